What follows belongs to an exercise in optimizing a design on an open flow for small area; a production flow would make more cautious choices. Function was checked by simulation only, so behaviour that the tests miss may differ from the original. Runs are listed by start time; runs that overlapped did not see each other's results, and the first one shown may already differ from the original design. Not every run is shown, and edits may drop behaviour that the tests do not exercise. The clock cells of run 7 come from the design's own scripts or RTL, not from TritonCTS. The flow treats the clock pin as an ideal source. Dropping or thinning the clock tree relies on that and would not hold on a real chip. Power is estimated from default activity; no workload was simulated.

### config.mk
export PLATFORM = sky130hd
export DESIGN_NAME = rename_top
export DESIGN_NICKNAME = rename_top
export VERILOG_FILES = /design/flow/design.v
export SDC_FILE = /design/flow/constraint.sdc
export NUM_CORES = 8
export LEC_CHECK = 0
export CAP_MARGIN = 20
export CORE_MARGIN = 2
export CORE_UTILIZATION = 40
export SLEW_MARGIN = 20
### run.sh
#!/bin/bash
# synth_recipe.tcl (not shown) runs the flow's synth.tcl, then flattens the netlist and writes it again
# the make line also repeats each setting of config.mk as NAME=value (left out here)
make -C /OpenROAD-flow-scripts/flow DESIGN_CONFIG=/design/flow/config.mk WORK_HOME=/design/flow/orfs CLKGATE_MAP_FILE= SYNTH_SCRIPT=/design/flow/synth_recipe.tcl finish
### design.v
`timescale 1ns/1ns
`default_nettype none
package rename_pkg;
    localparam int ARCH_REGS = 32;
    localparam int AREG_W = 5;
    localparam int PHYS_REGS = 32;
    localparam int PREG_W = 5;
    localparam int FREE_DEPTH = 16;
    localparam int FREE_PTR_W = 5;
    localparam int XLEN = 32;
    typedef logic [AREG_W-1:0] areg_t;
    typedef logic [PREG_W-1:0] preg_t;
    typedef logic [XLEN-1:0] word_t;
endpackage
`default_nettype wire
`timescale 1ns/1ns
`default_nettype none
module spec_rat (
    input  logic              clk,
    input  logic              rst_n,
    input  rename_pkg::areg_t rs1_i,
    input  rename_pkg::areg_t rs2_i,
    output rename_pkg::preg_t src1_preg_o,
    output rename_pkg::preg_t src2_preg_o,
    input  rename_pkg::areg_t rd_i,
    input  logic              wr_en_i,
    input  rename_pkg::preg_t wr_preg_i,
    input  logic              restore_i,
    input  rename_pkg::preg_t [rename_pkg::ARCH_REGS-1:0] restore_map_i
);
    rename_pkg::preg_t alias_table [0:rename_pkg::ARCH_REGS-1];
    always_comb begin
        src1_preg_o = alias_table[rs1_i];
        src2_preg_o = alias_table[rs2_i];
    end
    always_ff @(posedge clk or negedge rst_n) begin
        if (!rst_n) begin
            for (int i = 0; i < rename_pkg::ARCH_REGS; i++) begin
                alias_table[i] <= '0;
            end
        end else if (restore_i) begin
            for (int i = 0; i < rename_pkg::ARCH_REGS; i++) begin
                alias_table[i] <= restore_map_i[i];
            end
        end else if (wr_en_i) begin
            alias_table[rd_i] <= wr_preg_i;
        end
    end
endmodule
`default_nettype wire
`timescale 1ns/1ns
`default_nettype none
module arch_rat (
    input  logic              clk,
    input  logic              rst_n,
    input  logic              commit_valid_i,
    input  rename_pkg::areg_t commit_areg_i,
    input  rename_pkg::preg_t commit_preg_i,
    output rename_pkg::preg_t [rename_pkg::ARCH_REGS-1:0] map_o
);
    rename_pkg::preg_t alias_table [0:rename_pkg::ARCH_REGS-1];
    logic  wr_en;
    always_comb begin
        wr_en = commit_valid_i && (commit_preg_i != '0);
    end
    always_ff @(posedge clk or negedge rst_n) begin
        if (!rst_n) begin
            for (int i = 0; i < rename_pkg::ARCH_REGS; i++) begin
                alias_table[i] <= '0;
            end
        end else if (wr_en) begin
            alias_table[commit_areg_i] <= commit_preg_i;
        end
    end
    always_comb begin
        for (int i = 0; i < rename_pkg::ARCH_REGS; i++) begin
            map_o[i] = alias_table[i];
        end
    end
endmodule
`default_nettype wire
`timescale 1ns/1ns
`default_nettype none
module phys_regfile (
    input  logic              clk,
    input  logic              rst_n,
    input  logic              commit_valid_i,
    input  rename_pkg::preg_t commit_preg_i,
    input  rename_pkg::word_t commit_data_i,
    input  logic              alloc_i,
    input  rename_pkg::preg_t alloc_tag_i,
    input  rename_pkg::preg_t rd1_preg_i,
    input  rename_pkg::preg_t rd2_preg_i,
    output rename_pkg::word_t rd1_data_o,
    output rename_pkg::word_t rd2_data_o,
    output logic              rd1_ready_o,
    output logic              rd2_ready_o
);
    rename_pkg::word_t                regs [0:rename_pkg::PHYS_REGS-1];
    logic [rename_pkg::PHYS_REGS-1:0] ready;
    logic                 wr_en;
    always_comb begin
        wr_en = commit_valid_i && (commit_preg_i != '0);
    end
    always_comb begin
        rd1_data_o  = regs[rd1_preg_i];
        rd2_data_o  = regs[rd2_preg_i];
        rd1_ready_o = ready[rd1_preg_i];
        rd2_ready_o = ready[rd2_preg_i];
    end
    always_ff @(posedge clk or negedge rst_n) begin
        if (!rst_n) begin
            for (int i = 0; i < rename_pkg::PHYS_REGS; i++) begin
                regs[i] <= '0;
            end
        end else if (wr_en) begin
            regs[commit_preg_i] <= commit_data_i;
        end
    end
    always_ff @(posedge clk or negedge rst_n) begin
        if (!rst_n) begin
            ready <= '1;
        end else begin
            if (alloc_i && (alloc_tag_i != '0)) begin
                ready[alloc_tag_i] <= 1'b0;
            end
            if (wr_en) begin
                ready[commit_preg_i] <= 1'b1;
            end
        end
    end
endmodule
`default_nettype wire
`timescale 1ns/1ns
`default_nettype none
module free_list_ctr (
    input  logic              clk,
    input  logic              rst_n,
    input  logic              alloc_i,
    input  logic              free_i,
    input  logic              flush_i,
    output rename_pkg::preg_t alloc_tag_o,
    output logic              exhausted_o
);
    localparam int MSB = rename_pkg::FREE_PTR_W - 1;
    logic [rename_pkg::FREE_PTR_W-1:0] alloc_ptr;
    logic [rename_pkg::FREE_PTR_W-1:0] free_ptr;
    logic [rename_pkg::FREE_PTR_W-1:0] free_ptr_next;
    always_comb begin
        alloc_tag_o = rename_pkg::preg_t'(alloc_ptr % rename_pkg::FREE_DEPTH) + rename_pkg::preg_t'(1);
    end
    always_comb begin
        exhausted_o = (alloc_ptr[MSB] != free_ptr[MSB]) &&
                      (alloc_ptr[MSB-1:0] == free_ptr[MSB-1:0]);
    end
    always_comb begin
        free_ptr_next = free_ptr;
        if (free_i) begin
            free_ptr_next = free_ptr + 1'b1;
        end
    end
    always_ff @(posedge clk or negedge rst_n) begin
        if (!rst_n) begin
            free_ptr <= '0;
        end else begin
            free_ptr <= free_ptr_next;
        end
    end
    always_ff @(posedge clk or negedge rst_n) begin
        if (!rst_n) begin
            alloc_ptr <= '0;
        end else if (flush_i) begin
            alloc_ptr <= free_ptr_next;
        end else if (alloc_i) begin
            alloc_ptr <= alloc_ptr + 1'b1;
        end
    end
endmodule
`default_nettype wire
`timescale 1ns/1ns
`default_nettype none
module rename_stage (
    input  logic              clk,
    input  logic              rst_n,
    input  logic              dispatch_valid_i,
    input  rename_pkg::areg_t rs1_i,
    input  rename_pkg::areg_t rs2_i,
    input  rename_pkg::areg_t rd_i,
    input  rename_pkg::word_t imm_i,
    input  logic              src_imm_i,
    output logic              dispatch_ready_o,
    input  logic              stall_i,
    input  logic              flush_i,
    output logic              ren_valid_o,
    output rename_pkg::preg_t rd_tag_o,
    output rename_pkg::preg_t rs1_tag_o,
    output rename_pkg::word_t rs1_data_o,
    output rename_pkg::preg_t rs2_tag_o,
    output rename_pkg::word_t rs2_data_o,
    input  logic              commit_valid_i,
    input  rename_pkg::preg_t commit_preg_i,
    input  rename_pkg::word_t commit_data_i,
    input  rename_pkg::preg_t src1_preg_i,
    input  rename_pkg::preg_t src2_preg_i,
    input  logic              src1_ready_i,
    input  logic              src2_ready_i,
    input  rename_pkg::word_t src1_data_i,
    input  rename_pkg::word_t src2_data_i,
    input  rename_pkg::preg_t alloc_tag_i,
    input  logic              exhausted_i,
    output logic              alloc_o,
    output rename_pkg::areg_t buf_rs1_o,
    output rename_pkg::areg_t buf_rs2_o,
    output rename_pkg::areg_t buf_rd_o
);
    logic  buf_valid;
    rename_pkg::areg_t buf_rs1;
    rename_pkg::areg_t buf_rs2;
    rename_pkg::areg_t buf_rd;
    rename_pkg::word_t buf_imm;
    logic  buf_src_imm;
    logic  fire;
    logic  writes_rd;
    logic  hit1;
    logic  hit2;
    always_comb begin
        writes_rd = (buf_rd != '0);
        fire = buf_valid && !stall_i && !flush_i && (!writes_rd || !exhausted_i);
        dispatch_ready_o = !flush_i && (!buf_valid || fire);
        ren_valid_o = fire;
        alloc_o = fire && writes_rd;
    end
    always_ff @(posedge clk or negedge rst_n) begin
        if (!rst_n) begin
            buf_valid <= 1'b0;
        end else if (flush_i) begin
            buf_valid <= 1'b0;
        end else if (dispatch_ready_o) begin
            buf_valid <= dispatch_valid_i;
        end
    end
    always_ff @(posedge clk) begin
        if (dispatch_ready_o && dispatch_valid_i) begin
            buf_rs1     <= rs1_i;
            buf_rs2     <= rs2_i;
            buf_rd      <= rd_i;
            buf_imm     <= imm_i;
            buf_src_imm <= src_imm_i;
        end
    end
    always_comb begin
        buf_rs1_o = buf_rs1;
        buf_rs2_o = buf_rs2;
        buf_rd_o  = buf_rd;
    end
    always_comb begin
        hit1 = commit_valid_i && (commit_preg_i != '0) && (src1_preg_i == commit_preg_i);
        hit2 = commit_valid_i && (commit_preg_i != '0) && (src2_preg_i == commit_preg_i);
    end
    always_comb begin
        rd_tag_o = writes_rd ? alloc_tag_i : '0;
        if ((buf_rs1 == '0) || src1_ready_i || hit1) begin
            rs1_tag_o = '0;
        end else begin
            rs1_tag_o = src1_preg_i;
        end
        if ((buf_rs1 == '0)) begin
            rs1_data_o = '0;
        end else if (hit1) begin
            rs1_data_o = commit_data_i;
        end else begin
            rs1_data_o = src1_data_i;
        end
        if (buf_src_imm || (buf_rs2 == '0) || src2_ready_i || hit2) begin
            rs2_tag_o = '0;
        end else begin
            rs2_tag_o = src2_preg_i;
        end
        if (buf_src_imm) begin
            rs2_data_o = buf_imm;
        end else if (buf_rs2 == '0) begin
            rs2_data_o = '0;
        end else if (hit2) begin
            rs2_data_o = commit_data_i;
        end else begin
            rs2_data_o = src2_data_i;
        end
    end
endmodule
`default_nettype wire
`timescale 1ns/1ns
`default_nettype none
module rename_top (
    input  logic              clk,
    input  logic              rst_n,
    input  logic              dispatch_valid_i,
    input  rename_pkg::areg_t rs1_i,
    input  rename_pkg::areg_t rs2_i,
    input  rename_pkg::areg_t rd_i,
    input  rename_pkg::word_t imm_i,
    input  logic              src_imm_i,
    output logic              dispatch_ready_o,
    input  logic              stall_i,
    output logic              ren_valid_o,
    output rename_pkg::preg_t rd_tag_o,
    output rename_pkg::preg_t rs1_tag_o,
    output rename_pkg::word_t rs1_data_o,
    output rename_pkg::preg_t rs2_tag_o,
    output rename_pkg::word_t rs2_data_o,
    input  logic              commit_valid_i,
    input  rename_pkg::areg_t commit_areg_i,
    input  rename_pkg::preg_t commit_preg_i,
    input  rename_pkg::word_t commit_data_i,
    input  logic              flush_i
);
    logic  alloc;
    rename_pkg::preg_t alloc_tag;
    logic  exhausted;
    logic  commit_free;
    rename_pkg::areg_t buf_rs1;
    rename_pkg::areg_t buf_rs2;
    rename_pkg::areg_t buf_rd;
    rename_pkg::preg_t src1_preg;
    rename_pkg::preg_t src2_preg;
    logic  src1_ready;
    logic  src2_ready;
    rename_pkg::word_t src1_data;
    rename_pkg::word_t src2_data;
    rename_pkg::preg_t [rename_pkg::ARCH_REGS-1:0] arch_map;
    assign commit_free = commit_valid_i && (commit_preg_i != '0);
    rename_stage u_stage (
        .clk(clk), .rst_n(rst_n),
        .dispatch_valid_i(dispatch_valid_i),
        .rs1_i(rs1_i), .rs2_i(rs2_i), .rd_i(rd_i),
        .imm_i(imm_i), .src_imm_i(src_imm_i),
        .dispatch_ready_o(dispatch_ready_o),
        .stall_i(stall_i), .flush_i(flush_i),
        .ren_valid_o(ren_valid_o), .rd_tag_o(rd_tag_o),
        .rs1_tag_o(rs1_tag_o), .rs1_data_o(rs1_data_o),
        .rs2_tag_o(rs2_tag_o), .rs2_data_o(rs2_data_o),
        .commit_valid_i(commit_valid_i),
        .commit_preg_i(commit_preg_i), .commit_data_i(commit_data_i),
        .src1_preg_i(src1_preg), .src2_preg_i(src2_preg),
        .src1_ready_i(src1_ready), .src2_ready_i(src2_ready),
        .src1_data_i(src1_data), .src2_data_i(src2_data),
        .alloc_tag_i(alloc_tag), .exhausted_i(exhausted),
        .alloc_o(alloc),
        .buf_rs1_o(buf_rs1), .buf_rs2_o(buf_rs2), .buf_rd_o(buf_rd)
    );
    spec_rat u_spec_rat (
        .clk(clk), .rst_n(rst_n),
        .rs1_i(buf_rs1), .rs2_i(buf_rs2),
        .src1_preg_o(src1_preg), .src2_preg_o(src2_preg),
        .rd_i(buf_rd), .wr_en_i(alloc), .wr_preg_i(alloc_tag),
        .restore_i(flush_i), .restore_map_i(arch_map)
    );
    arch_rat u_arch_rat (
        .clk(clk), .rst_n(rst_n),
        .commit_valid_i(commit_valid_i),
        .commit_areg_i(commit_areg_i), .commit_preg_i(commit_preg_i),
        .map_o(arch_map)
    );
    phys_regfile u_prf (
        .clk(clk), .rst_n(rst_n),
        .commit_valid_i(commit_valid_i),
        .commit_preg_i(commit_preg_i), .commit_data_i(commit_data_i),
        .alloc_i(alloc), .alloc_tag_i(alloc_tag),
        .rd1_preg_i(src1_preg), .rd2_preg_i(src2_preg),
        .rd1_data_o(src1_data), .rd2_data_o(src2_data),
        .rd1_ready_o(src1_ready), .rd2_ready_o(src2_ready)
    );
    free_list_ctr u_free_list (
        .clk(clk), .rst_n(rst_n),
        .alloc_i(alloc), .free_i(commit_free), .flush_i(flush_i),
        .alloc_tag_o(alloc_tag), .exhausted_o(exhausted)
    );
endmodule
`default_nettype wire
### constraint.sdc
create_clock -name core_clock -period 12.0 [get_ports {clk}]
set_input_delay 2.4000 -clock core_clock [delete_from_list [all_inputs] [get_ports {clk}]]
set_output_delay 2.4000 -clock core_clock [all_outputs]
set_load 0.01 [all_outputs]
==> results of run 1 <==
[worst max path at each step]
| stage | endpoint | depth (start not counted) |
|---|---|---|
| 2_1_floorplan | rs1_data_o[3] | 17 |
| 3_3_place_gp | rs1_data_o[3] | 16 |
| 3_5_place_dp | rs1_data_o[3] | 16 |
| 4_1_cts | rs1_data_o[3] | 15 |
| 5_1_grt | rs1_data_o[3] | 15 |
| 6_report | rs1_data_o[3] | 15 |
[cells in the final DEF, fill, tap and decap left out, types with 67 or more instances in the layout]
cell type        instances
a21oi_1                163
a221oi_1               199
a22o_1                 143
a22oi_1                391
and3_1                  67
buf_4                  339
clkbuf_16              167
clkdlybuf4s50_1        163
dfrtp_1               1355
mux2_2                1124
mux2i_1                187
nand2_1                577
nand3_1                222
nand4_1                140
nor2_1                 194
nor3_1                 116
o21ai_0                369
[through the flow]
step / hold WS [ps] / cell area [um^2]
2_1_floorplan: 440 / 73700
3_3_place_gp: 378 / 79600
3_5_place_dp: 380 / 79600
4_1_cts: 393 / 85400
5_1_grt: 403 / 85600
6_report: 390 / 85700
[layer usage]
metal | routed length [um] | vias up | share of wire
met5 | 586 | - | 0.0013
met4 | 49200 | 50 | 0.11
met3 | 62700 | 2804 | 0.14
met2 | 175000 | 7051 | 0.40
met1 | 153000 | 35300 | 0.35
li1 | - | 25800 | -
[registers in the layout, summed over array words and instances, names as in the netlist]
name,flops
u_free_list.free_ptr,5
u_prf.regs,1024
u_stage.buf_rs2,5
u_stage.buf_imm,32
u_stage.buf_src_imm,1
u_stage.buf_rs1,5
u_prf.ready,32
u_arch_rat.alias_table,160
u_free_list.alloc_ptr,5
u_stage.buf_rd,5
u_stage.buf_valid,1
u_spec_rat.alias_table,160
[area by class of cell]
class	instances	area, um^2	area share
multi-input cells	4687	35900	0.419
diodes	59	148	0.00172
clock inverters	64	948	0.0111
inverters	22	82.6	0.000964
flip-flops and latches	1435	36200	0.422
clock buffers	235	4770	0.0557
well taps	2464	3080	0.0360
repair buffers	530	4590	0.0535
[critical path, delay by kind of cell, from the launching register on]
family / cells / cell delay (ps)
buf+inv: 4 / 2240
flops: 1 / 620
simple gates: 7 / 3690
compound gates: 4 / 1600
[synth_stat cells, drive strengths merged (30+ instances only)]
cell     number
nand3       229
edfxtp       48
a32oi        39
a221oi      201
a22oi       391
clkbuf      405
buf         216
nor2        283
o21ai       405
and3         67
a22o        143
dfrtp      1355
mux2i       187
a2111oi      31
nor3        140
a211oi       30
nand4       140
a21oi       163
dfstp        32
mux2       1125
nand2       593
[power breakdown]
group	total [uW]	switching, uW	internal [uW]
Clock	5440	2290	3150
Combinational	4380	2860	1520
Sequential	6950	1120	5830
[logic make-up (layout without fill, tap and decap cells)]
kind of cell	Yosys count	count (layout)
adders and majority gates	12	12
DFF	1435	1435
AOI/OAI and AO/OA	1659	1659
buffers and inverters	643	851
and+or+nand+nor	1677	1677
other	0	59
muxes	1313	1313
xor gates and xnor gates	26	26
==> results.cfg, run 1 <==
[synth]
synth.net_count = 6873
yosys.area.top_type = dfrtp_1
seq_area_frac_synth = 0.491
syn_area_um2 = 73700
syn_area_per_cell_um2 = 10.9
ys_async_sr_fraction = 0.967
synth_cell_types = 92
synth_edf_count = 48
yosys_warnings = 8
synth-compound-area-share = 0.161
synth_cells = 6765
yosys.area_share.adder = 0.00204
yosys-top-cells-area = dfrtp_1, mux2_2, a22oi_1
synth_top_area_frac = 0.460
ys_ff_latch = 1435
yosys.area_share.xor_xnor = 0.00309
synth_comb_area_leader = multiplexers
synth_ff_type = dfrtp_1
yosys.area_share.simple = 0.111
synth.area.mux_share = 0.197

[sta]
layout_setup_ws_ps = 455
hold_viol_final = 0
grt_setup_unrepaired = false
setup_tns_ps = 0
post-route-period-util = 0.962
clock.fmax_mhz = 86.6
fin_worst_skew_ps = 44.5
maxSlewHeadroom = 0.0632
worst_slew_pin_slew_ps = 1400
finalSetupViolCount = 0
post-route-min-period_ps = 11550
final_max_slew_viol_count = 0

[grt]
met3_usage = 0.226
first_global_vias = 66100
use_met1 = 0.532
grt_max_degree = 167
grtUsageTotal = 0.461
grt_pass1_wl_mm = 587
antenna_found_initial = 63
overflow = 0
busiest_layer = met2
met2_usage = 0.629

[clock_tree]
cts_buffers = 164
path_clk_slew_ps = 60
cts_buffer_depth = 3
numClockSinks = 1435
cts_tree = done
htreeDepth = 4
post_cts_buffers = 0
cts_resized = 0
ctsRootBufferMaster = clkbuf_16
worst_skew_pair.late_latency_ps = 870
cts-hold-fix-buffers = 0

[min_path]
worst_hold_startpoint = u_prf.regs[0][11]$_DFFE_PN0P_
hold_end = u_prf.regs[0][11]$_DFFE_PN0P_
hold-path-cell-count = 0
hp-class = reg2reg

[routing]
postRouteAntennaNets = 0
firstDrtPassIters = 14
wl_mm = 440
vias = 71100
drt-vias-per-instance = 7.48
drt_iter0_markers = 14800
drcViolationCount = 0
routedWlPerCell_um = 46.4

[setup_path]
cp.arrival_ps = 9150
cpMaxStageDelayCell = nor2_4
reg2reg_slack_ps = 8020
startpoint = u_stage.buf_rs1[0]$_DFFE_PP_
cp_common_cell = buf_4
reg2reg_to = u_stage.buf_imm[7]$_DFFE_PP_
cp-end-kind = primary output
max_stage_delay_ps = 1100
critPathKind = reg2out
worstPathRequired_ps = 9600
ff2ff_path_depth = 9
start_kind = flop
crit_chain = buf_4, and4b_1, a32o_1, nor4_1, nand4_1, o22ai_4, buf_4, nand2_1, nor2_4, buf_4, a22oi_1, nand3_1, nor2_1, a211oi_1, clkdlybuf4s50_1
crit-reg2reg-launch = u_stage.buf_rd[1]$_DFFE_PP_
cp_max_fo = 35

[placement]
place_ws_ps = 1990
portBuffers = 176
dpl.hpwl_mm = 280
place_congestion = 1.09
dp_cells = 9130

[final_layout]
area_delta_synth_final_pct = 16.2
nFillCells = 17000
drive_gt1_frac = 0.284
stdcell_count = 9496
nNetsFinal = 6948
fin_util = 0.468

[floorplan]
fp.dieH_um = 433
die_area_um2 = 188000
pin_count = 177
start_util = 0.403
dieWidth_um = 433
num_rows = 157
core_area_um2 = 183000

[pwr]
p_leak_uw = 0.0361
totalPowerFinal_uw = 16800
cellPowerDensity_nw_per_um2 = 196
ir_drop_mv = 0.127

[run_status]
outcome = timing/DRC/antenna clean

[job]
drv_cap = 0
==> run 2, diff against run 1 <==
==> design.v (replaced) <==
`timescale 1ns/1ns
`default_nettype none
module rename_top (
    input  logic        clk,
    input  logic        rst_n,
    input  logic        dispatch_valid_i,
    input  logic [4:0]  rs1_i,
    input  logic [4:0]  rs2_i,
    input  logic [4:0]  rd_i,
    input  logic [31:0] imm_i,
    input  logic        src_imm_i,
    output logic        dispatch_ready_o,
    input  logic        stall_i,
    output logic        ren_valid_o,
    output logic [4:0]  rd_tag_o,
    output logic [4:0]  rs1_tag_o,
    output logic [31:0] rs1_data_o,
    output logic [4:0]  rs2_tag_o,
    output logic [31:0] rs2_data_o,
    input  logic        commit_valid_i,
    input  logic [4:0]  commit_areg_i,
    input  logic [4:0]  commit_preg_i,
    input  logic [31:0] commit_data_i,
    input  logic        flush_i
);
    logic        buf_valid;
    logic [4:0]  buf_rs1;
    logic [4:0]  buf_rs2;
    logic [4:0]  buf_rd;
    logic [31:0] buf_imm;
    logic        buf_src_imm;
    logic [4:0]  spec_tab [1:31];
    logic [4:0]  arch_tab [1:31];
    logic [31:0] prf [0:15];
    logic [15:0] ready;
    logic [4:0]  alloc_ptr;
    logic [4:0]  free_ptr;
    logic        commit_free;
    logic        writes_rd;
    logic        exhausted;
    logic        fire;
    logic        alloc;
    logic [4:0]  alloc_tag;
    logic [4:0]  free_ptr_next;
    always_comb begin
        commit_free = commit_valid_i && (commit_preg_i != 5'd0);
        writes_rd   = (buf_rd != 5'd0);
        exhausted   = (alloc_ptr[4] != free_ptr[4]) && (alloc_ptr[3:0] == free_ptr[3:0]);
        fire        = buf_valid && !stall_i && !flush_i && (!writes_rd || !exhausted);
        alloc       = fire && writes_rd;
        alloc_tag   = {alloc_ptr[3:0] == 4'd0, alloc_ptr[3:0]};
        free_ptr_next = free_ptr + {4'd0, commit_free};
        dispatch_ready_o = !flush_i && (!buf_valid || fire);
        ren_valid_o      = fire;
        rd_tag_o         = writes_rd ? alloc_tag : 5'd0;
    end
    always_ff @(posedge clk or negedge rst_n) begin
        if (!rst_n) begin
            buf_valid <= 1'b0;
        end else if (flush_i) begin
            buf_valid <= 1'b0;
        end else if (dispatch_ready_o) begin
            buf_valid <= dispatch_valid_i;
        end
    end
    always_ff @(posedge clk) begin
        if (dispatch_ready_o && dispatch_valid_i) begin
            buf_rs1     <= rs1_i;
            buf_rs2     <= rs2_i;
            buf_rd      <= rd_i;
            buf_imm     <= imm_i;
            buf_src_imm <= src_imm_i;
        end
    end
    always_ff @(posedge clk or negedge rst_n) begin
        if (!rst_n) begin
            free_ptr <= 5'd1;
        end else begin
            free_ptr <= free_ptr_next;
        end
    end
    always_ff @(posedge clk or negedge rst_n) begin
        if (!rst_n) begin
            alloc_ptr <= 5'd1;
        end else if (flush_i) begin
            alloc_ptr <= free_ptr_next;
        end else if (alloc) begin
            alloc_ptr <= alloc_ptr + 5'd1;
        end
    end
    always_ff @(posedge clk or negedge rst_n) begin
        if (!rst_n) begin
            for (int r = 1; r < 32; r++) arch_tab[r] <= 5'd0;
        end else begin
            for (int r = 1; r < 32; r++) begin
                if (commit_free && (commit_areg_i == 5'(r))) arch_tab[r] <= commit_preg_i;
            end
        end
    end
    always_ff @(posedge clk or negedge rst_n) begin
        if (!rst_n) begin
            for (int r = 1; r < 32; r++) spec_tab[r] <= 5'd0;
        end else if (flush_i) begin
            for (int r = 1; r < 32; r++) spec_tab[r] <= arch_tab[r];
        end else begin
            for (int r = 1; r < 32; r++) begin
                if (alloc && (buf_rd == 5'(r))) spec_tab[r] <= alloc_tag;
            end
        end
    end
    logic [15:0] wr_sel;
    logic [15:0] al_sel;
    always_comb begin
        for (int i = 0; i < 16; i++) begin
            al_sel[i] = (alloc_ptr[3:0] == 4'(i));
        end
        wr_sel[0] = commit_valid_i && commit_preg_i[4];
        for (int i = 1; i < 16; i++) begin
            wr_sel[i] = commit_valid_i && (commit_preg_i[3:0] == 4'(i));
        end
    end
    always_ff @(posedge clk) begin
        for (int i = 0; i < 16; i++) begin
            if (wr_sel[i]) prf[i] <= commit_data_i;
        end
    end
    always_ff @(posedge clk) begin
        for (int i = 0; i < 16; i++) begin
            if (wr_sel[i]) begin
                ready[i] <= 1'b1;
            end else if (alloc && al_sel[i]) begin
                ready[i] <= 1'b0;
            end
        end
    end
    logic [4:0]  src1;
    logic [4:0]  src2;
    logic [15:0] sel1;
    logic [15:0] sel2;
    logic        rdy1;
    logic        rdy2;
    logic        hit1;
    logic        hit2;
    logic [31:0] val1;
    logic [31:0] val2;
    always_comb begin
        src1 = 5'd0;
        src2 = 5'd0;
        for (int r = 1; r < 32; r++) begin
            if (buf_rs1 == 5'(r)) src1 = spec_tab[r];
            if (buf_rs2 == 5'(r)) src2 = spec_tab[r];
        end
        sel1[0] = src1[4];
        sel2[0] = src2[4];
        for (int i = 1; i < 16; i++) begin
            sel1[i] = (src1[3:0] == 4'(i));
            sel2[i] = (src2[3:0] == 4'(i));
        end
        rdy1 = (src1 == 5'd0);
        rdy2 = (src2 == 5'd0);
        val1 = '0;
        val2 = '0;
        for (int i = 0; i < 16; i++) begin
            rdy1 = rdy1 | (sel1[i] & ready[i]);
            rdy2 = rdy2 | (sel2[i] & ready[i]);
            val1 = val1 | ({32{sel1[i]}} & prf[i]);
            val2 = val2 | ({32{sel2[i]}} & prf[i]);
        end
        hit1 = commit_free && (src1 == commit_preg_i);
        hit2 = commit_free && (src2 == commit_preg_i);
        rs1_tag_o  = (rdy1 || hit1) ? 5'd0 : src1;
        rs1_data_o = hit1 ? commit_data_i : val1;
        if (buf_src_imm) begin
            rs2_tag_o  = 5'd0;
            rs2_data_o = buf_imm;
        end else begin
            rs2_tag_o  = (rdy2 || hit2) ? 5'd0 : src2;
            rs2_data_o = hit2 ? commit_data_i : val2;
        end
    end
endmodule
`default_nettype wire
--- a/config.mk
+++ b/config.mk
@@ -5,6 +5,7 @@
 export SDC_FILE = /design/flow/constraint.sdc
 export NUM_CORES = 8
 export LEC_CHECK = 0
+export ABC_AREA = 1
 export CAP_MARGIN = 20
 export CORE_MARGIN = 2
 export CORE_UTILIZATION = 40
==> results.cfg, run 2 <==
[run_status]
outcome = timing/DRC/antenna clean

[synth]
yosys-top-cells-area = edfxtp_1, dfrtp_1, nand2_1
yosysMostFrequentCell = nand2_1
synth_edf_count = 560
yosys.area.top_type = edfxtp_1
synth_top_area_frac = 0.373
seq_area_frac_synth = 0.558
synth.net_count = 5494
synth_ff_type = edfxtp_1
yosys-top-cells-count = nand2_1, nand3_1, edfxtp_1
synth_cells = 5392
synth_cell_types = 44
syn_area_per_cell_um2 = 8.37
yosys_warnings = 4
syn_area_um2 = 45100
ys_async_sr_fraction = 0.358
ys_ff_latch = 897

[pwr]
sw_frac_of_total = 0.332
pwr-share-seq = 0.427
p_leak_uw = 0.0217
clkPwrFrac = 0.356
internal_power_uw = 6010
power_switching_uw = 2980
power_frac_comb = 0.217
cellPowerDensity_nw_per_um2 = 173
ir_drop_mv = 0.123

[sta]
hold_viol_final = 0
layout_setup_ws_ps = 2120
post-route-period-util = 0.823
grt_setup_unrepaired = false
fin_worst_skew_ps = 45.1
final_max_slew_viol_count = 0
setup_tns_ps = 0
post-route-min-period_ps = 9880
maxSlewHeadroom = 0.272
finalSetupViolCount = 0
worst_slew_pin_slew_ps = 1090
clock.fmax_mhz = 101

[placement]
portBuffers = 176
place_ws_ps = 2850
place_congestion = 0.952
dpl.hpwl_mm = 104
dp_cells = 6859

[min_path]
hp-class = reg2reg
worst_hold_startpoint = arch_tab[5][1]$_DFFE_PN0P_
hold_end = arch_tab[5][1]$_DFFE_PN0P_
hold-path-cell-count = 2

[final_layout]
regMostFlops = prf
largest_reg_flops = 512
nFillCells = 10900
largestRegisters = prf (512), arch_tab (155), spec_tab (155)
regArea_um2 = 25200
layout_commonest_cell = nand2_1
stdcell_count = 7053
final_cell_mix = nand2_1, nand3_1, edfxtp_1
drive_gt1_frac = 0.0573
diodes = 0
nNetsFinal = 5566
multiInputGateArea_um2 = 17700
area_delta_synth_final_pct = 14.9

[floorplan]
die_area_um2 = 115000
core_area_um2 = 112000
dieWidth_um = 340
pin_count = 177
num_rows = 123
start_util = 0.402
fp.dieH_um = 340

[setup_path]
reg2reg_to = buf_imm[27]$_DFFE_PP_
worstPathRequired_ps = 9600
crit-reg2reg-launch = buf_rd[2]$_DFFE_PP_
cp_max_fo = 61
cp.arrival_ps = 7480
startpoint = buf_rs2[4]$_DFFE_PP_
cp-end-kind = primary output
ff2ff_path_depth = 10
critPathKind = reg2out
reg2reg_slack_ps = 8330
start_kind = flop

[clock_tree]
worst_skew_pair.late_latency_ps = 720
numClockSinks = 897
cts_buffer_depth = 3
cts_resized = 0
cts_tree = done
ctsRootBufferMaster = clkbuf_16
htreeDepth = 3
post_cts_buffers = 0
cts-hold-fix-buffers = 0
cts_buffers = 103
path_clk_slew_ps = 70

[grt]
first_global_vias = 38400
grtUsageTotal = 0.295
antenna_found_initial = 4
grt_max_degree = 133
overflow = 0
grt_pass1_wl_mm = 255

[routing]
drcViolationCount = 0
drt-vias-per-instance = 5.79
routedWlPerCell_um = 24.7
wl_mm = 174
firstDrtPassIters = 8
drt_iter0_markers = 5486
postRouteAntennaNets = 0
vias = 40800

[job]
drv_cap = 0
-- run 2: cell types whose count changed in the layout (fill, tap and decap cells not counted), sizes merged, moves of 201 or more --
cell	before	now
mux2	1125	0
dfrtp	1355	319
nand2	593	1463
nand3	229	1073
edfxtp	48	560
a22oi	391	14
inv	26	337
buf	366	78
nor2	283	554
a221oi	201	0
-- run 2: final cells by class --
class / instances / area share
flip-flops and latches: 897 / 0.486
inverters: 335 / 0.0243
multi-input cells: 3875 / 0.342
repair buffers: 252 / 0.0463
well taps: 1500 / 0.0362
clock inverters: 51 / 0.00971
clock buffers: 143 / 0.0560
-- run 2: stage by stage --
stage          area [um^2]  utilization  hold slack (ps)  power (uW)
6_report             51800        0.462              483        8990
2_1_floorplan        45100            -              448        4860
4_1_cts              51800        0.462              480        8970
3_3_place_gp         48400        0.432              467        5780
3_5_place_dp         48400        0.432              473        5790
5_1_grt              51800        0.462              498        9310
-- run 2: cell families (layout without fill, tap and decap cells) --
kind of cell,Yosys count,count (layout),synth area share
AND/OR/NAND/NOR,3216,3216,0.306
adder cells (fa/ha/maj),6,6,0.00166
XOR/XNOR,11,11,0.00214
buffers and inverters,620,781,0.0552
AO/OA/AOI/OAI,642,642,0.0775
flip-flops,897,897,0.558
-- run 2: power by group through the flow --
stage,Clock (uW),Sequential [uW],Combinational (uW)
final,3200,3840,1950
after global routing,3340,3870,2100
after CTS,3230,3830,1910
after detailed placement,0,3880,1910
after global placement,0,3880,1900
after floorplan,0,3790,1070
-- run 2: worst max-delay path: stages, from the launching register on --
cell	delay (ps)
edfxtp_1	600
inv_2	430
nand2_1	180
nor2_1	310
inv_1	150
or2_2	290
nand2_1	80
nand4_1	130
nand2_1	130
nand3_1	90
nand2_1	70
nand4_1	70
nand2_1	90
nand3_1	110
nand2_1	80
nand3_1	80
nand2_1	110
nand3_1	230
nor2_4	610
buf_4	790
nand2_1	650
o21ai_0	380
nor2_1	80
nand2_1	70
o21ai_1	170
nand2_1	120
clkdlybuf4s50_1	530
-- run 2: how the worst max path moves through the flow --
stage / slack (ps) / endpoint / cells past startpoint
3_5_place_dp: 2850 / rs2_data_o[3] / 12
3_3_place_gp: 2900 / rs2_data_o[14] / 12
6_report: 2120 / rs2_data_o[19] / 26
2_1_floorplan: 4770 / buf_imm[0]$_DFFE_PP_ / 5
4_1_cts: 2270 / rs2_data_o[19] / 26
5_1_grt: 1790 / rs2_data_o[16] / 26
-- run 2: metal layers --
| layer | part of all wire | wire length [um] | global-route usage |
|---|---|---|---|
| met2 | 0.44 | 76100 | 0.445 |
| met1 | 0.42 | 73400 | 0.423 |
| met4 | 0.034 | 5900 | 0.102 |
| met3 | 0.11 | 18600 | 0.0575 |
| met5 | 0.00031 | 54 | 0 |
==> run 3, diff against run 2 <==
==> flow/run.sh (new file) <==
#!/bin/bash
# Own layout flow: the standard ORFS flow (standard.sh) with three changes:
#  - synthesis maps logic with an area-oriented ABC script (flow/area.abc),
#    everything else in synthesis is the standard flow's own script (flow/synth_area.tcl);
#  - port buffers are the smallest buffer cell;
#  - clock tree synthesis without dummy loads and with larger sink clusters.
# Each step's tool output is in orfs/logs/; make's own output in flow_make.log.
set -euo pipefail
W=$PWD
export AREA_ABC_SCRIPT=$W/flow/area.abc
B=sky130_fd_sc_hd__
bash standard.sh \
  SYNTH_SCRIPT=$W/flow/synth_area.tcl \
  "BUFFER_PORTS_ARGS=-buffer_cell ${B}buf_1" \
  "CTS_ARGS=-sink_clustering_enable -repair_clock_nets -dont_use_dummy_load -buf_list ${B}clkbuf_16 -sink_clustering_size 25 -sink_clustering_max_diameter 80" \
  finish > $W/flow_make.log 2>&1
==> flow/area.abc (new file) <==
strash
&get -n
&st
&dch
&nf -a -R 1000
&put
topo
==> flow/synth_area.tcl (new file) <==
# The standard flow's synthesis script (synth_recipe.tcl) with one change: the abc call
# maps with the ABC script named by AREA_ABC_SCRIPT instead of ORFS's own.
proc synth {args} { yosys synth -nofsm -noshare {*}$args }
proc abc {args} {
  set i [lsearch -exact $args -script]
  if { $i >= 0 } { set args [lreplace $args [expr {$i + 1}] [expr {$i + 1}] $::env(AREA_ABC_SCRIPT)] }
  yosys abc {*}$args
}
source $::env(SCRIPTS_DIR)/synth.tcl
# left out here: clear keep_hierarchy, flatten, clean up, hide names made inside functions, write 1_2_yosys.v
==> standard.sh (new file) <==
#!/bin/bash
# synth_recipe.tcl (not shown) runs the flow's synth.tcl, then flattens the netlist and writes it again
# the make line also repeats each setting of config.mk as NAME=value (left out here)
make -C /OpenROAD-flow-scripts/flow DESIGN_CONFIG=/design/flow/config.mk WORK_HOME=/design/flow/orfs CLKGATE_MAP_FILE= SYNTH_SCRIPT=/design/flow/synth_recipe.tcl "${@:-finish}"
--- a/config.mk
+++ b/config.mk
@@ -5,8 +5,7 @@
 export SDC_FILE = /design/flow/constraint.sdc
 export NUM_CORES = 8
 export LEC_CHECK = 0
-export ABC_AREA = 1
 export CAP_MARGIN = 20
 export CORE_MARGIN = 2
-export CORE_UTILIZATION = 40
+export CORE_UTILIZATION = 60
 export SLEW_MARGIN = 20
removed: run.sh
==> results.cfg, run 3 <==
[setup_path]
cp_common_cell = a221o_1
path_depth = 27
cpMaxStageDelayCell = a221oi_1
max_stage_delay_ps = 620
cp_top_family = compound AO/OA/AOI/OAI gates
worstPathRequired_ps = 9600
start_kind = flop
critPathKind = reg2out
cp_num_buf_inv = 3
cp-end-kind = primary output
ff2ff_path_depth = 11
cp.arrival_ps = 9160
cp_max_fo = 33

[final_layout]
largestRegisters = prf (512), arch_tab (155), spec_tab (155)
nNetsFinal = 3391
drive_gt1_frac = 0.0566
area_delta_synth_final_pct = 9.99
final_cell_mix = edfxtp_1, nand2_1, dfrtp_1
largest_reg_flops = 512
diodes = 0
nFillCells = 4676
layout_commonest_cell = edfxtp_1
regMostFlops = prf

[synth]
syn_area_per_cell_um2 = 12.9
syn_area_um2 = 38500
synth_cells = 2993
yosys-top-cells-count = edfxtp_1, nand2_1, dfrtp_1
seq_area_frac_synth = 0.654
yosys-top-cells-area = edfxtp_1, dfrtp_1, a222oi_1
yosysMostFrequentCell = edfxtp_1
synth.net_count = 3095
ys_ff_latch = 897
synth_top_area_frac = 0.437
synth_ff_type = edfxtp_1
synth_edf_count = 560
synth_cell_types = 45
yosys.area.top_type = edfxtp_1
ys_async_sr_fraction = 0.358
yosys_warnings = 4

[grt]
overflow = 0
grtUsageTotal = 0.404
antenna_found_initial = 7
met2_usage = 0.587
grt_max_degree = 164
first_global_vias = 30900
busiest_layer = met2
grt_pass1_wl_mm = 198
met3_usage = 0.132
use_met1 = 0.573

[pwr]
ir_drop_mv = 0.189
totalPowerFinal_uw = 7160
cellPowerDensity_nw_per_um2 = 169
p_leak_uw = 0.0148

[sta]
worst_slew_pin_slew_ps = 1180
setup_tns_ps = 0
hold_viol_final = 0
finalSetupViolCount = 0
post-route-period-util = 0.963
fin_worst_skew_ps = 56.0
final_max_slew_viol_count = 0
clock.fmax_mhz = 86.5
grt_setup_unrepaired = false
maxSlewHeadroom = 0.217
post-route-min-period_ps = 11560

[min_path]
hold-path-cell-count = 1
hp-class = reg2reg

[clock_tree]
numClockSinks = 897
ctsRootBufferMaster = clkbuf_16
cts_buffer_depth = 3
post_cts_buffers = 0
htreeDepth = 2
cts-hold-fix-buffers = 0
cts_buffers = 43
cts_tree = done
worst_skew_pair.late_latency_ps = 650
path_clk_slew_ps = 100
cts_resized = 0

[routing]
postRouteAntennaNets = 0
firstDrtPassIters = 17
drt_iter0_markers = 6751
drt-vias-per-instance = 7.61
wl_mm = 135
drcViolationCount = 0
vias = 31400
routedWlPerCell_um = 32.7

[floorplan]
core_area_um2 = 63200
pin_count = 177
dieWidth_um = 257
start_util = 0.609
fp.dieH_um = 257
num_rows = 92
die_area_um2 = 66200

[placement]
place_congestion = 1.01
dpl.hpwl_mm = 80.7
portBuffers = 176

[job]
drv_cap = 0

[run_status]
outcome = timing/DRC/antenna clean
==> run 3: cell types whose count changed in the layout (fill, tap and decap cells not counted), sizes merged, moves of 53 or more <==
| cell | change |
|---|---|
| o211ai | -53 |
| a21oi | +64 |
| nand2 | -1066 |
| buf | +166 |
| nand4 | +60 |
| nand3 | -997 |
| clkdlybuf4s50 | -174 |
| inv | -337 |
| mux2 | +155 |
| clkbuf | -93 |
| a22oi | +155 |
| a222oi | +192 |
| o21ai | -181 |
| nor2 | -400 |
==> run 3: final cells by class <==
cell class / count / area [um^2] / share of cell area
Clock buffer: 43 / 1080 / 0.0254
Inverter: 12 / 45.0 / 0.00106
Multi-Input combinational cell: 2084 / 13700 / 0.323
Sequential cell: 897 / 25200 / 0.595
Tap cell: 846 / 1060 / 0.0250
Timing Repair Buffer: 251 / 1290 / 0.0304
==> run 3: kinds of logic (layout without fill, tap and decap cells) <==
logic type               Yosys count  in the layout  share of synthesized area
multiplexers                     156            156                     0.0456
XOR/XNOR                          17             17                    0.00387
AND/OR/NAND/NOR                  916            916                      0.110
AO/OA/AOI/OAI                    989            989                      0.184
buffers and inverters             12            306                    0.00117
adder cells (fa/ha/maj)            6              6                    0.00195
flip-flops                       897            897                      0.654
==> run 3: worst reg2reg max path, delay by kind of cell (launching register included) <==
kind | cells | cell delay, ps
AND/OR/NAND/NOR | 10 | 4190
flip-flops | 1 | 520
AO/OA/AOI/OAI | 1 | 100
==> run 3: metrics by stage <==
step           utilization  setup WS [ps]  instances  instance area, um^2  hold slack, ps
2_1_floorplan            -           2490       2993                38500             439
3_3_place_gp         0.651           1230       4085                41200             468
3_5_place_dp         0.652           1010       4087                41200             475
4_1_cts              0.669            297       4130                42300             493
5_1_grt              0.670           70.9       4133                42300             512
6_report             0.670            442       4133                42300             494
==> run 3: power by group <==
part / internal, uW / total (uW) / switching [uW] / leakage [uW]
Clock: 643 / 1570 / 924 / 0.000530
Combinational: 591 / 1710 / 1120 / 0.00489
Sequential: 3610 / 3880 / 279 / 0.00937
==> run 3: routing by layer <==
metal | vias up | share of wire
met3 | 425 | 0.16
met1 | 15400 | 0.37
met4 | 8 | 0.038
met2 | 2747 | 0.43
met5 | - | 0.00041
li1 | 12900 | -
==> run 3: path summary, 6_finish.rpt <==
path                                              from                           to  slack [ps]
min reg2reg                arch_tab[13][1]$_DFFE_PN0P_  arch_tab[13][1]$_DFFE_PN0P_         490
max in group asynchronous                        rst_n  arch_tab[26][3]$_DFFE_PN0P_        8880
max                               buf_rs2[1]$_DFFE_PP_                 rs2_tag_o[4]         440
min                        arch_tab[13][1]$_DFFE_PN0P_  arch_tab[13][1]$_DFFE_PN0P_         490
min in group asynchronous                        rst_n   arch_tab[4][3]$_DFFE_PN0P_        1700
max reg2reg                        buf_rd[0]$_DFFE_PP_   spec_tab[1][0]$_DFFE_PN0P_        7050
==> run 4, diff against run 3 <==
--- a/design.v
+++ b/design.v
@@ -88,24 +88,42 @@
             alloc_ptr <= alloc_ptr + 5'd1;
         end
     end
-    always_ff @(posedge clk or negedge rst_n) begin
-        if (!rst_n) begin
-            for (int r = 1; r < 32; r++) arch_tab[r] <= 5'd0;
+    logic rst_pend;
+    always_ff @(posedge clk or negedge rst_n) begin
+        if (!rst_n) begin
+            rst_pend <= 1'b1;
         end else begin
-            for (int r = 1; r < 32; r++) begin
-                if (commit_free && (commit_areg_i == 5'(r))) arch_tab[r] <= commit_preg_i;
+            rst_pend <= 1'b0;
+        end
+    end
+    logic [4:0] arch_wdata;
+    logic [4:0] spec_wdata;
+    logic       restore;
+    always_comb begin
+        arch_wdata = commit_preg_i & {5{!rst_pend}};
+        spec_wdata = alloc_tag & {5{!rst_pend}};
+        restore    = flush_i && !rst_pend;
+    end
+    always_ff @(posedge clk) begin
+        for (int r = 1; r < 32; r++) begin
+            if (rst_pend || (commit_free && (commit_areg_i == 5'(r)))) begin
+                arch_tab[r] <= arch_wdata;
             end
         end
     end
-    always_ff @(posedge clk or negedge rst_n) begin
-        if (!rst_n) begin
-            for (int r = 1; r < 32; r++) spec_tab[r] <= 5'd0;
-        end else if (flush_i) begin
-            for (int r = 1; r < 32; r++) spec_tab[r] <= arch_tab[r];
-        end else begin
-            for (int r = 1; r < 32; r++) begin
-                if (alloc && (buf_rd == 5'(r))) spec_tab[r] <= alloc_tag;
-            end
+    logic [31:1] spec_we;
+    logic [31:1] spec_hold;
+    always_comb begin
+        for (int r = 1; r < 32; r++) begin
+            spec_we[r]   = !restore && (rst_pend || (alloc && (buf_rd == 5'(r))));
+            spec_hold[r] = !restore && !spec_we[r];
+        end
+    end
+    always_ff @(posedge clk) begin
+        for (int r = 1; r < 32; r++) begin
+            spec_tab[r] <= (arch_tab[r] & {5{restore}})
+                         | (spec_wdata  & {5{spec_we[r]}})
+                         | (spec_tab[r] & {5{spec_hold[r]}});
         end
     end
     logic [15:0] wr_sel;
--- a/config.mk
+++ b/config.mk
@@ -7,5 +7,5 @@
 export LEC_CHECK = 0
 export CAP_MARGIN = 20
 export CORE_MARGIN = 2
-export CORE_UTILIZATION = 60
+export CORE_UTILIZATION = 50
 export SLEW_MARGIN = 20
==> results.cfg, run 4 <==
[floorplan]
fp.dieH_um = 277
dieWidth_um = 277
start_util = 0.503
core_area_um2 = 74200
pin_count = 177
die_area_um2 = 76800
num_rows = 100

[pwr]
pwr-share-seq = 0.554
totalPowerFinal_uw = 6850
sw_frac_of_total = 0.307
p_leak_uw = 0.0138
power_frac_comb = 0.211
power_switching_uw = 2100
internal_power_uw = 4750
clkPwrFrac = 0.234
cellPowerDensity_nw_per_um2 = 166
ir_drop_mv = 0.143

[setup_path]
cp_num_buf_inv = 3
cpMaxStageDelayCell = edfxtp_1
ff2ff_path_depth = 11
reg2reg_slack_ps = 7350
cp_common_cell = a221o_1
cp_max_fo = 33
startpoint = buf_rs1[4]$_DFFE_PP_
cp-end-kind = primary output
cp.arrival_ps = 8510
start_kind = flop
worstPathRequired_ps = 9600
critPathKind = reg2out
max_stage_delay_ps = 980
crit-reg2reg-launch = buf_rd[4]$_DFFE_PP_
reg2reg_to = spec_tab[2][2]$_DFF_P_
cp_top_family = compound AO/OA/AOI/OAI gates

[final_layout]
nFillCells = 6195
stdcell_count = 4122
final_cell_mix = edfxtp_1, nand2_1, a22oi_1
regMostFlops = prf
nNetsFinal = 3256
area_delta_synth_final_pct = 10.8
drive_gt1_frac = 0.0593
largestRegisters = prf (512), arch_tab (155), spec_tab (155)
largest_reg_flops = 512
layout_commonest_cell = edfxtp_1

[grt]
first_global_vias = 29000
grt_pass1_wl_mm = 191
overflow = 0
antenna_found_initial = 2
grtUsageTotal = 0.336
use_met1 = 0.426
met3_usage = 0.0529
busiest_layer = met2
grt_max_degree = 101
met2_usage = 0.568

[clock_tree]
cts_tree = done
cts-hold-fix-buffers = 0
post_cts_buffers = 0
cts_buffer_depth = 3
path_clk_slew_ps = 90
cts_buffers = 45
ctsRootBufferMaster = clkbuf_16
cts_resized = 0
worst_skew_pair.late_latency_ps = 640
htreeDepth = 2
numClockSinks = 898

[routing]
vias = 29600
postRouteAntennaNets = 0
drt_iter0_markers = 5590
drt-vias-per-instance = 7.19
routedWlPerCell_um = 32.2
drcViolationCount = 0
wl_mm = 133
firstDrtPassIters = 12

[sta]
finalSetupViolCount = 0
hold_viol_final = 0
final_max_slew_viol_count = 0
grt_setup_unrepaired = false
setup_tns_ps = 0
post-route-min-period_ps = 10910
post-route-period-util = 0.909
worst_slew_pin_slew_ps = 1180
maxSlewHeadroom = 0.211
clock.fmax_mhz = 91.7
fin_worst_skew_ps = 74.4

[synth]
yosys.area_share.xor_xnor = 0.00446
ys_ff_latch = 898
synth_cells = 2858
seq_area_frac_synth = 0.675
synth.net_count = 2960
yosys.area_share.adder = 0.00201
synth_ff_type = edfxtp_1
synth_top_area_frac = 0.576
synth_comb_area_leader = compound AO/OA/AOI/OAI gates
synth-compound-area-share = 0.192
yosys_warnings = 4
yosys-top-cells-count = edfxtp_1, nand2_1, a22oi_1
syn_area_um2 = 37300
yosysMostFrequentCell = edfxtp_1
yosys.area_share.simple = 0.124
synth_cell_types = 46
yosys-top-cells-area = edfxtp_1, dfxtp_1, a22oi_1
synth_edf_count = 715
syn_area_per_cell_um2 = 13.1
yosys.area.top_type = edfxtp_1
ys_async_sr_fraction = 0.0134
synth.area.mux_share = 0

[min_path]
worst_hold_startpoint = arch_tab[13][2]$_DFFE_PP_
hold_end = spec_tab[13][2]$_DFF_P_
hp-class = reg2reg
hold-path-cell-count = 2

[placement]
portBuffers = 176
place_congestion = 1.00
dp_cells = 4075
dpl.hpwl_mm = 80.7

[job]
drv_cap = 0

[run_status]
outcome = timing/DRC/antenna clean
## run 4: cell count changes in the layout (fill, tap and decap cells not counted), sizes merged, moves of 15 or more
| cell | previous run | this run |
|---|---|---|
| a21o | 11 | 31 |
| a21oi | 193 | 40 |
| a22oi | 169 | 326 |
| a31o | 0 | 18 |
| a41o | 0 | 15 |
| dfrtp | 319 | 9 |
| dfxtp | 16 | 171 |
| edfxtp | 560 | 715 |
| mux2 | 155 | 0 |
| nand2 | 397 | 537 |
| nor2 | 154 | 137 |
| o21ai | 223 | 60 |
| o21bai | 1 | 16 |
## run 4: cell type report
type / instances / area (um^2) / share of cell area
Antenna cell: 1 / 2.50 / 0.0000606
Clock buffer: 45 / 1130 / 0.0273
Inverter: 17 / 63.8 / 0.00154
Multi-Input combinational cell: 1943 / 12500 / 0.301
Sequential cell: 898 / 25200 / 0.610
Tap cell: 969 / 1210 / 0.0293
Timing Repair Buffer: 249 / 1260 / 0.0306
## run 4: power by group through the flow
stage / clock [uW] / combinational, uW / sequential [uW]
finish: 1610 / 1450 / 3800
global route: 1730 / 1540 / 3820
CTS: 1620 / 1420 / 3790
detailed placement: 0 / 1420 / 3860
global placement: 0 / 1390 / 3850
floorplan: 0 / 825 / 3780
## run 4: metrics by stage
step | worst slack, ps | area [um^2] | utilization | hold WS, ps
global route | 779 | 41300 | 0.557 | 422
detailed placement | 1910 | 40200 | 0.541 | 414
floorplan | 2560 | 37300 | - | 408
finish | 1090 | 41300 | 0.557 | 402
CTS | 1280 | 41300 | 0.556 | 402
global placement | 1990 | 40100 | 0.541 | 412
## run 4: routing by layer
layer | vias up | routed length [um]
li1 | 12500 | -
met1 | 14600 | 48600
met2 | 2085 | 64100
met3 | 384 | 13200
met4 | 2 | 6710
met5 | - | 12
## run 4: worst max path at each step
stage,endpoint,cells past startpoint,slack [ps]
6_report,rs1_tag_o[4],26,1090
5_1_grt,rs1_tag_o[4],26,780
4_1_cts,rs1_tag_o[4],25,1280
3_5_place_dp,rs1_tag_o[4],25,1910
3_3_place_gp,rs1_tag_o[4],25,1990
2_1_floorplan,rs1_tag_o[1],24,2560
## run 4: cell families (layout without fill, tap and decap cells)
kind of cell / after synthesis / in the layout
adder cells (fa/ha/maj): 6 / 6
AND/OR/NAND/NOR: 1027 / 1027
AO/OA/AOI/OAI: 890 / 890
other: 1 / 2
XOR/XNOR: 19 / 19
buffers and inverters: 17 / 311
flip-flops: 898 / 898
## run 4: worst register-to-register path: stages (launching register included)
cell	delay, ps
edfxtp_1	850
clkinv_1	660
and2_0	490
nor3_1	810
nor4b_2	100
buf_4	260
nor2b_2	190
buf_4	260
a41o_1	390
nor2_1	310
a22oi_1	140
nand2_1	100
==> run 5, diff against run 4 <==
--- a/design.v
+++ b/design.v
@@ -27,7 +27,7 @@
     logic [4:0]  buf_rs1;
     logic [4:0]  buf_rs2;
     logic [4:0]  buf_rd;
-    logic [31:0] buf_imm;
+    logic [31:5] buf_imm;
     logic        buf_src_imm;
     logic [4:0]  spec_tab [1:31];
     logic [4:0]  arch_tab [1:31];
@@ -66,9 +66,9 @@
     always_ff @(posedge clk) begin
         if (dispatch_ready_o && dispatch_valid_i) begin
             buf_rs1     <= rs1_i;
-            buf_rs2     <= rs2_i;
+            buf_rs2     <= src_imm_i ? imm_i[4:0] : rs2_i;
             buf_rd      <= rd_i;
-            buf_imm     <= imm_i;
+            buf_imm     <= imm_i[31:5];
             buf_src_imm <= src_imm_i;
         end
     end
@@ -190,7 +190,7 @@
         rs1_data_o = hit1 ? commit_data_i : val1;
         if (buf_src_imm) begin
             rs2_tag_o  = 5'd0;
-            rs2_data_o = buf_imm;
+            rs2_data_o = {buf_imm, buf_rs2};
         end else begin
             rs2_tag_o  = (rdy2 || hit2) ? 5'd0 : src2;
             rs2_data_o = hit2 ? commit_data_i : val2;
==> results.cfg, run 5 <==
[routing]
drt-vias-per-instance = 7.15
routedWlPerCell_um = 33.3
postRouteAntennaNets = 0
wl_mm = 138
drcViolationCount = 0
firstDrtPassIters = 10
drt_iter0_markers = 5249
vias = 29600

[placement]
place_congestion = 0.998
dpl.hpwl_mm = 88.4
portBuffers = 176
dpl_cell_area_um2 = 40200

[final_layout]
layout_commonest_cell = edfxtp_1
post-route-cell-area_um2 = 41300
largest_reg_flops = 512
area_delta_synth_final_pct = 11.0
fin_util = 0.558
drive_gt1_frac = 0.0621
largestRegisters = prf (512), arch_tab (155), spec_tab (155)
regMostFlops = prf
final_cell_mix = edfxtp_1, nand2_1, a22oi_1
nNetsFinal = 3276

[setup_path]
worstPathRequired_ps = 9600
cpMaxStageDelayCell = a221oi_1
max_stage_delay_ps = 920
cp-end-kind = primary output
cp_max_fo = 20
start_kind = flop
cp.arrival_ps = 9060
critPathKind = reg2out

[synth]
yosysMostFrequentCell = edfxtp_1
synth_edf_count = 710
synth.net_count = 2969
synth_ff_type = edfxtp_1
synth_cells = 2867
yosys-top-cells-area = edfxtp_1, dfxtp_1, a22oi_1
ys_ff_latch = 893
yosys_warnings = 4
ys_async_sr_fraction = 0.0134
synth_top_area_frac = 0.573
synth_cell_types = 47
yosys-top-cells-count = edfxtp_1, nand2_1, a22oi_1
seq_area_frac_synth = 0.673
yosys.area.top_type = edfxtp_1
syn_area_um2 = 37200
syn_area_per_cell_um2 = 13.0

[sta]
final_max_slew_viol_count = 0
fin_worst_skew_ps = 67.2
finalSetupViolCount = 0
setup_tns_ps = 0
clock.fmax_mhz = 87.3
post-route-min-period_ps = 11460
worst_slew_pin_slew_ps = 1210
post-route-period-util = 0.955
hold_viol_final = 0
grt_setup_unrepaired = false
maxSlewHeadroom = 0.190

[grt]
grtUsageTotal = 0.350
grt_pass1_wl_mm = 198
antenna_found_initial = 7
overflow = 0
first_global_vias = 29100
grt_max_degree = 87

[job]
drv_cap = 0

[floorplan]
dieWidth_um = 277
die_area_um2 = 76700
pin_count = 177
start_util = 0.503
core_area_um2 = 74100
num_rows = 100
fp.dieH_um = 277

[pwr]
totalPowerFinal_uw = 6890
ir_drop_mv = 0.147
cellPowerDensity_nw_per_um2 = 167
p_leak_uw = 0.0137

[clock_tree]
htreeDepth = 2
worst_skew_pair.late_latency_ps = 640
path_clk_slew_ps = 80
cts_buffer_depth = 3
post_cts_buffers = 0
cts_tree = done
ctsRootBufferMaster = clkbuf_16
cts_resized = 0
cts_buffers = 46
cts-hold-fix-buffers = 0
numClockSinks = 893

[min_path]
hp-class = reg2reg

[run_status]
outcome = timing/DRC/antenna clean
run 5: cell count changes in the layout (fill, tap and decap cells not counted), moves of 13 or more:
| cell | before | now |
|---|---|---|
| a221oi_1 | 30 | 43 |
| o21ai_0 | 59 | 85 |
| nand4_1 | 122 | 137 |
| nand2_1 | 536 | 498 |
| nor2_1 | 91 | 107 |
| a22oi_1 | 326 | 302 |
| a221o_1 | 44 | 59 |
| buf_4 | 70 | 83 |
| a222oi_1 | 206 | 184 |
run 5: metrics by stage:
step                hold WS [ps]  setup slack, ps  instances
CTS                          431              838       4141
floorplan                    408             2330       2867
global route                 441              154       4142
detailed placement           415             1540       4095
global placement             412             1630       4094
finish                       430              543       4143
run 5: kinds of logic (layout without fill, tap and decap cells):
kind of cell / after synthesis / in the layout / synth area share
other cells: 1 / 3 / 0.000101
flops: 893 / 893 / 0.673
buf+inv: 17 / 322 / 0.00171
fa+ha+maj: 6 / 6 / 0.00202
mux: 5 / 5 / 0.00151
compound gates: 914 / 914 / 0.195
xor+xnor: 18 / 18 / 0.00423
simple gates: 1013 / 1013 / 0.123
run 5: final cells by class:
cell class	instances	area [um^2]
antenna	2	5.00
multi-input combinational	1957	12600
tap	969	1210
sequential	893	25000
clock buffer	46	1150
timing repair buffer	259	1280
fill	6227	32700
inverter	17	63.8
run 5: critical path, delay by kind of cell (launching register included):
| family | cells | cell delay [ps] |
|---|---|---|
| and+or+nand+nor | 8 | 2460 |
| DFF | 1 | 680 |
| buffers and inverters | 2 | 510 |
| AOI/OAI and AO/OA | 18 | 4790 |
run 5: power by group:
| part | total [uW] | leakage (uW) | internal [uW] | switching, uW |
|---|---|---|---|---|
| clock network | 1620 | 0.000567 | 684 | 939 |
| registers | 3780 | 0.00820 | 3570 | 209 |
| logic | 1490 | 0.00496 | 502 | 989 |
run 5: worst paths after layout:
| path | start | end | slack (ps) | depth (start not counted) |
|---|---|---|---|---|
| worst max-delay path | buf_rs1[4]$_DFFE_PP_ | rs1_tag_o[1] | 540 | 28 |
| worst min-delay path | arch_tab[12][3]$_DFFE_PP_ | spec_tab[12][3]$_DFF_P_ | 430 | 2 |
| worst max register to register | buf_rd[4]$_DFFE_PP_ | spec_tab[4][3]$_DFF_P_ | 7800 | 11 |
| worst min register to register | arch_tab[12][3]$_DFFE_PP_ | spec_tab[12][3]$_DFF_P_ | 430 | 2 |
| max in group asynchronous | rst_n | buf_valid$_DFFE_PN0P_ | 9820 | 1 |
| min in group asynchronous | rst_n | free_ptr[1]$_DFF_PN0_ | 1770 | 1 |
run 5: routing by layer:
layer | up-vias | global-route usage | share of wire
met3 | 414 | 0.0674 | 0.099
met2 | 1989 | 0.577 | 0.48
met4 | 8 | 0.186 | 0.059
met5 | - | 0 | 0.00037
met1 | 14700 | 0.440 | 0.36
li1 | 12600 | - | -
==> run 6, diff against run 5 <==
--- a/design.v
+++ b/design.v
@@ -165,8 +165,8 @@
         src1 = 5'd0;
         src2 = 5'd0;
         for (int r = 1; r < 32; r++) begin
-            if (buf_rs1 == 5'(r)) src1 = spec_tab[r];
-            if (buf_rs2 == 5'(r)) src2 = spec_tab[r];
+            src1 = src1 | (spec_tab[r] & {5{buf_rs1 == 5'(r)}});
+            src2 = src2 | (spec_tab[r] & {5{buf_rs2 == 5'(r)}});
         end
         sel1[0] = src1[4];
         sel2[0] = src2[4];
==> results.cfg, run 6 <==
[clock_tree]
cts_buffer_depth = 3
cts_buffers = 44
cts-hold-fix-buffers = 0
post_cts_buffers = 0
numClockSinks = 893
cts_tree = done
path_clk_slew_ps = 90
worst_skew_pair.late_latency_ps = 640
ctsRootBufferMaster = clkbuf_16
htreeDepth = 2
cts_resized = 0

[setup_path]
startpoint = buf_rs2[4]$_DFFE_PP_
cp-end-kind = primary output
critPathKind = reg2out
start_kind = flop
endpoint = rs2_data_o[2]
worstPathRequired_ps = 9600
crit-reg2reg-launch = buf_rd[4]$_DFFE_PP_
reg2reg_slack_ps = 7100
reg2reg_to = spec_tab[1][0]$_DFF_P_
cp.arrival_ps = 8100
ff2ff_path_depth = 11
cp_max_fo = 41

[synth]
synth_cells = 2789
synth_top_area_frac = 0.575
syn_area_um2 = 37100
yosys.area_share.xor_xnor = 0.00425
synth_edf_count = 710
ys_ff_latch = 893
ys_async_sr_fraction = 0.0134
synth-compound-area-share = 0.207
synth.net_count = 2891
yosys.area_share.adder = 0.00203
yosys-top-cells-count = edfxtp_1, a22oi_1, nand2_1
synth_cell_types = 43
synth_comb_area_leader = compound AO/OA/AOI/OAI gates
seq_area_frac_synth = 0.676
synth_ff_type = edfxtp_1
synth.area.mux_share = 0.00152
yosys.area.top_type = edfxtp_1
yosys.area_share.simple = 0.108
yosysMostFrequentCell = edfxtp_1
syn_area_per_cell_um2 = 13.3
yosys-top-cells-area = edfxtp_1, dfxtp_1, a22oi_1
yosys_warnings = 4

[final_layout]
largest_reg_flops = 512
nNetsFinal = 3193
regMostFlops = prf
drive_gt1_frac = 0.0612
largestRegisters = prf (512), arch_tab (155), spec_tab (155)
area_delta_synth_final_pct = 10.7
diodes = 0
layout_commonest_cell = edfxtp_1
fin_util = 0.561
nFillCells = 5995
final_cell_mix = edfxtp_1, a22oi_1, nand2_1

[sta]
worst_slew_pin_slew_ps = 1170
post-route-period-util = 0.875
maxSlewHeadroom = 0.212
grt_setup_unrepaired = false
timing.hold.ws_ps = 366
fin_worst_skew_ps = 67.2
clock.fmax_mhz = 95.2
setup_tns_ps = 0
post-route-min-period_ps = 10500
hold_viol_final = 0
finalSetupViolCount = 0
final_max_slew_viol_count = 0

[routing]
drcViolationCount = 0
drt-vias-per-instance = 7.50
firstDrtPassIters = 10
wl_mm = 147
vias = 30300
drt_iter0_markers = 5899
routedWlPerCell_um = 36.4
postRouteAntennaNets = 0

[job]
drv_cap = 0

[grt]
grt_pass1_wl_mm = 207
use_met1 = 0.531
grtUsageTotal = 0.376
antenna_found_initial = 3
met3_usage = 0.0916
grt_max_degree = 101
met2_usage = 0.563
busiest_layer = met2
first_global_vias = 28800
overflow = 0

[min_path]
worst_hold_startpoint = arch_tab[3][0]$_DFFE_PP_
hp-class = reg2reg

[floorplan]
pin_count = 177
start_util = 0.506
fp.dieH_um = 276
num_rows = 99
core_area_um2 = 73200
dieWidth_um = 276
die_area_um2 = 76300

[placement]
portBuffers = 176
place_congestion = 1.02
dpl.hpwl_mm = 92.9

[pwr]
cellPowerDensity_nw_per_um2 = 168
ir_drop_mv = 0.138
p_leak_uw = 0.0136

[run_status]
outcome = timing/DRC/antenna clean
==> run 6: cell types whose count changed after synthesis, moves of 9 or more <==
cell,delta
o22a_1,-32
a22o_1,+48
nor2_1,+19
nand3_1,+21
a22oi_1,+120
a21oi_1,-22
a221oi_1,+33
nand2_1,-138
a221o_1,-9
a222oi_1,-59
nand4_1,-41
==> run 6: worst min path at each step <==
stage                                   end  slack (ps)  depth (start not counted)
finish               spec_tab[3][0]$_DFF_P_         370                          2
global route         spec_tab[3][0]$_DFF_P_         410                          2
CTS                  spec_tab[3][0]$_DFF_P_         380                          2
detailed placement   spec_tab[8][0]$_DFF_P_         410                          2
global placement     spec_tab[7][3]$_DFF_P_         410                          2
floorplan           spec_tab[10][0]$_DFF_P_         410                          2
==> run 6: report_power, final <==
| group | internal [uW] | leakage [uW] | switching, uW |
|---|---|---|---|
| logic | 458 | 0.00482 | 1000 |
| registers | 3570 | 0.00820 | 276 |
| clock network | 656 | 0.000542 | 925 |
==> run 6: per-layer routing <==
metal  vias up  wire length (um)
li1      12300                 -
met3       428             20200
met4         4              6430
met2      2628             63700
met5         -                24
met1     15000             57000
==> run 6: final cells by class <==
type | instances | area, um^2 | area share
clock buffer | 44 | 1100 | 0.0268
inverter | 11 | 41.3 | 0.00101
sequential | 893 | 25000 | 0.610
timing repair buffer | 256 | 1280 | 0.0313
multi-input combinational | 1885 | 12400 | 0.301
tap | 959 | 1200 | 0.0292
==> run 6: cell families after synthesis <==
group                    count (synthesis)
AO/OA/AOI/OAI                          976
flip-flops                             893
AND/OR/NAND/NOR                        879
XOR/XNOR                                18
buffers and inverters                   11
adder cells (fa/ha/maj)                  6
multiplexers                             5
other                                    1
==> run 6: worst max-delay path, cell delays in order (launching register included) <==
cell	delay, ps
edfxtp_1	780
nor4_1	230
a222oi_1	380
nand3_1	130
a221o_1	270
a221o_1	260
a221o_1	260
a221o_1	280
a221o_1	280
a221o_1	260
a221o_1	260
a221o_1	250
a221o_1	250
a221o_1	260
a221o_1	260
a221o_1	250
a221o_2	290
buf_4	330
xnor2_1	350
nand3_4	590
nand4_1	260
o22ai_1	110
o21ai_0	540
buf_1	220
==> run 6: through the flow <==
| stage | cell area, um^2 | std cells | setup WS (ps) | total power [uW] |
|---|---|---|---|---|
| CTS | 41000 | 4048 | 1600 | 6840 |
| global placement | 39900 | 4002 | 2340 | 5290 |
| detailed placement | 39900 | 4004 | 2280 | 5310 |
| global route | 41000 | 4048 | 1170 | 7090 |
| floorplan | 37100 | 2789 | 2400 | 4550 |
| finish | 41000 | 4048 | 1500 | 6890 |
==> run 7, diff against run 6 <==
==> flow/run.sh (replaced) <==
#!/bin/bash
# Own layout flow: the standard ORFS flow (standard.sh) with three changes:
#  - synthesis maps logic with an area-oriented ABC script (flow/area.abc),
#    everything else in synthesis is the standard flow's own script (flow/synth_area.tcl);
#  - port buffers are the smallest buffer cell;
#  - the clock tree is built by flow/custom_cts.tcl in place of
#    clock_tree_synthesis (the rest of the CTS step is ORFS's): an inv_16 root,
#    clkbuf_16 mid-level buffers each driving up to 4 leaves, and inv_12
#    leaves each driving up to 25 flip-flops (two inversions in all).
# Each step's tool output is in orfs/logs/; make's own output in flow_make.log.
set -euo pipefail
W=$PWD
B=sky130_fd_sc_hd__
export AREA_ABC_SCRIPT=$W/flow/area.abc
export CC_CLK_PORT=clk
export CC_ROOT_BUF=${B}inv_16
export CC_MID_BUF=${B}clkbuf_16
export CC_LEAF_BUF=${B}inv_12
export CC_LEAF_MAX=25
export CC_LEAF_SPAN=1000
export CC_MID_MAX=4
bash standard.sh \
  SYNTH_SCRIPT=$W/flow/synth_area.tcl \
  "BUFFER_PORTS_ARGS=-buffer_cell ${B}buf_1" \
  PRE_CTS_TCL=$W/flow/custom_cts.tcl \
  finish > $W/flow_make.log 2>&1
==> flow/custom_cts.tcl (new file) <==
# Sourced by ORFS's cts.tcl as PRE_CTS_TCL. It replaces clock_tree_synthesis
# with a plain buffer tree: the clock sinks are split by recursive bisection
# (always across the wider side) into clusters of at most CC_LEAF_MAX sinks
# and at most CC_LEAF_SPAN um of half-perimeter; each cluster gets one
# CC_LEAF_BUF (a buffer or an inverter) at its centroid. The leaf buffers are
# grouped the same way, at most CC_MID_MAX to a group, under one CC_MID_BUF
# each, and one CC_ROOT_BUF, fed by the clock port, drives those. The
# inverting levels must come in pairs. The rest of cts.tcl (legalisation,
# timing repair) runs unchanged.
proc cc_split {pts maxn maxspan} {
  set xs [lmap p $pts {lindex $p 0}]
  set ys [lmap p $pts {lindex $p 1}]
  set dx [expr {[tcl::mathfunc::max {*}$xs] - [tcl::mathfunc::min {*}$xs]}]
  set dy [expr {[tcl::mathfunc::max {*}$ys] - [tcl::mathfunc::min {*}$ys]}]
  set n [llength $pts]
  if {$n <= 1 || ($n <= $maxn && $dx + $dy <= $maxspan)} { return [list $pts] }
  set s [lsort -real -index [expr {$dx >= $dy ? 0 : 1}] $pts]
  set nclus [expr {int(ceil(double($n) / $maxn))}]
  if {$nclus >= 2} {
    set left [expr {int(round(double($n) * ($nclus / 2) / $nclus))}]
  } else {
    set left [expr {$n / 2}]
  }
  return [concat [cc_split [lrange $s 0 [expr {$left - 1}]] $maxn $maxspan] \
                 [cc_split [lrange $s $left end] $maxn $maxspan]]
}

proc cc_centroid {pts} {
  set sx 0
  set sy 0
  foreach p $pts {
    set sx [expr {$sx + [lindex $p 0]}]
    set sy [expr {$sy + [lindex $p 1]}]
  }
  set n [llength $pts]
  return [list [expr {int($sx / $n)}] [expr {int($sy / $n)}]]
}

proc cc_buffer {block master name x y innet outnet} {
  set inst [odb::dbInst_create $block $master $name]
  $inst setLocation $x $y
  $inst setPlacementStatus PLACED
  foreach it [$inst getITerms] {
    if {[$it isInputSignal]} { $it connect $innet }
    if {[$it isOutputSignal]} { $it connect $outnet }
  }
  return $inst
}

proc clock_tree_synthesis {args} {
  set block [ord::get_db_block]
  set db [ord::get_db]
  set leafm [$db findMaster $::env(CC_LEAF_BUF)]
  set midm [$db findMaster $::env(CC_MID_BUF)]
  set rootm [$db findMaster $::env(CC_ROOT_BUF)]
  set dbu [$block getDbUnitsPerMicron]
  set clkport [lindex [get_ports $::env(CC_CLK_PORT)] 0]
  set clk [$block findNet [get_full_name $clkport]]
  set pts {}
  foreach it [$clk getITerms] {
    set bb [[$it getInst] getBBox]
    lappend pts [list [expr {([$bb xMin] + [$bb xMax]) / 2}] \
                      [expr {([$bb yMin] + [$bb yMax]) / 2}] $it]
  }
  set clusters [cc_split $pts $::env(CC_LEAF_MAX) [expr {$::env(CC_LEAF_SPAN) * $dbu}]]
  set i 0
  set leaves {}
  foreach c $clusters {
    set net [odb::dbNet_create $block clk_tree_leaf_$i]
    $net setSigType CLOCK
    foreach p $c {
      set it [lindex $p 2]
      $it disconnect
      $it connect $net
    }
    lassign [cc_centroid $c] x y
    lappend leaves [list $x $y $i $net]
    incr i
  }
  set rootnet [odb::dbNet_create $block clk_tree_root]
  $rootnet setSigType CLOCK
  set groups [cc_split $leaves $::env(CC_MID_MAX) [expr {1e9 * $dbu}]]
  set j 0
  set mids {}
  foreach g $groups {
    if {[llength $groups] > 1} {
      set gnet [odb::dbNet_create $block clk_tree_mid_$j]
      $gnet setSigType CLOCK
      lassign [cc_centroid $g] x y
      cc_buffer $block $midm clk_tree_mid_buf_$j $x $y $rootnet $gnet
      lappend mids [list $x $y]
    } else {
      set gnet $rootnet
      set mids $g
    }
    foreach l $g {
      lassign $l x y li lnet
      cc_buffer $block $leafm clk_tree_leaf_buf_$li $x $y $gnet $lnet
    }
    incr j
  }
  # The flops must see the clock's own polarity
  set inversions 0
  foreach m [list $leafm $rootm] {
    if {[string match *inv* [$m getName]]} { incr inversions }
  }
  if {[llength $groups] > 1 && [string match *inv* [$midm getName]]} { incr inversions }
  if {$inversions % 2} { error "custom clock tree: odd number of inverting levels" }
  lassign [cc_centroid $mids] x y
  cc_buffer $block $rootm clk_tree_root_buf $x $y $clk $rootnet
  puts "custom clock tree: [llength $pts] sinks, [llength $clusters] leaf buffers, [llength $groups] groups"
  set_propagated_clock [all_clocks]
}
==> results.cfg, run 7 <==
[synth]
yosys.area_share.adder = 0.00203
synth_edf_count = 710
yosys.area_share.simple = 0.108
yosysMostFrequentCell = edfxtp_1
yosys-top-cells-count = edfxtp_1, a22oi_1, nand2_1
synth_cell_types = 43
yosys-top-cells-area = edfxtp_1, dfxtp_1, a22oi_1
synth_cells = 2789
yosys.area_share.xor_xnor = 0.00425
synth_ff_type = edfxtp_1
synth_comb_area_leader = compound AO/OA/AOI/OAI gates
synth.area.mux_share = 0.00152
yosys_warnings = 4
synth_top_area_frac = 0.575
ys_async_sr_fraction = 0.0134
syn_area_um2 = 37100
seq_area_frac_synth = 0.676
synth-compound-area-share = 0.207
syn_area_per_cell_um2 = 13.3
ys_ff_latch = 893
yosys.area.top_type = edfxtp_1
synth.net_count = 2891

[routing]
postRouteAntennaNets = 0
firstDrtPassIters = 10
maxUsedRoutingLayer = met5
drt_iter0_markers = 6021
met1Wirelength_mm = 57.3
wl_mm = 148
vias = 30300
wl_met3_mm = 19.8
drt-vias-per-instance = 7.48
drcViolationCount = 0
met2_length_mm = 63.7
routedWlPerCell_um = 36.4

[setup_path]
crit-reg2reg-launch = buf_rd[4]$_DFFE_PP_
startpoint = buf_rs2[4]$_DFFE_PP_
cp-end-kind = primary output
cp.arrival_ps = 7930
critPathKind = reg2out
start_kind = flop
worstPathRequired_ps = 9600
ff2ff_path_depth = 11
cp_max_fo = 41

[grt]
grtUsageTotal = 0.373
first_global_vias = 28700
overflow = 0
antenna_found_initial = 3
grt_pass1_wl_mm = 207
grt_max_degree = 101

[floorplan]
num_rows = 99
dieWidth_um = 276
fp.dieH_um = 276
core_area_um2 = 73200
pin_count = 177
die_area_um2 = 76300
start_util = 0.506

[final_layout]
fin_util = 0.557
drive_gt1_frac = 0.0618
regArea_um2 = 25000
largest_reg_flops = 512
area_delta_synth_final_pct = 9.97
largestRegisters = prf (512), arch_tab (155), spec_tab (155)
multiInputGateArea_um2 = 12400
regMostFlops = prf
nNetsFinal = 3195
layout_commonest_cell = edfxtp_1
diodes = 0
nFillCells = 6010
final_cell_mix = edfxtp_1, a22oi_1, nand2_1

[job]
drv_cap = 0

[pwr]
p_leak_uw = 0.0134
pwr-share-seq = 0.571
internal_power_uw = 4330
ir_drop_mv = 0.113
cellPowerDensity_nw_per_um2 = 165
power_frac_comb = 0.217
clkPwrFrac = 0.212
sw_frac_of_total = 0.357
power_switching_uw = 2410

[sta]
post-route-min-period_ps = 10330
timing.hold.ws_ps = 439
setup_tns_ps = 0
clock.fmax_mhz = 96.8
finalSetupViolCount = 0
post-route-period-util = 0.861
maxSlewHeadroom = 0.203
fin_worst_skew_ps = 20.7
final_max_slew_viol_count = 0
hold_viol_final = 0
grt_setup_unrepaired = false
worst_slew_pin_slew_ps = 1200

[min_path]
worst_hold_startpoint = arch_tab[3][4]$_DFFE_PP_
hp-class = reg2reg
hold-path-cell-count = 2

[clock_tree]
cts_resized = 0
worst_skew_pair.late_latency_ps = 430
post_cts_buffers = 0
path_clk_slew_ps = 120
cts-hold-fix-buffers = 0

[placement]
portBuffers = 176
place_congestion = 1.02
dpl.hpwl_mm = 92.9

[run_status]
outcome = timing/DRC/antenna clean
-- run 7: cell counts after synthesis --
No cell type changed its count.
-- run 7: logic make-up after synthesis --
family	Yosys count
XOR/XNOR	18
flip-flops	893
AND/OR/NAND/NOR	879
buffers and inverters	11
AO/OA/AOI/OAI	976
adder cells (fa/ha/maj)	6
other	1
multiplexers	5
-- run 7: per-stage QoR --
step	power, uW	cells	worst slack (ps)	cell area (um^2)
after CTS	6690	4050	1770	40800
final	6730	4050	1670	40800
after global routing	6940	4050	1380	40800
after global placement	5290	4002	2340	39900
after floorplan	4550	2789	2400	37100
after detailed placement	5310	4004	2280	39900
-- run 7: layer usage --
metal,up-vias,global-route usage
met5,-,0.00375
met4,6,0.143
met3,435,0.0842
met2,2534,0.563
met1,15000,0.530
li1,12300,-
-- run 7: final timing paths --
check	endpoint	slack, ps
hold reg to reg	spec_tab[3][4]$_DFF_P_	440
setup / recovery	rs2_data_o[4]	1670
min in group asynchronous	alloc_ptr[1]$_DFFE_PN0P_	2000
hold / removal	spec_tab[3][4]$_DFF_P_	440
setup reg to reg	spec_tab[1][0]$_DFF_P_	7130
max in group asynchronous	alloc_ptr[2]$_DFFE_PN0P_	9550
-- run 7: power groups by stage --
stage	clock (uW)	sequential (uW)	combinational, uW
after floorplan	0	3760	795
after global placement	0	3900	1390
after detailed placement	0	3900	1410
after CTS	1450	3830	1420
after global routing	1550	3850	1540
final	1430	3850	1460
-- run 7: area by class of cell --
cell class	count	share of cell area
plain buffers	9	0.00552
inverters	48	0.0159
multi-input cells	1885	0.303
flip-flops and latches	893	0.614
well taps	959	0.0294
repair buffers	256	0.0315
-- run 7: worst max-delay path, stage by stage (launching register included) --
cell,delay [ps]
edfxtp_1,800
nor4_1,230
a222oi_1,380
nand3_1,130
a221o_1,270
a221o_1,260
a221o_1,260
a221o_1,280
a221o_1,290
a221o_1,260
a221o_1,260
a221o_1,250
a221o_1,250
a221o_1,260
a221o_1,260
a221o_1,250
a221o_2,290
buf_4,330
xnor2_1,350
nand3_4,590
nand4_1,260
o22ai_1,110
o21ai_0,570
buf_1,230
==> run 8, diff against run 7 <==
--- a/design.v
+++ b/design.v
@@ -1,3 +1,21 @@
+`timescale 1ns/1ns
+`default_nettype none
+module spec_entry_next (
+    input  logic       restore_i,
+    input  logic       write_i,
+    input  logic       hold_i,
+    input  logic [4:0] arch_i,
+    input  logic [4:0] wdata_i,
+    input  logic [4:0] cur_i,
+    output logic [4:0] next_o
+);
+    always_comb begin
+        next_o = (arch_i  & {5{restore_i}})
+               | (wdata_i & {5{write_i}})
+               | (cur_i   & {5{hold_i}});
+    end
+endmodule
+`default_nettype wire
 `timescale 1ns/1ns
 `default_nettype none
 module rename_top (
@@ -119,11 +137,21 @@
             spec_hold[r] = !restore && !spec_we[r];
         end
     end
-    always_ff @(posedge clk) begin
-        for (int r = 1; r < 32; r++) begin
-            spec_tab[r] <= (arch_tab[r] & {5{restore}})
-                         | (spec_wdata  & {5{spec_we[r]}})
-                         | (spec_tab[r] & {5{spec_hold[r]}});
+    logic [4:0] spec_next [1:31];
+    for (genvar r = 1; r < 32; r++) begin : g_spec
+        spec_entry_next u_next (
+            .restore_i(restore),
+            .write_i  (spec_we[r]),
+            .hold_i   (spec_hold[r]),
+            .arch_i   (arch_tab[r]),
+            .wdata_i  (spec_wdata),
+            .cur_i    (spec_tab[r]),
+            .next_o   (spec_next[r])
+        );
+    end
+    always_ff @(posedge clk) begin
+        for (int r = 1; r < 32; r++) begin
+            spec_tab[r] <= spec_next[r];
         end
     end
     logic [15:0] wr_sel;
==> flow/run.sh (replaced) <==
#!/bin/bash
# Own layout flow: the standard ORFS flow (standard.sh) with three changes:
#  - synthesis maps logic with an area-oriented ABC script (flow/area.abc);
#    everything else in synthesis is the standard flow's own script (flow/synth_area.tcl),
#    except that the per-entry next-state logic of the speculative table
#    (module spec_entry_next) is mapped on its own before flattening;
#  - port buffers are the smallest buffer cell;
#  - clock tree synthesis without dummy loads and with larger sink clusters.
# Each step's tool output is in orfs/logs/; make's own output in flow_make.log.
set -euo pipefail
W=$PWD
export AREA_ABC_SCRIPT=$W/flow/area.abc
B=sky130_fd_sc_hd__
bash standard.sh \
  SYNTH_SCRIPT=$W/flow/synth_area.tcl \
  SYNTH_KEEP_MODULES=spec_entry_next \
  "BUFFER_PORTS_ARGS=-buffer_cell ${B}buf_1" \
  "CTS_ARGS=-sink_clustering_enable -repair_clock_nets -dont_use_dummy_load -buf_list ${B}clkbuf_16 -sink_clustering_size 25 -sink_clustering_max_diameter 80" \
  finish > $W/flow_make.log 2>&1
removed: flow/custom_cts.tcl
==> results.cfg, run 8 <==
[pwr]
cellPowerDensity_nw_per_um2 = 167
p_leak_uw = 0.0132
ir_drop_mv = 0.172

[placement]
portBuffers = 176
dpl.hpwl_mm = 84.4
place_congestion = 1.00
dp_cells = 3901

[sta]
maxSlewHeadroom = 0.270
final_max_slew_viol_count = 0
finalSetupViolCount = 0
worst_slew_pin_slew_ps = 1090
post-route-period-util = 0.857
clock.fmax_mhz = 97.2
hold_viol_final = 0
grt_setup_unrepaired = false
fin_worst_skew_ps = 79.6
post-route-min-period_ps = 10280
setup_tns_ps = 0

[job]
drv_cap = 0

[synth]
seq_area_frac_synth = 0.678
synth_top_area_frac = 0.577
synth_cells = 2692
syn_area_per_cell_um2 = 13.7
ys_ff_latch = 893
synth_ff_type = edfxtp_1
syn_area_um2 = 36900
ys_async_sr_fraction = 0.0134
yosys_warnings = 9
synth.net_count = 2794
synth_edf_count = 710
yosys-top-cells-count = edfxtp_1, a22oi_1, a222oi_1
synth_cell_types = 40
yosysMostFrequentCell = edfxtp_1
yosys.area.top_type = edfxtp_1
yosys-top-cells-area = edfxtp_1, dfxtp_1, a222oi_1

[routing]
met1Wirelength_mm = 55.7
wl_mm = 145
drt_iter0_markers = 6835
met2_length_mm = 60.6
postRouteAntennaNets = 0
drcViolationCount = 0
vias = 30400
wl_met3_mm = 23.4
firstDrtPassIters = 22
maxUsedRoutingLayer = met5
drt-vias-per-instance = 7.69
routedWlPerCell_um = 36.7

[floorplan]
start_util = 0.506
fp.dieH_um = 276
pin_count = 177
num_rows = 99
dieWidth_um = 276
die_area_um2 = 76100
core_area_um2 = 73100

[grt]
antenna_found_initial = 2
first_global_vias = 28200
grtUsageTotal = 0.372
grt_max_degree = 98
overflow = 0
grt_pass1_wl_mm = 202

[clock_tree]
cts_resized = 0
numClockSinks = 893
cts_buffers = 46
cts-hold-fix-buffers = 0
worst_skew_pair.late_latency_ps = 640
post_cts_buffers = 0
cts_buffer_depth = 3
htreeDepth = 2
path_clk_slew_ps = 90
cts_tree = done
ctsRootBufferMaster = clkbuf_16

[run_status]
outcome = timing/DRC/antenna clean

[setup_path]
start_kind = flop
critPathKind = reg2out
cp_max_fo = 64
worstPathRequired_ps = 9600
cp-end-kind = primary output
cp.arrival_ps = 7880

[final_layout]
stdcell_count = 3947
largestRegisters = prf (512), arch_tab (155), spec_tab (155)
layout_commonest_cell = edfxtp_1
regMostFlops = prf
final_cell_mix = edfxtp_1, a22oi_1, a222oi_1
diodes = 0
fin_util = 0.560
drive_gt1_frac = 0.0626
area_delta_synth_final_pct = 10.7
nNetsFinal = 3092
largest_reg_flops = 512

[min_path]
hp-class = reg2reg
[run 8: area by class of cell]
| type | count | area (um^2) |
|---|---|---|
| fillers | 6032 | 32200 |
| flip-flops and latches | 893 | 25000 |
| multi-input cells | 1628 | 11600 |
| repair buffers | 250 | 1220 |
| well taps | 959 | 1200 |
| clock buffers | 46 | 1150 |
| inverters | 171 | 642 |
[run 8: critical path, stage by stage, from the launching register on]
cell and delay, ps:
edfxtp_1 810, nor4_1 220, a222oi_1 400, nand3_1 110
a221o_1 260, a221o_1 260, a221o_1 260, a221o_1 270
a221o_1 270, a221o_1 270, a221o_1 260, a221o_1 260
a221o_1 260, a221o_1 260, a221o_1 290, a221o_1 270
a221o_2 400, xor2_1 170, nor2_1 230, nand2_4 560
nand4_1 260, o22ai_1 80, o21ai_0 590, buf_1 230
[run 8: kinds of logic after synthesis]
logic type | after synthesis | share of synthesized area
multiplexers | 5 | 0.00152
adder cells (fa/ha/maj) | 6 | 0.00203
buffers and inverters | 171 | 0.0174
XOR/XNOR | 19 | 0.00450
AO/OA/AOI/OAI | 944 | 0.212
other | 1 | 0.000101
AND/OR/NAND/NOR | 653 | 0.0846
flip-flops | 893 | 0.678
[run 8: report_power, final]
group | leakage (uW) | total [uW] | switching (uW) | internal (uW)
clock | 0.000567 | 1620 | 937 | 684
combinational | 0.00441 | 1390 | 950 | 444
sequential | 0.00820 | 3830 | 265 | 3570
[run 8: per-layer routing]
layer	global-route usage	up-vias
li1	-	12100
met1	0.548	15000
met2	0.532	2858
met3	0.107	426
met4	0.121	4
met5	0	-
[run 8: per-stage QoR]
step,worst slack [ps],power [uW],cell area [um^2],hold WS [ps]
2_1_floorplan,735,4530,36900,447
3_3_place_gp,2590,5200,39800,462
3_5_place_dp,2560,5230,39800,465
4_1_cts,1910,6790,40900,444
5_1_grt,1360,7060,40900,458
6_report,1720,6850,40900,440
[run 8: path summary, 6_finish.rpt]
check	depth (start not counted)	slack [ps]	from	to
max in group asynchronous	1	9740	rst_n	alloc_ptr[3]$_DFFE_PN0P_
setup / recovery	23	1720	buf_rs2[4]$_DFFE_PP_	rs2_data_o[2]
hold / removal	2	440	arch_tab[13][2]$_DFFE_PP_	spec_tab[13][2]$_DFF_P_
hold reg to reg	2	440	arch_tab[13][2]$_DFFE_PP_	spec_tab[13][2]$_DFF_P_
setup reg to reg	11	7750	buf_rd[0]$_DFFE_PP_	spec_tab[27][3]$_DFF_P_
min in group asynchronous	1	1800	rst_n	alloc_ptr[4]$_DFFE_PN0P_
[run 8: per-module statistics from Yosys (local to each module, per instance)]
module	cells inside	cell area (um^2)
rename_top	2382	34800
spec_entry_next	10	68.8
==> run 9, diff against run 8 <==
--- a/design.v
+++ b/design.v
@@ -13,6 +13,20 @@
         next_o = (arch_i  & {5{restore_i}})
                | (wdata_i & {5{write_i}})
                | (cur_i   & {5{hold_i}});
+    end
+endmodule
+`default_nettype wire
+`timescale 1ns/1ns
+`default_nettype none
+module rf_read_bit (
+    input  logic [15:0] sel_i,
+    input  logic [15:0] data_i,
+    input  logic        byp_i,
+    input  logic        byp_data_i,
+    output logic        y_o
+);
+    always_comb begin
+        y_o = (|(sel_i & data_i)) | (byp_i & byp_data_i);
     end
 endmodule
 `default_nettype wire
@@ -189,6 +203,28 @@
     logic        hit2;
     logic [31:0] val1;
     logic [31:0] val2;
+    logic [15:0] rsel1;
+    logic [15:0] rsel2;
+    logic [15:0] prf_col [0:31];
+    always_comb begin
+        rsel1 = sel1 & {16{!hit1}};
+        rsel2 = sel2 & {16{!hit2}};
+        for (int b = 0; b < 32; b++) begin
+            for (int i = 0; i < 16; i++) begin
+                prf_col[b][i] = prf[i][b];
+            end
+        end
+    end
+    for (genvar b = 0; b < 32; b++) begin : g_rd
+        rf_read_bit u_rd1 (
+            .sel_i(rsel1), .data_i(prf_col[b]),
+            .byp_i(hit1), .byp_data_i(commit_data_i[b]), .y_o(val1[b])
+        );
+        rf_read_bit u_rd2 (
+            .sel_i(rsel2), .data_i(prf_col[b]),
+            .byp_i(hit2), .byp_data_i(commit_data_i[b]), .y_o(val2[b])
+        );
+    end
     always_comb begin
         src1 = 5'd0;
         src2 = 5'd0;
@@ -204,24 +240,22 @@
         end
         rdy1 = (src1 == 5'd0);
         rdy2 = (src2 == 5'd0);
-        val1 = '0;
-        val2 = '0;
         for (int i = 0; i < 16; i++) begin
             rdy1 = rdy1 | (sel1[i] & ready[i]);
             rdy2 = rdy2 | (sel2[i] & ready[i]);
-            val1 = val1 | ({32{sel1[i]}} & prf[i]);
-            val2 = val2 | ({32{sel2[i]}} & prf[i]);
         end
         hit1 = commit_free && (src1 == commit_preg_i);
         hit2 = commit_free && (src2 == commit_preg_i);
+    end
+    always_comb begin
         rs1_tag_o  = (rdy1 || hit1) ? 5'd0 : src1;
-        rs1_data_o = hit1 ? commit_data_i : val1;
+        rs1_data_o = val1;
         if (buf_src_imm) begin
             rs2_tag_o  = 5'd0;
             rs2_data_o = {buf_imm, buf_rs2};
         end else begin
             rs2_tag_o  = (rdy2 || hit2) ? 5'd0 : src2;
-            rs2_data_o = hit2 ? commit_data_i : val2;
+            rs2_data_o = val2;
         end
     end
 endmodule
==> results.cfg, run 9 <==
[run_status]
outcome = timing/DRC/antenna clean

[grt]
overflow = 0
grt_pass1_wl_mm = 199
grt_max_degree = 81
grtUsageTotal = 0.366
antenna_found_initial = 5
first_global_vias = 28300

[synth]
synth_cell_types = 42
syn_area_per_cell_um2 = 14.1
yosys-top-cells-area = edfxtp_1, a222oi_1, dfxtp_1
yosysMostFrequentCell = edfxtp_1
seq_area_frac_synth = 0.682
synth_edf_count = 710
synth_top_area_frac = 0.581
synth_comb_area_leader = compound AO/OA/AOI/OAI gates
ys_ff_latch = 893
synth.area.mux_share = 0.00153
ys_async_sr_fraction = 0.0134
yosys.area_share.adder = 0.00204
synth-compound-area-share = 0.201
yosys.area_share.xor_xnor = 0.00429
synth_ff_type = edfxtp_1
syn_area_um2 = 36700
yosys.area_share.simple = 0.0812
synth.net_count = 2715
synth_cells = 2613
yosys.area.top_type = edfxtp_1
yosys-top-cells-count = edfxtp_1, a222oi_1, a22oi_1
yosys_warnings = 12

[sta]
post-route-period-util = 0.920
maxSlewHeadroom = 0.146
clock.fmax_mhz = 90.6
fin_worst_skew_ps = 60.2
setup_tns_ps = 0
post-route-min-period_ps = 11030
hold_viol_final = 0
finalSetupViolCount = 0
worst_slew_pin_slew_ps = 1270
grt_setup_unrepaired = false
final_max_slew_viol_count = 0

[floorplan]
die_area_um2 = 75600
start_util = 0.504
num_rows = 99
fp.dieH_um = 275
pin_count = 177
dieWidth_um = 275
core_area_um2 = 72800

[setup_path]
cp-end-kind = primary output
critPathKind = reg2out
worstPathRequired_ps = 9600
cp.arrival_ps = 8630
start_kind = flop
cp_max_fo = 34

[final_layout]
stdcell_count = 3846
layout_commonest_cell = edfxtp_1
area_delta_synth_final_pct = 10.3
regMostFlops = prf
multiInputGateArea_um2 = 11000
largestRegisters = prf (512), arch_tab (155), spec_tab (155)
nNetsFinal = 2990
nFillCells = 5962
regArea_um2 = 25000
largest_reg_flops = 512
drive_gt1_frac = 0.0676
final_cell_mix = edfxtp_1, a222oi_1, a22oi_1

[routing]
drcViolationCount = 0
drt-vias-per-instance = 7.70
vias = 29600
routedWlPerCell_um = 36.8
postRouteAntennaNets = 0
drt_iter0_markers = 6522
firstDrtPassIters = 13
wl_mm = 142

[clock_tree]
ctsRootBufferMaster = clkbuf_16
cts_resized = 0
post_cts_buffers = 0
htreeDepth = 2
path_clk_slew_ps = 90
cts_buffers = 46
cts-hold-fix-buffers = 0
cts_tree = done
worst_skew_pair.late_latency_ps = 640
numClockSinks = 893
cts_buffer_depth = 3

[pwr]
ir_drop_mv = 0.138
cellPowerDensity_nw_per_um2 = 170
p_leak_uw = 0.0126

[min_path]
hp-class = reg2reg

[placement]
portBuffers = 176
dpl.hpwl_mm = 83.5
place_congestion = 1.03
dp_cells = 3798

[job]
drv_cap = 0
-- run 9: cell families (layout without fill, tap and decap cells) --
kind of cell,Yosys count,after routing
other,1,2
xor gates and xnor gates,18,18
AOI/OAI and AO/OA,857,857
adders and majority gates,6,6
DFF,893,893
and+or+nand+nor,595,595
muxes,5,5
buffers and inverters,238,511
-- run 9: metrics by stage --
step / area [um^2] / power [uW] / hold WS (ps) / utilization / setup WS [ps]
6_report: 40500 / 6870 / 451 / 0.556 / 966
5_1_grt: 40500 / 7060 / 460 / 0.556 / 623
4_1_cts: 40500 / 6820 / 446 / 0.556 / 1190
3_5_place_dp: 39300 / 5240 / 467 / 0.540 / 1870
3_3_place_gp: 39300 / 5220 / 461 / 0.540 / 1860
2_1_floorplan: 36700 / 4620 / 448 / - / 10.2
-- run 9: worst max-delay path, cell delays in order, from the launching register on --
cell       delay (ps)
edfxtp_1          790
nor4_1            250
a22oi_1           260
nand4_1           140
a221o_1           340
a221o_1           270
a221o_1           260
a221o_1           260
a221o_1           270
a221o_1           270
a221o_1           260
a221o_1           260
a221o_1           290
a221o_1           310
a221o_1           280
a221o_1           260
a221oi_1          330
buf_4             240
o2111ai_1         120
nor3_2            130
buf_4             370
buf_4             610
nor4_2             70
buf_4             350
a222oi_1          350
and4_1            230
nand3_1           210
buf_1             200
-- run 9: worst paths after layout --
kind                       depth (start not counted)                       to  slack (ps)                       from
min                                                2  spec_tab[20][3]$_DFF_P_         450  arch_tab[20][3]$_DFFE_PP_
max reg2reg                                        9  spec_tab[23][1]$_DFF_P_        7440        buf_rd[2]$_DFFE_PP_
max                                               27            rs1_data_o[4]         970       buf_rs1[4]$_DFFE_PP_
max in group asynchronous                          1    free_ptr[1]$_DFF_PN0_        9770                      rst_n
min in group asynchronous                          1    free_ptr[2]$_DFF_PN0_        1780                      rst_n
min reg2reg                                        2  spec_tab[20][3]$_DFF_P_         450  arch_tab[20][3]$_DFFE_PP_
-- run 9: routing by layer --
metal  up-vias  GRT usage  part of all wire  routed length [um]
met3       324      0.111              0.16               22700
met1     14700      0.539              0.39               55200
met2      2680      0.520              0.42               59500
met5         -          0           0.00023                  32
met4         6      0.113             0.030                4280
li1      11900          -                 -                   -
-- run 9: cell type report --
type	instances	area share
Clock buffer	46	0.0284
Timing Repair Buffer	259	0.0324
Inverter	206	0.0191
Antenna cell	1	0.0000618
Sequential cell	893	0.618
Multi-Input combinational cell	1482	0.272
Tap cell	959	0.0296
-- run 9: per-module statistics from Yosys, one instance, submodules excluded --
| module | times used | area, um^2 | cells inside | flip-flops and latches |
|---|---|---|---|---|
| rename_top | 1 | 34600 | 2303 | 893 |
| spec_entry_next | 31 | 68.8 | 10 | 0 |
-- run 9: report_power, final --
part / internal [uW] / switching, uW
clock network: 685 / 945
logic: 448 / 955
registers: 3570 / 268
total: 4700 / 2170
==> run 10, diff against run 9 <==
==> run.sh (new file) <==
#!/bin/bash
# synth_recipe.tcl (not shown) runs the flow's synth.tcl, then flattens the netlist and writes it again
# the make line also repeats each setting of config.mk as NAME=value (left out here)
make -C /OpenROAD-flow-scripts/flow DESIGN_CONFIG=/design/flow/config.mk WORK_HOME=/design/flow/orfs CLKGATE_MAP_FILE= SYNTH_SCRIPT=/design/flow/synth_recipe.tcl finish
removed: flow/run.sh
removed: flow/area.abc
removed: flow/synth_area.tcl
removed: standard.sh
==> results.cfg, run 10 <==
[run_status]
outcome = timing/DRC/antenna clean

[setup_path]
max_stage_delay_ps = 930
worstPathRequired_ps = 9600
cpMaxStageDelayCell = or4b_4
cp.arrival_ps = 7960
reg2reg_slack_ps = 7520
reg2reg_to = spec_tab[27][4]$_DFF_P_
cp_top_family = simple AND/OR/NAND/NOR gates
start_kind = input pin
cp_num_buf_inv = 3
ff2ff_path_depth = 10
critPathKind = in2out
cp_common_cell = clkdlybuf4s50_1
crit-reg2reg-launch = buf_rd[1]$_DFFE_PP_
crit_chain = clkdlybuf4s50_1, inv_1, nand2_1, o41ai_2, nor2_1, mux2i_1, or4b_4, nand4_1, a21oi_1, clkdlybuf4s50_1
cp_max_fo = 71
cp-end-kind = primary output

[sta]
final_max_slew_viol_count = 0
clock.fmax_mhz = 96.5
grt_setup_unrepaired = false
maxSlewHeadroom = 0.129
post-route-period-util = 0.863
worst_slew_pin_slew_ps = 1310
hold_viol_final = 0
fin_worst_skew_ps = 36.9
setup_tns_ps = 0
post-route-min-period_ps = 10360
finalSetupViolCount = 0

[floorplan]
fp.dieH_um = 296
pin_count = 177
die_area_um2 = 87700
core_area_um2 = 84900
num_rows = 107
dieWidth_um = 296
start_util = 0.503

[clock_tree]
htreeDepth = 3
path_clk_slew_ps = 60
ctsRootBufferMaster = clkbuf_16
cts_buffers = 94
post_cts_buffers = 0
numClockSinks = 893
cts-hold-fix-buffers = 0
worst_skew_pair.late_latency_ps = 710
cts_tree = done
cts_buffer_depth = 3
cts_resized = 0

[synth]
yosys_warnings = 12
ys_async_sr_fraction = 0.0134
synth_cell_types = 100
synth_top_area_frac = 0.500
ys_ff_latch = 893
synth.net_count = 3805
yosys-top-cells-count = edfxtp_1, nand2_1, o21ai_0
synth_edf_count = 710
yosys-top-cells-area = edfxtp_1, dfxtp_1, a22oi_1
synth_ff_type = edfxtp_1
synth_cells = 3703
seq_area_frac_synth = 0.587
syn_area_per_cell_um2 = 11.5
yosysMostFrequentCell = edfxtp_1
syn_area_um2 = 42700
yosys.area.top_type = edfxtp_1

[routing]
drt-vias-per-instance = 7.38
routedWlPerCell_um = 39.5
wl_mm = 198
firstDrtPassIters = 8
drcViolationCount = 0
postRouteAntennaNets = 0
drt_iter0_markers = 6560
vias = 37000

[grt]
grt_pass1_wl_mm = 271
overflow = 0
antenna_found_initial = 15
grtUsageTotal = 0.445
first_global_vias = 35400
grt_max_degree = 109

[pwr]
p_leak_uw = 0.0161
cellPowerDensity_nw_per_um2 = 186
ir_drop_mv = 0.131

[final_layout]
area_delta_synth_final_pct = 14.0
drive_gt1_frac = 0.107
final_cell_mix = edfxtp_1, nand2_1, o21ai_0
stdcell_count = 5013
regMostFlops = prf
largest_reg_flops = 512
layout_commonest_cell = edfxtp_1
largestRegisters = prf (512), arch_tab (155), spec_tab (155)
nNetsFinal = 3880
nFillCells = 7067

[min_path]
worst_hold_startpoint = spec_tab[28][2]$_DFF_P_
hold-path-cell-count = 2
hp-class = reg2reg
hold_end = spec_tab[28][2]$_DFF_P_

[placement]
dp_cells = 4825
place_congestion = 1.04
portBuffers = 176
dpl.hpwl_mm = 127

[job]
drv_cap = 0
run 10: where the power goes:
| part | total, uW | internal (uW) | switching [uW] | leakage [uW] |
|---|---|---|---|---|
| Clock | 2910 | 1670 | 1250 | 0.00149 |
| Combinational | 2330 | 760 | 1570 | 0.00641 |
| Sequential | 3830 | 3570 | 260 | 0.00820 |
| Total | 9070 | 5990 | 3080 | 0.0161 |
run 10: how the worst max path moves through the flow:
stage / from / to / cells past startpoint / slack (ps)
after floorplan: commit_preg_i[0] / rs2_tag_o[0] / 11 / 4640
final: commit_preg_i[1] / rs2_tag_o[4] / 10 / 1640
after global routing: commit_preg_i[0] / rs2_tag_o[4] / 10 / 1500
after global placement: commit_preg_i[1] / rs2_tag_o[4] / 10 / 2160
after detailed placement: commit_preg_i[1] / rs2_tag_o[4] / 10 / 1990
after CTS: commit_preg_i[1] / rs2_tag_o[4] / 10 / 1960
run 10: tightest hold or removal path, cell delays in order (launching register included):
cell	delay [ps]
dfxtp_1	330
nand2_1	50
o21ai_0	60
run 10: stage by stage:
step	power [uW]	hold WS, ps	instance area [um^2]	util	worst slack [ps]
floorplan	4980	425	42700	-	4640
global placement	6060	446	45500	0.536	2160
detailed placement	6090	453	45500	0.536	1990
CTS	8950	467	48600	0.573	1960
global route	9230	509	48600	0.573	1500
finish	9070	463	48700	0.573	1640
run 10: layout make-up:
class                      count  area [um^2]  share of cell area
antenna                       12         30.0            0.000617
clock buffer                 126         2630              0.0539
clock inverter                49          448             0.00921
inverter                      34          128             0.00262
multi-input combinational   2465        16300               0.335
sequential                   893        25100               0.515
tap                         1144         1430              0.0294
timing repair buffer         290         2630              0.0540
run 10: kinds of logic after synthesis:
family                     Yosys count  share of synthesized area
AOI/OAI and AO/OA                 1161                      0.192
and+or+nand+nor                   1078                      0.126
DFF                                893                      0.587
buffers and inverters              345                     0.0396
muxes                              204                     0.0499
xor gates and xnor gates            15                    0.00326
adders and majority gates            6                    0.00176
other                                1                  0.0000879
run 10: layer usage:
| layer | up-vias | GRT usage | wire (um) | share of wire |
|---|---|---|---|---|
| met2 | 3333 | 0.680 | 86800 | 0.44 |
| met3 | 968 | 0.132 | 25700 | 0.13 |
| met4 | 8 | 0.338 | 19100 | 0.097 |
| met5 | - | 0 | 54 | 0.00027 |
| li1 | 14800 | - | - | - |
| met1 | 17900 | 0.531 | 66200 | 0.33 |
==> run 11, diff against run 10 <==
--- a/design.v
+++ b/design.v
@@ -16,8 +16,41 @@
     end
 endmodule
 `default_nettype wire
+`default_nettype none
+module tab_read_bit (
+    input  logic [30:0] sel_i,
+    input  logic [30:0] data_i,
+    output logic        y_o
+);
+    logic [10:0] n;
+    for (genvar g = 0; g < 10; g++) begin : g_aoi
+        aoi222 u_aoi (
+            .a1_i(sel_i[3*g]),     .a2_i(data_i[3*g]),
+            .b1_i(sel_i[3*g + 1]), .b2_i(data_i[3*g + 1]),
+            .c1_i(sel_i[3*g + 2]), .c2_i(data_i[3*g + 2]),
+            .y_o(n[g])
+        );
+    end
+    always_comb begin
+        n[10] = !(sel_i[30] && data_i[30]);
+        y_o   = !(&n);
+    end
+endmodule
+`default_nettype wire
 `timescale 1ns/1ns
 `default_nettype none
+module aoi222 (
+    input  logic a1_i, a2_i, b1_i, b2_i, c1_i, c2_i,
+    output logic y_o
+);
+    assign y_o = !((a1_i && a2_i) || (b1_i && b2_i) || (c1_i && c2_i));
+endmodule
+module aoi22 (
+    input  logic a1_i, a2_i, b1_i, b2_i,
+    output logic y_o
+);
+    assign y_o = !((a1_i && a2_i) || (b1_i && b2_i));
+endmodule
 module rf_read_bit (
     input  logic [15:0] sel_i,
     input  logic [15:0] data_i,
@@ -25,8 +58,22 @@
     input  logic        byp_data_i,
     output logic        y_o
 );
-    always_comb begin
-        y_o = (|(sel_i & data_i)) | (byp_i & byp_data_i);
+    logic [5:0] n;
+    for (genvar g = 0; g < 5; g++) begin : g_aoi
+        aoi222 u_aoi (
+            .a1_i(sel_i[3*g]),     .a2_i(data_i[3*g]),
+            .b1_i(sel_i[3*g + 1]), .b2_i(data_i[3*g + 1]),
+            .c1_i(sel_i[3*g + 2]), .c2_i(data_i[3*g + 2]),
+            .y_o(n[g])
+        );
+    end
+    aoi22 u_aoi_last (
+        .a1_i(sel_i[15]), .a2_i(data_i[15]),
+        .b1_i(byp_i),     .b2_i(byp_data_i),
+        .y_o(n[5])
+    );
+    always_comb begin
+        y_o = !(&n);
     end
 endmodule
 `default_nettype wire
@@ -203,6 +250,24 @@
     logic        hit2;
     logic [31:0] val1;
     logic [31:0] val2;
+    logic [30:0] rs1_dec;
+    logic [30:0] rs2_dec;
+    logic [30:0] spec_col [0:4];
+    logic [4:0]  src1_rd;
+    logic [4:0]  src2_rd;
+    always_comb begin
+        for (int r = 1; r < 32; r++) begin
+            rs1_dec[r-1] = (buf_rs1 == 5'(r));
+            rs2_dec[r-1] = (buf_rs2 == 5'(r));
+            for (int b = 0; b < 5; b++) begin
+                spec_col[b][r-1] = spec_tab[r][b];
+            end
+        end
+    end
+    for (genvar b = 0; b < 5; b++) begin : g_trd
+        tab_read_bit u_trd1 (.sel_i(rs1_dec), .data_i(spec_col[b]), .y_o(src1_rd[b]));
+        tab_read_bit u_trd2 (.sel_i(rs2_dec), .data_i(spec_col[b]), .y_o(src2_rd[b]));
+    end
     logic [15:0] rsel1;
     logic [15:0] rsel2;
     logic [15:0] prf_col [0:31];
@@ -226,12 +291,8 @@
         );
     end
     always_comb begin
-        src1 = 5'd0;
-        src2 = 5'd0;
-        for (int r = 1; r < 32; r++) begin
-            src1 = src1 | (spec_tab[r] & {5{buf_rs1 == 5'(r)}});
-            src2 = src2 | (spec_tab[r] & {5{buf_rs2 == 5'(r)}});
-        end
+        src1 = src1_rd;
+        src2 = src2_rd;
         sel1[0] = src1[4];
         sel2[0] = src2[4];
         for (int i = 1; i < 16; i++) begin
==> flow/run.sh (new file) <==
#!/bin/bash
# Own layout flow: the standard ORFS flow (standard.sh) with three changes:
#  - synthesis maps logic with an area-oriented ABC script (flow/area.abc);
#    everything else in synthesis is the standard flow's own script (flow/synth_area.tcl),
#    except that the per-entry next-state logic of the speculative table
#    (module spec_entry_next) and the and-or-invert blocks of the read muxes
#    (modules aoi222, aoi22) are mapped on their own before flattening;
#  - port buffers are the smallest buffer cell;
#  - clock tree synthesis without dummy loads and with larger sink clusters.
# Each step's tool output is in orfs/logs/; make's own output in flow_make.log.
set -euo pipefail
W=$PWD
export AREA_ABC_SCRIPT=$W/flow/area.abc
B=sky130_fd_sc_hd__
bash standard.sh \
  SYNTH_SCRIPT=$W/flow/synth_area.tcl \
  "SYNTH_KEEP_MODULES=spec_entry_next aoi222 aoi22" \
  "BUFFER_PORTS_ARGS=-buffer_cell ${B}buf_1" \
  "CTS_ARGS=-sink_clustering_enable -repair_clock_nets -dont_use_dummy_load -buf_list ${B}clkbuf_16 -sink_clustering_size 25 -sink_clustering_max_diameter 80" \
  finish > $W/flow_make.log 2>&1
==> flow/area.abc (new file) <==
strash
&get -n
&st
&dch
&nf -a -R 1000
&put
topo
==> flow/synth_area.tcl (new file) <==
# The standard flow's synthesis script (synth_recipe.tcl) with one change: the abc call
# maps with the ABC script named by AREA_ABC_SCRIPT instead of ORFS's own.
proc synth {args} { yosys synth -nofsm -noshare {*}$args }
proc abc {args} {
  set i [lsearch -exact $args -script]
  if { $i >= 0 } { set args [lreplace $args [expr {$i + 1}] [expr {$i + 1}] $::env(AREA_ABC_SCRIPT)] }
  yosys abc {*}$args
}
source $::env(SCRIPTS_DIR)/synth.tcl
# left out here: clear keep_hierarchy, flatten, clean up, hide names made inside functions, write 1_2_yosys.v
==> standard.sh (new file) <==
#!/bin/bash
# synth_recipe.tcl (not shown) runs the flow's synth.tcl, then flattens the netlist and writes it again
# the make line also repeats each setting of config.mk as NAME=value (left out here)
make -C /OpenROAD-flow-scripts/flow DESIGN_CONFIG=/design/flow/config.mk WORK_HOME=/design/flow/orfs CLKGATE_MAP_FILE= SYNTH_SCRIPT=/design/flow/synth_recipe.tcl "${@:-finish}"
removed: run.sh
==> results.cfg, run 11 <==
[routing]
drt_iter0_markers = 7389
postRouteAntennaNets = 0
drt-vias-per-instance = 7.70
vias = 29000
wl_met3_mm = 16.7
firstDrtPassIters = 14
met1Wirelength_mm = 46.4
maxUsedRoutingLayer = met5
drcViolationCount = 0
met2_length_mm = 60.4
routedWlPerCell_um = 35.1
wl_mm = 132

[clock_tree]
path_clk_slew_ps = 90
htreeDepth = 2
post_cts_buffers = 0
numClockSinks = 893
cts_buffer_depth = 3
cts_tree = done
worst_skew_pair.late_latency_ps = 640
cts_buffers = 46
ctsRootBufferMaster = clkbuf_16
cts-hold-fix-buffers = 0
cts_resized = 0

[min_path]
hp-class = reg2reg

[setup_path]
crit_chain = nand2_1, nor2_1, a222oi_1, nand4_1, a2111oi_2, buf_4, o22ai_1, or4_1, nor2_4, buf_4, nor2_4, buf_4, a222oi_1, nand4_1, nor2_1, o21ai_0, buf_1
worstPathRequired_ps = 9600
cpMaxStageDelayCell = buf_4
start_kind = flop
cp_top_family = simple AND/OR/NAND/NOR gates
cp_num_buf_inv = 4
cp_max_fo = 49
cp-end-kind = primary output
max_stage_delay_ps = 770
cp.arrival_ps = 7050
critPathKind = reg2out
cp_common_cell = buf_4

[synth]
syn_area_per_cell_um2 = 14.4
yosys.area.top_type = edfxtp_1
yosysMostFrequentCell = edfxtp_1
yosys-top-cells-area = edfxtp_1, a222oi_1, dfxtp_1
syn_area_um2 = 36400
synth_ff_type = edfxtp_1
ys_ff_latch = 893
synth_top_area_frac = 0.585
yosys-top-cells-count = edfxtp_1, a222oi_1, dfxtp_1
seq_area_frac_synth = 0.687
yosys_warnings = 15
synth_edf_count = 710
synth.net_count = 2638
synth_cells = 2536
ys_async_sr_fraction = 0.0134
synth_cell_types = 44

[final_layout]
nNetsFinal = 2914
drive_gt1_frac = 0.0744
final_cell_mix = edfxtp_1, a222oi_1, buf_1
largest_reg_flops = 512
area_delta_synth_final_pct = 10.5
regMostFlops = prf
largestRegisters = prf (512), arch_tab (155), spec_tab (155)
layout_commonest_cell = edfxtp_1

[grt]
first_global_vias = 27700
overflow = 0
grt_max_degree = 81
grtUsageTotal = 0.342
grt_pass1_wl_mm = 187
antenna_found_initial = 4

[sta]
final_max_slew_viol_count = 0
post-route-period-util = 0.787
fin_worst_skew_ps = 53.5
finalSetupViolCount = 0
worst_slew_pin_slew_ps = 1200
hold_viol_final = 0
maxSlewHeadroom = 0.192
grt_setup_unrepaired = false
setup_tns_ps = 0
post-route-min-period_ps = 9450
clock.fmax_mhz = 106

[pwr]
ir_drop_mv = 0.139
cellPowerDensity_nw_per_um2 = 169
totalPowerFinal_uw = 6810
p_leak_uw = 0.0128

[floorplan]
num_rows = 98
fp.dieH_um = 274
start_util = 0.507
pin_count = 177
dieWidth_um = 274
core_area_um2 = 71900
die_area_um2 = 75100

[placement]
dpl.hpwl_mm = 74.3
portBuffers = 176
place_congestion = 1.01

[run_status]
outcome = timing/DRC/antenna clean

[job]
drv_cap = 0
run 11: cell types whose count changed in the layout (fill, tap and decap cells not counted), sizes merged, moves of 83 or more:
cell / delta
a222oi: +554
nand2: -254
o21ai: -241
a22oi: -228
clkdlybuf4s50: -175
mux2i: -147
buf: +144
clkinv: +123
a21oi: -83
run 11: power breakdown:
part	switching (uW)	internal, uW	leakage [uW]
Clock	934	684	0.000567
Combinational	953	463	0.00399
Sequential	207	3570	0.00820
run 11: Yosys stat by module, one instance, submodules excluded:
| module | flip-flops and latches | times used |
|---|---|---|
| spec_entry_next | 0 | 31 |
| aoi222 | 0 | 420 |
| aoi22 | 0 | 64 |
| rename_top | 893 | 1 |
run 11: final timing paths:
path | cells after the start | slack [ps] | startpoint | endpoint
max | 17 | 2550 | buf_rs2[2]$_DFFE_PP_ | rs2_data_o[1]
min | 2 | 470 | arch_tab[3][1]$_DFFE_PP_ | spec_tab[3][1]$_DFF_P_
max reg2reg | 12 | 7910 | buf_rd[0]$_DFFE_PP_ | spec_tab[19][3]$_DFF_P_
min reg2reg | 2 | 470 | arch_tab[3][1]$_DFFE_PP_ | spec_tab[3][1]$_DFF_P_
max in group asynchronous | 1 | 9820 | rst_n | free_ptr[1]$_DFF_PN0_
min in group asynchronous | 1 | 1740 | rst_n | free_ptr[2]$_DFF_PN0_
run 11: cell type report:
type / instances / area, um^2
diodes: 2 / 5.00
inverters: 160 / 601
repair buffers: 260 / 1290
clock buffers: 46 / 1150
flip-flops and latches: 893 / 25000
multi-input cells: 1451 / 11000
fillers: 5844 / 31600
well taps: 950 / 1190
run 11: worst register-to-register path, delay by kind of cell, from the launching register on:
family / cells / cell delay [ps]
AO/OA/AOI/OAI: 3 / 1520
buffers and inverters: 4 / 840
AND/OR/NAND/NOR: 5 / 1110
flip-flops: 1 / 500
run 11: kinds of logic after synthesis:
kind of cell	synth area share
AO/OA/AOI/OAI	0.196
XOR/XNOR	0.00360
adder cells (fa/ha/maj)	0.00206
buffers and inverters	0.0231
flip-flops	0.687
multiplexers	0.00154
other	0.000103
AND/OR/NAND/NOR	0.0868
run 11: per-stage QoR:
stage | hold slack, ps | cell area, um^2 | std cells | setup WS, ps | util
final | 470 | 40300 | 3762 | 2550 | 0.561
after global routing | 484 | 40300 | 3760 | 2520 | 0.561
after CTS | 469 | 40200 | 3760 | 2860 | 0.560
after detailed placement | 463 | 39100 | 3714 | 2940 | 0.544
after global placement | 460 | 39100 | 3713 | 2990 | 0.544
after floorplan | 442 | 36400 | 2536 | 941 | -
run 11: layer usage:
layer,vias up,global-route usage
met5,-,0
li1,11800,-
met4,6,0.189
met3,511,0.0651
met1,14200,0.442
met2,2487,0.547
==> run 12, diff against run 11 <==
--- a/design.v
+++ b/design.v
@@ -17,6 +17,12 @@
 endmodule
 `default_nettype wire
 `default_nettype none
+module nand11 (
+    input  logic [10:0] n_i,
+    output logic        y_o
+);
+    assign y_o = !(&n_i);
+endmodule
 module tab_read_bit (
     input  logic [30:0] sel_i,
     input  logic [30:0] data_i,
@@ -33,8 +39,8 @@
     end
     always_comb begin
         n[10] = !(sel_i[30] && data_i[30]);
-        y_o   = !(&n);
     end
+    nand11 u_or (.n_i(n), .y_o(y_o));
 endmodule
 `default_nettype wire
 `timescale 1ns/1ns
@@ -51,6 +57,12 @@
 );
     assign y_o = !((a1_i && a2_i) || (b1_i && b2_i));
 endmodule
+module nand6 (
+    input  logic [5:0] n_i,
+    output logic       y_o
+);
+    assign y_o = !(&n_i);
+endmodule
 module rf_read_bit (
     input  logic [15:0] sel_i,
     input  logic [15:0] data_i,
@@ -72,9 +84,33 @@
         .b1_i(byp_i),     .b2_i(byp_data_i),
         .y_o(n[5])
     );
+    nand6 u_or (.n_i(n), .y_o(y_o));
+endmodule
+module rf_read_bit_imm (
+    input  logic [15:0] sel_i,
+    input  logic [15:0] data_i,
+    input  logic        byp_i,
+    input  logic        byp_data_i,
+    input  logic        imm_i,
+    input  logic        imm_data_i,
+    output logic        y_o
+);
+    logic [17:0] s;
+    logic [17:0] d;
+    logic [5:0]  n;
     always_comb begin
-        y_o = !(&n);
+        s = {imm_i, byp_i, sel_i};
+        d = {imm_data_i, byp_data_i, data_i};
     end
+    for (genvar g = 0; g < 6; g++) begin : g_aoi
+        aoi222 u_aoi (
+            .a1_i(s[3*g]),     .a2_i(d[3*g]),
+            .b1_i(s[3*g + 1]), .b2_i(d[3*g + 1]),
+            .c1_i(s[3*g + 2]), .c2_i(d[3*g + 2]),
+            .y_o(n[g])
+        );
+    end
+    nand6 u_or (.n_i(n), .y_o(y_o));
 endmodule
 `default_nettype wire
 `timescale 1ns/1ns
@@ -271,9 +307,11 @@
     logic [15:0] rsel1;
     logic [15:0] rsel2;
     logic [15:0] prf_col [0:31];
+    logic [31:0] imm_val;
+    assign imm_val = {buf_imm, buf_rs2};
     always_comb begin
         rsel1 = sel1 & {16{!hit1}};
-        rsel2 = sel2 & {16{!hit2}};
+        rsel2 = sel2 & {16{!hit2 && !buf_src_imm}};
         for (int b = 0; b < 32; b++) begin
             for (int i = 0; i < 16; i++) begin
                 prf_col[b][i] = prf[i][b];
@@ -285,9 +323,10 @@
             .sel_i(rsel1), .data_i(prf_col[b]),
             .byp_i(hit1), .byp_data_i(commit_data_i[b]), .y_o(val1[b])
         );
-        rf_read_bit u_rd2 (
+        rf_read_bit_imm u_rd2 (
             .sel_i(rsel2), .data_i(prf_col[b]),
-            .byp_i(hit2), .byp_data_i(commit_data_i[b]), .y_o(val2[b])
+            .byp_i(hit2 && !buf_src_imm), .byp_data_i(commit_data_i[b]),
+            .imm_i(buf_src_imm), .imm_data_i(imm_val[b]), .y_o(val2[b])
         );
     end
     always_comb begin
@@ -311,13 +350,8 @@
     always_comb begin
         rs1_tag_o  = (rdy1 || hit1) ? 5'd0 : src1;
         rs1_data_o = val1;
-        if (buf_src_imm) begin
-            rs2_tag_o  = 5'd0;
-            rs2_data_o = {buf_imm, buf_rs2};
-        end else begin
-            rs2_tag_o  = (rdy2 || hit2) ? 5'd0 : src2;
-            rs2_data_o = val2;
-        end
+        rs2_tag_o  = (buf_src_imm || rdy2 || hit2) ? 5'd0 : src2;
+        rs2_data_o = val2;
     end
 endmodule
 `default_nettype wire
--- a/flow/run.sh
+++ b/flow/run.sh
@@ -4,7 +4,8 @@
 #    everything else in synthesis is the standard flow's own script (flow/synth_area.tcl),
 #    except that the per-entry next-state logic of the speculative table
 #    (module spec_entry_next) and the and-or-invert blocks of the read muxes
-#    (modules aoi222, aoi22) are mapped on their own before flattening;
+#    (modules aoi222, aoi22, nand6, nand11) are mapped on their own before
+#    flattening;
 #  - port buffers are the smallest buffer cell;
 #  - clock tree synthesis without dummy loads and with larger sink clusters.
 # Each step's tool output is in orfs/logs/; make's own output in flow_make.log.
@@ -14,7 +15,7 @@
 B=sky130_fd_sc_hd__
 bash standard.sh \
   SYNTH_SCRIPT=$W/flow/synth_area.tcl \
-  "SYNTH_KEEP_MODULES=spec_entry_next aoi222 aoi22" \
+  "SYNTH_KEEP_MODULES=spec_entry_next aoi222 aoi22 nand6 nand11" \
   "BUFFER_PORTS_ARGS=-buffer_cell ${B}buf_1" \
   "CTS_ARGS=-sink_clustering_enable -repair_clock_nets -dont_use_dummy_load -buf_list ${B}clkbuf_16 -sink_clustering_size 25 -sink_clustering_max_diameter 80" \
   finish > $W/flow_make.log 2>&1
==> results.cfg, run 12 <==
[run_status]
outcome = timing/DRC/antenna clean

[synth]
synth_top_area_frac = 0.584
seq_area_frac_synth = 0.686
yosys.area.top_type = edfxtp_1
yosys-top-cells-area = edfxtp_1, a222oi_1, dfxtp_1
ys_ff_latch = 893
synth_ff_type = edfxtp_1
ys_async_sr_fraction = 0.0134
yosys-top-cells-count = edfxtp_1, a222oi_1, dfxtp_1
synth_cells = 2439
yosysMostFrequentCell = edfxtp_1
synth_cell_types = 36
syn_area_per_cell_um2 = 15.0
syn_area_um2 = 36500
synth_edf_count = 710
yosys_warnings = 15
synth.net_count = 2541

[final_layout]
area_delta_synth_final_pct = 9.63
layout_commonest_cell = edfxtp_1
drive_gt1_frac = 0.0715
fin_util = 0.551
nNetsFinal = 2777
largest_reg_flops = 512
nFillCells = 5929
final_cell_mix = edfxtp_1, a222oi_1, buf_1
regMostFlops = prf
largestRegisters = prf (512), arch_tab (155), spec_tab (155)

[setup_path]
cp.arrival_ps = 6750
critPathKind = reg2out
cp_top_family = simple AND/OR/NAND/NOR gates
cpMaxStageDelayCell = edfxtp_1
crit_chain = nand2_1, nor2_1, a222oi_1, nand4_1, nor2_1, nand4_1, xor2_1, nor4_1, and3_2, buf_4, nor3_2, buf_4, a222oi_1, and4_1, nand3_1, buf_1
cp_num_buf_inv = 3
cp_max_fo = 49
start_kind = flop
cp-end-kind = primary output
worstPathRequired_ps = 9600
max_stage_delay_ps = 740

[pwr]
sw_frac_of_total = 0.301
cellPowerDensity_nw_per_um2 = 167
power_switching_uw = 2010
pwr-share-seq = 0.566
clkPwrFrac = 0.243
internal_power_uw = 4670
p_leak_uw = 0.0125
power_frac_comb = 0.191
ir_drop_mv = 0.141

[clock_tree]
cts_buffers = 46
post_cts_buffers = 0
path_clk_slew_ps = 90
worst_skew_pair.late_latency_ps = 650
cts-hold-fix-buffers = 0
numClockSinks = 893
cts_tree = done
cts_buffer_depth = 3
cts_resized = 0
htreeDepth = 2
ctsRootBufferMaster = clkbuf_16

[sta]
clock.fmax_mhz = 109
grt_setup_unrepaired = false
hold_viol_final = 0
post-route-period-util = 0.762
worst_slew_pin_slew_ps = 1140
maxSlewHeadroom = 0.236
post-route-min-period_ps = 9150
fin_worst_skew_ps = 77.6
setup_tns_ps = 0
finalSetupViolCount = 0
final_max_slew_viol_count = 0

[grt]
grt_max_degree = 86
first_global_vias = 27300
grt_pass1_wl_mm = 189
grtUsageTotal = 0.347
antenna_found_initial = 7
overflow = 0

[placement]
place_congestion = 0.951
dpl.hpwl_mm = 77.5
portBuffers = 176

[floorplan]
die_area_um2 = 75200
pin_count = 177
start_util = 0.503
dieWidth_um = 274
core_area_um2 = 72600
fp.dieH_um = 274
num_rows = 99

[routing]
drt_iter0_markers = 6662
firstDrtPassIters = 13
routedWlPerCell_um = 37.0
wl_mm = 135
vias = 28700
drt-vias-per-instance = 7.88
postRouteAntennaNets = 0
drcViolationCount = 0

[job]
drv_cap = 0

[min_path]
hp-class = reg2reg
run 12: changes by cell type in the layout (fill, tap and decap cells not counted), moves of 18 or more:
cell	before	now
and4_1	32	64
nand2_1	162	51
nand3_1	81	99
nor2_1	134	114
a41o_1	0	32
o21ai_0	72	7
a22oi_1	68	33
a222oi_1	575	608
run 12: worst reg2reg max path, stage by stage, from the launching register on:
cell and delay (ps):
edfxtp_1 440, nor2_1 840, and3_1 530, nor3_1 150, nor4b_2 260, buf_4 360
nor2b_2 650, buf_4 370, a41o_1 360, nor2_1 150, a222oi_1 380, clkinv_1 160
run 12: power groups by stage:
stage               Clock [uW]  Sequential, uW  Combinational [uW]
floorplan                    0            3750                 839
CTS                       1640            3770                1240
global route              1740            3790                1340
finish                    1620            3780                1270
global placement             0            3820                1210
detailed placement           0            3830                1240
run 12: cells by family (layout without fill, tap and decap cells):
kind of cell / after synthesis / count (layout) / share of synthesized area
XOR/XNOR: 21 / 21 / 0.00504
adder cells (fa/ha/maj): 6 / 6 / 0.00206
AND/OR/NAND/NOR: 541 / 541 / 0.0797
flip-flops: 893 / 893 / 0.686
other: 1 / 7 / 0.000103
multiplexers: 6 / 6 / 0.00182
AO/OA/AOI/OAI: 737 / 737 / 0.195
buffers and inverters: 234 / 468 / 0.0306
run 12: metal layers:
metal  wire (um)  track usage  vias to the layer above
met5          33            0                        -
met2       61400        0.550                     2433
met1       48400        0.455                    14300
met3       18000       0.0828                      441
li1            -            -                    11500
met4        6660        0.159                        6
run 12: worst paths after layout:
check	from	end	slack, ps	depth (start not counted)
min in group asynchronous	rst_n	free_ptr[2]$_DFF_PN0_	1820	1
min	arch_tab[14][4]$_DFFE_PP_	spec_tab[14][4]$_DFF_P_	460	2
max in group asynchronous	rst_n	buf_valid$_DFFE_PN0P_	9720	1
min reg2reg	arch_tab[14][4]$_DFFE_PP_	spec_tab[14][4]$_DFF_P_	460	2
max	buf_rs1[4]$_DFFE_PP_	rs1_data_o[24]	2850	16
max reg2reg	buf_rd[3]$_DFFE_PP_	spec_tab[8][3]$_DFF_P_	7220	11
run 12: through the flow:
step           hold WS (ps)  area [um^2]  cells  setup slack, ps  total power, uW
5_1_grt                 491        40000   3636             2680             6870
3_3_place_gp            460        38800   3584             3570             5030
3_5_place_dp            465        38800   3584             3600             5070
4_1_cts                 468        40000   3630             3150             6640
6_report                463        40000   3638             2850             6680
2_1_floorplan           448        36500   2439             2610             4590
run 12: per-module statistics from Yosys, one instance, submodules excluded:
module / cells inside / times used
aoi22: 1 / 32
aoi222: 1 / 452
nand11: 4 / 10
nand6: 2 / 64
rename_top: 1477 / 1
spec_entry_next: 10 / 31
run 12: area by class of cell:
type / count / area (um^2) / area share
antenna: 6 / 15.0 / 0.000375
sequential: 893 / 25000 / 0.626
timing repair buffer: 252 / 1270 / 0.0318
clock buffer: 46 / 1150 / 0.0288
multi-input combinational: 1312 / 10700 / 0.267
tap: 959 / 1200 / 0.0300
inverter: 170 / 638 / 0.0159
==> run 13, diff against run 12 <==
==> flow/area.abc (replaced) <==
strash
&get -n
&st
&syn3
&dch
&nf -a -R 1000
&put
topo
==> results.cfg, run 13 <==
[sta]
post-route-min-period_ps = 9280
grt_setup_unrepaired = false
maxSlewHeadroom = 0.141
post-route-period-util = 0.773
layout_setup_ws_ps = 2720
finalSetupViolCount = 0
clock.fmax_mhz = 108
fin_worst_skew_ps = 72.9
setup_tns_ps = 0
final_max_slew_viol_count = 0
hold_viol_final = 0
worst_slew_pin_slew_ps = 1280

[routing]
drcViolationCount = 0
drt_iter0_markers = 7385
firstDrtPassIters = 15
postRouteAntennaNets = 0
vias = 27800
drt-vias-per-instance = 7.75
wl_mm = 127
routedWlPerCell_um = 35.4

[final_layout]
area_delta_synth_final_pct = 9.60
largestRegisters = prf (512), arch_tab (155), spec_tab (155)
drive_gt1_frac = 0.0703
regMostFlops = prf
final_cell_mix = edfxtp_1, a222oi_1, buf_1
layout_commonest_cell = edfxtp_1
largest_reg_flops = 512
nFillCells = 5764
nNetsFinal = 2736

[clock_tree]
cts_buffers = 44
worst_skew_pair.late_latency_ps = 640
cts_tree = done
cts-hold-fix-buffers = 0
path_clk_slew_ps = 100
ctsRootBufferMaster = clkbuf_16
cts_resized = 0
post_cts_buffers = 0
numClockSinks = 893
htreeDepth = 2
cts_buffer_depth = 3

[synth]
ys_ff_latch = 893
yosys-top-cells-count = edfxtp_1, a222oi_1, dfxtp_1
seq_area_frac_synth = 0.692
synth_top_area_frac = 0.589
synth_cell_types = 41
yosys-top-cells-area = edfxtp_1, a222oi_1, dfxtp_1
synth_edf_count = 710
yosys_warnings = 15
syn_area_um2 = 36200
yosysMostFrequentCell = edfxtp_1
yosys.area.top_type = edfxtp_1
synth_cells = 2402
ys_async_sr_fraction = 0.0134
synth_ff_type = edfxtp_1
syn_area_per_cell_um2 = 15.1
synth.net_count = 2504

[floorplan]
die_area_um2 = 74600
pin_count = 177
fp.dieH_um = 273
core_area_um2 = 71600
num_rows = 98
dieWidth_um = 273
start_util = 0.506

[pwr]
cellPowerDensity_nw_per_um2 = 165
ir_drop_mv = 0.155
p_leak_uw = 0.0122

[setup_path]
startpoint = buf_rs1[0]$_DFFE_PP_
worstPathRequired_ps = 9600
reg2reg_slack_ps = 7110
start_kind = flop
reg2reg_to = spec_tab[21][3]$_DFF_P_
ff2ff_path_depth = 13
cp.arrival_ps = 6880
critPathKind = reg2out
cp-end-kind = primary output
cp_max_fo = 38
crit-reg2reg-launch = buf_rd[3]$_DFFE_PP_

[grt]
grt_pass1_wl_mm = 181
grt_max_degree = 97
grtUsageTotal = 0.330
overflow = 0
antenna_found_initial = 2
first_global_vias = 26700

[min_path]
worst_hold_startpoint = arch_tab[20][4]$_DFFE_PP_
hold_end = spec_tab[20][4]$_DFF_P_
hold-path-cell-count = 2
hp-class = reg2reg

[job]
drv_cap = 0

[placement]
dpl.hpwl_mm = 72.3
place_ws_ps = 3210
portBuffers = 176
place_congestion = 0.896

[run_status]
outcome = timing/DRC/antenna clean
run 13: changes by cell type after synthesis, sizes merged, moves of 19 or more:
cell and change:
a41o -32, nor2 +29, and3 -27, nor3 -25
o21ai +33, nor4 -19, nand3 -24
run 13: final cells by class:
class                      count  area, um^2  share of cell area
clock buffer                  44        1100              0.0277
tap                          950        1190              0.0299
sequential                   893       25000               0.631
inverter                     165         619              0.0156
multi-input combinational   1280       10500               0.263
antenna                        2        5.00            0.000126
timing repair buffer         250        1280              0.0322
run 13: report_power, final:
part           leakage (uW)  total [uW]  switching (uW)  internal (uW)
Combinational       0.00344        1200             802            400
Clock              0.000542        1580             919            656
Sequential          0.00820        3770             198           3570
run 13: cell families (layout without fill, tap and decap cells):
group / count (synthesis) / in the layout / synth area share
other: 1 / 3 / 0.000104
DFF: 893 / 893 / 0.692
buffers and inverters: 229 / 459 / 0.0304
adders and majority gates: 6 / 6 / 0.00207
muxes: 6 / 6 / 0.00218
AOI/OAI and AO/OA: 764 / 764 / 0.197
xor gates and xnor gates: 22 / 22 / 0.00532
and+or+nand+nor: 481 / 481 / 0.0713
run 13: how the worst max path moves through the flow:
stage,end,cells after the start
floorplan,rs1_data_o[0],9
global placement,rs1_data_o[29],12
detailed placement,rs1_data_o[29],13
CTS,rs1_data_o[29],16
global route,rs1_data_o[1],16
finish,rs1_data_o[29],16
run 13: stage by stage:
step                instances  hold slack, ps  utilization  area, um^2  power (uW)
floorplan                2402             453            -       36200        4530
global placement         3535             460        0.538       38500        4960
detailed placement       3537             468        0.539       38600        4990
CTS                      3581             474        0.554       39700        6520
global route             3584             498        0.554       39700        6740
finish                   3584             474        0.554       39700        6540
run 13: per-layer routing:
| layer | wire, um | GRT usage | share of wire | up-vias |
|---|---|---|---|---|
| li1 | - | - | - | 11200 |
| met4 | 4380 | 0.119 | 0.034 | 0 |
| met5 | 0 | 0 | 0 | - |
| met3 | 19400 | 0.0842 | 0.15 | 317 |
| met1 | 46500 | 0.464 | 0.37 | 13800 |
| met2 | 56600 | 0.499 | 0.45 | 2448 |
run 13: modules after synthesis (local to each module, per instance):
| module | times used | area, um^2 |
|---|---|---|
| rename_top | 1 | 28200 |
| aoi222 | 452 | 10.0 |
| nand6 | 64 | 13.8 |
| spec_entry_next | 31 | 68.8 |
| aoi22 | 32 | 7.51 |
| nand11 | 10 | 22.5 |
run 13: critical path, cell delays in order (launching register included):
cell and delay, ps:
edfxtp_1 390, or2_0 710, nor2_1 250, a222oi_1 550
nand4_1 300, nor2_1 240, nand4_1 680, xor2_1 400
nor3_2 210, buf_4 610, nand3b_1 420, nor3_2 60
buf_4 360, a222oi_1 420, and4_1 240, nand3_1 180
buf_1 190
==> run 14, diff against run 13 <==
--- a/design.v
+++ b/design.v
@@ -230,8 +230,8 @@
     logic [31:1] spec_hold;
     always_comb begin
         for (int r = 1; r < 32; r++) begin
-            spec_we[r]   = !restore && (rst_pend || (alloc && (buf_rd == 5'(r))));
-            spec_hold[r] = !restore && !spec_we[r];
+            spec_we[r]   = rst_pend || (alloc && (buf_rd == 5'(r)));
+            spec_hold[r] = !(restore || spec_we[r]);
         end
     end
     logic [4:0] spec_next [1:31];
@@ -310,8 +310,8 @@
     logic [31:0] imm_val;
     assign imm_val = {buf_imm, buf_rs2};
     always_comb begin
-        rsel1 = sel1 & {16{!hit1}};
-        rsel2 = sel2 & {16{!hit2 && !buf_src_imm}};
+        rsel1 = sel1 & ready;
+        rsel2 = sel2 & ready & {16{!buf_src_imm}};
         for (int b = 0; b < 32; b++) begin
             for (int i = 0; i < 16; i++) begin
                 prf_col[b][i] = prf[i][b];
@@ -341,8 +341,8 @@
         rdy1 = (src1 == 5'd0);
         rdy2 = (src2 == 5'd0);
         for (int i = 0; i < 16; i++) begin
-            rdy1 = rdy1 | (sel1[i] & ready[i]);
-            rdy2 = rdy2 | (sel2[i] & ready[i]);
+            rdy1 = rdy1 | rsel1[i];
+            rdy2 = rdy2 | rsel2[i];
         end
         hit1 = commit_free && (src1 == commit_preg_i);
         hit2 = commit_free && (src2 == commit_preg_i);
==> results.cfg, run 14 <==
[synth]
synth_ff_type = edfxtp_1
synth_top_area_frac = 0.590
yosys-top-cells-count = edfxtp_1, a222oi_1, dfxtp_1
yosysMostFrequentCell = edfxtp_1
synth_edf_count = 710
syn_area_um2 = 36100
yosys.area.top_type = edfxtp_1
synth.net_count = 2482
yosys_warnings = 15
synth_cells = 2380
ys_async_sr_fraction = 0.0134
ys_ff_latch = 893
syn_area_per_cell_um2 = 15.2
yosys-top-cells-area = edfxtp_1, a222oi_1, dfxtp_1
seq_area_frac_synth = 0.693
synth_cell_types = 39

[clock_tree]
worst_skew_pair.late_latency_ps = 630
cts_buffer_depth = 3
cts_tree = done
path_clk_slew_ps = 90
cts_resized = 0
cts_buffers = 45
numClockSinks = 893
cts-hold-fix-buffers = 0
ctsRootBufferMaster = clkbuf_16
post_cts_buffers = 0
htreeDepth = 2

[setup_path]
ff2ff_path_depth = 12
worstPathRequired_ps = 9600
cp_max_fo = 33
cp-end-kind = primary output
cp.arrival_ps = 6110
critPathKind = reg2out
startpoint = buf_rs2[1]$_DFFE_PP_
crit-reg2reg-launch = buf_rd[3]$_DFFE_PP_
start_kind = flop
reg2reg_to = spec_tab[30][4]$_DFF_P_
reg2reg_slack_ps = 7050

[final_layout]
nFillCells = 5786
largestRegisters = prf (512), arch_tab (155), spec_tab (155)
area_delta_synth_final_pct = 8.86
layout_commonest_cell = edfxtp_1
regMostFlops = prf
drive_gt1_frac = 0.0641
nNetsFinal = 2694
post-route-cell-area_um2 = 39300
final_cell_mix = edfxtp_1, a222oi_1, buf_1
largest_reg_flops = 512

[routing]
routedWlPerCell_um = 36.0
firstDrtPassIters = 15
drt_iter0_markers = 7279
drt-vias-per-instance = 7.82
vias = 27700
postRouteAntennaNets = 0
drcViolationCount = 0
wl_mm = 128

[placement]
place_congestion = 1.01
dpl_cell_area_um2 = 38100
portBuffers = 176
dpl.hpwl_mm = 71.1

[grt]
grt_max_degree = 90
antenna_found_initial = 4
grt_pass1_wl_mm = 182
first_global_vias = 27100
grtUsageTotal = 0.335
overflow = 0

[pwr]
ir_drop_mv = 0.160
p_leak_uw = 0.0120
cellPowerDensity_nw_per_um2 = 165
totalPowerFinal_uw = 6490

[floorplan]
die_area_um2 = 74400
fp.dieH_um = 273
core_area_um2 = 71500
start_util = 0.505
num_rows = 98
dieWidth_um = 273
pin_count = 177

[min_path]
hold-path-cell-count = 2
hp-class = reg2reg
worst_hold_startpoint = arch_tab[1][1]$_DFFE_PP_
hold_end = spec_tab[1][1]$_DFF_P_

[sta]
post-route-period-util = 0.709
setup_tns_ps = 0
finalSetupViolCount = 0
grt_setup_unrepaired = false
fin_worst_skew_ps = 42.7
hold_viol_final = 0
maxSlewHeadroom = 0.172
clock.fmax_mhz = 118
final_max_slew_viol_count = 0
worst_slew_pin_slew_ps = 1240
post-route-min-period_ps = 8510

[job]
drv_cap = 0

[run_status]
outcome = timing/DRC/antenna clean
## run 14: power by group
part           internal, uW  switching (uW)  total [uW]
Combinational           369             757        1130
Clock                   670             929        1600
Sequential             3570             195        3760
## run 14: cells by family after synthesis
kind of cell | share of synthesized area
flip-flops | 0.693
multiplexers | 0.00187
AO/OA/AOI/OAI | 0.194
XOR/XNOR | 0.00533
AND/OR/NAND/NOR | 0.0736
adder cells (fa/ha/maj) | 0.00208
buffers and inverters | 0.0297
other | 0.000104
## run 14: metrics by stage
step | util | instances | setup slack (ps) | hold WS (ps)
floorplan | - | 2380 | 4270 | 451
global placement | 0.534 | 3494 | 4440 | 461
detailed placement | 0.534 | 3494 | 4240 | 464
CTS | 0.549 | 3539 | 3590 | 459
global route | 0.550 | 3544 | 3430 | 482
finish | 0.550 | 3544 | 3490 | 454
## run 14: Yosys stat by module, one instance, submodules excluded
| module | copies in the design | cell area [um^2] | cells inside |
|---|---|---|---|
| nand11 | 10 | 22.5 | 4 |
| nand6 | 64 | 13.8 | 2 |
| aoi222 | 452 | 10.0 | 1 |
| aoi22 | 32 | 7.51 | 1 |
| rename_top | 1 | 28100 | 1418 |
| spec_entry_next | 31 | 68.8 | 10 |
## run 14: worst max-delay path by stage
stage | endpoint | slack [ps] | cells past startpoint
5_1_grt | rs1_tag_o[0] | 3430 | 12
6_report | rs2_data_o[20] | 3490 | 12
3_3_place_gp | rs1_tag_o[3] | 4440 | 9
4_1_cts | rs1_tag_o[2] | 3590 | 13
2_1_floorplan | spec_tab[10][0]$_DFF_P_ | 4270 | 3
3_5_place_dp | rs1_tag_o[2] | 4240 | 13
## run 14: routing by layer
metal  part of all wire  track usage  routed length (um)  up-vias
met1               0.36        0.476               46600    13800
met3               0.16       0.0858               20100      337
met5                  0            0                   0        -
met2               0.44        0.501               56500     2516
met4              0.035        0.116                4530        0
li1                   -            -                   -    11100
## run 14: final cells by class
| class | count | area [um^2] | area share |
|---|---|---|---|
| Multi-Input combinational cell | 1265 | 10300 | 0.262 |
| Sequential cell | 893 | 25000 | 0.637 |
| Inverter | 158 | 593 | 0.0151 |
| Tap cell | 950 | 1190 | 0.0302 |
| Antenna cell | 4 | 10.0 | 0.000255 |
| Timing Repair Buffer | 229 | 1070 | 0.0273 |
| Clock buffer | 45 | 1130 | 0.0286 |
## run 14: critical path: stages, from the launching register on
cell and delay [ps]:
edfxtp_1 540, nand2b_1 670, nor2_1 250, a222oi_1 610, nand4_1 270, nor2_1 210, nand4_1 490, nor3_1 450
and3_2 1060, a222oi_1 330, and4_1 240, nand3_1 140, buf_1 200
==> run 15, diff against run 14 <==
--- a/flow/run.sh
+++ b/flow/run.sh
@@ -17,5 +17,5 @@
   SYNTH_SCRIPT=$W/flow/synth_area.tcl \
   "SYNTH_KEEP_MODULES=spec_entry_next aoi222 aoi22 nand6 nand11" \
   "BUFFER_PORTS_ARGS=-buffer_cell ${B}buf_1" \
-  "CTS_ARGS=-sink_clustering_enable -repair_clock_nets -dont_use_dummy_load -buf_list ${B}clkbuf_16 -sink_clustering_size 25 -sink_clustering_max_diameter 80" \
+  "CTS_ARGS=-sink_clustering_enable -repair_clock_nets -dont_use_dummy_load -buf_list ${B}clkbuf_16 -sink_clustering_size 25 -sink_clustering_max_diameter 100" \
   finish > $W/flow_make.log 2>&1
==> results.cfg, run 15 <==
[setup_path]
critPathKind = reg2out
start_kind = flop
cp_max_fo = 33
cp-end-kind = primary output
worstPathRequired_ps = 9600
cp.arrival_ps = 6140

[clock_tree]
cts-hold-fix-buffers = 0
cts_tree = done
post_cts_buffers = 0
cts_resized = 0
cts_buffers = 41
worst_skew_pair.late_latency_ps = 650
numClockSinks = 893
htreeDepth = 2
cts_buffer_depth = 3
ctsRootBufferMaster = clkbuf_16
path_clk_slew_ps = 110

[pwr]
ir_drop_mv = 0.115
cellPowerDensity_nw_per_um2 = 164
p_leak_uw = 0.0120

[sta]
clock.fmax_mhz = 117
fin_worst_skew_ps = 73.4
post-route-period-util = 0.712
layout_setup_ws_ps = 3460
finalSetupViolCount = 0
maxSlewHeadroom = 0.155
final_max_slew_viol_count = 0
grt_setup_unrepaired = false
setup_tns_ps = 0
post-route-min-period_ps = 8540
worst_slew_pin_slew_ps = 1270
hold_viol_final = 0

[job]
drv_cap = 0

[final_layout]
multiInputGateArea_um2 = 10300
nNetsFinal = 2689
drive_gt1_frac = 0.0623
regArea_um2 = 25000
largest_reg_flops = 512
layout_commonest_cell = edfxtp_1
regMostFlops = prf
nFillCells = 5794
largestRegisters = prf (512), arch_tab (155), spec_tab (155)
stdcell_count = 3539
fin_util = 0.549
final_cell_mix = edfxtp_1, a222oi_1, buf_1
area_delta_synth_final_pct = 8.53

[floorplan]
fp.dieH_um = 273
pin_count = 177
core_area_um2 = 71500
num_rows = 98
start_util = 0.505
die_area_um2 = 74400
dieWidth_um = 273

[synth]
yosysMostFrequentCell = edfxtp_1
syn_area_per_cell_um2 = 15.2
yosys_warnings = 15
synth.net_count = 2482
ys_async_sr_fraction = 0.0134
synth_edf_count = 710
yosys-top-cells-count = edfxtp_1, a222oi_1, dfxtp_1
synth_cells = 2380
seq_area_frac_synth = 0.693
syn_area_um2 = 36100
synth_cell_types = 39
ys_ff_latch = 893
synth_top_area_frac = 0.590
synth_ff_type = edfxtp_1
yosys.area.top_type = edfxtp_1
yosys-top-cells-area = edfxtp_1, a222oi_1, dfxtp_1

[grt]
grt_max_degree = 90
grt_pass1_wl_mm = 182
grtUsageTotal = 0.335
overflow = 0
antenna_found_initial = 3
first_global_vias = 27100

[placement]
dpl.hpwl_mm = 71.1
portBuffers = 176
place_congestion = 1.01
dp_cells = 3494
place_ws_ps = 4240

[run_status]
outcome = timing/DRC/antenna clean

[routing]
firstDrtPassIters = 17
routedWlPerCell_um = 36.1
drt-vias-per-instance = 7.85
postRouteAntennaNets = 0
drcViolationCount = 0
drt_iter0_markers = 7608
wl_mm = 128
vias = 27800

[min_path]
hp-class = reg2reg
run 15: cell counts after synthesis:
No cell type changed its count.
run 15: final timing paths:
path,startpoint,to,slack (ps),cells after the start
worst max-delay path,buf_rs2[1]$_DFFE_PP_,rs2_data_o[20],3460,12
worst min-delay path,arch_tab[4][0]$_DFFE_PP_,spec_tab[4][0]$_DFF_P_,470,2
worst max register to register,buf_rd[2]$_DFFE_PP_,spec_tab[30][4]$_DFF_P_,6980,12
worst min register to register,arch_tab[4][0]$_DFFE_PP_,spec_tab[4][0]$_DFF_P_,470,2
max in group asynchronous,rst_n,free_ptr[2]$_DFF_PN0_,9770,1
min in group asynchronous,rst_n,alloc_ptr[3]$_DFFE_PN0P_,1790,1
run 15: metal layers:
metal	track usage	vias up	share of wire
li1	-	11100	-
met1	0.474	13800	0.37
met2	0.500	2502	0.44
met3	0.0854	384	0.15
met4	0.128	0	0.039
met5	0	-	0
run 15: power by group:
group	internal [uW]	leakage [uW]	switching (uW)
Clock	615	0.000505	929
Combinational	368	0.00326	755
Sequential	3570	0.00820	196
Total	4550	0.0120	1880
run 15: metrics by stage:
step	power [uW]	cell area, um^2	hold slack, ps
global placement	4880	38100	461
CTS	6400	39200	472
floorplan	4490	36100	451
detailed placement	4910	38100	464
global route	6610	39200	509
finish	6430	39200	473
run 15: cell families (layout without fill, tap and decap cells):
family	Yosys count	count (layout)	share of synthesized area
AOI/OAI and AO/OA	743	743	0.194
xor gates and xnor gates	22	22	0.00533
adders and majority gates	6	6	0.00208
buffers and inverters	222	427	0.0297
DFF	893	893	0.693
muxes	6	6	0.00187
other	1	5	0.000104
and+or+nand+nor	487	487	0.0736
run 15: cell type report:
type,instances,area share
Sequential cell,893,0.639
Timing Repair Buffer,228,0.0268
Antenna cell,4,0.000255
Inverter,158,0.0151
Clock buffer,41,0.0262
Tap cell,950,0.0303
Multi-Input combinational cell,1265,0.263
run 15: critical path: stages, from the launching register on:
cell      delay (ps)
edfxtp_1         550
or2_0            760
nor2_1           250
a222oi_1         460
nand4_1          320
nor2_1           240
nand4_1          490
nor3_1           430
and3_2          1100
a222oi_1         340
and4_1           230
nand3_1          130
buf_1            190
run 15: Yosys stat by module, one instance, submodules excluded:
| module | cells | flip-flops and latches | area (um^2) | times used |
|---|---|---|---|---|
| aoi222 | 1 | 0 | 10.0 | 452 |
| nand11 | 4 | 0 | 22.5 | 10 |
| spec_entry_next | 10 | 0 | 68.8 | 31 |
| aoi22 | 1 | 0 | 7.51 | 32 |
| nand6 | 2 | 0 | 13.8 | 64 |
| rename_top | 1418 | 893 | 28100 | 1 |

[what the ideal ports hide]
The flow's constraints put no driver on any port. The routed layouts listed below were extracted and timed again, unchanged, in two steps.
Step 1 assumes that a clkbuf_16 drives the clock port and a buf_2 every other input.
Step 2 also shifts input and output timing later by t, the mid clock arrival at the registers, as if the neighbouring blocks saw the same clock.
Slacks: ideal ports / drivers / drivers and shift; pairs: ideal ports / drivers.
run	shift t [ns]	slack for setup (ns)	clock arrival spread, ns
run 1	0.952	0.455 / 0.367 / 1.318	0.079 / 0.079
run 2	0.776	2.120 / 2.042 / 2.593	0.046 / 0.045
run 3	0.687	0.442 / 0.371 / 1.058	0.064 / 0.064
run 4	0.675	1.092 / 1.025 / 1.700	0.077 / 0.077
run 5	0.670	0.543 / 0.477 / 1.147	0.069 / 0.069
run 6	0.672	1.497 / 1.425 / 2.098	0.087 / 0.087
run 7	0.502	1.673 / 1.582 / 2.084	0.033 / 0.033
run 8	0.673	1.717 / 1.647 / 2.320	0.082 / 0.082
run 9	0.672	0.966 / 0.900 / 1.572	0.065 / 0.065
run 10	0.762	1.641 / 1.556 / 1.556	0.053 / 0.053
run 11	0.679	2.553 / 2.488 / 2.726	0.056 / 0.056
run 12	0.668	2.854 / 2.784 / 3.444	0.109 / 0.109
run 13	0.675	2.718 / 2.647 / 3.000	0.075 / 0.074
run 14	0.679	3.491 / 3.420 / 4.100	0.046 / 0.047
run 15	0.681	3.459 / 3.387 / 4.069	0.074 / 0.075
After both steps setup and hold are still met in every run listed. For run 10, which loses most, drivers alone change the setup slack by -0.085 ns; drivers and shift together by -0.085 ns.
